Source: an optimization exercise on an open RTL-to-GDS flow (aim: small area, a short achievable clock period and few clock cycles per item). Production flows keep margins and buffers that such runs may drop. At most, simulation tests tie the RTL to the original design; equivalence was not proved. Order is by start time. A run may have started before the one above it ended, and the first run may already hold edits. Some runs may be left out. An edit can pass the tests and still lose a function that they never use. No functional check of the RTL was part of runs 2 to 6. Power figures rest on the tool's default switching activity, not on a simulated workload.

$ cat run.sh
#!/bin/bash
# synth_recipe.tcl (not shown) runs the flow's synth.tcl, then flattens the netlist and writes it again
# the make line also repeats each setting of config.mk as NAME=value (left out here)
make -C /OpenROAD-flow-scripts/flow DESIGN_CONFIG=/design/flow/config.mk WORK_HOME=/design/flow/orfs CLKGATE_MAP_FILE= SYNTH_SCRIPT=/design/flow/synth_recipe.tcl finish
$ cat constraint.sdc
create_clock -name core_clock -period 5.0 [get_ports {clk}]
set_input_delay 1.0000 -clock core_clock [delete_from_list [all_inputs] [get_ports {clk}]]
set_output_delay 1.0000 -clock core_clock [all_outputs]
set_load 0.01 [all_outputs]
$ cat design.v
package slum_pkg;
    localparam int MAX_DEPTH = 32;
    localparam int LIST_DEPTH = 16;
    localparam int PTR_W = $clog2(MAX_DEPTH);
    localparam int CNT_W = $clog2(MAX_DEPTH + 1);
    localparam int VAL_W = 32;
    localparam int CMDQ_DEPTH = 2;
    localparam int RESQ_DEPTH = 2;
    localparam int CMD_W = 2 + PTR_W + VAL_W + 2 * CNT_W + 1;
    localparam int RES_W = VAL_W + 3;
    localparam logic [1:0] ACT_LOAD_A = 2'd0;
    localparam logic [1:0] ACT_LOAD_B = 2'd1;
    localparam logic [1:0] ACT_MERGE = 2'd2;
    typedef struct packed {
        logic [1:0] action;
        logic signed [VAL_W-1:0] value;
    } item_t;
    typedef struct packed {
        logic signed [VAL_W-1:0] union_value;
        logic last;
        logic empty_res;
        logic overflowed;
    } result_t;
    typedef enum logic [1:0] {
        CMD_LOAD_A,
        CMD_LOAD_B,
        CMD_MERGE
    } cmd_op_t;
    typedef struct packed {
        cmd_op_t op;
        logic [PTR_W-1:0] addr;
        logic signed [VAL_W-1:0] value;
        logic [CNT_W-1:0] cnt_a;
        logic [CNT_W-1:0] cnt_b;
        logic ovf;
    } cmd_t;
endpackage
module slum_fifo
#(
    parameter int W = 1,
    parameter int DEPTH_Q = 2
)
(
    input  logic clk,
    input  logic rst_n,
    input  logic push,
    output logic full,
    input  logic [W-1:0] wdata,
    input  logic pop,
    output logic empty,
    output logic [W-1:0] rdata
);
    localparam int PW = (DEPTH_Q > 1) ? $clog2(DEPTH_Q) : 1;
    localparam int QW = $clog2(DEPTH_Q + 1);
    logic [W-1:0] store [DEPTH_Q];
    logic [PW-1:0] wr_ptr_reg;
    logic [PW-1:0] rd_ptr_reg;
    logic [QW-1:0] count_reg;
    logic do_push;
    logic do_pop;
    assign full = (count_reg == QW'(DEPTH_Q));
    assign empty = (count_reg == '0);
    assign rdata = store[rd_ptr_reg];
    assign do_push = push && !full;
    assign do_pop = pop && !empty;
    always_ff @(posedge clk)
    begin
        if (do_push)
        begin
            store[wr_ptr_reg] <= wdata;
        end
    end
    always_ff @(posedge clk or negedge rst_n)
    begin
        if (!rst_n)
        begin
            wr_ptr_reg <= '0;
            rd_ptr_reg <= '0;
            count_reg <= '0;
        end
        else
        begin
            if (do_push)
            begin
                wr_ptr_reg <= (wr_ptr_reg == PW'(DEPTH_Q - 1)) ? '0 : wr_ptr_reg + PW'(1);
            end
            if (do_pop)
            begin
                rd_ptr_reg <= (rd_ptr_reg == PW'(DEPTH_Q - 1)) ? '0 : rd_ptr_reg + PW'(1);
            end
            if (do_push && !do_pop)
            begin
                count_reg <= count_reg + QW'(1);
            end
            else if (do_pop && !do_push)
            begin
                count_reg <= count_reg - QW'(1);
            end
        end
    end
endmodule
module slum_front
#(
    parameter int DEPTH = slum_pkg::LIST_DEPTH
)
(
    input  logic  clk,
    input  logic  rst_n,
    input  logic  push,
    output logic  full,
    input  slum_pkg::item_t item,
    output logic  cmd_push,
    input  logic  cmd_full,
    output slum_pkg::cmd_t  cmd_data
);
    localparam int CW = $clog2(DEPTH + 1);
    logic [CW-1:0] cnt_a_reg;
    logic [CW-1:0] cnt_a_next;
    logic [CW-1:0] cnt_b_reg;
    logic [CW-1:0] cnt_b_next;
    logic ovf_reg;
    logic ovf_next;
    logic accept;
    assign full = cmd_full;
    assign accept = push && !cmd_full;
    always_comb
    begin
        cnt_a_next = cnt_a_reg;
        cnt_b_next = cnt_b_reg;
        ovf_next = ovf_reg;
        cmd_push = 1'b0;
        cmd_data.op = slum_pkg::CMD_MERGE;
        cmd_data.addr = '0;
        cmd_data.value = item.value;
        cmd_data.cnt_a = slum_pkg::CNT_W'(cnt_a_reg);
        cmd_data.cnt_b = slum_pkg::CNT_W'(cnt_b_reg);
        cmd_data.ovf = ovf_reg;
        if (accept)
        begin
            unique case (item.action)
                slum_pkg::ACT_LOAD_A:
                begin
                    if (cnt_a_reg < CW'(DEPTH))
                    begin
                        cmd_push = 1'b1;
                        cmd_data.op = slum_pkg::CMD_LOAD_A;
                        cmd_data.addr = slum_pkg::PTR_W'(cnt_a_reg);
                        cnt_a_next = cnt_a_reg + CW'(1);
                    end
                    else
                    begin
                        ovf_next = 1'b1;
                    end
                end
                slum_pkg::ACT_LOAD_B:
                begin
                    if (cnt_b_reg < CW'(DEPTH))
                    begin
                        cmd_push = 1'b1;
                        cmd_data.op = slum_pkg::CMD_LOAD_B;
                        cmd_data.addr = slum_pkg::PTR_W'(cnt_b_reg);
                        cnt_b_next = cnt_b_reg + CW'(1);
                    end
                    else
                    begin
                        ovf_next = 1'b1;
                    end
                end
                slum_pkg::ACT_MERGE:
                begin
                    cmd_push = 1'b1;
                    cmd_data.op = slum_pkg::CMD_MERGE;
                    cnt_a_next = '0;
                    cnt_b_next = '0;
                    ovf_next = 1'b0;
                end
                default:
                begin
                end
            endcase
        end
    end
    always_ff @(posedge clk or negedge rst_n)
    begin
        if (!rst_n)
        begin
            cnt_a_reg <= '0;
            cnt_b_reg <= '0;
            ovf_reg <= 1'b0;
        end
        else
        begin
            cnt_a_reg <= cnt_a_next;
            cnt_b_reg <= cnt_b_next;
            ovf_reg <= ovf_next;
        end
    end
endmodule
module slum_back
#(
    parameter int DEPTH = slum_pkg::LIST_DEPTH
)
(
    input  logic    clk,
    input  logic    rst_n,
    input  logic    q_empty,
    input  slum_pkg::cmd_t    q_data,
    output logic    q_pop,
    output logic    out_push,
    input  logic    out_full,
    output slum_pkg::result_t out_data
);
    localparam int CW = $clog2(DEPTH + 1);
    localparam int AW = (DEPTH > 1) ? $clog2(DEPTH) : 1;
    typedef enum logic [2:0] {
        ST_IDLE,
        ST_EMPTY,
        ST_FETCH,
        ST_EVAL,
        ST_FLUSH
    } state_t;
    logic signed [slum_pkg::VAL_W-1:0] mem_a [DEPTH];
    logic signed [slum_pkg::VAL_W-1:0] mem_b [DEPTH];
    logic signed [slum_pkg::VAL_W-1:0] rd_a_reg;
    logic signed [slum_pkg::VAL_W-1:0] rd_b_reg;
    state_t state_reg;
    state_t state_next;
    logic [CW-1:0] i_reg;
    logic [CW-1:0] i_next;
    logic [CW-1:0] j_reg;
    logic [CW-1:0] j_next;
    logic [CW-1:0] m_reg;
    logic [CW-1:0] m_next;
    logic [CW-1:0] n_reg;
    logic [CW-1:0] n_next;
    logic ovf_reg;
    logic ovf_next;
    logic pend_valid_reg;
    logic pend_valid_next;
    logic signed [slum_pkg::VAL_W-1:0] pend_value_reg;
    logic signed [slum_pkg::VAL_W-1:0] pend_value_next;
    logic signed [slum_pkg::VAL_W-1:0] prev_a_reg;
    logic signed [slum_pkg::VAL_W-1:0] prev_a_next;
    logic signed [slum_pkg::VAL_W-1:0] prev_b_reg;
    logic signed [slum_pkg::VAL_W-1:0] prev_b_next;
    logic wr_a;
    logic wr_b;
    logic has_a;
    logic has_b;
    logic dup_a;
    logic dup_b;
    logic adv_a;
    logic adv_b;
    logic emit;
    logic signed [slum_pkg::VAL_W-1:0] emit_value;
    logic stall;
    assign has_a = (i_reg < m_reg);
    assign has_b = (j_reg < n_reg);
    assign dup_a = (i_reg != '0) && (prev_a_reg == rd_a_reg);
    assign dup_b = (j_reg != '0) && (prev_b_reg == rd_b_reg);
    always_comb
    begin
        adv_a = 1'b0;
        adv_b = 1'b0;
        emit = 1'b0;
        emit_value = rd_a_reg;
        priority if (has_a && dup_a)
        begin
            adv_a = 1'b1;
        end
        else if (has_b && dup_b)
        begin
            adv_b = 1'b1;
        end
        else if (has_a && has_b)
        begin
            emit = 1'b1;
            if (rd_a_reg < rd_b_reg)
            begin
                adv_a = 1'b1;
            end
            else if (rd_a_reg > rd_b_reg)
            begin
                adv_b = 1'b1;
                emit_value = rd_b_reg;
            end
            else
            begin
                adv_a = 1'b1;
                adv_b = 1'b1;
            end
        end
        else if (has_a)
        begin
            emit = 1'b1;
            adv_a = 1'b1;
        end
        else if (has_b)
        begin
            emit = 1'b1;
            adv_b = 1'b1;
            emit_value = rd_b_reg;
        end
    end
    assign stall = emit && pend_valid_reg && out_full;
    always_comb
    begin
        state_next = state_reg;
        i_next = i_reg;
        j_next = j_reg;
        m_next = m_reg;
        n_next = n_reg;
        ovf_next = ovf_reg;
        pend_valid_next = pend_valid_reg;
        pend_value_next = pend_value_reg;
        prev_a_next = prev_a_reg;
        prev_b_next = prev_b_reg;
        q_pop = 1'b0;
        wr_a = 1'b0;
        wr_b = 1'b0;
        out_push = 1'b0;
        out_data.union_value = pend_value_reg;
        out_data.last = 1'b0;
        out_data.empty_res = 1'b0;
        out_data.overflowed = ovf_reg;
        unique case (state_reg)
            ST_IDLE:
            begin
                if (!q_empty)
                begin
                    q_pop = 1'b1;
                    unique case (q_data.op)
                        slum_pkg::CMD_LOAD_A:
                        begin
                            wr_a = 1'b1;
                        end
                        slum_pkg::CMD_LOAD_B:
                        begin
                            wr_b = 1'b1;
                        end
                        slum_pkg::CMD_MERGE:
                        begin
                            m_next = q_data.cnt_a[CW-1:0];
                            n_next = q_data.cnt_b[CW-1:0];
                            ovf_next = q_data.ovf;
                            i_next = '0;
                            j_next = '0;
                            pend_valid_next = 1'b0;
                            if (q_data.cnt_a == '0 && q_data.cnt_b == '0)
                            begin
                                state_next = ST_EMPTY;
                            end
                            else
                            begin
                                state_next = ST_FETCH;
                            end
                        end
                        default:
                        begin
                        end
                    endcase
                end
            end
            ST_EMPTY:
            begin
                out_data.union_value = '0;
                out_data.last = 1'b1;
                out_data.empty_res = 1'b1;
                if (!out_full)
                begin
                    out_push = 1'b1;
                    state_next = ST_IDLE;
                end
            end
            ST_FETCH:
            begin
                state_next = ST_EVAL;
            end
            ST_EVAL:
            begin
                if (!stall)
                begin
                    if (emit)
                    begin
                        out_push = pend_valid_reg;
                        pend_valid_next = 1'b1;
                        pend_value_next = emit_value;
                    end
                    if (adv_a)
                    begin
                        i_next = i_reg + CW'(1);
                        prev_a_next = rd_a_reg;
                    end
                    if (adv_b)
                    begin
                        j_next = j_reg + CW'(1);
                        prev_b_next = rd_b_reg;
                    end
                    if (i_next >= m_reg && j_next >= n_reg)
                    begin
                        state_next = ST_FLUSH;
                    end
                    else
                    begin
                        state_next = ST_FETCH;
                    end
                end
            end
            ST_FLUSH:
            begin
                out_data.last = 1'b1;
                if (!pend_valid_reg)
                begin
                    state_next = ST_IDLE;
                end
                else if (!out_full)
                begin
                    out_push = 1'b1;
                    pend_valid_next = 1'b0;
                    state_next = ST_IDLE;
                end
            end
            default:
            begin
                state_next = ST_IDLE;
            end
        endcase
    end
    always_ff @(posedge clk)
    begin
        if (wr_a)
        begin
            mem_a[q_data.addr[AW-1:0]] <= q_data.value;
        end
        if (wr_b)
        begin
            mem_b[q_data.addr[AW-1:0]] <= q_data.value;
        end
        if (state_reg == ST_FETCH)
        begin
            rd_a_reg <= mem_a[i_reg[AW-1:0]];
            rd_b_reg <= mem_b[j_reg[AW-1:0]];
        end
    end
    always_ff @(posedge clk or negedge rst_n)
    begin
        if (!rst_n)
        begin
            state_reg <= ST_IDLE;
            i_reg <= '0;
            j_reg <= '0;
            m_reg <= '0;
            n_reg <= '0;
            ovf_reg <= 1'b0;
            pend_valid_reg <= 1'b0;
            pend_value_reg <= '0;
            prev_a_reg <= '0;
            prev_b_reg <= '0;
        end
        else
        begin
            state_reg <= state_next;
            i_reg <= i_next;
            j_reg <= j_next;
            m_reg <= m_next;
            n_reg <= n_next;
            ovf_reg <= ovf_next;
            pend_valid_reg <= pend_valid_next;
            pend_value_reg <= pend_value_next;
            prev_a_reg <= prev_a_next;
            prev_b_reg <= prev_b_next;
        end
    end
endmodule
module sorted_list_union_merge
#(
    parameter int DEPTH = slum_pkg::LIST_DEPTH
)
(
    input  logic    clk,
    input  logic    rst_n,
    input  logic    push,
    output logic    full,
    input  logic [33:0] item,
    output logic    empty,
    input  logic    pop,
    output logic [34:0] result
);
    logic    cmd_push;
    logic    cmd_full;
    slum_pkg::cmd_t    cmd_wdata;
    logic    cmd_empty;
    logic    cmd_pop;
    slum_pkg::cmd_t    cmd_rdata;
    logic    res_push;
    logic    res_full;
    slum_pkg::result_t res_wdata;
    slum_front #(
        .DEPTH(DEPTH)
    ) u_front (
        .clk(clk),
        .rst_n(rst_n),
        .push(push),
        .full(full),
        .item(item),
        .cmd_push(cmd_push),
        .cmd_full(cmd_full),
        .cmd_data(cmd_wdata)
    );
    slum_fifo #(
        .W(slum_pkg::CMD_W),
        .DEPTH_Q(slum_pkg::CMDQ_DEPTH)
    ) u_cmdq (
        .clk(clk),
        .rst_n(rst_n),
        .push(cmd_push),
        .full(cmd_full),
        .wdata(cmd_wdata),
        .pop(cmd_pop),
        .empty(cmd_empty),
        .rdata(cmd_rdata)
    );
    slum_back #(
        .DEPTH(DEPTH)
    ) u_back (
        .clk(clk),
        .rst_n(rst_n),
        .q_empty(cmd_empty),
        .q_data(cmd_rdata),
        .q_pop(cmd_pop),
        .out_push(res_push),
        .out_full(res_full),
        .out_data(res_wdata)
    );
    slum_fifo #(
        .W(slum_pkg::RES_W),
        .DEPTH_Q(slum_pkg::RESQ_DEPTH)
    ) u_resq (
        .clk(clk),
        .rst_n(rst_n),
        .push(res_push),
        .full(res_full),
        .wdata(res_wdata),
        .pop(pop),
        .empty(empty),
        .rdata(result)
    );
endmodule
$ cat config.mk
export PLATFORM = sky130hd
export DESIGN_NAME = sorted_list_union_merge
export DESIGN_NICKNAME = sorted_list_union_merge
export VERILOG_FILES = /design/flow/design.v
export SDC_FILE = /design/flow/constraint.sdc
export NUM_CORES = 4
export LEC_CHECK = 0
export CAP_MARGIN = 20
export CORE_MARGIN = 2
export CORE_UTILIZATION = 40
export SLEW_MARGIN = 20
==> results of run 1 <==
-- cells by family (layout without fill, tap and decap cells) --
logic type / Yosys count / count (layout) / synth area share, %
and+or+nand+nor: 364 / 364 / 3.20
DFF: 1396 / 1396 / 74.8
buffers and inverters: 181 / 482 / 1.32
muxes: 466 / 466 / 16.0
xor gates and xnor gates: 83 / 83 / 1.32
AOI/OAI and AO/OA: 170 / 170 / 1.99
adders and majority gates: 58 / 58 / 1.32
other: 0 / 1 / 0
-- layout make-up --
class / count / area [µm²] / share of cell area (%)
Antenna cell: 1 / 2.50 / 0.00394
Clock buffer: 182 / 3880 / 6.11
Clock inverter: 87 / 1010 / 1.59
Inverter: 59 / 221 / 0.349
Multi-Input combinational cell: 1141 / 13400 / 21.2
Sequential cell: 1396 / 41200 / 65.0
Tap cell: 1794 / 2240 / 3.54
Timing Repair Buffer: 154 / 1450 / 2.28
-- path summary, 6_finish.rpt --
path,from,end,cells past startpoint
max in group asynchronous,rst_n,u_back.j_reg[0],2
worst max-delay path,u_back.rd_a_reg[31],u_back.state_reg[1],15
min in group core_clock,u_cmdq.count_reg[1],u_cmdq.count_reg[1],1
worst min register to register,u_cmdq.count_reg[1],u_cmdq.count_reg[1],1
worst min-delay path,rst_n,u_front.cnt_b_reg[2],2
worst max register to register,u_back.rd_a_reg[31],u_back.state_reg[1],15
-- cell usage after synthesis, types with 9 or more instances --
cell type	n
nor2b_1	37
clkbuf_1	75
buf_1	32
ha_1	58
buf_2	10
dfrtp_1	140
xnor2_1	43
nand4_1	15
nand2_1	111
mux2_2	124
edfxtp_1	1256
nand2b_1	12
o21ai_0	34
mux4_2	320
mux2_1	9
a21oi_1	51
nor3_1	21
inv_1	57
a31oi_1	30
nor4_1	11
nor2_1	105
mux2i_1	13
nand3_1	20
xor2_1	40
-- worst reg2reg max path: cells and delay by family, from the launching register on --
family,cells,cell delay [ns]
flops,1,0.46
compound gates,8,1.74
simple gates,4,1.33
fa+ha+maj,2,0.69
mux,1,0.40
-- layer usage --
layer  part of all wire (%)  GRT usage, %  vias up
li1                       -             -    11400
met1                     42          27.1    14500
met2                     49          32.2      918
met3                    5.6          3.08      212
met4                    2.7          6.11        0
met5                      0             0        -
-- power groups by stage --
| stage | registers, mW | clock network [mW] | logic (mW) |
|---|---|---|---|
| 2_1_floorplan | 16.2 | 0 | 8.17 |
| 6_report | 16.5 | 11.0 | 12.1 |
| 4_1_cts | 16.5 | 11.2 | 12.3 |
| 5_1_grt | 16.7 | 11.7 | 13.0 |
| 3_3_place_gp | 16.6 | 0 | 12.2 |
| 3_5_place_dp | 16.7 | 0 | 12.3 |
-- metrics by stage --
| stage | total power, mW | hold slack [ns] | util [%] |
|---|---|---|---|
| 2_1_floorplan | 24.4 | 0.440 | - |
| 3_3_place_gp | 28.8 | 0.482 | 42.7 |
| 3_5_place_dp | 29.0 | 0.488 | 42.7 |
| 4_1_cts | 40.0 | 0.360 | 46.3 |
| 5_1_grt | 41.4 | 0.378 | 46.3 |
| 6_report | 39.5 | 0.286 | 46.3 |
==> results.txt, run 1 <==
- Outcome: complete, no violations
- Final Cycle Share: 94.4%
- Placed insts: 4,544
- # resized after CTS: 0
- Headroom to the max-slew limit: 28.8%
- Post-CTS Hold Buffers: 0
- Synth area leaders: edfxtp_1, mux4_2, dfrtp_1
- First-pass GRT wire length: 198,000 µm
- Num Clock Sinks: 1,396
- ANT nets after route: 0
- Vias in the first global route: 27,700
- Area grow syn2layout: 15.2%
- Endpoints failing hold: 0
- Endpoints failing setup: 0
- Switching power: 12.9 mW
- Mapped Area: 55,100 µm²
- Post-layout instance area: 63,500 µm²
- Number of max-cap violations: 0
- Endpoint class of the critical path: flop
- Worst path arrival time: 5.40 ns
- Clock Path Buffers: 3
- Fin nets: 2,996
- GP Congestion: 0.912
- Vias per Instance: 5.61
- Core ar.: 137,000 µm²
- Setup crit start kind: flop
- Register area share after synthesis: 74.8%
- Fill cell count: 11,300
- Placement Cell Area: 58,600 µm²
- Via count: 27,000
- Routed WL per cell: 28.4 µm
- Clock Latency Late Sink: 0.79 ns
- FF-to-FF setup slack: 0.28 ns
- P per Cell Area: 622 nW/µm²
- Synth Register Bits: 1,396
- Mapped Avg Cell Area: 20.3 µm²
- Cell breakdown of the critical path: ha_1, nand4_2, or4_1, nor3_1, o21ai_0, a31oi_2, mux2_2, ha_1, a21o_1, a21o_1, a21oi_1, nor2b_1, o221ai_1, a22oi_1, o21ai_0
- TritonCTS Buffers: 148
- Total gr overflow: 0
- Crit path kind: reg2reg
- Critical path required time: 5.68 ns
- Worst path max stage delay: 0.64 ns
- Die Span Y: 375 µm
- Drt pass-1 iters: 5
- Synthesized instance count: 2,718
- Root buffer cell: clkbuf_16
- Clock period minus worst slack: 4.72 ns
- CTS tree: done
- Peak Freq: 0.212 GHz
- Synth area leader: edfxtp_1
- Final critical-path setup slack: 0.282 ns
- Post-synth ARST share: 10.0%
- Share of layout cells above drive strength 1: 26.8%
- Dpl ws: 0.380 ns
- Sw Share: 32.7%
- RSZ-0062 raised after global routing: no
- Commonest cells after routing, fill and taps aside: edfxtp_1, mux4_2, clkbuf_16
- Synthesis Warnings: 4
- DIE WIDTH: 375 µm
- GRT Overall Usage: 19.7%
- Worst vdd ir: 0.463 mV
- Ys flop type: edfxtp_1
- Slew Viols, Final: 0
- Crit path buffers/inverters: 0
- Number of synthesized flops with an enable pin: 1,256
- Port Buffers: 74
- Sequential share of power: 41.8%
- Starting Density: 40.2%
- Delay-heaviest family, CP: compound AO/OA/AOI/OAI gates
- Post-CTS Setup Bufs: 0
- Drt initial violations: 2,498
- Count of non-filler cells in the finished layout: 4,814
- Final WL: 137,000 µm
- Initial antenna violation count: 6
- Worst-path maximum fanout: 6
- # IOs: 75
- H-tree depth: 4
- Commonest non-fill, non-tap cell in the layout: edfxtp_1
- Synthesized net count: 2,814
- CP max-delay cell: or4_1
- Fraction of power consumed by combinational cells: 30.5%
- Hold Path Class: in2async
- Setup TNS: 0 ns
- DRC viols: 0
- Clock skew: 0.0481 ns
- Die ar.: 141,000 µm²
- Pleak: 20.6 nW
- Slew @ Worst Pin: 1.07 ns
- Number of distinct library cells after synthesis: 67
- Clk slew on worst S/H paths: 0.06 ns
- Row Count: 136
- Share of the synthesized area in the top cell type: 68.5%
- Clock network power share: 27.7%
- Total internal power: 26.6 mW
- Detailed placement HPWL: 83,800 µm
- Largest net degree at the start of global routing: 141
Testbench counts, summed over its fixed seeds: cycles 23,386, results 6,673.
==> run 2, diff against run 1 <==
==> design.v (replaced) <==
package slum_pkg;
    localparam int LIST_DEPTH = 16;
    localparam int VAL_W = 32;
endpackage
module sorted_list_union_merge
#(
    parameter int DEPTH = slum_pkg::LIST_DEPTH,
    parameter int QD = 16
)
(
    input  logic    clk,
    input  logic    rst_n,
    input  logic    push,
    output logic    full,
    input  logic [33:0] item,
    output logic    empty,
    input  logic    pop,
    output logic [34:0] result
);
    localparam int VW = slum_pkg::VAL_W;
    localparam int CW = $clog2(DEPTH + 1);
    localparam int SD = QD - 2;
    function automatic logic [1:0] cmp_lt_gt(input logic [VW-1:0] a, input logic [VW-1:0] b);
        logic [VW-1:0] l;
        logic [VW-1:0] g;
        for (int k = 0; k < VW; k++)
        begin
            l[k] = ~a[k] & b[k];
            g[k] = a[k] & ~b[k];
        end
        l[VW-1] = a[VW-1] & ~b[VW-1];
        g[VW-1] = ~a[VW-1] & b[VW-1];
        for (int lv = 1; lv < VW; lv = lv * 2)
        begin
            for (int k = 0; k < VW / (2 * lv); k++)
            begin
                l[k] = l[2*k+1] | (~g[2*k+1] & l[2*k]);
                g[k] = g[2*k+1] | (~l[2*k+1] & g[2*k]);
            end
        end
        cmp_lt_gt = {l[0], g[0]};
    endfunction
    logic          in_valid;
    logic [1:0]    in_act;
    logic [VW-1:0] in_val;
    logic          in_dup;
    logic          accept;
    logic          proc;
    logic          dup_new;
    assign accept = push && !full;
    always_ff @(posedge clk or negedge rst_n)
    begin
        if (!rst_n)
        begin
            in_valid <= 1'b0;
        end
        else if (accept)
        begin
            in_valid <= 1'b1;
        end
        else if (proc)
        begin
            in_valid <= 1'b0;
        end
    end
    always_ff @(posedge clk)
    begin
        if (accept)
        begin
            in_act <= item[33:32];
            in_val <= item[31:0];
            in_dup <= dup_new;
        end
    end
    logic [CW-1:0] cnt_a;
    logic [CW-1:0] cnt_b;
    logic [CW-1:0] st_a;
    logic [CW-1:0] st_b;
    logic          ovf;
    logic          first_a;
    logic          first_b;
    logic [VW-1:0] qa [SD];
    logic [VW-1:0] qb [SD];
    logic [SD-1:0] sa_sel;
    logic [SD-1:0] sb_sel;
    logic [VW-1:0] ha;
    logic [VW-1:0] hb;
    logic [VW-1:0] ha2;
    logic [VW-1:0] hb2;
    logic          ha_v;
    logic          hb_v;
    logic          ha2_v;
    logic          hb2_v;
    logic          pend_v;
    logic is_a;
    logic is_b;
    logic is_m;
    logic room_a;
    logic room_b;
    logic blocked;
    logic wr_a;
    logic wr_b;
    logic do_m;
    assign is_a = in_valid && (in_act == 2'd0);
    assign is_b = in_valid && (in_act == 2'd1);
    assign is_m = in_valid && (in_act == 2'd2);
    assign room_a = !cnt_a[CW-1];
    assign room_b = !cnt_b[CW-1];
    assign blocked = (is_a && room_a && !in_dup && sa_sel[SD-1])
                  || (is_b && room_b && !in_dup && sb_sel[SD-1])
                  || (is_m && pend_v);
    assign proc = in_valid && !blocked;
    assign wr_a = proc && is_a && room_a && !in_dup;
    assign wr_b = proc && is_b && room_b && !in_dup;
    logic eq_in;
    logic eq_qa;
    logic eq_qb;
    logic first_a_next;
    logic first_b_next;
    assign eq_in = (item[31:0] == in_val);
    assign eq_qa = (item[31:0] == qa[0]);
    assign eq_qb = (item[31:0] == qb[0]);
    assign first_a_next = do_m || (first_a && !(proc && is_a && room_a));
    assign first_b_next = do_m || (first_b && !(proc && is_b && room_b));
    assign dup_new = (item[33:32] == 2'd0) ? (!first_a_next && (wr_a ? eq_in : eq_qa))
                   : (item[33:32] == 2'd1) ? (!first_b_next && (wr_b ? eq_in : eq_qb))
                   : 1'b0;
    always_ff @(posedge clk or negedge rst_n)
    begin
        if (!rst_n)
        begin
            first_a <= 1'b1;
            first_b <= 1'b1;
        end
        else
        begin
            first_a <= first_a_next;
            first_b <= first_b_next;
        end
    end
    assign do_m = proc && is_m;
    always_ff @(posedge clk or negedge rst_n)
    begin
        if (!rst_n)
        begin
            cnt_a <= '0;
            cnt_b <= '0;
            st_a <= '0;
            st_b <= '0;
            ovf <= 1'b0;
        end
        else if (do_m)
        begin
            cnt_a <= '0;
            cnt_b <= '0;
            st_a <= '0;
            st_b <= '0;
            ovf <= 1'b0;
        end
        else if (proc)
        begin
            if (is_a)
            begin
                if (room_a)
                    cnt_a <= cnt_a + CW'(1);
                else
                    ovf <= 1'b1;
            end
            if (is_b)
            begin
                if (room_b)
                    cnt_b <= cnt_b + CW'(1);
                else
                    ovf <= 1'b1;
            end
            if (wr_a)
                st_a <= st_a + CW'(1);
            if (wr_b)
                st_b <= st_b + CW'(1);
        end
    end
    logic pop_a;
    logic pop_b;
    logic [VW-1:0] sha;
    logic [VW-1:0] shb;
    logic sa_empty;
    logic sb_empty;
    logic sa_wr;
    logic sb_wr;
    logic sa_rd;
    logic sb_rd;
    logic [SD-1:0] sa_sel_next;
    logic [SD-1:0] sb_sel_next;
    logic ha_v_next;
    logic hb_v_next;
    logic ha2_v_next;
    logic hb2_v_next;
    assign sa_empty = ~|sa_sel;
    assign sb_empty = ~|sb_sel;
    assign sa_wr = wr_a && (!sa_empty || (ha_v && ha2_v && !pop_a));
    assign sb_wr = wr_b && (!sb_empty || (hb_v && hb2_v && !pop_b));
    assign sa_rd = pop_a && !sa_empty;
    assign sb_rd = pop_b && !sb_empty;
    assign ha_v_next = pop_a ? (ha2_v || wr_a) : (ha_v || wr_a);
    assign hb_v_next = pop_b ? (hb2_v || wr_b) : (hb_v || wr_b);
    assign ha2_v_next = pop_a ? (!sa_empty || (ha2_v && wr_a)) : (ha2_v || (ha_v && wr_a));
    assign hb2_v_next = pop_b ? (!sb_empty || (hb2_v && wr_b)) : (hb2_v || (hb_v && wr_b));
    always_comb
    begin
        sa_sel_next = sa_sel;
        if (wr_a && !sa_rd)
            sa_sel_next = {sa_sel[SD-2:0], sa_wr && sa_empty};
        else if (sa_rd && !wr_a)
            sa_sel_next = {1'b0, sa_sel[SD-1:1]};
        sb_sel_next = sb_sel;
        if (wr_b && !sb_rd)
            sb_sel_next = {sb_sel[SD-2:0], sb_wr && sb_empty};
        else if (sb_rd && !wr_b)
            sb_sel_next = {1'b0, sb_sel[SD-1:1]};
    end
    always_comb
    begin
        sha = '0;
        shb = '0;
        for (int k = 0; k < SD; k++)
        begin
            sha = sha | (qa[k] & {VW{sa_sel[k]}});
            shb = shb | (qb[k] & {VW{sb_sel[k]}});
        end
    end
    always_ff @(posedge clk)
    begin
        if (wr_a)
        begin
            qa[0] <= in_val;
            for (int k = 1; k < SD; k++)
                qa[k] <= qa[k-1];
        end
        if (wr_b)
        begin
            qb[0] <= in_val;
            for (int k = 1; k < SD; k++)
                qb[k] <= qb[k-1];
        end
        if (pop_a || !ha_v)
            ha <= ha2_v ? ha2 : in_val;
        if (pop_b || !hb_v)
            hb <= hb2_v ? hb2 : in_val;
        if (pop_a || !ha2_v)
            ha2 <= sa_empty ? in_val : sha;
        if (pop_b || !hb2_v)
            hb2 <= sb_empty ? in_val : shb;
    end
    always_ff @(posedge clk or negedge rst_n)
    begin
        if (!rst_n)
        begin
            sa_sel <= '0;
            sb_sel <= '0;
            ha_v <= 1'b0;
            hb_v <= 1'b0;
            ha2_v <= 1'b0;
            hb2_v <= 1'b0;
        end
        else
        begin
            sa_sel <= sa_sel_next;
            sb_sel <= sb_sel_next;
            ha_v <= ha_v_next;
            hb_v <= hb_v_next;
            ha2_v <= ha2_v_next;
            hb2_v <= hb2_v_next;
        end
    end
    logic [2*CW:0] pend;
    logic          cmd_take;
    logic          pend_load;
    logic          pend_v_next;
    always_ff @(posedge clk)
    begin
        if (pend_load)
            pend <= {st_a, st_b, ovf};
    end
    always_ff @(posedge clk or negedge rst_n)
    begin
        if (!rst_n)
        begin
            pend_v <= 1'b0;
        end
        else
        begin
            pend_v <= pend_v_next;
        end
    end
    logic          n_valid;
    logic [1:0]    n_act;
    logic [CW-1:0] n_cnt_a;
    logic [CW-1:0] n_cnt_b;
    logic          n_qa_full;
    logic          n_qb_full;
    assign n_valid = accept || (in_valid && !proc);
    assign n_act = accept ? item[33:32] : in_act;
    assign n_qa_full = sa_sel[SD-1] || (wr_a && sa_sel[SD-2]);
    assign n_qb_full = sb_sel[SD-1] || (wr_b && sb_sel[SD-2]);
    always_comb
    begin
        n_cnt_a = cnt_a;
        n_cnt_b = cnt_b;
        if (do_m)
        begin
            n_cnt_a = '0;
            n_cnt_b = '0;
        end
        else if (proc && is_a && room_a)
            n_cnt_a = cnt_a + CW'(1);
        else if (proc && is_b && room_b)
            n_cnt_b = cnt_b + CW'(1);
    end
    always_ff @(posedge clk or negedge rst_n)
    begin
        if (!rst_n)
        begin
            full <= 1'b1;
        end
        else
        begin
            full <= n_valid && (
                   (n_act == 2'd0 && !n_cnt_a[CW-1] && n_qa_full)
                || (n_act == 2'd1 && !n_cnt_b[CW-1] && n_qb_full)
                || (n_act == 2'd2 && pend_v_next));
        end
    end
    logic          act;
    logic [CW-1:0] ra;
    logic [CW-1:0] rb;
    logic          a0;
    logic          a1;
    logic          b0;
    logic          b1;
    logic          r_ovf;
    logic          f_lt;
    logic          f_gt;
    logic          f_v;
    logic [1:0]    c_hh;
    logic [1:0]    c_2h;
    logic [1:0]    c_h2;
    logic [1:0]    c_22;
    logic          take_a;
    logic          take_b;
    logic          step;
    logic          done;
    logic [VW-1:0] r_val;
    logic          r_last;
    logic [2*CW:0] cmd_next;
    logic          o_valid;
    logic [34:0]   o_data;
    logic          s_valid;
    logic [34:0]   s_data;
    logic [34:0]   r_data;
    assign c_hh = cmp_lt_gt(ha, hb);
    assign c_2h = cmp_lt_gt(ha2, hb);
    assign c_h2 = cmp_lt_gt(ha, hb2);
    assign c_22 = cmp_lt_gt(ha2, hb2);
    assign take_a = !a0 && (b0 || !f_gt);
    assign take_b = !b0 && (a0 || !f_lt);
    assign step = act && (a0 || b0 || f_v) && !s_valid;
    assign pop_a = step && take_a;
    assign pop_b = step && take_b;
    assign r_last = (take_a ? a1 : a0) && (take_b ? b1 : b0);
    assign r_val = (ha & {VW{take_a}}) | (hb & {VW{take_b && !take_a}});
    assign done = !act || (step && r_last);
    assign cmd_take = done && (pend_v || do_m);
    assign cmd_next = pend_v ? pend : {st_a, st_b, ovf};
    assign pend_load = do_m && (pend_v || !done);
    assign pend_v_next = pend_load || (pend_v && !done);
    always_ff @(posedge clk or negedge rst_n)
    begin
        if (!rst_n)
        begin
            act <= 1'b0;
            f_v <= 1'b0;
        end
        else
        begin
            if (done)
                act <= cmd_take;
            f_v <= (pop_a ? ha2_v : ha_v) && (pop_b ? hb2_v : hb_v);
        end
    end
    always_ff @(posedge clk)
    begin
        {f_lt, f_gt} <= pop_a ? (pop_b ? c_22 : c_2h) : (pop_b ? c_h2 : c_hh);
        if (done)
        begin
            {ra, rb, r_ovf} <= cmd_next;
            a0 <= (cmd_next[2*CW:CW+1] == CW'(0));
            a1 <= (cmd_next[2*CW:CW+1] == CW'(1));
            b0 <= (cmd_next[CW:1] == CW'(0));
            b1 <= (cmd_next[CW:1] == CW'(1));
        end
        else if (step)
        begin
            if (take_a)
            begin
                ra <= ra - CW'(1);
                a0 <= a1;
                a1 <= (ra == CW'(2));
            end
            if (take_b)
            begin
                rb <= rb - CW'(1);
                b0 <= b1;
                b1 <= (rb == CW'(2));
            end
        end
    end
    assign r_data = {r_val, r_last, a0 && b0, r_ovf};
    always_ff @(posedge clk or negedge rst_n)
    begin
        if (!rst_n)
        begin
            o_valid <= 1'b0;
            s_valid <= 1'b0;
        end
        else
        begin
            if (!o_valid || pop)
                o_valid <= s_valid || step;
            if (s_valid)
                s_valid <= !pop;
            else
                s_valid <= step && o_valid && !pop;
        end
    end
    always_ff @(posedge clk)
    begin
        if (!o_valid || pop)
            o_data <= s_valid ? s_data : r_data;
        if (step && o_valid && !pop)
            s_data <= r_data;
    end
    assign empty = !o_valid;
    assign result = o_data;
endmodule
==> run 2 against run 1 <==
Sequential power decreased by 9.7%. Non-clock buffer count decreased by 20. Clock skew decreased by 0.020 ns. Critical path depth decreased by 6. Via count increased by 10%. Fmax increased by 39%. Synthesized area decreased by 10%. Final area decreased by 12%. Critical endpoint is now sb_sel[0]. Largest cell class unchanged.
==> results.txt, run 2 <==
- Outcome: complete, no violations
- DRC viols: 0 (unchanged)
- Clk slew on worst S/H paths: 0.06 ns (about the same)
- H-tree depth: 3 (-1)
- Ys flop type: edfxtp_1
- Vias in the first global route: 28,200 (+1.9%)
- Endpoint class of the critical path: flop
- Met2 Use GR: 33.3% (+1.0 points)
- Final WL: 140,000 µm (+2.2%)
- Drt pass-1 iters: 5 (unchanged)
- Met3 Usage GRT: 4.52% (+1.4 points)
- Row Count: 128 (-5.9%)
- Drt initial violations: 3,858 (+54%)
- GP Congestion: 0.857 (-6.1%)
- Grt peak-use layer: met2
- ANT nets after route: 0 (unchanged)
- Headroom to the max-slew limit: 27.4% (-1.4 points)
- Starting Density: 40.5% (+0.28 points)
- Path depth of the worst reg2reg path: 9 (-6)
- Total gr overflow: 0 (unchanged)
- Worst R2R Start: in_act[1]
- RSZ-0062 raised after global routing: no
- Number of distinct library cells after synthesis: 71 (+6.0%)
- Synthesized net count: 3,188 (+13%)
- GR met1 Demand/Resource: 30.9% (+3.8 points)
- TritonCTS Buffers: 119 (-20%)
- Commonest cells post-synth: edfxtp_1, a221oi_1, a22o_1, nand2_1, clkbuf_1
- Mapped Avg Cell Area: 15.8 µm² (-22%)
- Most common cell in the netlist: edfxtp_1
- Synthesis Warnings: 3 (-1)
- FF-to-FF setup slack: 1.60 ns (+1.32 ns)
- Fin nets: 3,277 (+9.4%)
- Synth area leaders: edfxtp_1, a221oi_1, dfrtp_1
- Clock Latency Late Sink: 0.74 ns (-0.05 ns)
- Critical path required time: 5.63 ns (-0.05 ns)
- Port Buffers: 74 (unchanged)
- Share of layout cells above drive strength 1: 11.5% (-15 points)
- Register area share after synthesis: 73.4% (-1.5 points)
- Clock skew: 0.0280 ns (-0.0201 ns)
- Number of max-cap violations: 0 (unchanged)
- # IOs: 75 (unchanged)
- Synthesized instance count: 3,138 (+15%)
- Synth area leader: edfxtp_1
- Mapped Area: 49,400 µm² (-10%)
- Detailed placement HPWL: 84,400 µm (+0.70%)
- Final hold slack: 0.387 ns (+0.101 ns)
- Slew @ Worst Pin: 1.09 ns (+0.0218 ns)
- Fill cell count: 10,400 (-8.0%)
- First-pass GRT wire length: 201,000 µm (+1.4%)
- Clock period minus worst slack: 3.40 ns (-1.32 ns)
- Hold Path Class: in2async
- Num Clock Sinks: 1,219 (-13%)
- Root buffer cell: clkbuf_16
- DIE WIDTH: 356 µm (-5.2%)
- Initial antenna violation count: 4 (-2)
- Worst vdd ir: 0.390 mV (-16%)
- Area grow syn2layout: 13.5%
- Pleak: 18.4 nW (-10%)
- Worst R2R End: sb_sel[0]
- Final Cycle Share: 67.9% (-26 points)
- Share of the synthesized area in the top cell type: 70.0% (+1.6 points)
- Commonest non-fill, non-tap cell in the layout: edfxtp_1
- Die ar.: 126,000 µm² (-10%)
- CTS tree: done
- GRT Overall Usage: 21.7% (+2.1 points)
- Post-synth ARST share: 5.09% (-4.9 points)
- Slew Viols, Final: 0 (unchanged)
- Reg area: 36,300 µm² (-12%)
- Vias per Instance: 5.99 (+6.9%)
- Die Span Y: 356 µm (-5.2%)
- P per Cell Area: 569 nW/µm² (-8.6%)
- Via count: 29,700 (+10%)
- Crit path kind: reg2reg
- Setup crit start kind: flop
- Commonest cells after routing, fill and taps aside: edfxtp_1, a221oi_1, nand2_1, a22o_1, a22oi_1
- Worst path arrival time: 4.03 ns (-1.37 ns)
- Core ar.: 122,000 µm² (-11%)
- Largest net degree at the start of global routing: 164 (+16%)
- # resized after CTS: 0 (unchanged)
- Endpoints failing setup: 0 (unchanged)
- Worst-path maximum fanout: 74 (+68)
- Setup TNS: 0 ns (unchanged)
- Post-CTS Hold Buffers: 0 (unchanged)
- Post-CTS Setup Bufs: 0 (unchanged)
- Synth Register Bits: 1,219 (-13%)
- Area of the multi-input gates: 12,200 µm² (-9.0%)
- Peak Freq: 0.294 GHz (+39%)
- Endpoints failing hold: 0 (unchanged)
- Routed WL per cell: 28.2 µm (-0.74%)
- Clock Path Buffers: 3 (unchanged)
- Number of synthesized flops with an enable pin: 1,153 (-8.2%)
## run 2: report_power, final
| part | internal [mW] | switching [mW] |
|---|---|---|
| clock network | 5.13 | 3.98 |
| registers | 13.4 | 1.55 |
| logic | 3.08 | 4.79 |
## run 2: kinds of logic after synthesis
kind of cell / after synthesis / synth area share [%]
buffers and inverters: 257 / 1.96
and+or+nand+nor: 495 / 4.78
DFF: 1219 / 73.4
xor gates and xnor gates: 110 / 1.95
AOI/OAI and AO/OA: 819 / 12.8
adders and majority gates: 104 / 2.21
muxes: 134 / 2.97
## run 2: how the worst max path moves through the flow
stage | from | end | cells past startpoint
floorplan | in_act[1] | sb_sel[10] | 10
global placement | in_act[1] | sb_sel[0] | 9
detailed placement | in_act[1] | sb_sel[0] | 9
CTS | in_act[1] | sb_sel[0] | 9
global route | in_act[1] | sb_sel[0] | 9
finish | in_act[1] | sb_sel[0] | 9
## run 2: metrics by stage
stage | power (mW) | std cells | utilization [%] | cell area [µm²] | setup WS (ns)
CTS | 32.0 | 4954 | 45.9 | 56100 | 1.57
global placement | 22.8 | 4731 | 42.7 | 52200 | 1.64
detailed placement | 22.9 | 4731 | 42.7 | 52200 | 1.58
floorplan | 19.6 | 3138 | - | 49400 | 0.0749
global route | 33.3 | 4954 | 45.9 | 56100 | 1.14
finish | 31.9 | 4957 | 45.9 | 56100 | 1.60
## run 2: critical path, stage by stage, from the launching register on
cell and delay (ns):
dfxtp_1 0.55, nor4bb_4 0.10, a22oi_1 0.23, o21ai_0 0.30
nor2_4 0.62, buf_4 0.82, nand3_1 0.22, nor3_1 0.25
nor3_1 0.07, a21oi_1 0.16
## run 2: cell type report
cell class / instances / share of cell area [%]
diodes: 3 / 0.0134
repair buffers: 134 / 2.23
inverters: 91 / 0.656
clock inverters: 82 / 1.51
multi-input cells: 1662 / 21.8
clock buffers: 141 / 5.49
well taps: 1625 / 3.62
flip-flops and latches: 1219 / 64.6
## run 2: routing by layer
metal  share of wire (%)  wire length, µm
met1                  43            60100
met2                  45            63000
met3                 8.5            11800
met4                 3.5             4850
met5               0.012               17
==> run 3, diff against run 2 <==
--- a/config.mk
+++ b/config.mk
@@ -5,7 +5,10 @@
 export SDC_FILE = /design/flow/constraint.sdc
 export NUM_CORES = 4
 export LEC_CHECK = 0
+export ABC_CLOCK_PERIOD_IN_PS = 2400
 export CAP_MARGIN = 20
 export CORE_MARGIN = 2
 export CORE_UTILIZATION = 40
+export SETUP_SLACK_MARGIN = 2.6
 export SLEW_MARGIN = 20
+export TNS_END_PERCENT = 100
==> run 3 against run 2 <==
Still clean on timing, DRC and antenna. Sequential power hardly changed. Synthesized area unchanged. First-iteration DRC count grew 20%. Register-to-register slack improved by 0.78 ns. Critical path type unchanged. Sequential share of layout area decreased by 1.7 points. Clock skew is 0.0036 ns higher. Die area is the same. Global-route usage rose by 0.72 points. Cell count grew 1.8%.
==> results.txt, run 3 <==
- Synth area leader: edfxtp_1
- Row Count: 128 (unchanged)
- GRT Overall Usage: 22.4% (+0.72 points)
- Outcome: complete, no violations
- Largest net degree at the start of global routing: 124 (-24%)
- Reg area: 36,300 µm² (about the same)
- Register area share after synthesis: 73.4% (unchanged)
- RSZ-0062 raised after global routing: yes
- Synth area leaders: edfxtp_1, a221oi_1, dfrtp_1
- Final WL: 147,000 µm (+4.8%)
- Peak Freq: 0.382 GHz (+30%)
- Final Cycle Share: 52.3% (-16 points)
- Setup crit start kind: flop
- Num Clock Sinks: 1,219 (unchanged)
- Endpoint class of the critical path: flop
- Most common cell in the netlist: edfxtp_1
- Hold Path Class: in2async
- Synthesis Warnings: 3 (unchanged)
- Drt initial violations: 4,642 (+20%)
- Endpoints failing setup: 0 (unchanged)
- Synthesized instance count: 3,138 (unchanged)
- Area of the multi-input gates: 12,800 µm² (+4.4%)
- Clock skew: 0.0317 ns (+0.00364 ns)
- Clock Latency Late Sink: 0.75 ns (about the same)
- Core ar.: 122,000 µm² (unchanged)
- Initial antenna violation count: 15 (+11)
- Vias per Instance: 6.07 (+1.3%)
- P per Cell Area: 575 nW/µm² (+1.1%)
- First-pass GRT wire length: 206,000 µm (+2.5%)
- Pleak: 19.2 nW (+4.3%)
- Commonest cells post-synth: edfxtp_1, a221oi_1, a22o_1, nand2_1, clkbuf_1
- Headroom to the max-slew limit: 34.9% (+7.5 points)
- Number of synthesized flops with an enable pin: 1,153 (unchanged)
- CTS tree: done
- Die ar.: 126,000 µm² (unchanged)
- Ys flop type: edfxtp_1
- Detailed placement HPWL: 86,200 µm (+2.1%)
- Critical path required time: 5.66 ns (+0.03 ns)
- GP Congestion: 0.887 (+3.5%)
- Post-synth ARST share: 5.09% (unchanged)
- Worst path arrival time: 3.28 ns (-0.75 ns)
- Post-layout instance area: 57,600 µm² (+2.7%)
- # IOs: 75 (unchanged)
- Area grow syn2layout: 16.5%
- Mapped Area: 49,400 µm² (unchanged)
- Fill cell count: 10,400 (-0.36%)
- H-tree depth: 4 (+1)
- Setup TNS: 0 ns (unchanged)
- Number of distinct library cells after synthesis: 71 (unchanged)
- Routed WL per cell: 29.0 µm (+2.9%)
- Starting Density: 40.5% (unchanged)
- Synthesized net count: 3,188 (unchanged)
- Commonest cells after routing, fill and taps aside: edfxtp_1, a221oi_1, a22o_1
- Die Span Y: 356 µm (unchanged)
- Crit path kind: reg2reg
- Fin nets: 3,364 (+2.7%)
- Number of max-cap violations: 0 (unchanged)
- Slew Viols, Final: 0 (unchanged)
- TritonCTS Buffers: 130 (+9.2%)
- Worst vdd ir: 0.288 mV (-26%)
- Clk slew on worst S/H paths: 0.06 ns (about the same)
- Drt pass-1 iters: 6 (+1)
- Mapped Avg Cell Area: 15.8 µm² (unchanged)
- Slew @ Worst Pin: 0.976 ns (-0.112 ns)
- Share of layout cells above drive strength 1: 17.2% (+5.7 points)
- Worst-path maximum fanout: 6 (-92%)
- Total gr overflow: 0 (unchanged)
- ANT nets after route: 0 (unchanged)
- Placement Cell Area: 52,300 µm² (+0.21%)
- DIE WIDTH: 356 µm (unchanged)
- Via count: 30,600 (+3.1%)
- Commonest non-fill, non-tap cell in the layout: edfxtp_1
- Port Buffers: 74 (unchanged)
- Vias in the first global route: 29,000 (+2.9%)
- Share of the synthesized area in the top cell type: 70.0% (unchanged)
- Root buffer cell: clkbuf_16
- Clock Path Buffers: 3 (unchanged)
- Clock period minus worst slack: 2.62 ns (-0.780 ns)
- Endpoints failing hold: 0 (unchanged)
- DRC viols: 0 (unchanged)
- Synth Register Bits: 1,219 (unchanged)
-- run 3: cell types whose count changed in the layout (fill, tap and decap cells not counted), moves of 10 or more --
cell	delta
nor4_2	+10
clkbuf_16	+19
o21ai_1	+24
clkbuf_1	+10
buf_4	+43
clkdlybuf4s50_1	-42
o21ai_0	-31
nor4_1	-11
a21oi_1	-10
buf_2	+31
-- run 3: repair_timing --
action | CTS | global route
cloned | 5 | 10
pin swaps | 33 | 16
setup endpoints to repair | 1199 | 838
setup buffers | 37 | 25
gates resized for setup | 218 | 61
hold buffers | 0 | 0
-- run 3: layer usage --
layer	global-route usage, %	up-vias	part of all wire, %
li1	-	13000	-
met1	33.5	15700	43
met2	32.0	1718	43
met3	5.64	218	11
met4	7.23	2	2.7
met5	0	-	0.012
-- run 3: through the flow --
step           setup slack (ns)  hold WS [ns]  power (mW)  util [%]  std cells
2_1_floorplan              1.80         0.422        19.7         -       3138
3_3_place_gp               1.69         0.429        23.0      42.8       4730
3_5_place_dp               1.59         0.433        23.0      42.8       4730
4_1_cts                    2.46         0.390        32.7      46.6       5008
5_1_grt                    2.29         0.410        34.5      47.1       5043
6_report                   2.38         0.370        33.1      47.1       5048
-- run 3: final timing paths --
check / start / endpoint / slack, ns / cells after the start
worst max-delay path: hb2[8] / f_gt / 2.38 / 9
worst min-delay path: rst_n / s_valid / 0.37 / 1
worst max register to register: hb2[8] / f_gt / 2.38 / 9
worst min register to register: qa[7][20] / qa[8][20] / 0.44 / 0
max in group asynchronous: rst_n / sb_sel[0] / 3.90 / 1
min in group core_clock: qa[7][20] / qa[8][20] / 0.44 / 0
-- run 3: critical path, cell delays in order (launching register included) --
cell	delay, ns
edfxtp_1	0.49
nor2b_1	0.18
maj3_2	0.30
maj3_2	0.31
maj3_2	0.31
a21oi_2	0.12
maj3_2	0.24
a21o_1	0.21
a31oi_2	0.11
a211oi_2	0.24
-- run 3: power breakdown --
group          total (mW)  leakage [nW]  internal [mW]  switching, mW
Clock                9.35          2.00           5.24           4.11
Sequential           15.0          11.6           13.4           1.64
Combinational        8.75          5.65           3.48           5.27
-- run 3: cell families after synthesis --
group / count (synthesis) / share of synthesized area [%]
fa+ha+maj: 104 / 2.21
mux: 134 / 2.97
flops: 1219 / 73.4
xor+xnor: 110 / 1.95
simple gates: 495 / 4.78
compound gates: 819 / 12.8
buf+inv: 257 / 1.96
-- run 3: area by class of cell --
class	count	area share, %
Antenna cell	5	0.0217
Clock buffer	166	6.03
Multi-Input combinational cell	1666	22.2
Timing Repair Buffer	203	3.40
Inverter	91	0.665
Tap cell	1625	3.53
Clock inverter	70	1.10
Sequential cell	1219	63.0
Timing Repair inverter	3	0.0760
==> run 4, diff against run 3 <==
--- a/design.v
+++ b/design.v
@@ -195,16 +195,24 @@
     logic hb_v_next;
     logic ha2_v_next;
     logic hb2_v_next;
+    logic adv_a;
+    logic adv_b;
+    logic h2a_free;
+    logic h2b_free;
     assign sa_empty = ~|sa_sel;
     assign sb_empty = ~|sb_sel;
-    assign sa_wr = wr_a && (!sa_empty || (ha_v && ha2_v && !pop_a));
-    assign sb_wr = wr_b && (!sb_empty || (hb_v && hb2_v && !pop_b));
-    assign sa_rd = pop_a && !sa_empty;
-    assign sb_rd = pop_b && !sb_empty;
-    assign ha_v_next = pop_a ? (ha2_v || wr_a) : (ha_v || wr_a);
-    assign hb_v_next = pop_b ? (hb2_v || wr_b) : (hb_v || wr_b);
-    assign ha2_v_next = pop_a ? (!sa_empty || (ha2_v && wr_a)) : (ha2_v || (ha_v && wr_a));
-    assign hb2_v_next = pop_b ? (!sb_empty || (hb2_v && wr_b)) : (hb2_v || (hb_v && wr_b));
+    assign adv_a = (pop_a || !ha_v) && ha2_v;
+    assign adv_b = (pop_b || !hb_v) && hb2_v;
+    assign h2a_free = adv_a || !ha2_v;
+    assign h2b_free = adv_b || !hb2_v;
+    assign sa_wr = wr_a && !(h2a_free && sa_empty);
+    assign sb_wr = wr_b && !(h2b_free && sb_empty);
+    assign sa_rd = h2a_free && !sa_empty;
+    assign sb_rd = h2b_free && !sb_empty;
+    assign ha_v_next = adv_a || (ha_v && !pop_a);
+    assign hb_v_next = adv_b || (hb_v && !pop_b);
+    assign ha2_v_next = h2a_free ? (!sa_empty || wr_a) : 1'b1;
+    assign hb2_v_next = h2b_free ? (!sb_empty || wr_b) : 1'b1;
     always_comb
     begin
         sa_sel_next = sa_sel;
@@ -242,13 +250,13 @@
             for (int k = 1; k < SD; k++)
                 qb[k] <= qb[k-1];
         end
-        if (pop_a || !ha_v)
-            ha <= ha2_v ? ha2 : in_val;
-        if (pop_b || !hb_v)
-            hb <= hb2_v ? hb2 : in_val;
-        if (pop_a || !ha2_v)
+        if (adv_a)
+            ha <= ha2;
+        if (adv_b)
+            hb <= hb2;
+        if (h2a_free)
             ha2 <= sa_empty ? in_val : sha;
-        if (pop_b || !hb2_v)
+        if (h2b_free)
             hb2 <= sb_empty ? in_val : shb;
     end
     always_ff @(posedge clk or negedge rst_n)
@@ -320,7 +328,7 @@
     begin
         if (!rst_n)
         begin
-            full <= 1'b1;
+            full <= 1'b0;
         end
         else
         begin
@@ -340,8 +348,12 @@
     logic          r_ovf;
     logic          f_lt;
     logic          f_gt;
-    logic          f_v;
-    logic [1:0]    c_hh;
+    logic [1:0]    f_q;
+    logic [1:0]    q_2h;
+    logic [1:0]    q_h2;
+    logic [1:0]    q_22;
+    logic          pa_q;
+    logic          pb_q;
     logic [1:0]    c_2h;
     logic [1:0]    c_h2;
     logic [1:0]    c_22;
@@ -357,13 +369,13 @@
     logic          s_valid;
     logic [34:0]   s_data;
     logic [34:0]   r_data;
-    assign c_hh = cmp_lt_gt(ha, hb);
     assign c_2h = cmp_lt_gt(ha2, hb);
     assign c_h2 = cmp_lt_gt(ha, hb2);
     assign c_22 = cmp_lt_gt(ha2, hb2);
+    assign {f_lt, f_gt} = pa_q ? (pb_q ? q_22 : q_2h) : (pb_q ? q_h2 : f_q);
     assign take_a = !a0 && (b0 || !f_gt);
     assign take_b = !b0 && (a0 || !f_lt);
-    assign step = act && (a0 || b0 || f_v) && !s_valid;
+    assign step = act && !s_valid;
     assign pop_a = step && take_a;
     assign pop_b = step && take_b;
     assign r_last = (take_a ? a1 : a0) && (take_b ? b1 : b0);
@@ -378,18 +390,21 @@
         if (!rst_n)
         begin
             act <= 1'b0;
-            f_v <= 1'b0;
         end
         else
         begin
             if (done)
                 act <= cmd_take;
-            f_v <= (pop_a ? ha2_v : ha_v) && (pop_b ? hb2_v : hb_v);
         end
     end
     always_ff @(posedge clk)
     begin
-        {f_lt, f_gt} <= pop_a ? (pop_b ? c_22 : c_2h) : (pop_b ? c_h2 : c_hh);
+        f_q <= {f_lt, f_gt};
+        q_2h <= c_2h;
+        q_h2 <= c_h2;
+        q_22 <= c_22;
+        pa_q <= adv_a;
+        pb_q <= adv_b;
         if (done)
         begin
             {ra, rb, r_ovf} <= cmd_next;
--- a/config.mk
+++ b/config.mk
@@ -5,10 +5,9 @@
 export SDC_FILE = /design/flow/constraint.sdc
 export NUM_CORES = 4
 export LEC_CHECK = 0
-export ABC_CLOCK_PERIOD_IN_PS = 2400
 export CAP_MARGIN = 20
 export CORE_MARGIN = 2
-export CORE_UTILIZATION = 40
-export SETUP_SLACK_MARGIN = 2.6
+export CORE_UTILIZATION = 55
+export SETUP_SLACK_MARGIN = 2.9
 export SLEW_MARGIN = 20
 export TNS_END_PERCENT = 100
==> run 4 against run 3 <==
Worst setup slack improved by 0.17 ns. Highest routed layer unchanged. Power decreased by 2.9%. Routed wire length decreased by 2.3%. Cell count decreased by 11%. Via count decreased by 2.1%. Still clean on timing, DRC and antenna. Sequential power decreased by 7%. Global-route usage increased by 8.4 points. Critical path depth increased by 3. Clock power increased by 0.4%. Non-clock buffer count increased by 145. Clock skew decreased by 0.0025 ns.
==> results.txt, run 4 <==
- Post-CTS Hold Buffers: 0 (unchanged)
- Core ar.: 86,600 µm² (-29%)
- P per Cell Area: 548 nW/µm² (-4.6%)
- GR met1 Demand/Resource: 45.0% (+11 points)
- Peak Freq: 0.409 GHz (+7.0%)
- Synth area leader: edfxtp_1
- Commonest cells after routing, fill and taps aside: edfxtp_1, a221oi_1, buf_4
- Worst-path maximum fanout: 7 (+1)
- Clock Latency Late Sink: 0.76 ns (about the same)
- Synthesized instance count: 2,919 (-7.0%)
- Slew @ Worst Pin: 0.759 ns (-0.218 ns)
- Root buffer cell: clkbuf_16
- DRC viols: 0 (unchanged)
- Die ar.: 89,800 µm² (-29%)
- Clock Path Buffers: 3 (unchanged)
- Endpoints failing setup: 0 (unchanged)
- Routed WL per cell: 31.8 µm (+9.4%)
- Grt peak-use layer: met2
- Row Count: 108 (-16%)
- # IOs: 75 (unchanged)
- Detailed placement HPWL: 81,600 µm (-5.3%)
- Share of the synthesized area in the top cell type: 72.0% (+2.0 points)
- Pleak: 19.9 nW (+3.8%)
- Fin nets: 3,299 (-1.9%)
- Commonest cells post-synth: edfxtp_1, a221oi_1, a22o_1
- Critical path required time: 5.63 ns (-0.03 ns)
- Total gr overflow: 0 (unchanged)
- Number of synthesized flops with an enable pin: 1,153 (unchanged)
- Mapped Area: 48,100 µm² (-2.8%)
- Crit path kind: reg2reg
- Die Span Y: 300 µm (-16%)
- Worst vdd ir: 0.374 mV (+30%)
- Share of layout cells above drive strength 1: 25.4% (+8.3 points)
- Commonest non-fill, non-tap cell in the layout: edfxtp_1
- Post-layout instance area: 58,700 µm² (+1.9%)
- Clock skew: 0.0291 ns (-0.00252 ns)
- Setup crit start kind: flop
- Register area share after synthesis: 75.7% (+2.4 points)
- Vias per Instance: 6.65 (+9.6%)
- GRT Overall Usage: 30.9% (+8.4 points)
- Drt pass-1 iters: 6 (unchanged)
- Met3 Usage GRT: 4.90% (-0.74 points)
- Final Cycle Share: 48.9% (-3.4 points)
- Initial antenna violation count: 9 (-6)
- Drt initial violations: 3,325 (-28%)
- Endpoints failing hold: 0 (unchanged)
- Vias in the first global route: 28,700 (-0.91%)
- Synth area leaders: edfxtp_1, a221oi_1, dfrtp_1
- ANT nets after route: 0 (unchanged)
- Synthesized net count: 2,969 (-6.9%)
- Setup TNS: 0 ns (unchanged)
- Synthesis Warnings: 3 (unchanged)
- Worst path arrival time: 3.08 ns (-0.20 ns)
- Number of distinct library cells after synthesis: 70 (-1.4%)
- TritonCTS Buffers: 131 (+0.77%)
- Final critical-path setup slack: 2.55 ns (+0.171 ns)
- Met2 Use GR: 47.6% (+16 points)
- Hold Path Class: in2async
- Starting Density: 55.5% (+15 points)
- Outcome: complete, no violations
- Slew Viols, Final: 0 (unchanged)
- Clock period minus worst slack: 2.45 ns (-0.171 ns)
- Largest net degree at the start of global routing: 77 (-38%)
- Final core utilization: 67.7% (+21 points)
- Num Clock Sinks: 1,226 (+0.57%)
- Via count: 30,000 (-2.1%)
- Headroom to the max-slew limit: 49.4% (+15 points)
- Dpl ws: 1.79 ns (+0.199 ns)
- First-pass GRT wire length: 200,000 µm (-2.7%)
- Clk slew on worst S/H paths: 0.06 ns (about the same)
- Number of max-cap violations: 0 (unchanged)
- Most common cell in the netlist: edfxtp_1
- Mapped Avg Cell Area: 16.5 µm² (+4.5%)
- GP Congestion: 0.900 (+1.5%)
- CTS tree: done
- Placement Cell Area: 50,300 µm² (-3.8%)
- DIE WIDTH: 300 µm (-16%)
- Ys flop type: edfxtp_1
- Post-synth ARST share: 4.98% (-0.11 points)
- H-tree depth: 4 (unchanged)
- Endpoint class of the critical path: flop
- Final WL: 143,000 µm (-2.3%)
- Area grow syn2layout: 22.1%
- Synth Register Bits: 1,226 (+0.57%)
- Port Buffers: 74 (unchanged)
- RSZ-0062 raised after global routing: yes
## run 4: changes by cell type after synthesis, moves of 13 or more
cell / delta
a21oi_1: -25
a2bb2oi_1: +14
inv_1: -25
maj3_2: -13
mux2_2: -62
nand2_1: -18
nand3b_1: +15
nor2_1: -17
nor3b_1: +15
o21ai_0: -30
o2bb2ai_1: +16
## run 4: layout make-up
cell class,instances,area (µm²)
Clock inverter,67,597
Sequential cell,1226,36400
Timing Repair inverter,3,43.8
Inverter,65,274
Fill cell,5886,28000
Antenna cell,4,10.0
Multi-Input combinational cell,1474,12600
Timing Repair Buffer,348,3760
Clock buffer,164,3490
Tap cell,1155,1450
## run 4: logic make-up after synthesis
kind of cell / Yosys count / share of synthesized area (%)
adders and majority gates: 85 / 1.85
xor gates and xnor gates: 111 / 2.02
buffers and inverters: 228 / 1.84
muxes: 75 / 1.72
and+or+nand+nor: 461 / 4.73
DFF: 1226 / 75.7
AOI/OAI and AO/OA: 733 / 12.1
## run 4: final timing paths
check                      slack (ns)         end  cells after the start       from
min in group core_clock          0.44  qa[10][10]                      0  qa[9][10]
setup / recovery                 2.55   sb_sel[4]                     12       pb_q
hold reg to reg                  0.44  qa[10][10]                      0  qa[9][10]
max in group asynchronous        3.70   sb_sel[5]                      2      rst_n
hold / removal                   0.26     s_valid                      1      rst_n
setup reg to reg                 2.55   sb_sel[4]                     12       pb_q
## run 4: critical path, cell delays in order (launching register included)
cell and delay [ns]:
dfxtp_2 0.34, mux4_2 0.54, nand2b_4 0.12, nand2b_4 0.07, o21ai_4 0.22, clkinvlp_4 0.16, buf_6 0.15, nand2_8 0.06
nand2_4 0.06, ha_4 0.32, buf_12 0.12, buf_16 0.12, o21ai_2 0.06
## run 4: layer usage
layer / vias to the layer above / wire (µm) / share of wire [%]
li1: 12500 / - / -
met1: 15700 / 60200 / 42
met2: 1476 / 66400 / 46
met3: 253 / 11600 / 8.1
met4: 8 / 4900 / 3.4
met5: - / 50 / 0.035
## run 4: per-stage QoR
step	hold slack, ns	total power [mW]	std cells
6_report	0.259	32.2	4506
5_1_grt	0.268	33.2	4502
4_1_cts	0.222	30.8	4388
3_5_place_dp	0.433	19.9	4042
3_3_place_gp	0.429	19.7	4042
2_1_floorplan	0.421	17.2	2919
## run 4: timing repair
action,4_1_cts,5_1_grt
gates cloned,22,16
gates resized for setup,459,258
pin swaps,55,87
setup endpoints to repair,1285,753
setup buffers,93,98
## run 4: where the power goes
part	internal, mW	switching [mW]	total (mW)
clock	5.37	4.02	9.39
combinational	3.96	4.95	8.90
sequential	12.8	1.04	13.9
==> run 5, diff against run 4 <==
--- a/design.v
+++ b/design.v
@@ -44,9 +44,16 @@
     logic [1:0]    in_act;
     logic [VW-1:0] in_val;
     logic          in_dup;
+    logic [3:0]    in_eq;
+    logic          in_nf;
+    logic          in_ld_a;
+    logic          in_ld_b;
     logic          accept;
     logic          proc;
-    logic          dup_new;
+    logic [3:0]    eq_new;
+    logic          nf_new;
+    logic          ld_a_new;
+    logic          ld_b_new;
     assign accept = push && !full;
     always_ff @(posedge clk or negedge rst_n)
     begin
@@ -69,7 +76,10 @@
         begin
             in_act <= item[33:32];
             in_val <= item[31:0];
-            in_dup <= dup_new;
+            in_eq <= eq_new;
+            in_nf <= nf_new;
+            in_ld_a <= ld_a_new;
+            in_ld_b <= ld_b_new;
         end
     end
     logic [CW-1:0] cnt_a;
@@ -106,25 +116,33 @@
     assign is_m = in_valid && (in_act == 2'd2);
     assign room_a = !cnt_a[CW-1];
     assign room_b = !cnt_b[CW-1];
-    assign blocked = (is_a && room_a && !in_dup && sa_sel[SD-1])
-                  || (is_b && room_b && !in_dup && sb_sel[SD-1])
+    assign in_dup = in_nf && (&in_eq);
+    assign blocked = (in_valid && in_ld_a && !in_dup && sa_sel[SD-1])
+                  || (in_valid && in_ld_b && !in_dup && sb_sel[SD-1])
                   || (is_m && pend_v);
     assign proc = in_valid && !blocked;
-    assign wr_a = proc && is_a && room_a && !in_dup;
-    assign wr_b = proc && is_b && room_b && !in_dup;
-    logic eq_in;
-    logic eq_qa;
-    logic eq_qb;
+    assign wr_a = in_valid && in_ld_a && !in_dup && !sa_sel[SD-1];
+    assign wr_b = in_valid && in_ld_b && !in_dup && !sb_sel[SD-1];
+    logic [3:0] eq_in;
+    logic [3:0] eq_qa;
+    logic [3:0] eq_qb;
     logic first_a_next;
     logic first_b_next;
-    assign eq_in = (item[31:0] == in_val);
-    assign eq_qa = (item[31:0] == qa[0]);
-    assign eq_qb = (item[31:0] == qb[0]);
+    always_comb
+    begin
+        for (int k = 0; k < 4; k++)
+        begin
+            eq_in[k] = (item[8*k +: 8] == in_val[8*k +: 8]);
+            eq_qa[k] = (item[8*k +: 8] == qa[0][8*k +: 8]);
+            eq_qb[k] = (item[8*k +: 8] == qb[0][8*k +: 8]);
+        end
+    end
     assign first_a_next = do_m || (first_a && !(proc && is_a && room_a));
     assign first_b_next = do_m || (first_b && !(proc && is_b && room_b));
-    assign dup_new = (item[33:32] == 2'd0) ? (!first_a_next && (wr_a ? eq_in : eq_qa))
-                   : (item[33:32] == 2'd1) ? (!first_b_next && (wr_b ? eq_in : eq_qb))
-                   : 1'b0;
+    assign eq_new = item[32] ? (wr_b ? eq_in : eq_qb) : (wr_a ? eq_in : eq_qa);
+    assign nf_new = item[32] ? !first_b_next : !first_a_next;
+    assign ld_a_new = (item[33:32] == 2'd0) && !n_cnt_a[CW-1];
+    assign ld_b_new = (item[33:32] == 2'd1) && !n_cnt_b[CW-1];
     always_ff @(posedge clk or negedge rst_n)
     begin
         if (!rst_n)
@@ -185,10 +203,6 @@
     logic [VW-1:0] shb;
     logic sa_empty;
     logic sb_empty;
-    logic sa_wr;
-    logic sb_wr;
-    logic sa_rd;
-    logic sb_rd;
     logic [SD-1:0] sa_sel_next;
     logic [SD-1:0] sb_sel_next;
     logic ha_v_next;
@@ -203,29 +217,22 @@
     assign sb_empty = ~|sb_sel;
     assign adv_a = (pop_a || !ha_v) && ha2_v;
     assign adv_b = (pop_b || !hb_v) && hb2_v;
-    assign h2a_free = adv_a || !ha2_v;
-    assign h2b_free = adv_b || !hb2_v;
-    assign sa_wr = wr_a && !(h2a_free && sa_empty);
-    assign sb_wr = wr_b && !(h2b_free && sb_empty);
-    assign sa_rd = h2a_free && !sa_empty;
-    assign sb_rd = h2b_free && !sb_empty;
-    assign ha_v_next = adv_a || (ha_v && !pop_a);
-    assign hb_v_next = adv_b || (hb_v && !pop_b);
+    assign h2a_free = pop_a || !ha_v || !ha2_v;
+    assign h2b_free = pop_b || !hb_v || !hb2_v;
+    assign ha_v_next = pop_a ? ha2_v : (ha_v || ha2_v);
+    assign hb_v_next = pop_b ? hb2_v : (hb_v || hb2_v);
     assign ha2_v_next = h2a_free ? (!sa_empty || wr_a) : 1'b1;
     assign hb2_v_next = h2b_free ? (!sb_empty || wr_b) : 1'b1;
-    always_comb
-    begin
-        sa_sel_next = sa_sel;
-        if (wr_a && !sa_rd)
-            sa_sel_next = {sa_sel[SD-2:0], sa_wr && sa_empty};
-        else if (sa_rd && !wr_a)
-            sa_sel_next = {1'b0, sa_sel[SD-1:1]};
-        sb_sel_next = sb_sel;
-        if (wr_b && !sb_rd)
-            sb_sel_next = {sb_sel[SD-2:0], sb_wr && sb_empty};
-        else if (sb_rd && !wr_b)
-            sb_sel_next = {1'b0, sb_sel[SD-1:1]};
-    end
+    logic [SD-1:0] sa_sel_free;
+    logic [SD-1:0] sb_sel_free;
+    logic [SD-1:0] sa_sel_kept;
+    logic [SD-1:0] sb_sel_kept;
+    assign sa_sel_free = wr_a ? sa_sel : {1'b0, sa_sel[SD-1:1]};
+    assign sb_sel_free = wr_b ? sb_sel : {1'b0, sb_sel[SD-1:1]};
+    assign sa_sel_kept = wr_a ? {sa_sel[SD-2:0], sa_empty} : sa_sel;
+    assign sb_sel_kept = wr_b ? {sb_sel[SD-2:0], sb_empty} : sb_sel;
+    assign sa_sel_next = h2a_free ? sa_sel_free : sa_sel_kept;
+    assign sb_sel_next = h2b_free ? sb_sel_free : sb_sel_kept;
     always_comb
     begin
         sha = '0;
@@ -308,8 +315,8 @@
     logic          n_qb_full;
     assign n_valid = accept || (in_valid && !proc);
     assign n_act = accept ? item[33:32] : in_act;
-    assign n_qa_full = sa_sel[SD-1] || (wr_a && sa_sel[SD-2]);
-    assign n_qb_full = sb_sel[SD-1] || (wr_b && sb_sel[SD-2]);
+    assign n_qa_full = sa_sel_next[SD-1];
+    assign n_qb_full = sb_sel_next[SD-1];
     always_comb
     begin
         n_cnt_a = cnt_a;
@@ -352,8 +359,10 @@
     logic [1:0]    q_2h;
     logic [1:0]    q_h2;
     logic [1:0]    q_22;
-    logic          pa_q;
-    logic          pb_q;
+    logic          s_22;
+    logic          s_2h;
+    logic          s_h2;
+    logic          s_hh;
     logic [1:0]    c_2h;
     logic [1:0]    c_h2;
     logic [1:0]    c_22;
@@ -366,16 +375,15 @@
     logic [2*CW:0] cmd_next;
     logic          o_valid;
     logic [34:0]   o_data;
-    logic          s_valid;
-    logic [34:0]   s_data;
     logic [34:0]   r_data;
     assign c_2h = cmp_lt_gt(ha2, hb);
     assign c_h2 = cmp_lt_gt(ha, hb2);
     assign c_22 = cmp_lt_gt(ha2, hb2);
-    assign {f_lt, f_gt} = pa_q ? (pb_q ? q_22 : q_2h) : (pb_q ? q_h2 : f_q);
+    assign {f_lt, f_gt} = (q_22 & {2{s_22}}) | (q_2h & {2{s_2h}})
+                        | (q_h2 & {2{s_h2}}) | (f_q & {2{s_hh}});
     assign take_a = !a0 && (b0 || !f_gt);
     assign take_b = !b0 && (a0 || !f_lt);
-    assign step = act && !s_valid;
+    assign step = act && (!o_valid || pop);
     assign pop_a = step && take_a;
     assign pop_b = step && take_b;
     assign r_last = (take_a ? a1 : a0) && (take_b ? b1 : b0);
@@ -403,8 +411,10 @@
         q_2h <= c_2h;
         q_h2 <= c_h2;
         q_22 <= c_22;
-        pa_q <= adv_a;
-        pb_q <= adv_b;
+        s_22 <= adv_a && adv_b;
+        s_2h <= adv_a && !adv_b;
+        s_h2 <= !adv_a && adv_b;
+        s_hh <= !adv_a && !adv_b;
         if (done)
         begin
             {ra, rb, r_ovf} <= cmd_next;
@@ -435,24 +445,20 @@
         if (!rst_n)
         begin
             o_valid <= 1'b0;
-            s_valid <= 1'b0;
         end
-        else
+        else if (step)
         begin
-            if (!o_valid || pop)
-                o_valid <= s_valid || step;
-            if (s_valid)
-                s_valid <= !pop;
-            else
-                s_valid <= step && o_valid && !pop;
+            o_valid <= 1'b1;
+        end
+        else if (pop)
+        begin
+            o_valid <= 1'b0;
         end
     end
     always_ff @(posedge clk)
     begin
-        if (!o_valid || pop)
-            o_data <= s_valid ? s_data : r_data;
-        if (step && o_valid && !pop)
-            s_data <= r_data;
+        if (step)
+            o_data <= r_data;
     end
     assign empty = !o_valid;
     assign result = o_data;
--- a/config.mk
+++ b/config.mk
@@ -8,6 +8,9 @@
 export CAP_MARGIN = 20
 export CORE_MARGIN = 2
 export CORE_UTILIZATION = 55
+export CTS_BUF_LIST = sky130_fd_sc_hd__clkbuf_8
+export CTS_CLUSTER_DIAMETER = 50
+export CTS_CLUSTER_SIZE = 12
 export SETUP_SLACK_MARGIN = 2.9
 export SLEW_MARGIN = 20
 export TNS_END_PERCENT = 100
==> run 5 against run 4 <==
Die area is 2.3% lower. Sequential share of layout area is 2.1 points higher. Synthesized cell count stayed put.
==> results.txt, run 5 <==
- Fill cell count: 5,999 (+1.9%)
- Met1 wire length: 55,700 µm (-7.5%)
- Vias in the first global route: 28,600 (-0.62%)
- Tot Pwr: 29.1 mW (-9.6%)
- # IOs: 75 (unchanged)
- Met3 wire length: 12,300 µm (+6.0%)
- Vias per Instance: 6.70 (+0.75%)
- Critical path required time: 4.00 ns (-1.63 ns)
- Mapped Avg Cell Area: 16.1 µm² (-2.4%)
- Detailed placement HPWL: 77,200 µm (-5.5%)
- Post-synthesis xor/xnor area fraction: 2.20% (+0.17 points)
- Slew Viols, Final: 0 (unchanged)
- Clock network power share: 21.1% (-8.1 points)
- Hold Path Class: in2async
- Adder-cell area share of the yosys netlist: 0.877% (-0.97 points)
- Mux share of post-synthesis cell area: 0.309% (-1.4 points)
- Clk slew on worst S/H paths: 0.08 ns (+0.02 ns)
- Initial antenna violation count: 11 (+2)
- Placed insts: 4,048 (+0.15%)
- Synthesis Warnings: 3 (unchanged)
- Largest family of logic cells by synthesized area: compound AO/OA/AOI/OAI gates
- Clock skew: 0.0407 ns (+0.0115 ns)
- P per Cell Area: 525 nW/µm² (-4.3%)
- Headroom to the max-slew limit: 30.4% (-19 points)
- Ys flop type: edfxtp_1
- Starting Density: 55.3% (-0.20 points)
- Compound-Gate Fraction of Synth Area: 14.0% (+1.9 points)
- Total internal power: 19.3 mW (-13%)
- Cell breakdown of the critical path: buf_2
- Setup crit start kind: flop
- ANT nets after route: 0 (unchanged)
- Mapped Area: 46,900 µm² (-2.4%)
- Slew @ Worst Pin: 1.04 ns (+0.285 ns)
- Sequential share of power: 50.6% (+7.5 points)
- Worst vdd ir: 0.353 mV (-5.6%)
- Beginning of the critical path: o_data[16]
- Synthesized instance count: 2,919 (unchanged)
- Area grow syn2layout: 18.1%
- Drt pass-1 iters: 6 (unchanged)
- GRT Overall Usage: 30.1% (-0.79 points)
- Drt initial violations: 3,878 (+17%)
- Clock Latency Late Sink: 0.81 ns (+0.05 ns)
- Commonest cells after routing, fill and taps aside: edfxtp_1, a221oi_1, a22o_1
- CP max-delay cell: edfxtp_1
- Synth Register Bits: 1,198 (-2.3%)
- Row Count: 107 (-0.93%)
- GP Congestion: 0.871 (-3.2%)
- Total gr overflow: 0 (unchanged)
- Num Clock Sinks: 1,198 (-2.3%)
- Crit path buffers/inverters: 1 (-3)
- Final WL: 136,000 µm (-5.1%)
- Met2 WL: 62,100 µm (-6.5%)
- Via count: 29,800 (-0.46%)
- Share of layout cells above drive strength 1: 19.8% (-5.7 points)
- Commonest cells post-synth: edfxtp_1, a221oi_1, nor2_1
- Switching power: 9.81 mW (-1.9%)
- DIE WIDTH: 296 µm (-1.2%)
- Root buffer cell: clkbuf_8
- RSZ-0062 raised after global routing: yes
- TritonCTS Buffers: 130 (-0.76%)
- Endpoints failing hold: 0 (unchanged)
- Die Span Y: 296 µm (-1.2%)
- Worst R2R Start: in_eq[1]
- Outcome: complete, no violations
- Peak Freq: 0.397 GHz (-2.9%)
- DRC viols: 0 (unchanged)
- Dpl ws: 1.26 ns (-0.533 ns)
- First-pass GRT wire length: 191,000 µm (-4.4%)
- Worst path max stage delay: 0.52 ns (-0.02 ns)
- Synthesized net count: 2,967 (-0.067%)
- Fraction of power consumed by combinational cells: 28.2% (+0.5 points)
- Clock period minus worst slack: 2.52 ns (+0.0722 ns)
- Fin nets: 3,280 (-0.58%)
- Die ar.: 87,700 µm² (-2.3%)
- H-tree depth: 4 (unchanged)
- Routed WL per cell: 30.5 µm (-3.9%)
- Delay-heaviest family, CP: flip-flops
- Clock Path Buffers: 3 (unchanged)
- Pleak: 18.5 nW (-7.5%)
- Share of the synthesized area in the top cell type: 71.9% (-0.11 points)
- Sw Share: 33.7% (+2.7 points)
- Post-synth ARST share: 5.01% (+0.033 points)
- Worst-path maximum fanout: 1 (-6)
- Number of distinct library cells after synthesis: 87 (+24%)
- Number of synthesized flops with an enable pin: 1,124 (-2.5%)
- Crit path kind: reg2out
- Setup TNS: 0 ns (unchanged)
- Core ar.: 84,900 µm² (-2.0%)
- CTS tree: done
- Register area share after synthesis: 75.7% (about the same)
- Synth area leaders: edfxtp_1, a221oi_1, dfrtp_1
- Commonest non-fill, non-tap cell in the layout: edfxtp_1
- Top routing layer used: met5
- Synth area leader: edfxtp_1
- Number of max-cap violations: 0 (unchanged)
- Final Cycle Share: 50.4% (+1.4 points)
- Final critical-path setup slack: 2.48 ns (-0.0722 ns)
- Count of non-filler cells in the finished layout: 4,452 (-1.2%)
- Endpoints failing setup: 0 (unchanged)
- Largest net degree at the start of global routing: 63 (-18%)
- Worst path arrival time: 1.52 ns (-1.56 ns)
- Endpoint class of the critical path: output pin
- Most common cell in the netlist: edfxtp_1
- Area share of and/or/nand/nor cells after synthesis: 4.92% (+0.19 points)
- Port Buffers: 74 (unchanged)
- Final core utilization: 65.3% (-2.5 points)
[run 5: cell count changes after synthesis, sizes merged, moves of 21 or more]
cell,before,now
a21oi,42,74
clkbuf,138,116
edfxtp,1153,1124
maj3,73,28
mux2,39,4
mux2i,34,10
nand2,144,122
nand4,13,34
nor2,111,188
nor4,34,11
o22ai,2,38
xnor2,3,100
xor2,108,16
[run 5: metrics by stage]
stage	cell area, µm²	hold WS (ns)
after floorplan	47000	0.400
after global placement	49100	0.429
after detailed placement	49100	0.433
after CTS	53000	0.270
after global routing	55400	0.309
final	55400	0.280
[run 5: cell families after synthesis]
kind of cell | count (synthesis)
simple gates | 490
mux | 14
xor+xnor | 116
compound gates | 834
flops | 1198
buf+inv | 229
fa+ha+maj | 38
[run 5: final cells by class]
type                            count  area, µm²  share of cell area (%)
Antenna cell                        4       10.0                  0.0181
Clock buffer                      136       1870                    3.38
Clock inverter                     68        418                   0.754
Inverter                           77        322                   0.581
Multi-Input combinational cell   1495      11500                    20.8
Sequential cell                  1198      35600                    64.2
Tap cell                         1144       1430                    2.58
Timing Repair Buffer              326       4220                    7.63
Timing Repair inverter              4       51.3                  0.0926
[run 5: repair_timing]
item / in CTS / in global routing
hold buffers: 0 / 0
setup buffers: 60 / 65
pin swaps: 28 / 51
endpoints found under the setup margin: 1218 / 879
endpoints found under the hold margin: 0 / 0
gates cloned: 26 / 45
gates resized for setup: 323 / 195
[run 5: layer usage]
metal | up-vias | global-route usage [%]
met5 | - | 0
met4 | 10 | 12.7
met3 | 287 | 5.79
met2 | 1682 | 45.7
met1 | 15400 | 43.0
li1 | 12500 | -
[run 5: worst paths after layout]
path | end | slack [ns] | cells after the start
max reg2reg | sb_sel[12] | 2.79 | 10
min in group core_clock | o_data[0] | 0.44 | 0
min reg2reg | o_data[0] | 0.44 | 0
max | result[16] | 2.48 | 1
max in group asynchronous | sb_sel[1] | 3.99 | 1
min | sa_sel[10] | 0.28 | 1
[run 5: power by group through the flow]
stage	combinational [mW]	clock, mW	sequential (mW)
floorplan	3.74	0	14.4
global placement	6.01	0	14.9
detailed placement	6.12	0	14.9
CTS	7.02	6.26	14.7
global route	8.62	6.62	14.9
finish	8.20	6.15	14.7
==> run 6, diff against run 5 <==
--- a/config.mk
+++ b/config.mk
@@ -13,4 +13,4 @@
 export CTS_CLUSTER_SIZE = 12
 export SETUP_SLACK_MARGIN = 2.9
 export SLEW_MARGIN = 20
-export TNS_END_PERCENT = 100
+export TNS_END_PERCENT = 10
==> run 6 against run 5 <==
Worst setup slack better by 0.032 ns. Critical path depth unchanged. Worst hold slack got worse by 0.12 ns. Cell count is 1.6% lower. Largest cell class unchanged. Largest power group unchanged. Utilization is 2.2 points lower. Register-to-register slack worse by 0.26 ns. Sequential cell count did not move. Final area is 3.3% lower. Global-route usage fell by 0.75 points.
==> results.txt, run 6 <==
- Drt pass-1 iters: 8 (+2)
- Starting Density: 55.3% (unchanged)
- Fin nets: 3,199 (-2.5%)
- Drt initial violations: 3,875 (-0.077%)
- Commonest cells after routing, fill and taps aside: edfxtp_1, a221oi_1, nor2_1
- Commonest non-fill, non-tap cell in the layout: edfxtp_1
- Share of layout cells above drive strength 1: 13.8% (-5.9 points)
- Outcome: complete, no violations
- RSZ-0062 raised after global routing: yes
- First-pass GRT wire length: 186,000 µm (-2.9%)
- Slew @ Worst Pin: 1.03 ns (-0.0158 ns)
- Register area share after synthesis: 75.7% (unchanged)
- Most common cell in the netlist: edfxtp_1
- Worst path arrival time: 1.49 ns (-0.03 ns)
- Post-synth ARST share: 5.01% (unchanged)
- Delay-heaviest family, CP: flip-flops
- Fill cell count: 6,248 (+4.2%)
- Met3 wire length: 11,800 µm (-3.8%)
- Cell breakdown of the critical path: buf_2
- Endpoints failing hold: 0 (unchanged)
- Crit path kind: reg2out
- Setup crit start kind: flop
- Met2 WL: 61,800 µm (-0.38%)
- Tot Pwr: 28.5 mW (-2.0%)
- Clock period minus worst slack: 2.49 ns (-0.0321 ns)
- Synthesized instance count: 2,919 (unchanged)
- ANT nets after route: 0 (unchanged)
- Largest net degree at the start of global routing: 102 (+62%)
- CTS tree: done
- Hold Path Class: in2async
- Initial antenna violation count: 7 (-4)
- Synth area leaders: edfxtp_1, a221oi_1, dfrtp_1
- Slew Viols, Final: 0 (unchanged)
- Top routing layer used: met5
- Vias per Instance: 6.69 (-0.18%)
- Pleak: 17.8 nW (-3.6%)
- DIE WIDTH: 296 µm (unchanged)
- Synthesis Warnings: 3 (unchanged)
- Worst R2R Start: in_eq[1]
- Peak Freq: 0.402 GHz (+1.3%)
- Area grow syn2layout: 14.1%
- Crit path buffers/inverters: 1 (unchanged)
- Placed insts: 4,043 (-0.12%)
- Endpoints failing setup: 0 (unchanged)
- Count of non-filler cells in the finished layout: 4,380 (-1.6%)
- Clk slew on worst S/H paths: 0.08 ns (about the same)
- CP max-delay cell: edfxtp_1
- Number of max-cap violations: 0 (unchanged)
- Total gr overflow: 0 (unchanged)
- Synth Register Bits: 1,198 (unchanged)
- Number of distinct library cells after synthesis: 87 (unchanged)
- Endpoint class of the critical path: output pin
- Post-CTS Hold Buffers: 0 (unchanged)
- Clock skew: 0.0308 ns (-0.00990 ns)
- Core ar.: 84,900 µm² (unchanged)
- Final WL: 133,000 µm (-1.8%)
- Post-layout instance area: 53,500 µm² (-3.3%)
- Num Clock Sinks: 1,198 (unchanged)
- Die Span Y: 296 µm (unchanged)
- Worst vdd ir: 0.278 mV (-21%)
- DRC viols: 0 (unchanged)
- Placement Cell Area: 49,000 µm² (about the same)
- Mapped Avg Cell Area: 16.1 µm² (unchanged)
- Met1 wire length: 54,700 µm (-1.7%)
- Row Count: 107 (unchanged)
- Die ar.: 87,700 µm² (unchanged)
- Commonest cells post-synth: edfxtp_1, a221oi_1, nor2_1
- Worst path max stage delay: 0.49 ns (-0.03 ns)
- Headroom to the max-slew limit: 31.3% (+0.94 points)
- Path depth of the worst reg2reg path: 9 (-1)
- Synth area leader: edfxtp_1
- TritonCTS Buffers: 132 (+1.5%)
- # IOs: 75 (unchanged)
- Routed WL per cell: 30.5 µm (-0.23%)
- Share of the synthesized area in the top cell type: 71.9% (unchanged)
- Port Buffers: 74 (unchanged)
- Vias in the first global route: 27,800 (-2.7%)
- GRT Overall Usage: 29.3% (-0.75 points)
- Worst R2R End: in_eq[3]
- H-tree depth: 4 (unchanged)
- P per Cell Area: 532 nW/µm² (+1.4%)
- FF-to-FF setup slack: 2.53 ns (-0.26 ns)
- Detailed placement HPWL: 77,500 µm (+0.43%)
- Number of synthesized flops with an enable pin: 1,124 (unchanged)
- Final Cycle Share: 49.7% (-0.64 points)
- Clock Path Buffers: 3 (unchanged)
- Worst-path maximum fanout: 1 (unchanged)
- Setup TNS: 0 ns (unchanged)
- Ys flop type: edfxtp_1
- GP Congestion: 0.901 (+3.4%)
- Root buffer cell: clkbuf_8
- Via count: 29,300 (-1.8%)
- Critical path required time: 4.00 ns (about the same)
- Synthesized net count: 2,967 (unchanged)
- Clock Latency Late Sink: 0.81 ns (about the same)
- Mapped Area: 46,900 µm² (unchanged)
-- run 6: cell counts after synthesis --
No cell type changed its count.
-- run 6: final cells by class --
type / count / area [µm²] / area share, %
multi-input combinational: 1495 / 10800 / 20.2
timing repair buffer: 243 / 2850 / 5.32
sequential: 1198 / 35600 / 66.4
antenna: 1 / 2.50 / 0.00467
timing repair inverter: 4 / 50.0 / 0.0935
clock buffer: 138 / 1900 / 3.55
clock inverter: 80 / 607 / 1.13
inverter: 77 / 330 / 0.617
tap: 1144 / 1430 / 2.67
-- run 6: repair_timing --
action                      CTS  global route
setup endpoints to repair  1271          1229
gates cloned                 13            28
setup buffers                 6            70
gates resized for setup      87           103
pin swaps                     3            17
-- run 6: kinds of logic (layout without fill, tap and decap cells) --
logic type	Yosys count	in the layout	synth area share, %
flip-flops	1198	1198	75.7
AO/OA/AOI/OAI	834	835	14.0
AND/OR/NAND/NOR	490	491	4.92
buffers and inverters	229	542	1.93
XOR/XNOR	116	117	2.20
adder cells (fa/ha/maj)	38	38	0.877
multiplexers	14	14	0.309
other	0	1	0
-- run 6: where the power goes --
group,total (mW),switching (mW),internal [mW]
Combinational,7.19,4.61,2.58
Clock,6.51,3.51,3.00
Sequential,14.8,1.29,13.5
-- run 6: worst max path at each step --
stage | cells after the start | to | startpoint | slack, ns
3_3_place_gp | 7 | hb[18] | pop | 1.52
6_report | 1 | result[21] | o_data[21] | 2.51
5_1_grt | 1 | result[17] | o_data[17] | 2.47
3_5_place_dp | 7 | hb[16] | pop | 1.51
4_1_cts | 1 | result[19] | o_data[19] | 2.45
2_1_floorplan | 7 | sb_sel[3] | in_eq[3] | 1.90
-- run 6: metrics by stage --
| stage | utilization [%] | setup slack [ns] | hold slack [ns] |
|---|---|---|---|
| finish | 63.1 | 2.51 | 0.161 |
| global route | 63.1 | 2.47 | 0.155 |
| CTS | 61.2 | 2.45 | 0.108 |
| detailed placement | 57.7 | 1.51 | 0.433 |
| global placement | 57.7 | 1.52 | 0.429 |
| floorplan | - | 1.90 | 0.400 |
-- run 6: routing by layer --
metal,global-route usage (%),up-vias
li1,-,12300
met1,42.2,15100
met2,45.4,1675
met3,5.10,256
met4,10.8,4
met5,0,-
==> run 7, diff against run 6 <==
--- a/design.v
+++ b/design.v
@@ -44,13 +44,16 @@
     logic [1:0]    in_act;
     logic [VW-1:0] in_val;
     logic          in_dup;
-    logic [3:0]    in_eq;
+    logic [3:0]    in_eq_i;
+    logic [3:0]    in_eq_q;
+    logic          in_ws;
     logic          in_nf;
     logic          in_ld_a;
     logic          in_ld_b;
     logic          accept;
     logic          proc;
-    logic [3:0]    eq_new;
+    logic [3:0]    eq_q_new;
+    logic          ws_new;
     logic          nf_new;
     logic          ld_a_new;
     logic          ld_b_new;
@@ -76,7 +79,9 @@
         begin
             in_act <= item[33:32];
             in_val <= item[31:0];
-            in_eq <= eq_new;
+            in_eq_i <= eq_in;
+            in_eq_q <= eq_q_new;
+            in_ws <= ws_new;
             in_nf <= nf_new;
             in_ld_a <= ld_a_new;
             in_ld_b <= ld_b_new;
@@ -116,7 +121,7 @@
     assign is_m = in_valid && (in_act == 2'd2);
     assign room_a = !cnt_a[CW-1];
     assign room_b = !cnt_b[CW-1];
-    assign in_dup = in_nf && (&in_eq);
+    assign in_dup = in_nf && (in_ws ? (&in_eq_i) : (&in_eq_q));
     assign blocked = (in_valid && in_ld_a && !in_dup && sa_sel[SD-1])
                   || (in_valid && in_ld_b && !in_dup && sb_sel[SD-1])
                   || (is_m && pend_v);
@@ -139,7 +144,8 @@
     end
     assign first_a_next = do_m || (first_a && !(proc && is_a && room_a));
     assign first_b_next = do_m || (first_b && !(proc && is_b && room_b));
-    assign eq_new = item[32] ? (wr_b ? eq_in : eq_qb) : (wr_a ? eq_in : eq_qa);
+    assign eq_q_new = item[32] ? eq_qb : eq_qa;
+    assign ws_new = item[32] ? wr_b : wr_a;
     assign nf_new = item[32] ? !first_b_next : !first_a_next;
     assign ld_a_new = (item[33:32] == 2'd0) && !n_cnt_a[CW-1];
     assign ld_b_new = (item[33:32] == 2'd1) && !n_cnt_b[CW-1];
--- a/config.mk
+++ b/config.mk
@@ -8,9 +8,8 @@
 export CAP_MARGIN = 20
 export CORE_MARGIN = 2
 export CORE_UTILIZATION = 55
-export CTS_BUF_LIST = sky130_fd_sc_hd__clkbuf_8
-export CTS_CLUSTER_DIAMETER = 50
-export CTS_CLUSTER_SIZE = 12
+export CTS_CLUSTER_DIAMETER = 80
+export CTS_CLUSTER_SIZE = 24
 export SETUP_SLACK_MARGIN = 2.9
 export SLEW_MARGIN = 20
 export TNS_END_PERCENT = 10
==> run 7 against run 6 <==
Clock skew is 0.0014 ns lower. Critical endpoint is now result[20]. Largest cell class unchanged. Power is 1.6% lower. First-iteration DRC count is 4.2% lower. Highest routed layer is now met4.
==> results.txt, run 7 <==
- TritonCTS Buffers: 58 (-56%)
- CTS tree: done
- Number of synthesized flops with an enable pin: 1,129 (+0.44%)
- Worst vdd ir: 0.320 mV (+15%)
- Crit path kind: reg2out
- Area of the multi-input gates: 11,000 µm² (+1.9%)
- Headroom to the max-slew limit: 35.7% (+4.3 points)
- Worst R2R Start: sb_sel[1]
- Starting Density: 55.2% (about the same)
- Vias per Instance: 6.70 (+0.16%)
- Hold Path Class: in2async
- Synthesized instance count: 2,850 (-2.4%)
- Via count: 27,900 (-4.7%)
- Root buffer cell: clkbuf_16
- Synth Register Bits: 1,203 (+0.42%)
- Setup TNS: 0 ns (unchanged)
- Synthesized net count: 2,898 (-2.3%)
- FF-to-FF setup slack: 2.64 ns (+0.11 ns)
- Final Cycle Share: 47.3% (-2.4 points)
- Largest net degree at the start of global routing: 71 (-30%)
- Fill cell count: 6,263 (+0.24%)
- Reg area: 35,700 µm² (+0.40%)
- Commonest cells post-synth: edfxtp_1, a221oi_1, nor2_1
- Vias in the first global route: 26,300 (-5.3%)
- Port Buffers: 74 (unchanged)
- Drt initial violations: 3,711 (-4.2%)
- Fin nets: 3,039 (-5.0%)
- Mapped Avg Cell Area: 16.5 µm² (+2.4%)
- Ant diodes: 0 (-1)
- H-tree depth: 2 (-2)
- Drt pass-1 iters: 7 (-1)
- RSZ-0062 raised after global routing: yes
- Clock skew: 0.0294 ns (-0.00139 ns)
- P per Cell Area: 531 nW/µm² (-0.23%)
- Worst-path maximum fanout: 1 (unchanged)
- Detailed placement HPWL: 73,800 µm (-4.8%)
- First-pass GRT wire length: 179,000 µm (-3.8%)
- Worst path arrival time: 1.37 ns (-0.12 ns)
- Number of max-cap violations: 0 (unchanged)
- Crit path buffers/inverters: 1 (unchanged)
- Post-CTS Hold Buffers: 0 (unchanged)
- # IOs: 75 (unchanged)
- Share of the synthesized area in the top cell type: 72.3% (+0.37 points)
- Number of distinct library cells after synthesis: 71 (-18%)
- CP max-delay cell: edfxtp_1
- Mapped Area: 46,900 µm² (about the same)
- Die Span Y: 296 µm (about the same)
- Core ar.: 84,900 µm² (unchanged)
- Path depth of the worst reg2reg path: 4 (-5)
- Delay-heaviest family, CP: flip-flops
- Commonest non-fill, non-tap cell in the layout: edfxtp_1
- Post-synth ARST share: 4.99% (-0.021 points)
- Endpoints failing setup: 0 (unchanged)
- Final hold slack: 0.440 ns (+0.279 ns)
- Synthesis Warnings: 3 (unchanged)
- Area grow syn2layout: 12.6%
- Die ar.: 87,600 µm² (about the same)
- Slew Viols, Final: 0 (unchanged)
- Final core utilization: 62.2% (-0.87 points)
- Pleak: 17.1 nW (-4.2%)
- Setup crit start kind: flop
- Clock Latency Late Sink: 0.67 ns (-0.14 ns)
- Worst path max stage delay: 0.51 ns (+0.02 ns)
- Synth area leaders: edfxtp_1, a221oi_1, dfrtp_1
- Num Clock Sinks: 1,203 (+0.42%)
- Endpoints failing hold: 0 (unchanged)
- Routed WL per cell: 30.4 µm (-0.29%)
- Final WL: 126,000 µm (-5.2%)
- Share of layout cells above drive strength 1: 13.0% (-0.81 points)
- Clock Path Buffers: 3 (unchanged)
- Clock period minus worst slack: 2.37 ns (-0.122 ns)
- Clk slew on worst S/H paths: 0.10 ns (+0.02 ns)
- DRC viols: 0 (unchanged)
- Peak Freq: 0.423 GHz (+5.1%)
- Outcome: complete, no violations
- GRT Overall Usage: 27.9% (-1.4 points)
- GP Congestion: 0.886 (-1.6%)
- Commonest cells after routing, fill and taps aside: edfxtp_1, a221oi_1, a22o_1
- Row Count: 107 (unchanged)
- ANT nets after route: 0 (unchanged)
- Critical path required time: 4.00 ns (about the same)
- Cell breakdown of the critical path: buf_2
- Slew @ Worst Pin: 0.965 ns (-0.0632 ns)
- Initial antenna violation count: 1 (-6)
- DIE WIDTH: 296 µm (about the same)
- Total gr overflow: 0 (unchanged)
- Synth area leader: edfxtp_1
- Worst R2R End: hb2[31]
- Register area share after synthesis: 76.1% (+0.37 points)
- Endpoint class of the critical path: output pin
- Most common cell in the netlist: edfxtp_1
- Ys flop type: edfxtp_1
## run 7: cell types whose count changed after synthesis, sizes merged, moves of 13 or more
cell / change
clkbuf: +13
xnor2: -58
maj3: +46
a21oi: -31
inv: -19
mux2i: +35
nor2: -23
nand2b: +16
xor2: +28
## run 7: worst max-delay path by stage
stage / start / to / slack [ns] / cells past startpoint
after floorplan: in_eq_q[2] / st_a[2] / -3.62 / 9
after global placement: pop / sa_sel[6] / 1.50 / 7
after detailed placement: pop / sa_sel[9] / 1.43 / 7
after CTS: o_data[20] / result[20] / 2.61 / 1
after global routing: o_data[10] / result[10] / 2.59 / 1
final: o_data[20] / result[20] / 2.63 / 1
## run 7: cell type report
class	instances	share of cell area, %
Sequential cell	1203	67.6
Multi-Input combinational cell	1433	20.9
Timing Repair Buffer	233	5.02
Clock buffer	81	3.05
Tap cell	1144	2.71
Inverter	58	0.486
Clock inverter	10	0.168
Timing Repair inverter	4	0.0687
## run 7: routing by layer
metal | wire [µm] | track usage, % | share of wire (%)
met1 | 52400 | 41.1 | 41
met2 | 60200 | 44.5 | 48
met5 | 0 | 0 | 0
met4 | 3730 | 8.25 | 2.9
met3 | 10200 | 3.11 | 8.0
## run 7: stage by stage
stage	area, µm²	total power [mW]	instances	setup slack (ns)
5_1_grt	52800	29.0	4166	2.59
4_1_cts	51300	27.2	4084	2.61
3_5_place_dp	49000	21.5	3961	1.43
6_report	52800	28.0	4166	2.63
3_3_place_gp	49000	21.3	3961	1.50
2_1_floorplan	46900	18.8	2850	-3.62
## run 7: power by group
group,switching (mW),internal (mW)
Sequential,1.54,13.6
Combinational,4.82,2.66
Clock,3.11,2.28
## run 7: logic make-up after synthesis
| kind of cell | count (synthesis) | synth area share (%) |
|---|---|---|
| simple gates | 462 | 4.80 |
| xor+xnor | 86 | 1.61 |
| buf+inv | 218 | 1.79 |
| fa+ha+maj | 84 | 1.88 |
| compound gates | 749 | 12.8 |
| flops | 1203 | 76.1 |
| mux | 48 | 1.03 |
## run 7: repair_timing
item,in CTS,in global routing
endpoints found under the hold margin,0,0
gates cloned,17,13
setup buffers,15,68
resized for setup,147,159
pin swaps,7,42
endpoints found under the setup margin,1297,1219
Testbench counts for the RTL of run 7, summed over its fixed seeds: cycles 8,611, results 6,673.
==> run 8, diff against run 7 <==
--- a/config.mk
+++ b/config.mk
@@ -12,4 +12,4 @@
 export CTS_CLUSTER_SIZE = 24
 export SETUP_SLACK_MARGIN = 2.9
 export SLEW_MARGIN = 20
-export TNS_END_PERCENT = 10
+export TNS_END_PERCENT = 2
==> run 8 against run 7 <==
Clock power about the same. Register-to-register slack about the same. Routed wire length shrank 1.3%. Combinational power is 7.1% lower. Global-route usage shrank 0.068 points. Synthesized cell count unchanged. Critical endpoint is now result[10]. Sequential power hardly changed. Worst setup slack got worse by 0.0062 ns. Die area stayed put. Sequential share of layout area grew 0.92 points.
==> results.txt, run 8 <==
- Outcome: complete, no violations
- Area share of and/or/nand/nor cells after synthesis: 4.80% (unchanged)
- Top routing layer used: met4
- P per Cell Area: 528 nW/µm² (-0.60%)
- Final Cycle Share: 47.4% (+0.12 points)
- Starting Density: 55.2% (unchanged)
- Register area share after synthesis: 76.1% (unchanged)
- CP max-delay cell: edfxtp_1
- Commonest non-fill, non-tap cell in the layout: edfxtp_1
- Clock Latency Late Sink: 0.68 ns (about the same)
- Slew Viols, Final: 0 (unchanged)
- Number of distinct library cells after synthesis: 71 (unchanged)
- Row Count: 107 (unchanged)
- First-pass GRT wire length: 178,000 µm (-0.23%)
- Die Span Y: 296 µm (unchanged)
- Largest family of logic cells by synthesized area: compound AO/OA/AOI/OAI gates
- Compound-Gate Fraction of Synth Area: 12.8% (unchanged)
- Tot Pwr: 27.5 mW (-1.9%)
- Hold Path Class: in2async
- Pleak: 16.8 nW (-1.7%)
- Via count: 27,700 (-0.65%)
- Share of layout cells above drive strength 1: 11.2% (-1.8 points)
- Vias in the first global route: 26,300 (-0.042%)
- Largest net degree at the start of global routing: 71 (unchanged)
- Worst-path maximum fanout: 1 (unchanged)
- Synth area leaders: edfxtp_1, a221oi_1, dfrtp_1
- Clock Path Buffers: 3 (unchanged)
- Commonest cells after routing, fill and taps aside: edfxtp_1, a221oi_1, a22o_1
- Dpl ws: 1.43 ns (unchanged)
- Detailed placement HPWL: 73,800 µm (unchanged)
- Ant diodes: 0 (unchanged)
- Mapped Area: 46,900 µm² (unchanged)
- Commonest cells post-synth: edfxtp_1, a221oi_1, nor2_1
- Clock period minus worst slack: 2.37 ns (+0.00620 ns)
- Share of the synthesized area in the top cell type: 72.3% (unchanged)
- Number of max-cap violations: 0 (unchanged)
- Worst vdd ir: 0.339 mV (+6.2%)
- DIE WIDTH: 296 µm (unchanged)
- Setup crit start kind: flop
- Port Buffers: 74 (unchanged)
- Drt initial violations: 3,501 (-5.7%)
- Clk slew on worst S/H paths: 0.10 ns (about the same)
- # IOs: 75 (unchanged)
- Placed insts: 3,961 (unchanged)
- Initial antenna violation count: 1 (unchanged)
- Routed WL per cell: 30.2 µm (-0.54%)
- Crit path kind: reg2out
- Adder-cell area share of the yosys netlist: 1.88% (unchanged)
- Worst path max stage delay: 0.51 ns (about the same)
- Endpoint class of the critical path: output pin
- Headroom to the max-slew limit: 36.4% (+0.70 points)
- Die ar.: 87,600 µm² (unchanged)
- Synth area leader: edfxtp_1
- Slew @ Worst Pin: 0.955 ns (-0.0105 ns)
- Endpoints failing setup: 0 (unchanged)
- GP Congestion: 0.886 (unchanged)
- Final hold slack: 0.442 ns (+0.00204 ns)
- Setup TNS: 0 ns (unchanged)
- Vias per Instance: 6.71 (+0.12%)
- Delay-heaviest family, CP: flip-flops
- Count of non-filler cells in the finished layout: 4,134 (-0.77%)
- Cell breakdown of the critical path: buf_2
- GRT Overall Usage: 27.8% (-0.068 points)
- Synthesized net count: 2,898 (unchanged)
- CTS tree: done
- Ys flop type: edfxtp_1
- Total gr overflow: 0 (unchanged)
- Core ar.: 84,900 µm² (unchanged)
- Num Clock Sinks: 1,203 (unchanged)
- Mux share of post-synthesis cell area: 1.03% (unchanged)
- Met1 wire length: 51,600 µm (-1.5%)
- RSZ-0062 raised after global routing: yes
- Worst path arrival time: 1.37 ns (about the same)
- Mapped Avg Cell Area: 16.5 µm² (unchanged)
- Synthesized instance count: 2,850 (unchanged)
- Post-synth ARST share: 4.99% (unchanged)
- Met2 WL: 59,500 µm (-1.2%)
- Crit path buffers/inverters: 1 (unchanged)
- Synthesis Warnings: 3 (unchanged)
- Endpoints failing hold: 0 (unchanged)
- Path depth of the worst reg2reg path: 6 (+2)
- Area grow syn2layout: 11.1%
- H-tree depth: 2 (unchanged)
- DRC viols: 0 (unchanged)
- Post-synthesis xor/xnor area fraction: 1.61% (unchanged)
- Met3 wire length: 10,100 µm (-0.84%)
- Critical path required time: 4.00 ns (about the same)
- Clock skew: 0.0334 ns (+0.00404 ns)
- Final critical-path setup slack: 2.63 ns (-0.00620 ns)
- TritonCTS Buffers: 58 (unchanged)
- Number of stages on the worst setup path: 1 (unchanged)
- Peak Freq: 0.422 GHz (-0.26%)
- Fin nets: 3,007 (-1.1%)
- Root buffer cell: clkbuf_16
- Synth Register Bits: 1,203 (unchanged)
- Number of synthesized flops with an enable pin: 1,129 (unchanged)
- Most common cell in the netlist: edfxtp_1
- Drt pass-1 iters: 8 (+1)
- Final WL: 125,000 µm (-1.3%)
- ANT nets after route: 0 (unchanged)
## run 8: repair_timing
| item | in CTS | in global routing |
|---|---|---|
| setup buffers | 15 | 46 |
| gates cloned | 13 | 7 |
| endpoints found under the setup margin | 1297 | 1211 |
| hold buffers | 0 | 0 |
| resized for setup | 141 | 103 |
| pin swaps | 7 | 31 |
## run 8: worst paths after layout
kind,start,endpoint,slack [ns]
worst max-delay path,o_data[10],result[10],2.63
worst min-delay path,rst_n,o_valid,0.44
worst max register to register,s_h2,o_data[3],2.65
worst min register to register,r_ovf,o_data[0],0.44
max in group asynchronous,rst_n,sa_sel[4],3.93
min in group core_clock,r_ovf,o_data[0],0.44
## run 8: area by class of cell
type	count	area [µm²]
clock buffer	81	1610
clock inverter	10	88.8
fill	6320	32800
inverter	58	256
multi-input combinational	1431	10800
sequential	1203	35700
tap	1144	1430
timing repair buffer	204	2160
timing repair inverter	3	27.5
## run 8: cells by family (layout without fill, tap and decap cells)
| family | Yosys count | after routing |
|---|---|---|
| AO/OA/AOI/OAI | 749 | 749 |
| XOR/XNOR | 86 | 86 |
| adder cells (fa/ha/maj) | 84 | 84 |
| buffers and inverters | 218 | 356 |
| flip-flops | 1203 | 1203 |
| multiplexers | 48 | 48 |
| AND/OR/NAND/NOR | 462 | 464 |
## run 8: per-stage QoR
step / instance area [µm²] / util [%]
2_1_floorplan: 46900 / -
3_3_place_gp: 49000 / 57.7
3_5_place_dp: 49000 / 57.7
4_1_cts: 51200 / 60.3
5_1_grt: 52100 / 61.4
6_report: 52100 / 61.4
## run 8: where the power goes
part           switching, mW  internal, mW  total (mW)
sequential              1.54          13.6        15.2
clock                   3.10          2.28        5.38
combinational           4.62          2.33        6.95
total                   9.26          18.2        27.5
## run 8: per-layer routing
metal / track usage, % / up-vias
li1: - / 11700
met4: 8.30 / 0
met3: 3.10 / 171
met5: 0 / -
met1: 40.9 / 14400
met2: 44.4 / 1446
==> run 9, diff against run 8 <==
--- a/config.mk
+++ b/config.mk
@@ -12,4 +12,4 @@
 export CTS_CLUSTER_SIZE = 24
 export SETUP_SLACK_MARGIN = 2.9
 export SLEW_MARGIN = 20
-export TNS_END_PERCENT = 2
+export TNS_END_PERCENT = 0
==> run 9 against run 8 <==
Fmax increased by 0.59%. Synthesized area unchanged. Critical path depth up 7. Via count is 0.72% lower. Routed wire length fell by 0.80%. Count of clock-buffer cells in the layout decreased by 4. Critical endpoint is now sa_sel[9]. Highest routed layer unchanged.
==> results.txt, run 9 <==
- Synth area leaders: edfxtp_1, a221oi_1, dfrtp_1
- Final Cycle Share: 47.1% (-0.28 points)
- Worst path arrival time: 2.90 ns (+1.53 ns)
- Slew @ Worst Pin: 0.962 ns (+0.00765 ns)
- Clock Path Buffers: 3 (unchanged)
- Headroom to the max-slew limit: 35.8% (-0.51 points)
- Port Buffers: 74 (unchanged)
- Peak Freq: 0.424 GHz (+0.59%)
- Synthesized instance count: 2,850 (unchanged)
- Commonest cells after routing, fill and taps aside: edfxtp_1, a221oi_1, a22o_1
- Share of the synthesized area in the top cell type: 72.3% (unchanged)
- Clock period minus worst slack: 2.36 ns (-0.0140 ns)
- Drt initial violations: 3,378 (-3.5%)
- Endpoints failing hold: 0 (unchanged)
- Synthesis Warnings: 3 (unchanged)
- Commonest cells post-synth: edfxtp_1, a221oi_1, nor2_1
- Worst path max stage delay: 0.47 ns (-0.04 ns)
- Final hold slack: 0.440 ns (-0.00214 ns)
- # IOs: 75 (unchanged)
- Worst vdd ir: 0.346 mV (+2.0%)
- Ys flop type: edfxtp_1
- Hold Path Class: reg2reg
- DRC viols: 0 (unchanged)
- TritonCTS Buffers: 57 (-1.7%)
- Placement Cell Area: 49,000 µm² (about the same)
- Most common cell in the netlist: edfxtp_1
- Clock Latency Late Sink: 0.66 ns (-0.02 ns)
- Number of synthesized flops with an enable pin: 1,129 (unchanged)
- Final critical-path setup slack: 2.64 ns (+0.0140 ns)
- Crit path kind: in2reg
- Final WL: 124,000 µm (-0.80%)
- Synth area leader: edfxtp_1
- Die ar.: 87,600 µm² (unchanged)
- Post-synth ARST share: 4.99% (unchanged)
- First-pass GRT wire length: 176,000 µm (-1.4%)
- Number of max-cap violations: 0 (unchanged)
- Dpl ws: 1.59 ns (+0.160 ns)
- Vias per Instance: 6.69 (-0.19%)
- Clock skew: 0.0269 ns (-0.00648 ns)
- Path depth of the worst reg2reg path: 6 (unchanged)
- Number of distinct library cells after synthesis: 71 (unchanged)
- Crit path buffers/inverters: 2 (+1)
- Drt pass-1 iters: 6 (-2)
- Endpoint class of the critical path: flop
- Share of layout cells above drive strength 1: 9.10% (-2.1 points)
- Number of stages on the worst setup path: 8 (+7)
- Die Span Y: 296 µm (unchanged)
- Area grow syn2layout: 10.2%
- Starting Density: 55.2% (unchanged)
- Worst R2R Start: sa_sel[2]
- Pleak: 16.8 nW (+0.34%)
- RSZ-0062 raised after global routing: yes
- Outcome: complete, no violations
- GP Congestion: 0.880 (-0.72%)
- Row Count: 107 (unchanged)
- Cell breakdown of the critical path: clkdlybuf4s50_1, nand2b_1, nand2_4, o311ai_4, buf_4, nand2_1, o22ai_1, nor2_1
- Setup crit start kind: primary input
- Post-CTS Hold Buffers: 0 (unchanged)
- Detailed placement HPWL: 74,900 µm (+1.5%)
- Beginning of the critical path: pop
- CP max-delay cell: clkdlybuf4s50_1
- Clk slew on worst S/H paths: 0.10 ns (about the same)
- Delay-heaviest family, CP: buffers and inverters
- Register area share after synthesis: 76.1% (unchanged)
- FF-to-FF setup slack: 2.65 ns (about the same)
- Core ar.: 84,900 µm² (unchanged)
- DIE WIDTH: 296 µm (unchanged)
- Worst-path maximum fanout: 12 (+11)
- Endpoints failing setup: 0 (unchanged)
- Worst R2R End: ha2[6]
- Commonest non-fill, non-tap cell in the layout: edfxtp_1
- Initial antenna violation count: 0 (-1)
- Post-layout instance area: 51,700 µm² (-0.80%)
- Critical path endpoint: sa_sel[9]
- ANT nets after route: 0 (unchanged)
- Fin nets: 2,988 (-0.63%)
- Synthesized net count: 2,898 (unchanged)
- Critical path required time: 5.54 ns (+1.54 ns)
- H-tree depth: 2 (unchanged)
- Total gr overflow: 0 (unchanged)
- Synth Register Bits: 1,203 (unchanged)
- Mapped Avg Cell Area: 16.5 µm² (unchanged)
- Slew Viols, Final: 0 (unchanged)
- P per Cell Area: 526 nW/µm² (-0.39%)
- Vias in the first global route: 26,200 (-0.27%)
- Routed WL per cell: 30.1 µm (-0.27%)
- Root buffer cell: clkbuf_16
- Largest net degree at the start of global routing: 95 (+34%)
- Via count: 27,500 (-0.72%)
- GRT Overall Usage: 27.5% (-0.36 points)
- Num Clock Sinks: 1,203 (unchanged)
- CTS tree: done
- Mapped Area: 46,900 µm² (unchanged)
## run 9: cell counts after synthesis
Identical to the previous run, type by type.
## run 9: layer usage
metal | vias up | track usage, % | wire (µm)
li1 | 11700 | - | -
met1 | 14400 | 40.9 | 52800
met2 | 1322 | 43.4 | 57800
met3 | 158 | 3.40 | 9620
met4 | 0 | 7.42 | 3610
met5 | - | 0 | 0
## run 9: layout make-up
type	instances	area (µm²)
clock inverters	9	66.3
repair inverters	4	36.3
fillers	6400	33200
multi-input cells	1431	10600
clock buffers	77	1570
flip-flops and latches	1203	35700
inverters	58	248
repair buffers	185	2010
well taps	1144	1430
diodes	1	2.50
## run 9: repair_timing
action,4_1_cts,5_1_grt
cloned,5,10
gates resized for setup,18,139
pin swaps,4,8
setup buffers,10,32
setup endpoints to repair,1295,1248
## run 9: worst register-to-register path, delay by kind of cell (launching register included)
kind | cells | cell delay, ns
and+or+nand+nor | 3 | 0.40
buffers and inverters | 2 | 0.68
DFF | 1 | 0.59
AOI/OAI and AO/OA | 1 | 0.41
## run 9: report_power, final
part	total [mW]	switching [mW]	internal [mW]
Combinational	6.94	4.72	2.22
Sequential	15.0	1.34	13.6
Clock	5.26	3.05	2.21
## run 9: how the worst min path moves through the flow
stage	startpoint	end	slack (ns)	depth (start not counted)
floorplan	r_ovf	o_data[0]	0.40	0
global placement	r_ovf	o_data[0]	0.43	0
detailed placement	r_ovf	o_data[0]	0.42	0
CTS	r_ovf	o_data[0]	0.44	0
global route	r_ovf	o_data[0]	0.44	0
finish	r_ovf	o_data[0]	0.44	0
## run 9: cells by family after synthesis
group | Yosys count | share of synthesized area, %
AO/OA/AOI/OAI | 749 | 12.8
AND/OR/NAND/NOR | 462 | 4.80
multiplexers | 48 | 1.03
buffers and inverters | 218 | 1.79
adder cells (fa/ha/maj) | 84 | 1.88
flip-flops | 1203 | 76.1
XOR/XNOR | 86 | 1.61
## run 9: metrics by stage
step           setup TNS, ns  cells  util, %  power (mW)
3_5_place_dp               0   3968     57.7        21.5
5_1_grt                    0   4111     60.9        28.2
6_report                   0   4112     60.9        27.2
4_1_cts                    0   4069     59.9        26.8
2_1_floorplan       -2129.84   2850        -        18.8
3_3_place_gp               0   3967     57.7        21.3
==> run 10, diff against run 9 <==
--- a/config.mk
+++ b/config.mk
@@ -7,9 +7,9 @@
 export LEC_CHECK = 0
 export CAP_MARGIN = 20
 export CORE_MARGIN = 2
-export CORE_UTILIZATION = 55
+export CORE_UTILIZATION = 70
 export CTS_CLUSTER_DIAMETER = 80
 export CTS_CLUSTER_SIZE = 24
 export SETUP_SLACK_MARGIN = 2.9
 export SLEW_MARGIN = 20
-export TNS_END_PERCENT = 0
+export TNS_END_PERCENT = 2
==> run 10 against run 9 <==
Cell count down 6.4%. Sequential cell count stayed put. Sequential power hardly changed. Via count grew 3.4%. Clock skew is 0.0034 ns higher. Critical endpoint is now ha2[9]. Largest cell class unchanged.
==> results.txt, run 10 <==
- RSZ-0062 raised after global routing: yes
- Share of layout cells above drive strength 1: 9.89% (+0.79 points)
- Synthesized instance count: 2,850 (unchanged)
- Slew @ Worst Pin: 1.09 ns (+0.124 ns)
- CTS tree: done
- Synth Register Bits: 1,203 (unchanged)
- Mux share of post-synthesis cell area: 1.03% (unchanged)
- FF-to-FF setup slack: 2.42 ns (-0.23 ns)
- Commonest cells post-synth: edfxtp_1, a221oi_1, nor2_1
- Die Span Y: 263 µm (-11%)
- Worst path arrival time: 2.94 ns (+0.04 ns)
- Starting Density: 71.1% (+16 points)
- Area share of and/or/nand/nor cells after synthesis: 4.80% (unchanged)
- Endpoints failing hold: 0 (unchanged)
- Number of distinct library cells after synthesis: 71 (unchanged)
- Root buffer cell: clkbuf_16
- Pleak: 16.7 nW (-0.58%)
- Commonest cells after routing, fill and taps aside: edfxtp_1, a221oi_1, a22o_1
- P per Cell Area: 531 nW/µm² (+1.1%)
- TritonCTS Buffers: 56 (-1.8%)
- Initial antenna violation count: 1 (+1)
- Mapped Avg Cell Area: 16.5 µm² (unchanged)
- Total gr overflow: 0 (unchanged)
- Clock Path Buffers: 3 (unchanged)
- Largest net degree at the start of global routing: 91 (-4.2%)
- Endpoints failing setup: 0 (unchanged)
- Post-synth ARST share: 4.99% (unchanged)
- Detailed placement HPWL: 72,700 µm (-3.0%)
- GRT Overall Usage: 34.4% (+6.9 points)
- Final hold slack: 0.439 ns (-0.000873 ns)
- Worst-path maximum fanout: 15 (+3)
- Most common cell in the netlist: edfxtp_1
- Register area share after synthesis: 76.1% (unchanged)
- Setup crit start kind: flop
- GP Congestion: 0.914 (+3.9%)
- Drt pass-1 iters: 6 (unchanged)
- Synthesis Warnings: 3 (unchanged)
- Share of the synthesized area in the top cell type: 72.3% (unchanged)
- Drt initial violations: 4,159 (+23%)
- Port Buffers: 74 (unchanged)
- Clock Latency Late Sink: 0.67 ns (about the same)
- Synth area leader: edfxtp_1
- Vias in the first global route: 27,200 (+3.7%)
- ANT nets after route: 0 (unchanged)
- Routed WL per cell: 31.7 µm (+5.1%)
- Num Clock Sinks: 1,203 (unchanged)
- Outcome: complete, no violations
- DIE WIDTH: 263 µm (-11%)
- Peak Freq: 0.387 GHz (-8.7%)
- Core ar.: 66,000 µm² (-22%)
- DRC viols: 0 (unchanged)
- Clk slew on worst S/H paths: 0.10 ns (about the same)
- Number of synthesized flops with an enable pin: 1,129 (unchanged)
- Post-synthesis xor/xnor area fraction: 1.61% (unchanged)
- Hold Path Class: reg2reg
- Clock period minus worst slack: 2.58 ns (+0.224 ns)
- # IOs: 75 (unchanged)
- Compound-Gate Fraction of Synth Area: 12.8% (unchanged)
- Fin nets: 2,996 (+0.27%)
- Final Cycle Share: 51.6% (+4.5 points)
- Largest family of logic cells by synthesized area: compound AO/OA/AOI/OAI gates
- H-tree depth: 2 (unchanged)
- Slew Viols, Final: 0 (unchanged)
- Via count: 28,500 (+3.4%)
- Headroom to the max-slew limit: 27.6% (-8.3 points)
- Tot Pwr: 27.5 mW (+1.1%)
- Clock skew: 0.0303 ns (+0.00342 ns)
- Mapped Area: 46,900 µm² (unchanged)
- Row Count: 94 (-12%)
- Number of max-cap violations: 0 (unchanged)
- Worst vdd ir: 0.439 mV (+27%)
- First-pass GRT wire length: 175,000 µm (-0.54%)
- Adder-cell area share of the yosys netlist: 1.88% (unchanged)
- Endpoint class of the critical path: flop
- Final WL: 122,000 µm (-1.6%)
- Synthesized net count: 2,898 (unchanged)
- Crit path kind: reg2reg
- Critical path required time: 5.36 ns (-0.18 ns)
- Die ar.: 69,100 µm² (-21%)
- Synth area leaders: edfxtp_1, a221oi_1, dfrtp_1
- Vias per Instance: 7.39 (+10%)
- Commonest non-fill, non-tap cell in the layout: edfxtp_1
- Ys flop type: edfxtp_1
- Area grow syn2layout: 10.2% (about the same)
[run 10: cell counts after synthesis]
No cell type changed its count.
[run 10: power breakdown]
part / switching, mW / internal, mW
logic: 4.71 / 2.42
clock network: 2.99 / 2.21
registers: 1.51 / 13.6
total: 9.20 / 18.3
[run 10: per-stage QoR]
step                cells   TNS, ns  setup slack [ns]  instance area, µm²  util, %
floorplan            2850  -2126.46             -3.62               46900        -
global placement     3684         0              1.50               48600     73.7
detailed placement   3685         0              1.42               48600     73.7
CTS                  3808         0              2.56               50900     77.2
global route         3848         0              2.54               51700     78.3
finish               3849         0              2.42               51700     78.3
[run 10: timing repair]
action	CTS	global route
resized for setup	106	92
setup buffers	19	35
hold buffers	0	0
setup endpoints to repair	1263	1254
gates cloned	10	5
pin swaps	6	21
[run 10: critical path: stages, from the launching register on]
cell	delay, ns
dfrtp_2	0.44
nor4_1	0.37
nand4_1	0.43
buf_6	0.32
a41oi_1	0.69
[run 10: worst paths after layout]
check / start / endpoint / cells after the start
max: sa_sel[13] / ha2[9] / 4
min: qa[6][7] / qa[7][7] / 0
min in group asynchronous: rst_n / sa_sel[10] / 2
max reg2reg: sa_sel[13] / ha2[9] / 4
max in group asynchronous: rst_n / sb_sel[13] / 2
min reg2reg: qa[6][7] / qa[7][7] / 0
[run 10: routing by layer]
layer	up-vias	GRT usage (%)	wire length, µm
met3	309	5.03	13300
met1	14400	50.4	46100
li1	11700	-	-
met5	-	0	9
met2	2028	52.4	56200
met4	2	15.7	6200
[run 10: cell families (layout without fill, tap and decap cells)]
kind of cell,Yosys count,in the layout
muxes,48,48
DFF,1203,1203
other,0,1
xor gates and xnor gates,86,87
and+or+nand+nor,462,463
adders and majority gates,84,84
buffers and inverters,218,350
AOI/OAI and AO/OA,749,749
[run 10: area by class of cell]
type,count,area (µm²)
Inverter,58,253
Sequential cell,1203,35700
Timing Repair inverter,1,8.76
Multi-Input combinational cell,1431,10700
Tap cell,864,1080
Timing Repair Buffer,197,2240
Antenna cell,1,2.50
Clock inverter,2,32.5
Clock buffer,92,1600
Fill cell,3548,14300
==> run 11, diff against run 10 <==
==> design.v (replaced) <==
package slum_pkg;
    localparam int LIST_DEPTH = 16;
    localparam int VAL_W = 32;
endpackage
module slum_list
#(
    parameter int VW = 32,
    parameter int SD = 14
)
(
    input  logic          clk,
    input  logic          rst_n,
    input  logic          wx,
    input  logic          dx,
    input  logic [VW-1:0] val,
    input  logic          pop,
    output logic [VW-1:0] h,
    output logic [VW-1:0] h2,
    output logic [VW-1:0] newest,
    output logic          hv,
    output logic          h2v,
    output logic          adv,
    output logic          full_next
);
    logic [VW-1:0] q [SD];
    logic          s0k;
    logic [SD-2:0] asel;
    logic          ae;
    logic          sh;
    logic          h2_free;
    logic [SD-1:0] rsel;
    logic [VW-1:0] rd_val;
    logic [SD-2:0] asel_free;
    logic [SD-2:0] asel_kept;
    logic [SD-2:0] asel_next;
    logic          s0k_next;
    assign newest = q[0];
    assign ae = ~|asel;
    assign sh = wx && s0k;
    assign h2_free = pop || !hv || !h2v;
    assign adv = (pop || !hv) && h2v;
    assign asel_free = sh ? asel : {1'b0, asel[SD-2:1]};
    assign asel_kept = sh ? {asel[SD-3:0], ae} : asel;
    assign asel_next = h2_free ? asel_free : asel_kept;
    assign s0k_next = wx ? !dx : (s0k && !(h2_free && ae));
    assign full_next = asel_next[SD-2] && (wx || s0k);
    assign rsel = {asel, ae};
    always_comb
    begin
        rd_val = '0;
        for (int k = 0; k < SD; k++)
            rd_val = rd_val | (q[k] & {VW{rsel[k]}});
    end
    always_ff @(posedge clk)
    begin
        if (wx)
            q[0] <= val;
        if (sh)
        begin
            for (int k = 1; k < SD; k++)
                q[k] <= q[k-1];
        end
        if (adv)
            h <= h2;
        if (h2_free)
            h2 <= rd_val;
    end
    always_ff @(posedge clk or negedge rst_n)
    begin
        if (!rst_n)
        begin
            s0k <= 1'b0;
            asel <= '0;
            hv <= 1'b0;
            h2v <= 1'b0;
        end
        else
        begin
            s0k <= s0k_next;
            asel <= asel_next;
            hv <= pop ? h2v : (hv || h2v);
            h2v <= h2_free ? (!ae || s0k) : 1'b1;
        end
    end
endmodule
module sorted_list_union_merge
#(
    parameter int DEPTH = slum_pkg::LIST_DEPTH
)
(
    input  logic    clk,
    input  logic    rst_n,
    input  logic    push,
    output logic    full,
    input  logic [33:0] item,
    output logic    empty,
    input  logic    pop,
    output logic [34:0] result
);
    localparam int VW = slum_pkg::VAL_W;
    localparam int CW = $clog2(DEPTH + 1);
    localparam int SD = DEPTH - 2;
    function automatic logic [1:0] cmp_lt_gt(input logic [VW-1:0] a, input logic [VW-1:0] b);
        logic [VW-1:0] l;
        logic [VW-1:0] g;
        for (int k = 0; k < VW; k++)
        begin
            l[k] = ~a[k] & b[k];
            g[k] = a[k] & ~b[k];
        end
        l[VW-1] = a[VW-1] & ~b[VW-1];
        g[VW-1] = ~a[VW-1] & b[VW-1];
        for (int lv = 1; lv < VW; lv = lv * 2)
        begin
            for (int k = 0; k < VW / (2 * lv); k++)
            begin
                l[k] = l[2*k+1] | (~g[2*k+1] & l[2*k]);
                g[k] = g[2*k+1] | (~l[2*k+1] & g[2*k]);
            end
        end
        cmp_lt_gt = {l[0], g[0]};
    endfunction
    logic [CW-1:0] cnt_a;
    logic [CW-1:0] cnt_b;
    logic [CW-1:0] st_a;
    logic [CW-1:0] st_b;
    logic          ovf;
    logic          first_a;
    logic          first_b;
    logic          accept;
    logic          ld_a;
    logic          ld_b;
    logic          do_m;
    logic          wx_a;
    logic          wx_b;
    logic          dx_a;
    logic          dx_b;
    logic [VW-1:0] new_a;
    logic [VW-1:0] new_b;
    assign accept = push && !full;
    assign ld_a = accept && (item[33:32] == 2'd0);
    assign ld_b = accept && (item[33:32] == 2'd1);
    assign do_m = accept && (item[33:32] == 2'd2);
    assign wx_a = ld_a && !cnt_a[CW-1];
    assign wx_b = ld_b && !cnt_b[CW-1];
    assign dx_a = !first_a && (item[31:0] == new_a);
    assign dx_b = !first_b && (item[31:0] == new_b);
    always_ff @(posedge clk or negedge rst_n)
    begin
        if (!rst_n)
        begin
            cnt_a <= '0;
            cnt_b <= '0;
            st_a <= '0;
            st_b <= '0;
            ovf <= 1'b0;
            first_a <= 1'b1;
            first_b <= 1'b1;
        end
        else if (do_m)
        begin
            cnt_a <= '0;
            cnt_b <= '0;
            st_a <= '0;
            st_b <= '0;
            ovf <= 1'b0;
            first_a <= 1'b1;
            first_b <= 1'b1;
        end
        else
        begin
            if (wx_a)
            begin
                cnt_a <= cnt_a + CW'(1);
                first_a <= 1'b0;
                if (!dx_a)
                    st_a <= st_a + CW'(1);
            end
            if (wx_b)
            begin
                cnt_b <= cnt_b + CW'(1);
                first_b <= 1'b0;
                if (!dx_b)
                    st_b <= st_b + CW'(1);
            end
            if ((ld_a && cnt_a[CW-1]) || (ld_b && cnt_b[CW-1]))
                ovf <= 1'b1;
        end
    end
    logic [VW-1:0] ha;
    logic [VW-1:0] hb;
    logic [VW-1:0] ha2;
    logic [VW-1:0] hb2;
    logic          ha_v;
    logic          hb_v;
    logic          ha2_v;
    logic          hb2_v;
    logic          adv_a;
    logic          adv_b;
    logic          pop_a;
    logic          pop_b;
    logic          fa_next;
    logic          fb_next;
    slum_list #(
        .VW(VW),
        .SD(SD)
    ) u_a (
        .clk(clk),
        .rst_n(rst_n),
        .wx(wx_a),
        .dx(dx_a),
        .val(item[31:0]),
        .pop(pop_a),
        .h(ha),
        .h2(ha2),
        .newest(new_a),
        .hv(ha_v),
        .h2v(ha2_v),
        .adv(adv_a),
        .full_next(fa_next)
    );
    slum_list #(
        .VW(VW),
        .SD(SD)
    ) u_b (
        .clk(clk),
        .rst_n(rst_n),
        .wx(wx_b),
        .dx(dx_b),
        .val(item[31:0]),
        .pop(pop_b),
        .h(hb),
        .h2(hb2),
        .newest(new_b),
        .hv(hb_v),
        .h2v(hb2_v),
        .adv(adv_b),
        .full_next(fb_next)
    );
    logic [2*CW:0] pend0;
    logic [2*CW:0] pend1;
    logic          pv0;
    logic          pv1;
    logic          take_p;
    logic          byp;
    logic          enq;
    logic          pv1_next;
    logic          done;
    assign take_p = done && pv0;
    assign byp = done && !pv0 && do_m;
    assign enq = do_m && !byp;
    assign pv1_next = take_p ? (pv1 && enq) : (pv1 || (pv0 && enq));
    always_ff @(posedge clk)
    begin
        if (take_p ? (pv1 || enq) : (enq && !pv0))
            pend0 <= (take_p && pv1) ? pend1 : {st_a, st_b, ovf};
        if (enq && (take_p ? pv1 : pv0))
            pend1 <= {st_a, st_b, ovf};
    end
    always_ff @(posedge clk or negedge rst_n)
    begin
        if (!rst_n)
        begin
            pv0 <= 1'b0;
            pv1 <= 1'b0;
        end
        else
        begin
            pv0 <= take_p ? (pv1 || enq) : (pv0 || enq);
            pv1 <= pv1_next;
        end
    end
    logic [CW-1:0] n_cnt_a;
    logic [CW-1:0] n_cnt_b;
    assign n_cnt_a = do_m ? '0 : cnt_a + CW'(wx_a);
    assign n_cnt_b = do_m ? '0 : cnt_b + CW'(wx_b);
    always_ff @(posedge clk or negedge rst_n)
    begin
        if (!rst_n)
        begin
            full <= 1'b0;
        end
        else
        begin
            full <= (fa_next && !n_cnt_a[CW-1]) || (fb_next && !n_cnt_b[CW-1]) || pv1_next;
        end
    end
    logic          act;
    logic [CW-1:0] ra;
    logic [CW-1:0] rb;
    logic          a0;
    logic          a1;
    logic          b0;
    logic          b1;
    logic          r_ovf;
    logic          f_lt;
    logic          f_gt;
    logic [1:0]    f_q;
    logic [1:0]    q_2h;
    logic [1:0]    q_h2;
    logic [1:0]    q_22;
    logic          s_22;
    logic          s_2h;
    logic          s_h2;
    logic          s_hh;
    logic [1:0]    c_2h;
    logic [1:0]    c_h2;
    logic [1:0]    c_22;
    logic          take_a;
    logic          take_b;
    logic          step;
    logic [VW-1:0] r_val;
    logic [VW-1:0] v_gt;
    logic [VW-1:0] v_le;
    logic          r_last;
    logic [2*CW:0] cmd_next;
    logic          o_valid;
    logic [34:0]   o_data;
    assign c_2h = cmp_lt_gt(ha2, hb);
    assign c_h2 = cmp_lt_gt(ha, hb2);
    assign c_22 = cmp_lt_gt(ha2, hb2);
    assign {f_lt, f_gt} = (q_22 & {2{s_22}}) | (q_2h & {2{s_2h}})
                        | (q_h2 & {2{s_h2}}) | (f_q & {2{s_hh}});
    assign take_a = !a0 && (b0 || !f_gt);
    assign take_b = !b0 && (a0 || !f_lt);
    assign step = act && (!o_valid || pop) && (a0 || ha_v) && (b0 || hb_v);
    assign pop_a = step && take_a;
    assign pop_b = step && take_b;
    assign v_le = a0 ? (hb & {VW{!b0}}) : ha;
    assign v_gt = b0 ? v_le : hb;
    assign r_val = f_gt ? v_gt : v_le;
    assign r_last = (a0 && b0) || (a0 && b1) || (b0 && a1)
                 || (a1 && b1 && !f_lt && !f_gt);
    assign done = !act || (step && r_last);
    assign cmd_next = pv0 ? pend0 : {st_a, st_b, ovf};
    always_ff @(posedge clk or negedge rst_n)
    begin
        if (!rst_n)
        begin
            act <= 1'b0;
        end
        else if (done)
        begin
            act <= pv0 || do_m;
        end
    end
    always_ff @(posedge clk)
    begin
        q_2h <= c_2h;
        q_h2 <= c_h2;
        q_22 <= c_22;
        f_q <= {f_lt, f_gt};
        s_22 <= adv_a && adv_b;
        s_2h <= adv_a && !adv_b;
        s_h2 <= !adv_a && adv_b;
        s_hh <= !adv_a && !adv_b;
        if (done)
        begin
            {ra, rb, r_ovf} <= cmd_next;
            a0 <= (cmd_next[2*CW:CW+1] == CW'(0));
            a1 <= (cmd_next[2*CW:CW+1] == CW'(1));
            b0 <= (cmd_next[CW:1] == CW'(0));
            b1 <= (cmd_next[CW:1] == CW'(1));
        end
        else if (step)
        begin
            if (take_a)
            begin
                ra <= ra - CW'(1);
                a0 <= a1;
                a1 <= (ra == CW'(2));
            end
            if (take_b)
            begin
                rb <= rb - CW'(1);
                b0 <= b1;
                b1 <= (rb == CW'(2));
            end
        end
    end
    always_ff @(posedge clk or negedge rst_n)
    begin
        if (!rst_n)
        begin
            o_valid <= 1'b0;
        end
        else if (step)
        begin
            o_valid <= 1'b1;
        end
        else if (pop)
        begin
            o_valid <= 1'b0;
        end
    end
    always_ff @(posedge clk)
    begin
        if (step)
            o_data <= {r_val, r_last, a0 && b0, r_ovf};
    end
    assign empty = !o_valid;
    assign result = o_data;
endmodule
--- a/config.mk
+++ b/config.mk
@@ -7,7 +7,7 @@
 export LEC_CHECK = 0
 export CAP_MARGIN = 20
 export CORE_MARGIN = 2
-export CORE_UTILIZATION = 70
+export CORE_UTILIZATION = 55
 export CTS_CLUSTER_DIAMETER = 80
 export CTS_CLUSTER_SIZE = 24
 export SETUP_SLACK_MARGIN = 2.9
==> run 11 against run 10 <==
Synthesized area decreased by 4.5%. Sequential share of layout area decreased by 0.81 points. Worst hold slack improved by 0.010 ns. Utilization decreased by 15 points. Critical path type unchanged.
==> results.txt, run 11 <==
- Commonest cells after routing, fill and taps aside: edfxtp_1, nand2_1, a22oi_1
- Register area share after synthesis: 77.4% (+1.3 points)
- Cell breakdown of the critical path: buf_8, a22o_1, a221oi_1, nand4_1
- Final Cycle Share: 47.0% (-4.6 points)
- Fraction of power consumed by combinational cells: 24.5% (-1.4 points)
- Clk slew on worst S/H paths: 0.10 ns (about the same)
- CP max-delay cell: nand4_1
- Synth area leaders: edfxtp_1, dfrtp_1, a221oi_1
- Clock Path Buffers: 3 (unchanged)
- Number of synthesized flops with an enable pin: 1,096 (-2.9%)
- Crit path kind: reg2reg
- Outcome: complete, no violations
- Commonest cells post-synth: edfxtp_1, nand2_1, a22oi_1
- Starting Density: 55.6% (-15 points)
- DRC viols: 0 (unchanged)
- # IOs: 75 (unchanged)
- Total gr overflow: 0 (unchanged)
- Synthesis Warnings: 3 (unchanged)
- Vias per Instance: 6.68 (-9.6%)
- Routed WL per cell: 29.7 µm (-6.0%)
- Row Count: 104 (+11%)
- Clock skew: 0.0367 ns (+0.00633 ns)
- Number of distinct library cells after synthesis: 77 (+8.5%)
- Number of max-cap violations: 0 (unchanged)
- Via count: 27,000 (-5.0%)
- Detailed placement HPWL: 72,100 µm (-0.82%)
- Endpoints failing setup: 0 (unchanged)
- Die Span Y: 289 µm (+10%)
- Synth Register Bits: 1,168 (-2.9%)
- Clock network power share: 22.3% (+3.4 points)
- Endpoints failing hold: 0 (unchanged)
- Slew @ Worst Pin: 0.955 ns (-0.131 ns)
- Worst path max stage delay: 0.63 ns (-0.06 ns)
- Commonest non-fill, non-tap cell in the layout: edfxtp_1
- Critical path required time: 5.16 ns (-0.20 ns)
- Worst Hold Depth: 0 (unchanged)
- Fin nets: 2,993 (-0.10%)
- Vias in the first global route: 25,400 (-6.5%)
- Total internal power: 15.9 mW (-13%)
- Share of layout cells above drive strength 1: 15.5% (+5.7 points)
- Switching power: 7.36 mW (-20%)
- Most common cell in the netlist: edfxtp_1
- Num Clock Sinks: 1,168 (-2.9%)
- GRT Overall Usage: 28.4% (-6.0 points)
- Post-synth ARST share: 5.14% (+0.15 points)
- Worst vdd ir: 0.423 mV (-3.7%)
- Final critical-path setup slack: 2.65 ns (+0.229 ns)
- Setup TNS: 0 ns (unchanged)
- Drt pass-1 iters: 6 (unchanged)
- Synthesized instance count: 2,746 (-3.6%)
- Sequential share of power: 53.2% (-1.9 points)
- Worst path arrival time: 2.51 ns (-0.43 ns)
- Worst-path maximum fanout: 35 (+20)
- FF-to-FF setup slack: 2.65 ns (+0.23 ns)
- CTS tree: done
- Root buffer cell: clkbuf_16
- Synth area leader: edfxtp_1
- First-pass GRT wire length: 172,000 µm (-1.5%)
- TritonCTS Buffers: 56 (unchanged)
- Pleak: 16.6 nW (-0.57%)
- Die ar.: 83,700 µm² (+21%)
- P per Cell Area: 459 nW/µm² (-14%)
- Sw Share: 31.6% (-1.9 points)
- DIE WIDTH: 289 µm (+10%)
- Slew Viols, Final: 0 (unchanged)
- Clock period minus worst slack: 2.35 ns (-0.229 ns)
- RSZ-0062 raised after global routing: yes
- Hold Path Class: reg2reg
- ANT nets after route: 0 (unchanged)
- Port Buffers: 74 (unchanged)
- Ys flop type: edfxtp_1
- Largest net degree at the start of global routing: 66 (-27%)
- Mapped Avg Cell Area: 16.3 µm² (-0.90%)
- Initial antenna violation count: 10 (+9)
- Share of the synthesized area in the top cell type: 73.5% (+1.2 points)
- Headroom to the max-slew limit: 36.3% (+8.7 points)
- Core ar.: 80,500 µm² (+22%)
- Placement Cell Area: 47,100 µm² (-3.2%)
- Final WL: 120,000 µm (-1.2%)
- Setup crit start kind: flop
- GP Congestion: 0.851 (-6.8%)
- Endpoint class of the critical path: flop
- H-tree depth: 2 (unchanged)
- Area grow syn2layout: 13.4%
- Dpl ws: 1.10 ns (-0.318 ns)
- Tot Pwr: 23.3 mW (-15%)
- Drt initial violations: 3,992 (-4.0%)
- Synthesized net count: 2,792 (-3.7%)
- Mapped Area: 44,800 µm² (-4.5%)
- Path depth of the worst reg2reg path: 4 (unchanged)
- Peak Freq: 0.425 GHz (+9.8%)
- Post-layout instance area: 50,800 µm² (-1.7%)
- Clock Latency Late Sink: 0.67 ns (about the same)
==> run 11: cell type report <==
type	count	area (µm²)
clock inverters	8	90.1
repair inverters	4	26.3
repair buffers	269	2810
fillers	5844	29800
clock buffers	87	1560
well taps	1060	1330
diodes	3	7.51
inverters	68	292
multi-input cells	1380	9980
flip-flops and latches	1168	34700
==> run 11: power by group through the flow <==
stage | combinational, mW | sequential, mW | clock (mW)
after floorplan | 2.84 | 12.5 | 0
after global placement | 4.77 | 12.7 | 0
after detailed placement | 4.83 | 12.7 | 0
after CTS | 5.19 | 12.5 | 5.30
after global routing | 6.06 | 12.5 | 5.62
final | 5.71 | 12.4 | 5.20
==> run 11: critical path: cells and delay by family (launching register included) <==
family	cells	cell delay [ns]
buffers and inverters	1	0.26
DFF	1	0.45
and+or+nand+nor	1	0.63
AOI/OAI and AO/OA	2	0.48
==> run 11: routing by layer <==
layer / global-route usage (%) / part of all wire [%]
met1: 42.3 / 41
met2: 44.0 / 46
met3: 4.47 / 9.9
met4: 7.98 / 2.8
met5: 0 / 0.011
==> run 11: path summary, 6_finish.rpt <==
path,to,from
worst max register to register,u_b.h2[26],u_b.asel[2]
worst max-delay path,u_b.h2[26],u_b.asel[2]
max in group asynchronous,first_b,rst_n
worst min register to register,u_a.q[13][10],u_a.q[12][10]
worst min-delay path,u_a.q[13][10],u_a.q[12][10]
min in group asynchronous,u_a.asel[0],rst_n
==> run 11: cell families (layout without fill, tap and decap cells) <==
family,Yosys count,after routing,share of synthesized area [%]
AOI/OAI and AO/OA,699,700,11.9
xor gates and xnor gates,83,83,1.62
adders and majority gates,35,35,0.827
buffers and inverters,200,436,1.74
DFF,1168,1168,77.4
muxes,26,26,0.704
other,0,3,0
and+or+nand+nor,535,536,5.78
==> run 11: stage by stage <==
stage / std cells / hold slack (ns) / utilization, %
global route: 4044 / 0.460 / 63.0
finish: 4047 / 0.449 / 63.0
floorplan: 2746 / 0.400 / -
CTS: 3973 / 0.452 / 61.8
detailed placement: 3815 / 0.435 / 58.4
global placement: 3815 / 0.428 / 58.4
==> run 11: repair_timing <==
action | in CTS | in global routing
gates cloned | 17 | 5
pin swaps | 23 | 53
setup endpoints to repair | 1229 | 1155
hold buffers | 0 | 0
endpoints found under the hold margin | 0 | 0
setup buffers | 46 | 66
gates resized for setup | 267 | 175
Testbench counts for the RTL of run 11, summed over its fixed seeds: cycles 8,656, results 6,673.
==> run 12, diff against run 11 <==
==> config.mk (replaced) <==
export PLATFORM = sky130hd
export DESIGN_NAME = sorted_list_union_merge
export DESIGN_NICKNAME = sorted_list_union_merge
export VERILOG_FILES = /design/flow/design.v
export SDC_FILE = /design/flow/constraint.sdc
export NUM_CORES = 4
export LEC_CHECK = 0
export CAP_MARGIN = 5
export CORE_MARGIN = 2
export CORE_UTILIZATION = 45
export CTS_CLUSTER_DIAMETER = 80
export CTS_CLUSTER_SIZE = 24
export SETUP_SLACK_MARGIN = 2.9
export SLEW_MARGIN = 5
export TNS_END_PERCENT = 0
==> run 12 against run 11 <==
Still clean on timing, DRC and antenna. Worst setup slack better by 0.055 ns. Clock power up 2%. Combinational power down 6.7%. Count of clock-buffer cells in the layout down 1. Cell count up 3.6%. Clock skew up 0.0037 ns. Power down 1.3%. Global-route usage down 5.6 points. Final area down 1.3%. Routed wire length down 1.4%. Fmax up 2.4%. Sequential cell count unchanged. Critical path type unchanged. Largest cell class unchanged.
==> results.txt, run 12 <==
- Endpoints failing setup: 0 (unchanged)
- Synth area leaders: edfxtp_1, dfrtp_1, a221oi_1
- Worst vdd ir: 0.299 mV (-29%)
- Cell breakdown of the critical path: buf_4, a22oi_1, nand2_1, a221oi_1, nand4_1
- TritonCTS Buffers: 57 (+1.8%)
- Dpl ws: 1.28 ns (+0.180 ns)
- Drt pass-1 iters: 9 (+3)
- Mapped Area: 44,800 µm² (unchanged)
- CTS tree: done
- Post-layout instance area: 50,100 µm² (-1.3%)
- Commonest non-fill, non-tap cell in the layout: edfxtp_1
- H-tree depth: 2 (unchanged)
- Register area share after synthesis: 77.4% (unchanged)
- Worst-path maximum fanout: 35 (unchanged)
- Slew @ Worst Pin: 0.954 ns (-0.00111 ns)
- Final Cycle Share: 45.9% (-1.1 points)
- Synthesized net count: 2,792 (unchanged)
- Initial antenna violation count: 7 (-3)
- Num Clock Sinks: 1,168 (unchanged)
- Row Count: 115 (+11%)
- Synthesized instance count: 2,746 (unchanged)
- # IOs: 75 (unchanged)
- Clock Path Buffers: 3 (unchanged)
- Drt initial violations: 3,753 (-6.0%)
- Worst path max stage delay: 0.53 ns (-0.10 ns)
- Number of synthesized flops with an enable pin: 1,096 (unchanged)
- Endpoints failing hold: 0 (unchanged)
- DIE WIDTH: 319 µm (+10%)
- Final critical-path setup slack: 2.70 ns (+0.0554 ns)
- Clock period minus worst slack: 2.30 ns (-0.0554 ns)
- GP Congestion: 0.880 (+3.4%)
- Ys flop type: edfxtp_1
- Area grow syn2layout: 11.9%
- Outcome: complete, no violations
- First-pass GRT wire length: 173,000 µm (+0.64%)
- Detailed placement HPWL: 70,900 µm (-1.7%)
- Post-CTS Hold Buffers: 0 (unchanged)
- Worst R2R Start: u_a.asel[11]
- P per Cell Area: 459 nW/µm² (about the same)
- Fill cell count: 8,045 (+38%)
- Placement Cell Area: 47,200 µm² (+0.30%)
- Placed insts: 4,031 (+5.7%)
- Routed WL per cell: 28.3 µm (-4.8%)
- Endpoint class of the critical path: flop
- Fin nets: 2,910 (-2.8%)
- Tot Pwr: 23.0 mW (-1.3%)
- Final hold slack: 0.437 ns (-0.0125 ns)
- Via count: 26,400 (-2.4%)
- Largest net degree at the start of global routing: 91 (+38%)
- Starting Density: 45.4% (-10 points)
- Number of distinct library cells after synthesis: 77 (unchanged)
- Vias in the first global route: 25,800 (+1.6%)
- Number of max-cap violations: 0 (unchanged)
- GRT Overall Usage: 22.8% (-5.6 points)
- Headroom to the max-slew limit: 36.4% (+0.074 points)
- Share of the synthesized area in the top cell type: 73.5% (unchanged)
- HP Start: u_b.q[8][21]
- Commonest cells post-synth: edfxtp_1, nand2_1, a22oi_1
- Synth area leader: edfxtp_1
- Final WL: 119,000 µm (-1.4%)
- Mapped Avg Cell Area: 16.3 µm² (unchanged)
- DRC viols: 0 (unchanged)
- Synthesis Warnings: 3 (unchanged)
- Die ar.: 102,000 µm² (+22%)
- Slew Viols, Final: 0 (unchanged)
- CP max-delay cell: nand4_1
- Final core utilization: 50.8% (-12 points)
- Commonest cells after routing, fill and taps aside: edfxtp_1, nand2_1, a22oi_1
- Worst path arrival time: 2.50 ns (about the same)
- Root buffer cell: clkbuf_16
- Hold Path Class: reg2reg
- Clk slew on worst S/H paths: 0.09 ns (about the same)
- Crit path kind: reg2reg
- Synth Register Bits: 1,168 (unchanged)
- Most common cell in the netlist: edfxtp_1
- Setup crit start kind: flop
- Share of layout cells above drive strength 1: 10.7% (-4.9 points)
- Setup TNS: 0 ns (unchanged)
- Clock skew: 0.0404 ns (+0.00369 ns)
- Beginning of the critical path: u_a.asel[11]
- RSZ-0062 raised after global routing: yes
- Critical path required time: 5.20 ns (+0.04 ns)
- Pleak: 16.2 nW (-2.8%)
- Core ar.: 98,600 µm² (+22%)
- Post-synth ARST share: 5.14% (unchanged)
- Die Span Y: 319 µm (+10%)
- Port Buffers: 74 (unchanged)
- Count of non-filler cells in the finished layout: 4,191 (+3.6%)
- Vias per Instance: 6.30 (-5.7%)
- Clock Latency Late Sink: 0.68 ns (about the same)
- Peak Freq: 0.435 GHz (+2.4%)
- Total gr overflow: 0 (unchanged)
- ANT nets after route: 0 (unchanged)
==> run 12: cell counts after synthesis <==
Identical to the previous run, type by type.
==> run 12: power breakdown <==
| group | total (mW) | switching [mW] | leakage (nW) | internal (mW) |
|---|---|---|---|---|
| sequential | 12.4 | 0.576 | 10.4 | 11.8 |
| combinational | 5.33 | 3.63 | 4.92 | 1.70 |
| clock | 5.28 | 3.04 | 0.817 | 2.23 |
==> run 12: final cells by class <==
class | instances | area [µm²] | share of cell area, %
timing repair inverter | 2 | 13.8 | 0.0275
clock inverter | 11 | 121 | 0.242
timing repair buffer | 187 | 2190 | 4.38
multi-input combinational | 1380 | 9630 | 19.2
clock buffer | 86 | 1580 | 3.15
antenna | 2 | 5.00 | 0.00999
sequential | 1168 | 34700 | 69.2
tap | 1287 | 1610 | 3.21
inverter | 68 | 284 | 0.567
==> run 12: worst paths after layout <==
kind	to	slack, ns	cells after the start
setup / recovery	u_a.h2[10]	2.70	5
hold / removal	u_b.q[9][21]	0.44	0
setup reg to reg	u_a.h2[10]	2.70	5
hold reg to reg	u_b.q[9][21]	0.44	0
max in group asynchronous	u_a.asel[0]	3.78	2
min in group asynchronous	u_b.hv	0.53	2
==> run 12: cell families (layout without fill, tap and decap cells) <==
family,count (synthesis),after routing,synth area share (%)
flip-flops,1168,1168,77.4
AO/OA/AOI/OAI,699,700,11.9
AND/OR/NAND/NOR,535,536,5.78
buffers and inverters,200,354,1.74
XOR/XNOR,83,83,1.62
adder cells (fa/ha/maj),35,35,0.827
multiplexers,26,26,0.704
other,0,2,0
==> run 12: per-layer routing <==
metal | wire length (µm) | share of wire (%) | vias to the layer above | GRT usage (%)
li1 | - | - | 11300 | -
met1 | 49100 | 41 | 13500 | 32.0
met2 | 56300 | 47 | 1333 | 36.9
met3 | 9660 | 8.1 | 167 | 3.28
met4 | 3570 | 3.0 | 2 | 7.15
met5 | 14 | 0.012 | - | 0
==> run 12: timing repair <==
item	in CTS	in global routing
setup endpoints to repair	1220	1151
setup buffers	23	16
pin swaps	13	24
gates resized for setup	221	74
gates cloned	21	1
==> run 12: critical path: cells and delay by family, from the launching register on <==
kind / cells / cell delay (ns)
compound gates: 2 / 0.48
flops: 1 / 0.40
buf+inv: 1 / 0.33
simple gates: 2 / 0.60
==> run 13, diff against run 12 <==
--- a/config.mk
+++ b/config.mk
@@ -5,11 +5,11 @@
 export SDC_FILE = /design/flow/constraint.sdc
 export NUM_CORES = 4
 export LEC_CHECK = 0
-export CAP_MARGIN = 5
+export CAP_MARGIN = 20
 export CORE_MARGIN = 2
-export CORE_UTILIZATION = 45
+export CORE_UTILIZATION = 38
 export CTS_CLUSTER_DIAMETER = 80
 export CTS_CLUSTER_SIZE = 24
 export SETUP_SLACK_MARGIN = 2.9
-export SLEW_MARGIN = 5
+export SLEW_MARGIN = 20
 export TNS_END_PERCENT = 0
==> run 13 against run 12 <==
Cell count increased by 5.2%. Via count decreased by 0.17%. Synthesized area unchanged. Largest power group unchanged. Sequential share of layout area decreased by 0.43 points. Fmax decreased by 4.1%. Sequential power about the same. Worst hold slack improved by 0.0091 ns. Highest routed layer unchanged.
==> results.txt, run 13 <==
- # IOs: 75 (unchanged)
- RSZ-0062 raised after global routing: yes
- Synth Register Bits: 1,168 (unchanged)
- Hold Path Class: reg2reg
- Synth area leader: edfxtp_1
- Num Clock Sinks: 1,168 (unchanged)
- Share of the synthesized area in the top cell type: 73.5% (unchanged)
- TritonCTS Buffers: 57 (unchanged)
- Mapped Area: 44,800 µm² (unchanged)
- Largest family of logic cells by synthesized area: compound AO/OA/AOI/OAI gates
- Worst-path maximum fanout: 5 (-86%)
- ANT nets after route: 0 (unchanged)
- Share of layout cells above drive strength 1: 10.3% (-0.38 points)
- Fill cell count: 10,200 (+27%)
- P per Cell Area: 457 nW/µm² (-0.44%)
- Setup TNS: 0 ns (unchanged)
- Drt initial violations: 3,621 (-3.5%)
- Outcome: complete, no violations
- Port Buffers: 74 (unchanged)
- CTS tree: done
- Mapped Avg Cell Area: 16.3 µm² (unchanged)
- Endpoints failing hold: 0 (unchanged)
- Slew @ Worst Pin: 0.979 ns (+0.0246 ns)
- Commonest cells post-synth: edfxtp_1, nand2_1, a22oi_1
- Worst path max stage delay: 0.54 ns (about the same)
- Total gr overflow: 0 (unchanged)
- Crit path kind: reg2reg
- Number of synthesized flops with an enable pin: 1,096 (unchanged)
- Synthesis Warnings: 3 (unchanged)
- Final WL: 119,000 µm (+0.52%)
- Detailed placement HPWL: 71,300 µm (+0.58%)
- Die Span Y: 347 µm (+8.7%)
- Synth area leaders: edfxtp_1, dfrtp_1, a221oi_1
- Compound-Gate Fraction of Synth Area: 11.9% (unchanged)
- Worst path arrival time: 2.88 ns (+0.38 ns)
- Root buffer cell: clkbuf_16
- Core ar.: 117,000 µm² (+18%)
- Worst vdd ir: 0.348 mV (+17%)
- Register area share after synthesis: 77.4% (unchanged)
- Endpoints failing setup: 0 (unchanged)
- Clk slew on worst S/H paths: 0.11 ns (+0.02 ns)
- H-tree depth: 2 (unchanged)
- Row Count: 125 (+8.7%)
- Peak Freq: 0.418 GHz (-4.1%)
- Final Cycle Share: 47.9% (+1.9 points)
- Pleak: 16.1 nW (-0.13%)
- Slew Viols, Final: 0 (unchanged)
- Area grow syn2layout: 12.6%
- Drt pass-1 iters: 8 (-1)
- Post-synth ARST share: 5.14% (unchanged)
- Post-synthesis xor/xnor area fraction: 1.62% (unchanged)
- Die ar.: 121,000 µm² (+18%)
- Synthesized instance count: 2,746 (unchanged)
- Clock period minus worst slack: 2.39 ns (+0.0971 ns)
- GRT Overall Usage: 19.1% (-3.7 points)
- Dpl ws: 1.26 ns (-0.0286 ns)
- Post-CTS Hold Buffers: 0 (unchanged)
- Most common cell in the netlist: edfxtp_1
- Placed insts: 4,266 (+5.8%)
- GP Congestion: 0.859 (-2.4%)
- Starting Density: 38.4% (-7.0 points)
- First-pass GRT wire length: 173,000 µm (-0.44%)
- Final critical-path setup slack: 2.61 ns (-0.0971 ns)
- Vias in the first global route: 25,100 (-2.9%)
- Fin nets: 2,900 (-0.34%)
- Area of the multi-input gates: 9830 µm² (+2.1%)
- Critical path required time: 5.48 ns (+0.28 ns)
- Synthesized net count: 2,792 (unchanged)
- DIE WIDTH: 347 µm (+8.7%)
- Initial antenna violation count: 10 (+3)
- Headroom to the max-slew limit: 34.1% (-2.3 points)
- Setup crit start kind: flop
- Routed WL per cell: 27.0 µm (-4.4%)
- Clock skew: 0.0245 ns (-0.0159 ns)
- CP max-delay cell: o21ai_1
- Largest net degree at the start of global routing: 100 (+9.9%)
- Number of max-cap violations: 0 (unchanged)
- Ys flop type: edfxtp_1
- Commonest cells after routing, fill and taps aside: edfxtp_1, nand2_1, a22oi_1
- Adder-cell area share of the yosys netlist: 0.827% (unchanged)
- Area share of and/or/nand/nor cells after synthesis: 5.78% (unchanged)
- Commonest non-fill, non-tap cell in the layout: edfxtp_1
- Vias per Instance: 5.97 (-5.1%)
- Cell breakdown of the critical path: nor2b_1, or2_2, o221ai_1, nand2_1, o21ai_1, o21ai_0
- Final hold slack: 0.446 ns (+0.00906 ns)
- Reg area: 34,700 µm² (about the same)
- Via count: 26,300 (-0.17%)
- DRC viols: 0 (unchanged)
- Clock Latency Late Sink: 0.67 ns (about the same)
- Count of non-filler cells in the finished layout: 4,409 (+5.2%)
- Number of distinct library cells after synthesis: 77 (unchanged)
- Endpoint class of the critical path: flop
- Clock Path Buffers: 3 (unchanged)
- Mux share of post-synthesis cell area: 0.704% (unchanged)
run 13: cell counts after synthesis:
No cell type changed its count.
run 13: cells by family after synthesis:
family,after synthesis
flip-flops,1168
AO/OA/AOI/OAI,699
adder cells (fa/ha/maj),35
XOR/XNOR,83
multiplexers,26
buffers and inverters,200
AND/OR/NAND/NOR,535
run 13: final cells by class:
class,instances,area share (%)
inverter,68,0.558
multi-input combinational,1380,19.5
timing repair inverter,2,0.0273
clock buffer,78,3.07
antenna,1,0.00496
clock inverter,11,0.203
sequential,1168,68.8
timing repair buffer,177,4.10
tap,1524,3.78
run 13: path summary, 6_finish.rpt:
path | start | slack (ns) | depth (start not counted) | to
max reg2reg | u_b.h2[27] | 2.61 | 6 | q_h2[1]
min | u_a.q[12][2] | 0.45 | 0 | u_a.q[13][2]
max in group asynchronous | rst_n | 3.55 | 2 | first_a
min reg2reg | u_a.q[12][2] | 0.45 | 0 | u_a.q[13][2]
max | u_b.h2[27] | 2.61 | 6 | q_h2[1]
min in group asynchronous | rst_n | 0.50 | 1 | u_a.asel[10]
run 13: power breakdown:
| part | internal (mW) | leakage [nW] | switching [mW] | total [mW] |
|---|---|---|---|---|
| logic | 1.61 | 4.92 | 3.64 | 5.25 |
| registers | 11.8 | 10.4 | 0.729 | 12.5 |
| clock network | 2.21 | 0.796 | 3.04 | 5.25 |
| total | 15.6 | 16.1 | 7.41 | 23.0 |
run 13: critical path: cells and delay by family (launching register included):
kind,cells,cell delay (ns)
AO/OA/AOI/OAI,3,1.20
flip-flops,1,0.45
AND/OR/NAND/NOR,3,0.56
run 13: stage by stage:
stage,util [%],power (mW),instance area [µm²]
2_1_floorplan,-,15.3,44800
3_3_place_gp,40.7,17.7,47500
3_5_place_dp,40.7,17.7,47500
4_1_cts,42.8,23.0,49900
5_1_grt,43.3,23.9,50400
6_report,43.3,23.0,50400
run 13: what timing repair did:
item	in CTS	in global routing
resized for setup	162	84
setup endpoints to repair	1238	1247
cloned	14	9
setup buffers	19	11
pin swaps	14	14
run 13: routing by layer:
layer	up-vias	GRT usage (%)	share of wire (%)	routed length, µm
met1	13700	28.6	44	52000
met5	-	0	0.030	36
met3	106	2.79	8.8	10500
met2	1228	30.0	46	55100
met4	6	3.07	1.3	1540
li1	11300	-	-	-
==> run 14, diff against run 13 <==
--- a/config.mk
+++ b/config.mk
@@ -7,9 +7,10 @@
 export LEC_CHECK = 0
 export CAP_MARGIN = 20
 export CORE_MARGIN = 2
-export CORE_UTILIZATION = 38
+export CORE_UTILIZATION = 45
 export CTS_CLUSTER_DIAMETER = 80
 export CTS_CLUSTER_SIZE = 24
+export PLACE_DENSITY = 0.75
 export SETUP_SLACK_MARGIN = 2.9
 export SLEW_MARGIN = 20
 export TNS_END_PERCENT = 0
==> run 14 against run 13 <==
Final area grew 0.27%. Critical path type unchanged. Largest cell class unchanged. Critical endpoint is now o_data[16]. Utilization is 8.0 points higher. Sequential power hardly changed.
==> results.txt, run 14 <==
- Cell breakdown of the critical path: inv_1, a31oi_2, a22o_1
- Worst path arrival time: 2.92 ns (+0.04 ns)
- Slew @ Worst Pin: 1.33 ns (+0.350 ns)
- Worst vdd ir: 0.350 mV (+0.50%)
- Share of the synthesized area in the top cell type: 73.5% (unchanged)
- Total gr overflow: 0 (unchanged)
- GP Congestion: 0.888 (+3.3%)
- Most common cell in the netlist: edfxtp_1
- Crit path kind: reg2reg
- CP max-delay cell: a31oi_2
- Setup crit start kind: flop
- Compound-Gate Fraction of Synth Area: 11.9% (unchanged)
- Clock period minus worst slack: 2.43 ns (+0.0401 ns)
- Endpoints failing hold: 0 (unchanged)
- Fin nets: 2,938 (+1.3%)
- Largest family of logic cells by synthesized area: compound AO/OA/AOI/OAI gates
- Post-CTS Hold Buffers: 0 (unchanged)
- Hold Path Class: in2async
- # IOs: 75 (unchanged)
- Initial antenna violation count: 18 (+8)
- H-tree depth: 2 (unchanged)
- Clk slew on worst S/H paths: 0.10 ns (about the same)
- TritonCTS Buffers: 56 (-1.8%)
- Row Count: 115 (-8.0%)
- Commonest cells after routing, fill and taps aside: edfxtp_1, nand2_1, a22oi_1
- Largest net degree at the start of global routing: 71 (-29%)
- Synthesis Warnings: 3 (unchanged)
- Commonest non-fill, non-tap cell in the layout: edfxtp_1
- Share of layout cells above drive strength 1: 10.9% (+0.61 points)
- Mapped Area: 44,800 µm² (unchanged)
- Area grow syn2layout: 12.9%
- Detailed placement HPWL: 68,700 µm (-3.6%)
- Num Clock Sinks: 1,168 (unchanged)
- DRC viols: 0 (unchanged)
- CTS tree: done
- Peak Freq: 0.411 GHz (-1.6%)
- RSZ-0062 raised after global routing: yes
- Port Buffers: 74 (unchanged)
- Via count: 27,400 (+3.9%)
- DIE WIDTH: 319 µm (-8.0%)
- Ys flop type: edfxtp_1
- Vias in the first global route: 25,400 (+1.4%)
- First-pass GRT wire length: 167,000 µm (-3.4%)
- Die Span Y: 319 µm (-8.0%)
- Mux share of post-synthesis cell area: 0.704% (unchanged)
- Adder-cell area share of the yosys netlist: 0.827% (unchanged)
- GRT Overall Usage: 21.7% (+2.6 points)
- Clock network power share: 22.2% (-0.6 points)
- Synthesized net count: 2,792 (unchanged)
- Routed WL per cell: 27.8 µm (+2.6%)
- Clock Path Buffers: 3 (unchanged)
- Area share of and/or/nand/nor cells after synthesis: 5.78% (unchanged)
- Number of max-cap violations: 0 (unchanged)
- Switching power: 7.42 mW (+0.13%)
- Worst path max stage delay: 1.10 ns (+0.56 ns)
- Starting Density: 45.4% (+7.0 points)
- Mapped Avg Cell Area: 16.3 µm² (unchanged)
- Post-synthesis xor/xnor area fraction: 1.62% (unchanged)
- Critical path required time: 5.48 ns (about the same)
- Register area share after synthesis: 77.4% (unchanged)
- Synth area leaders: edfxtp_1, dfrtp_1, a221oi_1
- Number of synthesized flops with an enable pin: 1,096 (unchanged)
- Vias per Instance: 6.50 (+8.8%)
- Root buffer cell: clkbuf_16
- Outcome: complete, no violations
- Sw Share: 32.0% (-0.13 points)
- Synth area leader: edfxtp_1
- Die ar.: 102,000 µm² (-15%)
- Pleak: 16.4 nW (+1.5%)
- P per Cell Area: 458 nW/µm² (+0.26%)
- Slew Viols, Final: 0 (unchanged)
- Drt pass-1 iters: 7 (-1)
- Drt initial violations: 4,631 (+28%)
- Tot Pwr: 23.2 mW (+0.52%)
- Fill cell count: 7,705 (-24%)
- Number of distinct library cells after synthesis: 77 (unchanged)
- Core ar.: 98,600 µm² (-15%)
- Final hold slack: 0.302 ns (-0.144 ns)
- Post-synth ARST share: 5.14% (unchanged)
- Clock skew: 0.0426 ns (+0.0181 ns)
- Endpoint class of the critical path: flop
- Final WL: 117,000 µm (-2.0%)
- Final Cycle Share: 48.7% (+0.80 points)
- Headroom to the max-slew limit: 11.2% (-23 points)
- Synth Register Bits: 1,168 (unchanged)
- Clock Latency Late Sink: 0.68 ns (about the same)
- ANT nets after route: 0 (unchanged)
- Sequential share of power: 54.1% (-0.3 points)
- Fraction of power consumed by combinational cells: 23.7% (+0.9 points)
- Total internal power: 15.7 mW (+0.71%)
- Endpoints failing setup: 0 (unchanged)
- Commonest cells post-synth: edfxtp_1, nand2_1, a22oi_1
- Worst-path maximum fanout: 16 (+11)
- Synthesized instance count: 2,746 (unchanged)
[run 14: cell counts after synthesis]
Identical to the previous run, type by type.
[run 14: worst paths after layout]
kind / to / cells after the start / startpoint / slack (ns)
max: o_data[16] / 3 / a0 / 2.57
min reg2reg: u_a.q[4][8] / 0 / u_a.q[3][8] / 0.44
min: cnt_a[1] / 1 / rst_n / 0.30
max reg2reg: o_data[16] / 3 / a0 / 2.57
max in group asynchronous: u_b.asel[8] / 2 / rst_n / 3.69
min in group core_clock: u_a.q[4][8] / 0 / u_a.q[3][8] / 0.44
[run 14: area by class of cell]
type	count	area [µm²]	share of cell area, %
timing repair buffer	215	2650	5.23
timing repair inverter	2	16.3	0.0322
sequential	1168	34700	68.6
multi-input combinational	1381	9700	19.2
tap	1287	1610	3.19
clock buffer	73	1480	2.92
antenna	7	17.5	0.0346
inverter	68	284	0.562
clock inverter	9	140	0.277
[run 14: metal layers]
metal / global-route usage [%] / wire (µm) / up-vias
li1: - / - / 11400
met1: 31.9 / 45900 / 13800
met2: 32.3 / 52100 / 1964
met3: 4.92 / 14900 / 218
met4: 7.27 / 3860 / 12
met5: 0 / 82 / -
[run 14: through the flow]
stage	cell area, µm²	TNS, ns	utilization (%)	setup WS (ns)	std cells
floorplan	44800	-2526.91	-	-3.05	2746
global placement	47200	0	47.9	1.35	4029
detailed placement	47200	0	47.9	1.28	4029
CTS	49700	0	50.4	2.58	4157
global route	50500	0	51.3	2.56	4205
finish	50600	0	51.3	2.57	4210
[run 14: what timing repair did]
action	in CTS	in global routing
gates cloned	16	22
setup buffers	30	24
pin swaps	12	34
gates resized for setup	150	81
setup endpoints to repair	1249	1241
[run 14: logic make-up (layout without fill, tap and decap cells)]
| kind of cell | count (synthesis) | count (layout) |
|---|---|---|
| xor gates and xnor gates | 83 | 83 |
| and+or+nand+nor | 535 | 536 |
| DFF | 1168 | 1168 |
| adders and majority gates | 35 | 35 |
| muxes | 26 | 26 |
| other | 0 | 7 |
| AOI/OAI and AO/OA | 699 | 701 |
| buffers and inverters | 200 | 367 |
[run 14: power by group through the flow]
| stage | Sequential, mW | Combinational (mW) | Clock, mW |
|---|---|---|---|
| after floorplan | 12.5 | 2.84 | 0 |
| after global placement | 12.7 | 4.72 | 0 |
| after detailed placement | 12.7 | 4.81 | 0 |
| after CTS | 12.5 | 5.05 | 5.21 |
| after global routing | 12.6 | 5.76 | 5.54 |
| final | 12.5 | 5.50 | 5.14 |
[run 14: critical path: cells and delay by family (launching register included)]
family                 cells  cell delay, ns
flip-flops                 1            0.53
AO/OA/AOI/OAI              2            1.49
buffers and inverters      1            0.23
==> run 15, diff against run 14 <==
--- a/config.mk
+++ b/config.mk
@@ -7,10 +7,9 @@
 export LEC_CHECK = 0
 export CAP_MARGIN = 20
 export CORE_MARGIN = 2
-export CORE_UTILIZATION = 45
+export CORE_UTILIZATION = 50
 export CTS_CLUSTER_DIAMETER = 80
 export CTS_CLUSTER_SIZE = 24
-export PLACE_DENSITY = 0.75
 export SETUP_SLACK_MARGIN = 2.9
 export SLEW_MARGIN = 20
 export TNS_END_PERCENT = 0
==> run 15 against run 14 <==
Worst hold slack gained 0.12 ns. Cell count shrank 3.4%. Power shrank 1.4%. Via count shrank 2.7%. Still clean. Sequential power is essentially flat. Synthesized area is the same. Utilization grew 4.9 points. Clock power grew 2%. Routed wire length grew 1.6%. Sequential share of layout area grew 1.1 points. Critical endpoint is now u_a.h2[29]. Largest cell class unchanged. Synthesized cell count is the same.
==> results.txt, run 15 <==
- Area share of and/or/nand/nor cells after synthesis: 5.78% (unchanged)
- Adder-cell area share of the yosys netlist: 0.827% (unchanged)
- Clock network power share: 22.9% (+0.7 points)
- Final Cycle Share: 47.7% (-0.95 points)
- Total internal power: 15.6 mW (-0.73%)
- Worst-path maximum fanout: 6 (-10)
- Port Buffers: 74 (unchanged)
- Synth area leader: edfxtp_1
- Clk slew on worst S/H paths: 0.10 ns (about the same)
- Setup crit start kind: flop
- Crit path kind: reg2reg
- Clock skew: 0.0230 ns (-0.0195 ns)
- Slew @ Worst Pin: 0.967 ns (-0.361 ns)
- Synthesized instance count: 2,746 (unchanged)
- Count of non-filler cells in the finished layout: 4,065 (-3.4%)
- Number of synthesized flops with an enable pin: 1,096 (unchanged)
- Final WL: 119,000 µm (+1.6%)
- Worst vdd ir: 0.290 mV (-17%)
- Endpoints failing setup: 0 (unchanged)
- Fraction of power consumed by combinational cells: 22.7% (-1.0 points)
- Placed insts: 3,912 (-2.9%)
- ANT nets after route: 0 (unchanged)
- Clock Latency Late Sink: 0.66 ns (-0.02 ns)
- Worst path arrival time: 2.83 ns (-0.09 ns)
- Vias in the first global route: 25,600 (+0.82%)
- First-pass GRT wire length: 171,000 µm (+2.7%)
- GP Congestion: 0.854 (-3.8%)
- Commonest cells after routing, fill and taps aside: edfxtp_1, nand2_1, a22oi_1
- Register area share after synthesis: 77.4% (unchanged)
- Slew Viols, Final: 0 (unchanged)
- Setup TNS: 0 ns (unchanged)
- Compound-Gate Fraction of Synth Area: 11.9% (unchanged)
- Headroom to the max-slew limit: 35.5% (+24 points)
- DRC viols: 0 (unchanged)
- Clock period minus worst slack: 2.39 ns (-0.0474 ns)
- GRT Overall Usage: 25.3% (+3.6 points)
- CTS tree: done
- Pleak: 16.1 nW (-1.8%)
- Mapped Area: 44,800 µm² (unchanged)
- Endpoints failing hold: 0 (unchanged)
- Synth area leaders: edfxtp_1, dfrtp_1, a221oi_1
- Share of layout cells above drive strength 1: 9.87% (-1.0 points)
- Num Clock Sinks: 1,168 (unchanged)
- RSZ-0062 raised after global routing: yes
- Die Span Y: 303 µm (-5.1%)
- Switching power: 7.21 mW (-2.8%)
- Starting Density: 50.6% (+5.2 points)
- # IOs: 75 (unchanged)
- Drt initial violations: 3,826 (-17%)
- Largest net degree at the start of global routing: 81 (+14%)
- Commonest non-fill, non-tap cell in the layout: edfxtp_1
- Vias per Instance: 6.55 (+0.79%)
- Fin nets: 2,905 (-1.1%)
- Detailed placement HPWL: 71,100 µm (+3.4%)
- Routed WL per cell: 29.2 µm (+5.3%)
- Outcome: complete, no violations
- Root buffer cell: clkbuf_16
- Critical path required time: 5.44 ns (-0.04 ns)
- Mapped Avg Cell Area: 16.3 µm² (unchanged)
- Share of the synthesized area in the top cell type: 73.5% (unchanged)
- DIE WIDTH: 303 µm (-5.1%)
- Row Count: 109 (-5.2%)
- Clock Path Buffers: 3 (unchanged)
- Core ar.: 88,500 µm² (-10%)
- Hold Path Class: in2async
- Beginning of the critical path: u_a.asel[9]
- P per Cell Area: 459 nW/µm² (+0.18%)
- Endpoint class of the critical path: flop
- Die ar.: 92,000 µm² (-9.9%)
- Sequential share of power: 54.4% (+0.3 points)
- Ys flop type: edfxtp_1
- Mux share of post-synthesis cell area: 0.704% (unchanged)
- Initial antenna violation count: 11 (-7)
- Largest family of logic cells by synthesized area: compound AO/OA/AOI/OAI gates
- Worst R2R Start: u_a.asel[9]
- Via count: 26,600 (-2.7%)
- Sw Share: 31.6% (-0.47 points)
- Number of distinct library cells after synthesis: 77 (unchanged)
- TritonCTS Buffers: 56 (unchanged)
- H-tree depth: 2 (unchanged)
- Post-CTS Hold Buffers: 0 (unchanged)
- Peak Freq: 0.419 GHz (+2.0%)
- Area grow syn2layout: 11.1%
- Commonest cells post-synth: edfxtp_1, nand2_1, a22oi_1
- Post-synthesis xor/xnor area fraction: 1.62% (unchanged)
- Number of max-cap violations: 0 (unchanged)
- Drt pass-1 iters: 8 (+1)
- Post-synth ARST share: 5.14% (unchanged)
- Synthesized net count: 2,792 (unchanged)
- Total gr overflow: 0 (unchanged)
- Synth Register Bits: 1,168 (unchanged)
- Synthesis Warnings: 3 (unchanged)
- Most common cell in the netlist: edfxtp_1
-- run 15: cell count changes in the layout (fill, tap and decap cells not counted), sizes merged --
cell           previous run  this run
clkdlybuf4s15             7        21
bufbuf                    2         1
clkdlybuf4s50             6         4
a31oi                    13        12
dlygate4sd2              40        27
buf                     128       117
clkinvlp                  5         4
dlymetal6s2s             10         5
clkinv                    6         8
clkbuf                   95        94
bufinv                    1         0
inv                      67        68
diode                     7         3
-- run 15: final timing paths --
kind / depth (start not counted) / slack (ns) / end
max in group asynchronous: 2 / 3.61 / first_a
min in group core_clock: 0 / 0.43 / o_data[0]
worst min register to register: 0 / 0.43 / o_data[0]
worst max-delay path: 8 / 2.61 / u_a.h2[29]
worst min-delay path: 1 / 0.42 / u_a.hv
worst max register to register: 8 / 2.61 / u_a.h2[29]
-- run 15: cell families after synthesis --
group | count (synthesis)
AO/OA/AOI/OAI | 699
XOR/XNOR | 83
adder cells (fa/ha/maj) | 35
buffers and inverters | 200
flip-flops | 1168
multiplexers | 26
AND/OR/NAND/NOR | 535
-- run 15: layout make-up --
type | instances | area [µm²]
clock inverter | 10 | 88.8
timing repair inverter | 2 | 13.8
clock buffer | 86 | 1560
tap | 1165 | 1460
sequential | 1168 | 34700
inverter | 68 | 288
timing repair buffer | 183 | 2010
antenna | 3 | 7.51
fill | 6813 | 38800
multi-input combinational | 1380 | 9660
-- run 15: metal layers --
layer  share of wire [%]  GRT usage (%)  up-vias
met5               0.048              0        -
met4                 3.2           7.71        8
met3                 8.4           3.92      172
met2                  46           39.9     1408
met1                  42           36.7    13700
li1                    -              -    11300
-- run 15: per-stage QoR --
step	cell area [µm²]	setup WS, ns	util, %	power, mW	hold slack [ns]
after floorplan	44800	-3.05	-	15.3	0.400
after global placement	47100	1.27	53.2	17.4	0.401
after detailed placement	47100	1.19	53.2	17.5	0.405
after CTS	49300	2.68	55.7	22.8	0.427
after global routing	49700	2.62	56.2	23.7	0.446
final	49800	2.61	56.2	22.8	0.423
-- run 15: worst max-delay path, stage by stage, from the launching register on --
cell     delay, ns
dfrtp_2       0.44
buf_12        0.13
or4_4         0.52
nor4_4        0.26
buf_4         0.18
buf_12        0.15
buf_12        0.16
nand2_4       0.05
nand4_1       0.27
-- run 15: repair_timing --
item | 4_1_cts | 5_1_grt
cloned | 8 | 5
gates resized for setup | 191 | 53
endpoints found under the setup margin | 1225 | 1192
setup buffers | 27 | 14
pin swaps | 24 | 16
-- run 15: power by group through the flow --
| stage | Combinational (mW) | Sequential (mW) | Clock [mW] |
|---|---|---|---|
| finish | 5.19 | 12.4 | 5.23 |
| global route | 5.53 | 12.5 | 5.65 |
| CTS | 4.98 | 12.4 | 5.34 |
| detailed placement | 4.84 | 12.7 | 0 |
| global placement | 4.77 | 12.6 | 0 |
| floorplan | 2.84 | 12.5 | 0 |
==> run 16, diff against run 15 <==
--- a/config.mk
+++ b/config.mk
@@ -7,7 +7,7 @@
 export LEC_CHECK = 0
 export CAP_MARGIN = 20
 export CORE_MARGIN = 2
-export CORE_UTILIZATION = 50
+export CORE_UTILIZATION = 45
 export CTS_CLUSTER_DIAMETER = 80
 export CTS_CLUSTER_SIZE = 24
 export SETUP_SLACK_MARGIN = 2.9
==> run 16 against run 15 <==
Sequential power hardly changed. Cell count up 3.1%. Worst setup slack better by 0.090 ns. Global-route usage fell by 2.6 points. Die area up 11%. Synthesized cell count unchanged. Still clean. Via count is 0.94% lower. First-iteration DRC count shrank 1.9%.
==> results.txt, run 16 <==
- Outcome: complete, no violations
- Synth area leaders: edfxtp_1, dfrtp_1, a221oi_1
- Worst-path maximum fanout: 35 (+29)
- Synthesized instance count: 2,746 (unchanged)
- Worst vdd ir: 0.299 mV (+3.1%)
- Peak Freq: 0.435 GHz (+3.9%)
- Final core utilization: 50.8% (-5.4 points)
- Slew @ Worst Pin: 0.954 ns (-0.0129 ns)
- DIE WIDTH: 319 µm (+5.3%)
- Largest family of logic cells by synthesized area: compound AO/OA/AOI/OAI gates
- Pleak: 16.2 nW (+0.53%)
- Via count: 26,400 (-0.94%)
- Register area share after synthesis: 77.4% (unchanged)
- Adder-cell area share of the yosys netlist: 0.827% (unchanged)
- GRT Overall Usage: 22.8% (-2.6 points)
- Starting Density: 45.4% (-5.2 points)
- Drt pass-1 iters: 9 (+1)
- Count of non-filler cells in the finished layout: 4,191 (+3.1%)
- Slew Viols, Final: 0 (unchanged)
- Area grow syn2layout: 11.9%
- ANT nets after route: 0 (unchanged)
- Vias per Instance: 6.30 (-3.9%)
- H-tree depth: 2 (unchanged)
- Mapped Avg Cell Area: 16.3 µm² (unchanged)
- Critical path required time: 5.20 ns (-0.24 ns)
- Share of layout cells above drive strength 1: 10.7% (+0.81 points)
- Clock period minus worst slack: 2.30 ns (-0.0898 ns)
- Final critical-path setup slack: 2.70 ns (+0.0898 ns)
- Reg area: 34,700 µm² (about the same)
- Die ar.: 102,000 µm² (+11%)
- Share of the synthesized area in the top cell type: 73.5% (unchanged)
- Synthesis Warnings: 3 (unchanged)
- CTS tree: done
- Root buffer cell: clkbuf_16
- Num Clock Sinks: 1,168 (unchanged)
- Setup crit start kind: flop
- Clock skew: 0.0404 ns (+0.0173 ns)
- Core ar.: 98,600 µm² (+11%)
- Clk slew on worst S/H paths: 0.09 ns (about the same)
- Endpoints failing setup: 0 (unchanged)
- DRC viols: 0 (unchanged)
- Vias in the first global route: 25,800 (+0.76%)
- P per Cell Area: 459 nW/µm² (about the same)
- Ys flop type: edfxtp_1
- Worst path arrival time: 2.50 ns (-0.33 ns)
- Port Buffers: 74 (unchanged)
- Endpoints failing hold: 0 (unchanged)
- Row Count: 115 (+5.5%)
- Commonest cells post-synth: edfxtp_1, nand2_1, a22oi_1
- Initial antenna violation count: 7 (-4)
- Compound-Gate Fraction of Synth Area: 11.9% (unchanged)
- Clock Latency Late Sink: 0.68 ns (+0.02 ns)
- Endpoint class of the critical path: flop
- Routed WL per cell: 28.3 µm (-3.1%)
- Drt initial violations: 3,753 (-1.9%)
- Fin nets: 2,910 (+0.17%)
- Post-synth ARST share: 5.14% (unchanged)
- Area of the multi-input gates: 9630 µm² (-0.32%)
- Number of distinct library cells after synthesis: 77 (unchanged)
- Most common cell in the netlist: edfxtp_1
- Fill cell count: 8,045 (+18%)
- Synthesized net count: 2,792 (unchanged)
- Commonest cells after routing, fill and taps aside: edfxtp_1, nand2_1, a22oi_1
- Number of max-cap violations: 0 (unchanged)
- Commonest non-fill, non-tap cell in the layout: edfxtp_1
- Dpl ws: 1.28 ns (+0.0960 ns)
- Clock Path Buffers: 3 (unchanged)
- Post-synthesis xor/xnor area fraction: 1.62% (unchanged)
- Largest net degree at the start of global routing: 91 (+12%)
- Synth Register Bits: 1,168 (unchanged)
- TritonCTS Buffers: 57 (+1.8%)
- First-pass GRT wire length: 173,000 µm (+1.2%)
- Mux share of post-synthesis cell area: 0.704% (unchanged)
- GP Congestion: 0.880 (+3.0%)
- RSZ-0062 raised after global routing: yes
- Die Span Y: 319 µm (+5.3%)
- Crit path kind: reg2reg
- Area share of and/or/nand/nor cells after synthesis: 5.78% (unchanged)
- # IOs: 75 (unchanged)
- Synth area leader: edfxtp_1
- Hold Path Class: reg2reg
- Total gr overflow: 0 (unchanged)
- Mapped Area: 44,800 µm² (unchanged)
- Detailed placement HPWL: 70,900 µm (-0.28%)
- Number of synthesized flops with an enable pin: 1,096 (unchanged)
- Headroom to the max-slew limit: 36.4% (+0.86 points)
- Final WL: 119,000 µm (-0.14%)
- Final Cycle Share: 45.9% (-1.8 points)
- Placed insts: 4,031 (+3.0%)
## run 16: cell counts after synthesis
No cell type changed its count.
## run 16: what timing repair did
item	CTS	global route
setup buffers	23	16
gates resized for setup	221	74
gates cloned	21	1
hold buffers	0	0
setup endpoints to repair	1220	1151
pin swaps	13	24
## run 16: report_power, final
| part | total [mW] | internal, mW | switching [mW] |
|---|---|---|---|
| registers | 12.4 | 11.8 | 0.576 |
| clock network | 5.28 | 2.23 | 3.04 |
| logic | 5.33 | 1.70 | 3.63 |
| total | 23.0 | 15.8 | 7.25 |
## run 16: worst max-delay path, cell delays in order (launching register included)
cell      delay [ns]
dfrtp_1         0.40
buf_4           0.33
a22oi_1         0.24
nand2_1         0.07
a221oi_1        0.24
nand4_1         0.53
## run 16: layout make-up
| type | instances | area share (%) |
|---|---|---|
| diodes | 2 | 0.00999 |
| clock buffers | 86 | 3.15 |
| clock inverters | 11 | 0.242 |
| inverters | 68 | 0.567 |
| multi-input cells | 1380 | 19.2 |
| flip-flops and latches | 1168 | 69.2 |
| well taps | 1287 | 3.21 |
| repair buffers | 187 | 4.38 |
| repair inverters | 2 | 0.0275 |
## run 16: metal layers
layer  track usage, %  wire, µm
met1             32.0     49100
met2             36.9     56300
met3             3.28      9660
met4             7.15      3570
met5                0        14
## run 16: cells by family after synthesis
family                   Yosys count
XOR/XNOR                          83
flip-flops                      1168
adder cells (fa/ha/maj)           35
buffers and inverters            200
AND/OR/NAND/NOR                  535
AO/OA/AOI/OAI                    699
multiplexers                      26
## run 16: metrics by stage
stage	TNS [ns]	hold slack (ns)	area [µm²]	total power, mW
after detailed placement	0	0.433	47200	17.6
after CTS	0	0.422	49900	23.0
after global routing	0	0.440	50100	23.9
final	0	0.437	50100	23.0
after floorplan	-2526.91	0.400	44800	15.3
after global placement	0	0.429	47200	17.5
## run 16: worst paths after layout
kind / start / to / slack (ns) / cells past startpoint
max: u_a.asel[11] / u_a.h2[10] / 2.70 / 5
min: u_b.q[8][21] / u_b.q[9][21] / 0.44 / 0
max reg2reg: u_a.asel[11] / u_a.h2[10] / 2.70 / 5
min reg2reg: u_b.q[8][21] / u_b.q[9][21] / 0.44 / 0
max in group asynchronous: rst_n / u_a.asel[0] / 3.78 / 2
min in group asynchronous: rst_n / u_b.hv / 0.53 / 2
==> run 17, diff against run 16 <==
--- a/config.mk
+++ b/config.mk
@@ -8,8 +8,8 @@
 export CAP_MARGIN = 20
 export CORE_MARGIN = 2
 export CORE_UTILIZATION = 45
-export CTS_CLUSTER_DIAMETER = 80
-export CTS_CLUSTER_SIZE = 24
+export CTS_CLUSTER_DIAMETER = 90
+export CTS_CLUSTER_SIZE = 28
 export SETUP_SLACK_MARGIN = 2.9
 export SLEW_MARGIN = 20
 export TNS_END_PERCENT = 0
==> run 17 against run 16 <==
Still clean. Sequential cell count is the same. Non-clock buffer count shrank 10. First-iteration DRC count shrank 0.16%. Sequential power is essentially flat. Final area shrank 0.83%. Critical path type is now reg2out. Largest power group unchanged.
==> results.txt, run 17 <==
- Number of max-cap violations: 0 (unchanged)
- # IOs: 75 (unchanged)
- Number of synthesized flops with an enable pin: 1,096 (unchanged)
- Share of the synthesized area in the top cell type: 73.5% (unchanged)
- Vias per Instance: 6.32 (+0.42%)
- Total internal power: 15.5 mW (-1.9%)
- Area of the multi-input gates: 9640 µm² (about the same)
- Sequential share of power: 54.7% (+0.8 points)
- Area share of and/or/nand/nor cells after synthesis: 5.78% (unchanged)
- Drt pass-1 iters: 9 (unchanged)
- GP Congestion: 0.880 (unchanged)
- Pleak: 16.0 nW (-1.2%)
- Synthesized instance count: 2,746 (unchanged)
- Number of distinct library cells after synthesis: 77 (unchanged)
- Slew @ Worst Pin: 0.945 ns (-0.00925 ns)
- Cell breakdown of the critical path: buf_2
- Endpoints failing hold: 0 (unchanged)
- ANT nets after route: 0 (unchanged)
- Crit path buffers/inverters: 1 (unchanged)
- Placement Cell Area: 47,200 µm² (unchanged)
- Sw Share: 31.7% (+0.22 points)
- Port Buffers: 74 (unchanged)
- Synth area leader: edfxtp_1
- Commonest cells after routing, fill and taps aside: edfxtp_1, nand2_1, a22oi_1
- Outcome: complete, no violations
- Hold Path Class: reg2reg
- Post-synthesis xor/xnor area fraction: 1.62% (unchanged)
- Met2 Use GR: 36.7% (-0.21 points)
- Area grow syn2layout: 11.0%
- Mapped Area: 44,800 µm² (unchanged)
- Final WL: 118,000 µm (-0.92%)
- Fraction of power consumed by combinational cells: 23.2% (about the same)
- Most common cell in the netlist: edfxtp_1
- Commonest cells post-synth: edfxtp_1, nand2_1, a22oi_1
- Clock Latency Late Sink: 0.68 ns (about the same)
- Row Count: 115 (unchanged)
- Worst path max stage delay: 0.45 ns (-0.08 ns)
- Synth area leaders: edfxtp_1, dfrtp_1, a221oi_1
- Adder-cell area share of the yosys netlist: 0.827% (unchanged)
- Synthesis Warnings: 3 (unchanged)
- Commonest non-fill, non-tap cell in the layout: edfxtp_1
- Final Cycle Share: 45.8% (-0.18 points)
- Worst path arrival time: 1.29 ns (-1.21 ns)
- Fill cell count: 8,077 (+0.40%)
- Routed WL per cell: 28.2 µm (-0.42%)
- Slew Viols, Final: 0 (unchanged)
- Synthesized net count: 2,792 (unchanged)
- Placed insts: 4,031 (unchanged)
- DRC viols: 0 (unchanged)
- DIE WIDTH: 319 µm (unchanged)
- Compound-Gate Fraction of Synth Area: 11.9% (unchanged)
- GRT Overall Usage: 22.6% (-0.15 points)
- Starting Density: 45.4% (unchanged)
- Largest net degree at the start of global routing: 91 (unchanged)
- Switching power: 7.19 mW (-0.84%)
- Setup TNS: 0 ns (unchanged)
- Post-CTS Hold Buffers: 0 (unchanged)
- Clock network power share: 22.1% (-0.8 points)
- Synth Register Bits: 1,168 (unchanged)
- Endpoint class of the critical path: output pin
- Setup crit start kind: flop
- Clock Path Buffers: 3 (unchanged)
- RSZ-0062 raised after global routing: yes
- Delay-heaviest family, CP: flip-flops
- GR met1 Demand/Resource: 32.0% (+0.061 points)
- Endpoints failing setup: 0 (unchanged)
- Detailed placement HPWL: 70,900 µm (unchanged)
- TritonCTS Buffers: 50 (-12%)
- Headroom to the max-slew limit: 37.0% (+0.62 points)
- Ys flop type: edfxtp_1
- Reg area: 34,700 µm² (about the same)
- Largest family of logic cells by synthesized area: compound AO/OA/AOI/OAI gates
- Peak Freq: 0.437 GHz (+0.39%)
- Initial antenna violation count: 7 (unchanged)
- H-tree depth: 2 (unchanged)
- Share of layout cells above drive strength 1: 9.58% (-1.1 points)
- Post-layout instance area: 49,700 µm² (-0.83%)
- Via count: 26,400 (-0.083%)
- Worst-path maximum fanout: 1 (-97%)
- Num Clock Sinks: 1,168 (unchanged)
- Grt peak-use layer: met2
- CP max-delay cell: edfxtp_1
- Total gr overflow: 0 (unchanged)
- Core ar.: 98,600 µm² (unchanged)
- Vias in the first global route: 25,500 (-1.2%)
- Critical path required time: 4.00 ns (-1.20 ns)
- Mux share of post-synthesis cell area: 0.704% (unchanged)
- First-pass GRT wire length: 172,000 µm (-0.95%)
- Worst vdd ir: 0.325 mV (+8.7%)
- Met3 Usage GRT: 3.15% (-0.13 points)
- Mapped Avg Cell Area: 16.3 µm² (unchanged)
- Clk slew on worst S/H paths: 0.11 ns (+0.02 ns)
- Crit path kind: reg2out
- Fin nets: 2,893 (-0.58%)
- Clock period minus worst slack: 2.29 ns (-0.00900 ns)
- Drt initial violations: 3,747 (-0.16%)
- CTS tree: done
- Count of non-filler cells in the finished layout: 4,170 (-0.50%)
- Register area share after synthesis: 77.4% (unchanged)
- P per Cell Area: 456 nW/µm² (-0.71%)
- Clock skew: 0.0331 ns (-0.00725 ns)
- Die ar.: 102,000 µm² (unchanged)
- Root buffer cell: clkbuf_16
- Die Span Y: 319 µm (unchanged)
- Post-synth ARST share: 5.14% (unchanged)
- Final core utilization: 50.4% (-0.42 points)
[run 17: path summary, 6_finish.rpt]
path	start	endpoint	slack, ns	depth (start not counted)
max	o_data[33]	result[33]	2.71	1
min	u_b.q[8][21]	u_b.q[9][21]	0.44	0
max reg2reg	u_a.asel[1]	u_a.h2[10]	2.73	6
min reg2reg	u_b.q[8][21]	u_b.q[9][21]	0.44	0
max in group asynchronous	rst_n	u_a.asel[0]	3.80	2
min in group asynchronous	rst_n	u_b.hv	0.52	2
[run 17: cells by family (layout without fill, tap and decap cells)]
group           Yosys count  after routing
simple gates            535            536
compound gates          699            700
xor+xnor                 83             83
flops                  1168           1168
fa+ha+maj                35             35
buf+inv                 200            332
other cells               0              3
mux                      26             26
[run 17: layer usage]
| layer | wire length, µm | part of all wire, % | vias to the layer above |
|---|---|---|---|
| li1 | - | - | 11300 |
| met1 | 48700 | 41 | 13600 |
| met5 | 40 | 0.034 | - |
| met4 | 3400 | 2.9 | 6 |
| met3 | 9660 | 8.2 | 175 |
| met2 | 55700 | 47 | 1312 |
[run 17: power groups by stage]
stage	Combinational (mW)	Clock [mW]	Sequential (mW)
6_report	5.26	5.00	12.4
5_1_grt	5.62	5.43	12.5
4_1_cts	5.11	5.10	12.4
3_5_place_dp	4.95	0	12.6
3_3_place_gp	4.89	0	12.6
2_1_floorplan	2.84	0	12.5
[run 17: area by class of cell]
| cell class | instances | share of cell area [%] |
|---|---|---|
| tap | 1287 | 3.24 |
| antenna | 3 | 0.0151 |
| multi-input combinational | 1380 | 19.4 |
| sequential | 1168 | 69.8 |
| clock buffer | 76 | 2.78 |
| timing repair buffer | 177 | 3.97 |
| inverter | 68 | 0.572 |
| timing repair inverter | 2 | 0.0277 |
| clock inverter | 9 | 0.234 |
[run 17: what timing repair did]
item,4_1_cts,5_1_grt
hold endpoints to repair,0,0
cloned,13,1
resized for setup,198,60
pin swaps,14,21
setup endpoints to repair,1220,1137
setup buffers,25,12
[run 17: per-stage QoR]
step	setup WS [ns]	hold WS, ns	total power, mW
4_1_cts	2.66	0.436	22.6
6_report	2.71	0.443	22.6
3_3_place_gp	1.40	0.429	17.5
5_1_grt	2.66	0.448	23.5
2_1_floorplan	-3.05	0.400	15.3
3_5_place_dp	1.28	0.433	17.6
==> run 18, diff against run 17 <==
--- a/config.mk
+++ b/config.mk
@@ -10,6 +10,7 @@
 export CORE_UTILIZATION = 45
 export CTS_CLUSTER_DIAMETER = 90
 export CTS_CLUSTER_SIZE = 28
+export GPL_ROUTABILITY_DRIVEN = 0
 export SETUP_SLACK_MARGIN = 2.9
 export SLEW_MARGIN = 20
 export TNS_END_PERCENT = 0
==> run 18 against run 17 <==
Still clean. Die area is the same. Cell count grew 1.1%. Sequential cell count is the same. Count of clock-buffer cells in the layout is the same. Routed wire length grew 2.6%. Sequential power is essentially flat. Clock skew grew 0.030 ns. Final area grew 0.89%. Critical path depth grew 7. Synthesized cell count is the same. Power grew 1.2%. Worst hold slack lost 0.14 ns.
==> results.txt, run 18 <==
- Delay-heaviest family, CP: simple AND/OR/NAND/NOR gates
- First-pass GRT wire length: 174,000 µm (+1.5%)
- Outcome: complete, no violations
- Commonest cells post-synth: edfxtp_1, nand2_1, a22oi_1
- DIE WIDTH: 319 µm (unchanged)
- Core ar.: 98,600 µm² (unchanged)
- CTS tree: done
- Final critical-path setup slack: 2.68 ns (-0.0332 ns)
- DRC viols: 0 (unchanged)
- Mapped Avg Cell Area: 16.3 µm² (unchanged)
- Final WL: 121,000 µm (+2.6%)
- Number of max-cap violations: 0 (unchanged)
- Post-CTS Hold Buffers: 0 (unchanged)
- Synthesis Warnings: 3 (unchanged)
- Setup crit start kind: flop
- H-tree depth: 2 (unchanged)
- Initial antenna violation count: 9 (+2)
- Tot Pwr: 22.9 mW (+1.2%)
- Clock Latency Late Sink: 0.70 ns (+0.02 ns)
- Peak Freq: 0.431 GHz (-1.4%)
- Commonest non-fill, non-tap cell in the layout: edfxtp_1
- Most common cell in the netlist: edfxtp_1
- Share of layout cells above drive strength 1: 12.1% (+2.5 points)
- Pleak: 16.2 nW (+1.6%)
- Dpl ws: 1.33 ns (+0.0405 ns)
- Starting Density: 45.4% (unchanged)
- Fill cell count: 7,994 (-1.0%)
- Synthesized instance count: 2,746 (unchanged)
- FF-to-FF setup slack: 2.68 ns (-0.05 ns)
- # IOs: 75 (unchanged)
- Drt initial violations: 3,635 (-3.0%)
- TritonCTS Buffers: 51 (+2.0%)
- Vias per Instance: 6.35 (+0.43%)
- Final Cycle Share: 46.4% (+0.66 points)
- Clock period minus worst slack: 2.32 ns (+0.0332 ns)
- Row Count: 115 (unchanged)
- Die Span Y: 319 µm (unchanged)
- Synth area leader: edfxtp_1
- Synthesized net count: 2,792 (unchanged)
- Endpoints failing setup: 0 (unchanged)
- Total gr overflow: 0 (unchanged)
- Cell breakdown of the critical path: xor2_1, nor4_2, nand4_1, nor3_4, buf_6, nor3b_1, nand3_1, mux2i_1
- Die ar.: 102,000 µm² (unchanged)
- Share of the synthesized area in the top cell type: 73.5% (unchanged)
- Critical path required time: 5.60 ns (+1.60 ns)
- Slew @ Worst Pin: 0.898 ns (-0.0469 ns)
- Worst vdd ir: 0.385 mV (+19%)
- Crit path buffers/inverters: 1 (unchanged)
- Endpoint class of the critical path: flop
- Number of stages on the worst setup path: 8 (+7)
- Placed insts: 4,035 (+0.099%)
- Crit path kind: reg2reg
- Root buffer cell: clkbuf_16
- Worst path max stage delay: 0.58 ns (+0.13 ns)
- Routed WL per cell: 28.6 µm (+1.5%)
- Worst-path maximum fanout: 4 (+3)
- RSZ-0062 raised after global routing: yes
- Clock Path Buffers: 3 (unchanged)
- Clk slew on worst S/H paths: 0.11 ns (about the same)
- Number of synthesized flops with an enable pin: 1,096 (unchanged)
- ANT nets after route: 0 (unchanged)
- Area grow syn2layout: 12.0%
- Register area share after synthesis: 77.4% (unchanged)
- Worst R2R End: st_b[4]
- Ys flop type: edfxtp_1
- Commonest cells after routing, fill and taps aside: edfxtp_1, nand2_1, a22oi_1
- Slew Viols, Final: 0 (unchanged)
- GRT Overall Usage: 23.0% (+0.40 points)
- Number of distinct library cells after synthesis: 77 (unchanged)
- Path depth of the worst reg2reg path: 8 (+2)
- Largest net degree at the start of global routing: 79 (-13%)
- Worst path arrival time: 2.92 ns (+1.63 ns)
- Fin nets: 2,934 (+1.4%)
- Post-synth ARST share: 5.14% (unchanged)
- P per Cell Area: 457 nW/µm² (+0.31%)
- Clock skew: 0.0626 ns (+0.0295 ns)
- Port Buffers: 74 (unchanged)
- Endpoints failing hold: 0 (unchanged)
- Num Clock Sinks: 1,168 (unchanged)
- CP max-delay cell: edfxtp_1
- Headroom to the max-slew limit: 40.1% (+3.1 points)
- Mapped Area: 44,800 µm² (unchanged)
- Synth Register Bits: 1,168 (unchanged)
- Drt pass-1 iters: 9 (unchanged)
- Worst R2R Start: u_b.q[0][2]
- Synth area leaders: edfxtp_1, dfrtp_1, a221oi_1
- Hold Path Class: in2async
- Via count: 26,800 (+1.5%)
- Vias in the first global route: 25,700 (+0.55%)
- Detailed placement HPWL: 72,900 µm (+2.8%)
- Count of non-filler cells in the finished layout: 4,214 (+1.1%)
-- run 18: cell types whose count changed in the layout (fill, tap and decap cells not counted), sizes merged --
| cell | before | now |
|---|---|---|
| bufbuf | 3 | 4 |
| dlygate4sd2 | 26 | 14 |
| clkinv | 3 | 7 |
| bufinv | 0 | 1 |
| dlymetal6s2s | 8 | 1 |
| clkdlybuf4s15 | 15 | 8 |
| inv | 73 | 71 |
| buf | 114 | 173 |
| clkbuf | 86 | 93 |
| diode | 3 | 4 |
| clkdlybuf4s50 | 1 | 0 |
-- run 18: per-stage QoR --
| step | hold slack (ns) | TNS [ns] | util [%] | instance area [µm²] |
|---|---|---|---|---|
| floorplan | 0.400 | -2526.91 | - | 44800 |
| global placement | 0.429 | 0 | 48.0 | 47300 |
| detailed placement | 0.434 | 0 | 48.0 | 47300 |
| CTS | 0.286 | 0 | 50.4 | 49600 |
| global route | 0.317 | 0 | 50.8 | 50100 |
| finish | 0.305 | 0 | 50.9 | 50100 |
-- run 18: worst reg2reg max path: stages (launching register included) --
cell	delay, ns
edfxtp_1	0.58
xor2_1	0.24
nor4_2	0.28
nand4_1	0.30
nor3_4	0.31
buf_6	0.17
nor3b_1	0.07
nand3_1	0.11
mux2i_1	0.20
-- run 18: report_power, final --
group	total [mW]	internal (mW)	switching (mW)
clock network	5.12	2.06	3.06
logic	5.30	1.74	3.57
registers	12.5	11.8	0.680
total	22.9	15.6	7.31
-- run 18: layout make-up --
| class | count | area, µm² | area share [%] |
|---|---|---|---|
| diodes | 4 | 10.0 | 0.0200 |
| clock buffers | 76 | 1380 | 2.75 |
| clock inverters | 12 | 218 | 0.434 |
| inverters | 68 | 284 | 0.567 |
| multi-input cells | 1380 | 9650 | 19.2 |
| flip-flops and latches | 1168 | 34700 | 69.2 |
| well taps | 1287 | 1610 | 3.21 |
| repair buffers | 217 | 2290 | 4.57 |
| repair inverters | 2 | 13.8 | 0.0275 |
-- run 18: worst max path at each step --
stage	slack, ns	to	from
floorplan	-3.05	u_b.q[10][0]	push
global placement	1.33	st_b[4]	item[19]
detailed placement	1.33	u_a.q[6][23]	item[32]
CTS	2.68	full	full
global route	2.66	st_b[4]	u_b.q[0][2]
finish	2.68	st_b[4]	u_b.q[0][2]
-- run 18: logic make-up after synthesis --
logic type               synth area share, %
adder cells (fa/ha/maj)                0.827
XOR/XNOR                                1.62
buffers and inverters                   1.74
flip-flops                              77.4
multiplexers                           0.704
AO/OA/AOI/OAI                           11.9
AND/OR/NAND/NOR                         5.78
-- run 18: metal layers --
metal | global-route usage [%] | wire, µm
met1 | 32.2 | 48900
met2 | 37.2 | 57000
met3 | 3.63 | 10700
met4 | 7.14 | 3830
met5 | 0 | 36
-- run 18: timing repair --
| item | 4_1_cts | 5_1_grt |
|---|---|---|
| pin swaps | 20 | 27 |
| setup buffers | 33 | 35 |
| cloned | 14 | 5 |
| gates resized for setup | 270 | 65 |
| setup endpoints to repair | 1198 | 1169 |
==> run 19, diff against run 18 <==
--- a/config.mk
+++ b/config.mk
@@ -10,7 +10,6 @@
 export CORE_UTILIZATION = 45
 export CTS_CLUSTER_DIAMETER = 90
 export CTS_CLUSTER_SIZE = 28
-export GPL_ROUTABILITY_DRIVEN = 0
-export SETUP_SLACK_MARGIN = 2.9
+export SETUP_SLACK_MARGIN = 3.3
 export SLEW_MARGIN = 20
 export TNS_END_PERCENT = 0
==> run 19 against run 18 <==
Non-clock buffer count down 40. Combinational power down 0.8%. Utilization down 0.45 points. Clock skew down 0.030 ns. Worst setup slack better by 0.033 ns. Die area unchanged. Fmax up 1.4%. Clock power down 2%. Worst hold slack better by 0.14 ns. Largest power group unchanged.
==> results.txt, run 19 <==
- Outcome: complete, no violations
- Area grow syn2layout: 11.0%
- FF-to-FF setup slack: 2.73 ns (+0.05 ns)
- DIE WIDTH: 319 µm (unchanged)
- Most common cell in the netlist: edfxtp_1
- Grt peak-use layer: met2
- Clock Latency Late Sink: 0.68 ns (-0.02 ns)
- Number of distinct library cells after synthesis: 77 (unchanged)
- Tot Pwr: 22.6 mW (-1.2%)
- Port Buffers: 74 (unchanged)
- Met3 Usage GRT: 3.15% (-0.47 points)
- Vias per Instance: 6.32 (-0.43%)
- Ys flop type: edfxtp_1
- Endpoint class of the critical path: output pin
- CTS tree: done
- Worst vdd ir: 0.325 mV (-16%)
- Worst path arrival time: 1.29 ns (-1.63 ns)
- Commonest non-fill, non-tap cell in the layout: edfxtp_1
- DRC viols: 0 (unchanged)
- P per Cell Area: 456 nW/µm² (-0.31%)
- CP max-delay cell: edfxtp_1
- Row Count: 115 (unchanged)
- Synthesized instance count: 2,746 (unchanged)
- Post-synth ARST share: 5.14% (unchanged)
- Fill cell count: 8,077 (+1.0%)
- Synth area leaders: edfxtp_1, dfrtp_1, a221oi_1
- Routed WL per cell: 28.2 µm (-1.5%)
- Final Cycle Share: 45.8% (-0.66 points)
- Sw Share: 31.7% (-0.15 points)
- Critical path required time: 4.00 ns (-1.60 ns)
- Peak Freq: 0.437 GHz (+1.4%)
- Worst-path maximum fanout: 1 (-3)
- Clock period minus worst slack: 2.29 ns (-0.0332 ns)
- Worst R2R End: u_a.h2[10]
- Post-CTS Hold Buffers: 0 (unchanged)
- Starting Density: 45.4% (unchanged)
- Crit path buffers/inverters: 1 (unchanged)
- Endpoints failing hold: 0 (unchanged)
- Core ar.: 98,600 µm² (unchanged)
- GRT Overall Usage: 22.6% (-0.40 points)
- Met2 Use GR: 36.7% (-0.51 points)
- Delay-heaviest family, CP: flip-flops
- Final critical-path setup slack: 2.71 ns (+0.0332 ns)
- Synthesis Warnings: 3 (unchanged)
- Share of the synthesized area in the top cell type: 73.5% (unchanged)
- Die Span Y: 319 µm (unchanged)
- TritonCTS Buffers: 50 (-2.0%)
- Synth Register Bits: 1,168 (unchanged)
- Number of synthesized flops with an enable pin: 1,096 (unchanged)
- Slew Viols, Final: 0 (unchanged)
- Num Clock Sinks: 1,168 (unchanged)
- Number of max-cap violations: 0 (unchanged)
- Clock network power share: 22.1% (-0.3 points)
- ANT nets after route: 0 (unchanged)
- Clock skew: 0.0331 ns (-0.0295 ns)
- Initial antenna violation count: 7 (-2)
- Commonest cells after routing, fill and taps aside: edfxtp_1, nand2_1, a22oi_1
- Pleak: 16.0 nW (-1.6%)
- Switching power: 7.19 mW (-1.7%)
- Commonest cells post-synth: edfxtp_1, nand2_1, a22oi_1
- Worst Hold Depth: 0
- Setup TNS: 0 ns (unchanged)
- Beginning of the critical path: o_data[33]
- Root buffer cell: clkbuf_16
- Drt pass-1 iters: 9 (unchanged)
- Clock Path Buffers: 3 (unchanged)
- Synthesized net count: 2,792 (unchanged)
- Hold worst-path end: u_b.q[9][21]
- GR met1 Demand/Resource: 32.0% (-0.19 points)
- Slew @ Worst Pin: 0.945 ns (+0.0469 ns)
- HP Start: u_b.q[8][21]
- Register area share after synthesis: 77.4% (unchanged)
- Crit path kind: reg2out
- Headroom to the max-slew limit: 37.0% (-3.1 points)
- Dpl ws: 1.28 ns (-0.0405 ns)
- GP Congestion: 0.880
- H-tree depth: 2 (unchanged)
- Cell breakdown of the critical path: buf_2
- Share of layout cells above drive strength 1: 9.58% (-2.5 points)
- Endpoints failing setup: 0 (unchanged)
- Vias in the first global route: 25,500 (-0.55%)
- Mapped Area: 44,800 µm² (unchanged)
- Mapped Avg Cell Area: 16.3 µm² (unchanged)
- Fraction of power consumed by combinational cells: 23.2% (about the same)
- Worst path max stage delay: 0.45 ns (-0.13 ns)
- Total gr overflow: 0 (unchanged)
- Post-layout instance area: 49,700 µm² (-0.88%)
- Path depth of the worst reg2reg path: 6 (-2)
- Detailed placement HPWL: 70,900 µm (-2.7%)
- Clk slew on worst S/H paths: 0.11 ns (about the same)
- Drt initial violations: 3,747 (+3.1%)
- Total internal power: 15.5 mW (-0.97%)
- Largest net degree at the start of global routing: 91 (+15%)
- Sequential share of power: 54.7% (+0.2 points)
- # IOs: 75 (unchanged)
- RSZ-0062 raised after global routing: yes
- Setup crit start kind: flop
- Fin nets: 2,893 (-1.4%)
- First-pass GRT wire length: 172,000 µm (-1.5%)
- Hold Path Class: reg2reg
- Die ar.: 102,000 µm² (unchanged)
- Via count: 26,400 (-1.5%)
- Final WL: 118,000 µm (-2.5%)
- Synth area leader: edfxtp_1
- Placement Cell Area: 47,200 µm² (-0.19%)
- Worst R2R Start: u_a.asel[1]
## run 19: cell counts after synthesis
No cell type changed its count.
## run 19: per-layer routing
layer	routed length (µm)	vias to the layer above	share of wire, %
met2	55700	1312	47
met3	9660	175	8.2
met5	40	-	0.034
li1	-	11300	-
met4	3400	6	2.9
met1	48700	13600	41
## run 19: cell type report
class / count / area, µm² / area share (%)
clock buffers: 76 / 1380 / 2.78
repair inverters: 2 / 13.8 / 0.0277
repair buffers: 177 / 1970 / 3.97
well taps: 1287 / 1610 / 3.24
flip-flops and latches: 1168 / 34700 / 69.8
multi-input cells: 1380 / 9640 / 19.4
diodes: 3 / 7.51 / 0.0151
inverters: 68 / 284 / 0.572
clock inverters: 9 / 116 / 0.234
## run 19: cells by family (layout without fill, tap and decap cells)
logic type,count (synthesis),in the layout,share of synthesized area (%)
and+or+nand+nor,535,536,5.78
xor gates and xnor gates,83,83,1.62
other,0,3,0
muxes,26,26,0.704
AOI/OAI and AO/OA,699,700,11.9
buffers and inverters,200,332,1.74
adders and majority gates,35,35,0.827
DFF,1168,1168,77.4
## run 19: through the flow
stage | hold WS (ns) | utilization [%] | std cells
floorplan | 0.400 | - | 2746
global placement | 0.429 | 47.9 | 4031
detailed placement | 0.433 | 47.9 | 4031
CTS | 0.436 | 50.2 | 4154
global route | 0.448 | 50.4 | 4167
finish | 0.443 | 50.4 | 4170
## run 19: what timing repair did
item / in CTS / in global routing
endpoints found under the setup margin: 1302 / 1312
gates cloned: 13 / 1
pin swaps: 14 / 21
resized for setup: 198 / 60
setup buffers: 25 / 12
## run 19: power by group through the flow
stage	Sequential, mW	Clock [mW]	Combinational [mW]
finish	12.4	5.00	5.26
global route	12.5	5.43	5.62
CTS	12.4	5.10	5.11
detailed placement	12.6	0	4.95
global placement	12.6	0	4.89
floorplan	12.5	0	2.84
## run 19: how the worst max path moves through the flow
stage,end,slack [ns],cells past startpoint
2_1_floorplan,u_b.q[10][0],-3.05,6
3_3_place_gp,u_b.q[1][8],1.40,7
3_5_place_dp,u_b.q[11][22],1.28,7
4_1_cts,result[26],2.66,1
5_1_grt,u_b.h2[1],2.66,8
6_report,result[33],2.71,1

what the ideal ports hide:
No port has a modelled driver above. Below, the same layouts with a new extraction and two added sets of constraints.
Step 1 sets driving cells, clkbuf_16 on the clock port and buf_2 on the other inputs (assumed; they add their load-dependent delay and slew).
Step 2 adds t to the input delays and takes it off the output delays; t is the mean of the earliest and latest rising clock arrival at the registers after step 1. Input paths then give back, and output paths get back, about the clock's delay inside the block.
Three values: ideal, step 1, step 2; two values: the first two.
run | shift t [ns] | setup WS [ns] | latest minus earliest clock arrival (ns) | worst data-port slew with drivers (ns)
run 1 | 0.845 | 0.282 / 0.282 / 0.282 | 0.053 / 0.054 | 0.05
run 2 | 0.792 | 1.603 / 1.603 / 1.542 | 0.038 / 0.038 | 0.20
run 3 | 0.807 | 2.383 / 2.383 / 1.869 | 0.033 / 0.034 | 0.06
run 4 | 0.811 | 2.553 / 2.553 / 2.067 | 0.037 / 0.037 | 0.16
run 5 | 0.859 | 2.481 / 2.415 / 2.058 | 0.041 / 0.041 | 0.15
run 6 | 0.857 | 2.513 / 2.453 / 1.822 | 0.035 / 0.035 | 0.04
run 7 | 0.726 | 2.635 / 2.566 / 1.976 | 0.033 / 0.034 | 0.04
run 8 | 0.726 | 2.629 / 2.560 / 1.979 | 0.034 / 0.033 | 0.04
run 9 | 0.716 | 2.643 / 2.599 / 1.966 | 0.030 / 0.030 | 0.05
run 10 | 0.728 | 2.418 / 2.418 / 1.917 | 0.034 / 0.034 | 0.13
run 11 | 0.714 | 2.648 / 2.648 / 1.990 | 0.044 / 0.045 | 0.16
run 12 | 0.728 | 2.703 / 2.661 / 2.011 | 0.045 / 0.045 | 0.20
run 13 | 0.726 | 2.606 / 2.554 / 1.903 | 0.034 / 0.033 | 0.11
run 14 | 0.716 | 2.566 / 2.531 / 1.815 | 0.058 / 0.058 | 0.18
run 15 | 0.725 | 2.613 / 2.613 / 1.977 | 0.028 / 0.028 | 0.17
run 16 | 0.728 | 2.703 / 2.661 / 2.011 | 0.045 / 0.045 | 0.20
run 17 | 0.733 | 2.712 / 2.645 / 1.998 | 0.038 / 0.038 | 0.20
run 18 | 0.737 | 2.679 / 2.664 / 1.927 | 0.064 / 0.064 | 0.18
run 19 | 0.733 | 2.712 / 2.645 / 1.998 | 0.038 / 0.038 | 0.20
After both steps every run listed still meets setup and hold. For run 18, which loses most, drivers alone change the setup slack by -0.015 ns; drivers and shift together by -0.752 ns.
